Context: an optimization exercise on an open-source flow, tuned for small area, a short achievable clock period and few clock cycles per item. The choices shown serve that exercise and are no tape-out recipe.
Where RTL was checked, it was by simulation tests only, not by an equivalence proof against the original.
Runs are listed by start time; runs that overlapped did not see each other's results, and the first one shown may already differ from the original design.
Not every run is shown, and edits may drop behaviour that the tests do not exercise.
For runs 2 to 8, 14 to 16 and 20 to 24, only the layout was checked, not whether the RTL still works.
Power and IR drop assume default switching activity.

`run.sh`:
```
#!/bin/bash
# synth_recipe.tcl (not shown) runs the flow's synth.tcl, then flattens the netlist and writes it again
# the make line also repeats each setting of config.mk as NAME=value (left out here)
make -C /OpenROAD-flow-scripts/flow DESIGN_CONFIG=/design/flow/config.mk WORK_HOME=/design/flow/orfs CLKGATE_MAP_FILE= SYNTH_SCRIPT=/design/flow/synth_recipe.tcl finish
```
`config.mk`:
```
export PLATFORM = sky130hd
export DESIGN_NAME = unsigned_decimal_to_ascii
export DESIGN_NICKNAME = unsigned_decimal_to_ascii
export VERILOG_FILES = /design/flow/design.v
export SDC_FILE = /design/flow/constraint.sdc
export NUM_CORES = 4
export LEC_CHECK = 0
export CAP_MARGIN = 20
export CORE_MARGIN = 2
export CORE_UTILIZATION = 40
export SLEW_MARGIN = 20
```
`constraint.sdc`:
```
create_clock -name core_clock -period 5.5 [get_ports {clk}]
set_input_delay 1.1000 -clock core_clock [delete_from_list [all_inputs] [get_ports {clk}]]
set_output_delay 1.1000 -clock core_clock [all_outputs]
set_load 0.01 [all_outputs]
```
`design.v`:
```
`timescale 1ns / 1ps
package udta_pkg;
    localparam int VALUE_WIDTH_DEF = 32;
    localparam int MAX_DIGITS_DEF  = 10;
    localparam int STEP_BITS = 4;
    localparam int DIGIT_W = 4;
    localparam logic [DIGIT_W-1:0] DABBLE_LIMIT = 4'd5;
    localparam logic [DIGIT_W-1:0] DABBLE_ADJ   = 4'd3;
    localparam int                 CHAR_W     = 6;
    localparam logic [CHAR_W-1:0]  ASCII_ZERO = 6'd48;
endpackage
`timescale 1ns / 1ps
module udta_dabble_stage #(
    parameter int VALUE_WIDTH = udta_pkg::VALUE_WIDTH_DEF,
    parameter int MAX_DIGITS  = udta_pkg::MAX_DIGITS_DEF,
    parameter int STEPS       = udta_pkg::STEP_BITS
) (
    input  logic                                   clk,
    input  logic                                   rst_n,
    input  logic                                   in_valid,
    input  logic [VALUE_WIDTH-1:0]                 in_val,
    input  logic [MAX_DIGITS*udta_pkg::DIGIT_W-1:0] in_bcd,
    input  logic                                   in_ovf,
    output logic                                   ready,
    output logic                                   out_valid,
    output logic [VALUE_WIDTH-1:0]                 out_val,
    output logic [MAX_DIGITS*udta_pkg::DIGIT_W-1:0] out_bcd,
    output logic                                   out_ovf,
    input  logic                                   out_ready
);
    localparam int BCD_W = MAX_DIGITS * udta_pkg::DIGIT_W;
    logic                   valid_reg;
    logic [VALUE_WIDTH-1:0] val_reg;
    logic [BCD_W-1:0]       bcd_reg;
    logic                   ovf_reg;
    logic [VALUE_WIDTH-1:0] val_next;
    logic [BCD_W-1:0]       bcd_next;
    logic                   ovf_next;
    always_comb
    begin
        val_next = in_val;
        bcd_next = in_bcd;
        ovf_next = in_ovf;
        for (int s = 0; s < STEPS; s++)
        begin
            for (int d = 0; d < MAX_DIGITS; d++)
            begin
                if (bcd_next[d*udta_pkg::DIGIT_W +: udta_pkg::DIGIT_W] >= udta_pkg::DABBLE_LIMIT)
                begin
                    bcd_next[d*udta_pkg::DIGIT_W +: udta_pkg::DIGIT_W] =
                        bcd_next[d*udta_pkg::DIGIT_W +: udta_pkg::DIGIT_W] + udta_pkg::DABBLE_ADJ;
                end
            end
            ovf_next = ovf_next | bcd_next[BCD_W-1];
            bcd_next = {bcd_next[BCD_W-2:0], val_next[VALUE_WIDTH-1]};
            val_next = {val_next[VALUE_WIDTH-2:0], 1'b0};
        end
    end
    assign ready = !valid_reg || out_ready;
    always_ff @(posedge clk or negedge rst_n)
    begin
        if (!rst_n)
        begin
            valid_reg <= 1'b0;
        end
        else if (ready)
        begin
            valid_reg <= in_valid;
        end
    end
    always_ff @(posedge clk)
    begin
        if (ready && in_valid)
        begin
            val_reg <= val_next;
            bcd_reg <= bcd_next;
            ovf_reg <= ovf_next;
        end
    end
    assign out_valid = valid_reg;
    assign out_val   = val_reg;
    assign out_bcd   = bcd_reg;
    assign out_ovf   = ovf_reg;
endmodule
`timescale 1ns / 1ps
module udta_emit #(
    parameter int MAX_DIGITS = udta_pkg::MAX_DIGITS_DEF
) (
    input  logic                                    clk,
    input  logic                                    rst_n,
    input  logic                                    in_valid,
    input  logic [MAX_DIGITS*udta_pkg::DIGIT_W-1:0] in_bcd,
    input  logic                                    in_ovf,
    output logic                                    ready,
    output logic                                    digit_valid,
    input  logic                                    digit_stall,
    output logic [udta_pkg::CHAR_W-1:0]             digit_char,
    output logic                                    last_digit
);
    localparam int BCD_W = MAX_DIGITS * udta_pkg::DIGIT_W;
    localparam int IDX_W = $clog2(MAX_DIGITS);
    logic                valid_reg;
    logic [BCD_W-1:0]    bcd_reg;
    logic [IDX_W-1:0]    idx_reg;
    logic [IDX_W-1:0]    idx_next;
    logic [IDX_W-1:0]    lead;
    logic                done;
    logic                load;
    logic [udta_pkg::DIGIT_W-1:0] cur_digit;
    always_comb
    begin
        lead = '0;
        for (int d = 0; d < MAX_DIGITS; d++)
        begin
            if (in_bcd[d*udta_pkg::DIGIT_W +: udta_pkg::DIGIT_W] != '0)
            begin
                lead = IDX_W'(d);
            end
        end
        if (in_ovf)
        begin
            lead = IDX_W'(MAX_DIGITS - 1);
        end
    end
    assign done  = valid_reg && !digit_stall && (idx_reg == '0);
    assign ready = !valid_reg || done;
    assign load  = ready && in_valid;
    always_comb
    begin
        idx_next = idx_reg;
        if (load)
        begin
            idx_next = lead;
        end
        else if (valid_reg && !digit_stall && (idx_reg != '0))
        begin
            idx_next = idx_reg - 1'b1;
        end
    end
    always_ff @(posedge clk or negedge rst_n)
    begin
        if (!rst_n)
        begin
            valid_reg <= 1'b0;
            idx_reg   <= '0;
        end
        else
        begin
            idx_reg <= idx_next;
            if (ready)
            begin
                valid_reg <= in_valid;
            end
        end
    end
    always_ff @(posedge clk)
    begin
        if (load)
        begin
            bcd_reg <= in_bcd;
        end
    end
    assign cur_digit   = bcd_reg[idx_reg*udta_pkg::DIGIT_W +: udta_pkg::DIGIT_W];
    assign digit_valid = valid_reg;
    assign digit_char  = udta_pkg::ASCII_ZERO
                         + {{(udta_pkg::CHAR_W-udta_pkg::DIGIT_W){1'b0}}, cur_digit};
    assign last_digit  = (idx_reg == '0);
endmodule
`timescale 1ns / 1ps
module unsigned_decimal_to_ascii #(
    parameter int VALUE_WIDTH = udta_pkg::VALUE_WIDTH_DEF,
    parameter int MAX_DIGITS  = udta_pkg::MAX_DIGITS_DEF
) (
    input  logic                          clk,
    input  logic                          rst_n,
    input  logic                          value_valid,
    output logic                          value_stall,
    input  logic [VALUE_WIDTH-1:0]        value,
    output logic                          digit_valid,
    input  logic                          digit_stall,
    output logic [udta_pkg::CHAR_W-1:0]   digit_char,
    output logic                          last_digit
);
    localparam int BCD_W      = MAX_DIGITS * udta_pkg::DIGIT_W;
    localparam int NUM_STAGES = (VALUE_WIDTH + udta_pkg::STEP_BITS - 1) / udta_pkg::STEP_BITS;
    logic                   st_valid [0:NUM_STAGES];
    logic                   st_ready [0:NUM_STAGES];
    logic [VALUE_WIDTH-1:0] st_val   [0:NUM_STAGES];
    logic [BCD_W-1:0]       st_bcd   [0:NUM_STAGES];
    logic                   st_ovf   [0:NUM_STAGES];
    assign st_valid[0]  = value_valid;
    assign st_val[0]    = value;
    assign st_bcd[0]    = '0;
    assign st_ovf[0]    = 1'b0;
    assign value_stall  = !st_ready[0];
    for (genvar g = 0; g < NUM_STAGES; g++)
    begin : g_stage
        localparam int LEFT  = VALUE_WIDTH - g * udta_pkg::STEP_BITS;
        localparam int STEPS = (LEFT < udta_pkg::STEP_BITS) ? LEFT : udta_pkg::STEP_BITS;
        udta_dabble_stage #(
            .VALUE_WIDTH (VALUE_WIDTH),
            .MAX_DIGITS  (MAX_DIGITS),
            .STEPS       (STEPS)
        ) u_stage (
            .clk       (clk),
            .rst_n     (rst_n),
            .in_valid  (st_valid[g]),
            .in_val    (st_val[g]),
            .in_bcd    (st_bcd[g]),
            .in_ovf    (st_ovf[g]),
            .ready     (st_ready[g]),
            .out_valid (st_valid[g+1]),
            .out_val   (st_val[g+1]),
            .out_bcd   (st_bcd[g+1]),
            .out_ovf   (st_ovf[g+1]),
            .out_ready (st_ready[g+1])
        );
    end
    udta_emit #(
        .MAX_DIGITS (MAX_DIGITS)
    ) u_emit (
        .clk         (clk),
        .rst_n       (rst_n),
        .in_valid    (st_valid[NUM_STAGES]),
        .in_bcd      (st_bcd[NUM_STAGES]),
        .in_ovf      (st_ovf[NUM_STAGES]),
        .ready       (st_ready[NUM_STAGES]),
        .digit_valid (digit_valid),
        .digit_stall (digit_stall),
        .digit_char  (digit_char),
        .last_digit  (last_digit)
    );
endmodule
```
==> results of run 1 <==
how the worst max path moves through the flow:
stage               slack [ps]  cells after the start                            end                     startpoint
finish                     400                     10                    value_stall              u_emit.idx_reg[0]
detailed placement         700                     21  g_stage[5].u_stage.bcd_reg[8]  g_stage[4].u_stage.bcd_reg[1]
global route               130                     10                    value_stall              u_emit.idx_reg[0]
CTS                        390                     10                    value_stall              u_emit.idx_reg[0]
global placement           750                      8                    value_stall                    digit_stall
floorplan                  620                      9  g_stage[4].u_stage.bcd_reg[0]              u_emit.idx_reg[0]
cells in the mapped netlist (51+ instances only):
| cell | n |
|---|---|
| a211oi_1 | 54 |
| a21oi_1 | 218 |
| edfxtp_1 | 338 |
| ha_1 | 249 |
| inv_1 | 282 |
| mux2_2 | 60 |
| mux2i_1 | 141 |
| nand2_1 | 180 |
| nand2b_1 | 102 |
| nor2_1 | 145 |
| nor2b_1 | 51 |
| nor3_1 | 69 |
| o21ai_0 | 170 |
| xnor2_1 | 90 |
final cells by class:
class                   count  area [um^2]  area share (%)
clock buffers              47         1090            3.47
clock inverters            28          322            1.02
inverters                 288         1080            3.43
multi-input cells        2281        16800            53.5
flip-flops and latches    351        10500            33.3
well taps                 940         1180            3.74
repair buffers             50          493            1.57
worst max-delay path: stages (launching register included):
cell and delay [ps]:
dfrtp_1 820, inv_1 130, ha_1 250, nand3b_1 140
o21a_1 370, nand3_1 150, nor2_1 390, and3_1 360
nand4_1 180, inv_1 100, clkdlybuf4s50_1 540
per-layer routing:
layer | vias up | routed length [um] | track usage (%)
met5 | - | 0 | 0
met4 | 0 | 1030 | 3.97
met3 | 69 | 1260 | 1.77
met2 | 218 | 26700 | 26.4
met1 | 10300 | 23800 | 16.5
li1 | 11200 | - | -
kinds of logic after synthesis:
| group | after synthesis | share of synthesized area (%) |
|---|---|---|
| muxes | 212 | 8.14 |
| buffers and inverters | 307 | 4.12 |
| adders and majority gates | 249 | 11.0 |
| xor gates and xnor gates | 107 | 3.45 |
| AOI/OAI and AO/OA | 930 | 22.1 |
| DFF | 351 | 36.8 |
| other | 1 | 0.0132 |
| and+or+nand+nor | 781 | 14.4 |
power by group through the flow:
stage | combinational [mW] | sequential, mW | clock [mW]
after global routing | 12.0 | 4.16 | 3.02
after CTS | 10.6 | 4.12 | 2.92
after detailed placement | 10.5 | 4.17 | 0
after floorplan | 8.60 | 4.08 | 0
final | 10.6 | 4.11 | 2.83
after global placement | 9.87 | 4.15 | 0
==> results.toml, run 1 <==
[floorplanning]
coreArea_mm2 = 0.0703
num_rows = 97
io_pins = 45
die_x_um = 271
start_util_pct = 40.5
die_area_mm2 = 0.0733
die_h_um = 271

[timing]
setup_viol = 0
period_share_pct = 92.8
fmax_mhz = 196
maxSlewViolCount = 0
whs_ps = 410
setup_slack_ps = 398
maxSlewHeadroom_pct = 35.7
worstMarginPinSlew_ps = 953
final.setup.tns_ps = 0
period_minus_slack_ps = 5100
finalHoldViolCount = 0
rsz0062_at_grt = "no"
final.setup_skew_ps = 24.9

[layout]
fillers = 6585
nets = 3299
instances_no_fill = 3985
drive_gt1_share_pct = 7.95
area_delta_synth_final_pct = 10.7
insertedDiodeCount = 0
final_common_cell = "edfxtp_1"
stdcell_area_mm2 = 0.0315
fin_util_pct = 44.8
largest_reg_flops = 185
most-common-layout-cells = "338 x edfxtp_1, 282 x inv_1, 249 x ha_1, 218 x a21oi_1, 180 x nand2_1"

[global_route]
grt_pass1_wl_um = 91200
grt_usage_pct = 14.0
gr-total-overflow = 0
first_global_vias = 21100
antenna_found_initial = 1
grt_max_degree = 45

[clocking]
cts_resized = 0
clock_latency_ps = 570
ctsRootBufferMaster = "clkbuf_16"
cts_buffers = 42
cts_buffer_depth = 3
path_clk_slew_ps = 60
ctsHoldBuffers = 0
htree_levels = 2
cts_sinks = 351
cts_tree = "done"
post-cts-setup-buffers = 0

[setup_path]
critPathKind = "flip-flop to output pin"
reg2reg_depth = 21
crit_path_max_fanout = 15
cp.arrival_ps = 4000
r2r_slack_ps = 680
r2r-end = "g_stage[3].u_stage.bcd_reg[13]"
r2r-start = "g_stage[2].u_stage.bcd_reg[12]"
end_kind = "output pin"
startpoint_type = "flip-flop"
required_ps = 4400

[job]
drv_cap = 0

[placement]
dpl.hpwl_um = 41100
gp_congestion = 0.778
place_ws_ps = 695
port-buffer-count = 42
dp_cells = 3909
place_area_mm2 = 0.0300

[route]
totalWireLength_um = 52800
drt_iter0_drc = 858
vias = 21800
drtPass1Iterations = 5
routedWlPerCell_um = 13.3
vias_per_cell = 5.46
ant_nets = 0
drc = 0

[power]
p_sw_share_pct = 41.8
power_per_cell_area_mw_per_mm2 = 556
power_frac_seq_pct = 23.5
p_clk_share_pct = 16.2
intPower_mw = 10.2
combPwrFrac_pct = 60.4
ir_drop_uv = 247
p_leak_nw = 12.7
finalPower_mw = 17.5
p_switching_mw = 7.32

[synthesis]
synth-edff-count = 338
ys_ff_latch = 351
async_reset_ff_share_pct = 3.70
ys_seq_area_share_pct = 36.8
syn_area_mm2 = 0.0284
ys_types = 111
yosysWarnings = 12
yosysTopAreaCellShare_pct = 35.7
ys_top_cells_by_area = "edfxtp_1 36%, ha_1 11%, mux2i_1 5.0%, a21oi_1 3.8%, inv_1 3.7%"
syn_area_per_cell_um2 = 9.68
netlist_instances = 2938
synth_top_area_cell = "edfxtp_1"
synth_flop_cell = "edfxtp_1"

[run_status]
status = "complete, no violations"

[min_path]
worst_hold_path_type = "flip-flop to flip-flop"
min_to = "g_stage[3].u_stage.bcd_reg[0]"
hold_depth = 0
hold_path.startpoint = "g_stage[2].u_stage.val_reg[28]"
Testbench counts, summed over its fixed seeds: cycles 16,370, items 3,200.
==> run 2, diff against run 1 <==
==> design.v (replaced) <==
`timescale 1ns / 1ps
package udta_pkg;
    localparam int VALUE_WIDTH_DEF = 32;
    localparam int MAX_DIGITS_DEF  = 10;
    localparam int DIGIT_W = 4;
    localparam int STEP_BITS = 4;
    localparam int CONV_W = MAX_DIGITS_DEF * DIGIT_W;
    localparam int NIBBLES = VALUE_WIDTH_DEF / STEP_BITS;
    localparam int                 CHAR_W     = 6;
    localparam logic [CHAR_W-1:0]  ASCII_ZERO = 6'd48;
endpackage
`timescale 1ns / 1ps
module udta_dabble_stage (
    input  logic [udta_pkg::CONV_W-1:0]  in_r,
    input  logic [udta_pkg::NIBBLES-1:0] en,
    output logic [udta_pkg::CONV_W-1:0]  out_r
);
    localparam int W = udta_pkg::CONV_W;
    localparam int V = udta_pkg::VALUE_WIDTH_DEF;
    localparam int N = udta_pkg::NIBBLES;
    function automatic logic [3:0] dab(input logic [3:0] d, input logic e);
        logic a;
        a = e & (d[3] | (d[2] & (d[1] | d[0])));
        dab[3] = d[3] | a;
        dab[2] = a ? (d[3] & d[0]) : d[2];
        dab[1] = a ? ((d[2] & d[1] & d[0]) | (d[3] & ~d[0])) : d[1];
        dab[0] = d[0] ^ a;
    endfunction
    always_comb
    begin
        out_r = in_r;
        for (int j = 0; j < udta_pkg::STEP_BITS; j++)
        begin
            for (int p = (4 - j) % 4; p + 3 < W; p += 4)
            begin
                if ((V - j - p) / 4 < N)
                begin
                    out_r[p +: 4] = dab(out_r[p +: 4],
                                        en[((V - j - p) / 4 < 0) ? 0 : (V - j - p) / 4]);
                end
            end
        end
    end
endmodule
`timescale 1ns / 1ps
module udta_emit #(
    parameter int MAX_DIGITS = udta_pkg::MAX_DIGITS_DEF
) (
    input  logic                                    clk,
    input  logic                                    rst_n,
    input  logic                                    in_valid,
    input  logic [MAX_DIGITS*udta_pkg::DIGIT_W-1:0] in_bcd,
    output logic                                    ready,
    output logic                                    digit_valid,
    input  logic                                    digit_stall,
    output logic [udta_pkg::CHAR_W-1:0]             digit_char,
    output logic                                    last_digit
);
    localparam int DW    = udta_pkg::DIGIT_W;
    localparam int BCD_W = MAX_DIGITS * DW;
    localparam int IDX_W = $clog2(MAX_DIGITS);
    logic                em_valid;
    logic                em_first;
    logic [BCD_W-1:0]    em_bcd;
    logic [IDX_W-1:0]    em_idx;
    logic [IDX_W-1:0]    lead;
    logic [IDX_W-1:0]    sel;
    logic [DW-1:0]       cur_digit;
    logic                cur_last;
    logic                push;
    logic                o_valid;
    logic [DW:0]         o_data;
    logic                s_valid;
    logic [DW:0]         s_data;
    logic                o_en;
    always_comb
    begin
        lead = '0;
        for (int d = 0; d < MAX_DIGITS; d++)
        begin
            if (em_bcd[d*DW +: DW] != '0)
            begin
                lead = IDX_W'(d);
            end
        end
    end
    assign sel       = em_first ? lead : em_idx;
    assign cur_digit = em_bcd[sel*DW +: DW];
    assign cur_last  = (sel == '0);
    assign push  = em_valid && !s_valid;
    assign ready = !em_valid || (push && cur_last);
    always_ff @(posedge clk or negedge rst_n)
    begin
        if (!rst_n)
        begin
            em_valid <= 1'b0;
        end
        else if (ready)
        begin
            em_valid <= in_valid;
        end
    end
    always_ff @(posedge clk)
    begin
        if (ready && in_valid)
        begin
            em_bcd   <= in_bcd;
            em_first <= 1'b1;
        end
        else if (push)
        begin
            em_first <= 1'b0;
        end
        if (push)
        begin
            em_idx <= sel - 1'b1;
        end
    end
    assign o_en = !o_valid || !digit_stall;
    always_ff @(posedge clk or negedge rst_n)
    begin
        if (!rst_n)
        begin
            o_valid <= 1'b0;
            s_valid <= 1'b0;
        end
        else
        begin
            if (o_en)
            begin
                o_valid <= s_valid || push;
            end
            s_valid <= s_valid ? !o_en : (push && !o_en);
        end
    end
    always_ff @(posedge clk)
    begin
        if (o_en)
        begin
            o_data <= s_valid ? s_data : {cur_last, cur_digit};
        end
        if (!s_valid)
        begin
            s_data <= {cur_last, cur_digit};
        end
    end
    assign digit_valid = o_valid;
    assign digit_char  = udta_pkg::ASCII_ZERO + {{(udta_pkg::CHAR_W-DW){1'b0}}, o_data[DW-1:0]};
    assign last_digit  = o_data[DW];
endmodule
`timescale 1ns / 1ps
module unsigned_decimal_to_ascii #(
    parameter int VALUE_WIDTH = udta_pkg::VALUE_WIDTH_DEF,
    parameter int MAX_DIGITS  = udta_pkg::MAX_DIGITS_DEF
) (
    input  logic                          clk,
    input  logic                          rst_n,
    input  logic                          value_valid,
    output logic                          value_stall,
    input  logic [VALUE_WIDTH-1:0]        value,
    output logic                          digit_valid,
    input  logic                          digit_stall,
    output logic [udta_pkg::CHAR_W-1:0]   digit_char,
    output logic                          last_digit
);
    localparam int W = udta_pkg::CONV_W;
    localparam int N = udta_pkg::NIBBLES;
    logic          r_valid;
    logic [W-1:0]  r_q;
    logic [N-1:0]  e_q;
    logic [W-1:0]  r_step;
    logic [W-1:0]  r_load;
    logic [N-1:0]  e_load;
    logic [N-1:0]  zabove;
    logic          r_finish;
    logic          em_ready;
    logic          handoff;
    logic          take;
    always_comb
    begin
        r_load = W'(value);
        for (int q = 0; q < N; q++)
        begin
            zabove[q] = (q == N - 1) ? 1'b1 : (value >> (4 * q + 4)) == '0;
            if (zabove[q] && value[4*q+3] && (value[4*q+2] || value[4*q+1]))
            begin
                r_load[4*q +: 4] = value[4*q +: 4] + 4'd6;
                r_load[4*q+4]    = 1'b1;
            end
        end
        for (int i = 0; i < N; i++)
        begin
            e_load[i] = (value >> 4) != '0;
            if (i >= 2)
            begin
                e_load[i] = e_load[i] && ((value >> (VALUE_WIDTH - 4 * (i - 1))) == '0);
            end
        end
    end
    udta_dabble_stage u_step (
        .in_r  (r_q),
        .en    (e_q),
        .out_r (r_step)
    );
    assign r_finish    = r_valid && (e_q[N-1] || !e_q[0]);
    assign handoff     = r_finish && em_ready;
    assign value_stall = r_valid && !handoff;
    assign take        = value_valid && !value_stall;
    always_ff @(posedge clk or negedge rst_n)
    begin
        if (!rst_n)
        begin
            r_valid <= 1'b0;
        end
        else
        begin
            r_valid <= take || (r_valid && !handoff);
        end
    end
    always_ff @(posedge clk)
    begin
        if (take)
        begin
            r_q <= r_load;
            e_q <= e_load;
        end
        else
        begin
            r_q <= r_step;
            e_q <= (e_q[0] && !e_q[N-1]) ? {e_q[N-2:0], 1'b1} : '0;
        end
    end
    udta_emit #(
        .MAX_DIGITS (MAX_DIGITS)
    ) u_emit (
        .clk         (clk),
        .rst_n       (rst_n),
        .in_valid    (handoff),
        .in_bcd      (r_step),
        .ready       (em_ready),
        .digit_valid (digit_valid),
        .digit_stall (digit_stall),
        .digit_char  (digit_char),
        .last_digit  (last_digit)
    );
endmodule
==> run 2 against run 1 <==
Effect of this change:
- still clean on timing, DRC and antenna
- clock skew fell by 12 ps
- count of clock-buffer cells in the layout fell by 36
- non-clock buffer count fell by 1
- first-iteration DRC count fell by 28%
- wire length fell by 59%
- largest cell class unchanged
- highest routed layer unchanged
==> results.toml, run 2 <==
[setup_path]
cp.arrival_ps = 3200
critPathBufInv = 3
cpPeakStageDelay_ps = 540
crit_top_cell = "nand3_1"
crit_path_max_fanout = 19
startpoint_type = "flip-flop"
crit_path_cell_trace = "nor4_1 > nand3_1 > a22oi_2 > buf_4 > ha_1 > nand3_1 > a21oi_4 > nand2b_1 > inv_1 > clkdlybuf4s50_1"
crit_slowest_cell = "nor4_1"
cpLargestDelayFamily = "simple AND/OR/NAND/NOR gates"
end_kind = "output pin"
required_ps = 4400
critPathKind = "flip-flop to output pin"

[layout]
area_delta_synth_final_pct = 9.09
nets = 1111
drive_gt1_share_pct = 5.46
most-common-layout-cells = "100 x nand2_1, 87 x nor2_1, 63 x o21ai_0, 54 x inv_1, 52 x dfxtp_1"
fillers = 2084
insertedDiodeCount = 0
multi_input_area_mm2 = 0.00554
final_common_cell = "nand2_1"
regArea_mm2 = 0.00264

[global_route]
antenna_found_initial = 0
grt_max_degree = 50
grt_pass1_wl_um = 35600
grt_usage_pct = 19.2
first_global_vias = 7028
gr-total-overflow = 0

[placement]
dpl.hpwl_um = 15700
port-buffer-count = 42
gp_congestion = 0.881

[clocking]
ctsRootBufferMaster = "clkbuf_16"
clock_latency_ps = 360
cts_sinks = 106
cts_buffers = 9
cts_resized = 0
path_clk_slew_ps = 80
cts_buffer_depth = 2
ctsHoldBuffers = 0
cts_tree = "done"
post-cts-setup-buffers = 0
htree_levels = 3

[route]
drtPass1Iterations = 5
vias = 7956
drc = 0
totalWireLength_um = 21700
vias_per_cell = 5.95
routedWlPerCell_um = 16.2
drt_iter0_drc = 616
ant_nets = 0

[timing]
final.setup_skew_ps = 12.5
final.setup.tns_ps = 0
period_share_pct = 78.3
maxSlewViolCount = 0
fmax_mhz = 232
finalHoldViolCount = 0
whs_ps = 432
period_minus_slack_ps = 4300
rsz0062_at_grt = "no"
worstMarginPinSlew_ps = 1050
setup_viol = 0
maxSlewHeadroom_pct = 29.9

[floorplanning]
die_h_um = 151
die_area_mm2 = 0.0229
num_rows = 53
io_pins = 45
start_util_pct = 41.1
die_x_um = 151
coreArea_mm2 = 0.0212

[synthesis]
async_reset_ff_share_pct = 3.77
synth_top_area_cell = "edfxtp_1"
ys_seq_area_share_pct = 30.4
synthMostInstantiatedCell = "nand2_1"
netlist_instances = 1073
ys_types = 89
yosysWarnings = 3
syn_area_per_cell_um2 = 8.10
synth-edff-count = 50
synth_flop_cell = "dfxtp_1"
ys_top_cells_by_area = "edfxtp_1 17%, dfxtp_1 12%, mux2i_1 4.5%, nand2_1 4.3%, nor2_1 3.8%"
yosysTopAreaCellShare_pct = 17.3
synth_common_cells = "100 x nand2_1, 87 x nor2_1, 63 x o21ai_0"
syn_area_mm2 = 0.00870
ys_ff_latch = 106

[job]
drv_cap = 0

[min_path]
worst_hold_path_type = "flip-flop to flip-flop"

[run_status]
status = "complete, no violations"
-- run 2: changes by cell type after synthesis, sizes merged, moves of 59 or more --
cell and delta:
mux2i -104, ha -232, inv -234, nand2b -79, a21oi -183, nor2 -59, nand2 -79, xnor2 -81
edfxtp -288, o21ai -129
-- run 2: final cells by class --
class,count,share of cell area (%)
Clock buffer,11,2.45
Clock inverter,5,0.462
Inverter,55,2.18
Multi-Input combinational cell,837,58.4
Sequential cell,106,27.9
Tap cell,275,3.63
Timing Repair Buffer,49,4.99
-- run 2: worst reg2reg max path, stage by stage (launching register included) --
cell,delay (ps)
edfxtp_1,390
nor4_1,540
nand3_1,200
a22oi_2,180
buf_4,310
ha_1,200
nand3_1,170
a21oi_4,210
nand2b_1,160
nand2_1,480
inv_1,170
buf_4,450
mux2_2,400
-- run 2: per-layer routing --
metal / share of wire (%) / global-route usage, %
met5: 0 / 0
met4: 0.84 / 3.88
met3: 3.4 / 1.96
met2: 45 / 29.9
met1: 51 / 28.7
-- run 2: path summary, 6_finish.rpt --
kind	slack (ps)	from	to	depth (start not counted)
max in group asynchronous	4390	rst_n	u_emit.em_valid	1
worst min register to register	430	r_q[0]	u_emit.em_bcd[0]	0
worst max-delay path	1200	u_emit.em_bcd[29]	value_stall	10
worst min-delay path	430	r_q[0]	u_emit.em_bcd[0]	0
worst max register to register	1550	u_emit.em_bcd[29]	r_q[25]	12
min in group asynchronous	940	rst_n	u_emit.o_valid	1
-- run 2: per-stage QoR --
step	area, um^2	setup slack (ps)	utilization (%)	instances
6_report	9490	1200	44.8	1338
5_1_grt	9490	901	44.8	1338
4_1_cts	9490	1170	44.8	1338
3_5_place_dp	9210	1090	43.5	1322
3_3_place_gp	9210	1140	43.5	1322
2_1_floorplan	8700	507	-	1074
-- run 2: logic make-up (layout without fill, tap and decap cells) --
| kind of cell | Yosys count | count (layout) | share of synthesized area [%] |
|---|---|---|---|
| AND/OR/NAND/NOR | 357 | 357 | 20.3 |
| XOR/XNOR | 18 | 18 | 1.81 |
| other | 1 | 2 | 0.0431 |
| AO/OA/AOI/OAI | 386 | 386 | 32.0 |
| flip-flops | 106 | 106 | 30.4 |
| buffers and inverters | 131 | 120 | 6.16 |
| adder cells (fa/ha/maj) | 23 | 23 | 3.14 |
| multiplexers | 51 | 51 | 6.17 |
Power of run 2 is not shown: the default activity estimate is doubtful for this run.
==> run 3, diff against run 2 <==
--- a/design.v
+++ b/design.v
@@ -24,4 +24,4 @@
         dab[3] = d[3] | a;
-        dab[2] = a ? (d[3] & d[0]) : d[2];
-        dab[1] = a ? ((d[2] & d[1] & d[0]) | (d[3] & ~d[0])) : d[1];
+        dab[2] = d[2] ? !a : (a & d[0]);
+        dab[1] = d[1] ? (!a | d[0]) : (a & d[3] & !d[0]);
         dab[0] = d[0] ^ a;
@@ -35,3 +35,3 @@
             begin
-                if ((V - j - p) / 4 < N)
+                if ((V - j - p) / 4 < N && p + 4 < W)
                 begin
@@ -52,2 +52,3 @@
     input  logic [MAX_DIGITS*udta_pkg::DIGIT_W-1:0] in_bcd,
+    input  logic                                    in_single,
     output logic                                    ready,
@@ -63,2 +64,3 @@
     logic                em_first;
+    logic                em_lastnext;
     logic [BCD_W-1:0]    em_bcd;
@@ -88,5 +90,5 @@
     assign cur_digit = em_bcd[sel*DW +: DW];
-    assign cur_last  = (sel == '0);
+    assign cur_last  = em_lastnext;
     assign push  = em_valid && !s_valid;
-    assign ready = !em_valid || (push && cur_last);
+    assign ready = !em_valid || (!s_valid && em_lastnext);
     always_ff @(posedge clk or negedge rst_n)
@@ -106,4 +108,5 @@
         begin
-            em_bcd   <= in_bcd;
-            em_first <= 1'b1;
+            em_bcd      <= in_bcd;
+            em_first    <= 1'b1;
+            em_lastnext <= in_single;
         end
@@ -111,3 +114,4 @@
         begin
-            em_first <= 1'b0;
+            em_first    <= 1'b0;
+            em_lastnext <= (sel == IDX_W'(1));
         end
@@ -168,2 +172,3 @@
     logic          r_valid;
+    logic          r_single;
     logic [W-1:0]  r_q;
@@ -223,4 +228,5 @@
         begin
-            r_q <= r_load;
-            e_q <= e_load;
+            r_q      <= r_load;
+            e_q      <= e_load;
+            r_single <= (value < VALUE_WIDTH'(10));
         end
@@ -239,2 +245,3 @@
         .in_bcd      (r_step),
+        .in_single   (r_single),
         .ready       (em_ready),
==> run 3 against run 2 <==
Effect of this change:
- flip-flop and latch count unchanged
- synthesized cell count shrank 12%
- wire length down 5.9%
- via count is 10% lower
- maximum frequency shrank 8.9%
- worst setup slack got worse by 420 ps
- die area fell by 4.7%
- critical path type is now flip-flop to flip-flop
==> results.toml, run 3 <==
[clocking]
ctsHoldBuffers = 0
clock_latency_ps = 360
cts_buffers = 9
cts_buffer_depth = 2
cts_tree = "done"
cts_resized = 0
ctsRootBufferMaster = "clkbuf_16"
path_clk_slew_ps = 70
cts_sinks = 106
htree_levels = 3
post-cts-setup-buffers = 0

[setup_path]
crit_path_cell_trace = "a21boi_0 > ha_1 > nor2b_1 > nand2_1 > nand2_1 > nand2_1 > ha_1 > or4b_1 > a21o_1 > a21oi_1 > nor2b_1 > ha_1 > nand2_1 > a311oi_1 > a41oi_1 > nand2_1 > ha_1 > nand2_1 > a31oi_1 > a41o_1 > o21a_1"
startpoint_type = "flip-flop"
crit_slowest_cell = "dfxtp_1"
crit_path_max_fanout = 17
cpPeakStageDelay_ps = 700
cp.arrival_ps = 4980
critPathKind = "flip-flop to flip-flop"
required_ps = 5750
crit_top_cell = "nand2_1"
end_kind = "flip-flop"

[route]
drt_iter0_drc = 472
vias_per_cell = 5.70
routedWlPerCell_um = 16.4
drtPass1Iterations = 5
vias = 7122
totalWireLength_um = 20500
ant_nets = 0
drc = 0

[synthesis]
ys_types = 101
yosysTopAreaCellShare_pct = 18.5
synth-edff-count = 51
synth_top_area_cell = "edfxtp_1"
ys_top_cells_by_area = "edfxtp_1 19%, dfxtp_1 12%, ha_1 12%, inv_1 4.1%, nand2_1 3.8%"
synthMostInstantiatedCell = "inv_1"
ys_seq_area_share_pct = 32.0
synth_flop_cell = "edfxtp_1"
async_reset_ff_share_pct = 3.77
syn_area_mm2 = 0.00828
netlist_instances = 946
yosysWarnings = 3
synth_common_cells = "90 x inv_1, 84 x nand2_1, 78 x ha_1"
syn_area_per_cell_um2 = 8.75
ys_ff_latch = 106

[timing]
fmax_mhz = 212
final.setup.tns_ps = 0
final.setup_skew_ps = 14.0
worstMarginPinSlew_ps = 901
maxSlewViolCount = 0
rsz0062_at_grt = "no"
period_share_pct = 85.9
maxSlewHeadroom_pct = 39.9
finalHoldViolCount = 0
setup_viol = 0
period_minus_slack_ps = 4730

[layout]
stdcell_area_mm2 = 0.00921
most-common-layout-cells = "90 x inv_1, 84 x nand2_1, 78 x ha_1, 73 x nor2_1"
drive_gt1_share_pct = 7.56
area_delta_synth_final_pct = 11.3
final_common_cell = "inv_1"
insertedDiodeCount = 0
instances_no_fill = 1249
nets = 1088

[run_status]
status = "complete, no violations"

[floorplanning]
die_h_um = 148
num_rows = 52
die_area_mm2 = 0.0219
coreArea_mm2 = 0.0203
start_util_pct = 40.8
die_x_um = 148
io_pins = 45

[placement]
dpl.hpwl_um = 15500
port-buffer-count = 42
place_area_mm2 = 0.00893
dp_cells = 1233
gp_congestion = 0.913

[job]
drv_cap = 0

[global_route]
first_global_vias = 6702
antenna_found_initial = 0
gr-total-overflow = 0
grt_max_degree = 40
grt_pass1_wl_um = 34000
grt_usage_pct = 19.2

[min_path]
worst_hold_path_type = "flip-flop to flip-flop"
## run 3: worst max-delay path: cells and delay by family, from the launching register on
| family | cells | cell delay, ps |
|---|---|---|
| AOI/OAI and AO/OA | 8 | 1580 |
| adders and majority gates | 4 | 990 |
| DFF | 1 | 700 |
| and+or+nand+nor | 9 | 1330 |
## run 3: logic make-up after synthesis
group / after synthesis / share of synthesized area, %
XOR/XNOR: 10 / 1.06
AND/OR/NAND/NOR: 334 / 21.9
multiplexers: 17 / 2.13
buffers and inverters: 128 / 6.29
other: 1 / 0.0453
AO/OA/AOI/OAI: 272 / 24.7
adder cells (fa/ha/maj): 78 / 11.8
flip-flops: 106 / 32.0
## run 3: final timing paths
kind	from	to	slack, ps	depth (start not counted)
worst min-delay path	r_q[0]	u_emit.em_bcd[0]	420	0
max in group asynchronous	rst_n	u_emit.em_valid	4390	1
worst max register to register	e_q[5]	r_q[11]	770	21
min in group asynchronous	rst_n	r_valid	940	1
worst min register to register	r_q[0]	u_emit.em_bcd[0]	420	0
worst max-delay path	e_q[5]	r_q[11]	770	21
## run 3: area by class of cell
cell class	count	area (um^2)
flip-flops and latches	106	2650
multi-input cells	713	5110
clock inverters	3	25.0
well taps	270	338
clock buffers	13	260
inverters	96	362
repair buffers	48	465
fillers	2023	11100
## run 3: through the flow
| stage | hold slack (ps) | worst slack (ps) | utilization [%] |
|---|---|---|---|
| 2_1_floorplan | 400 | 1260 | - |
| 3_3_place_gp | 407 | 993 | 44.0 |
| 3_5_place_dp | 412 | 842 | 44.0 |
| 4_1_cts | 421 | 822 | 45.4 |
| 5_1_grt | 439 | 431 | 45.4 |
| 6_report | 421 | 774 | 45.4 |
## run 3: per-layer routing
layer | track usage [%] | routed length, um | up-vias
li1 | - | - | 3544
met1 | 26.5 | 9750 | 3380
met2 | 31.6 | 9450 | 177
met3 | 3.61 | 1010 | 21
met4 | 3.76 | 251 | 0
met5 | 0 | 0 | -
Power of run 3 is not shown: the default activity estimate is doubtful for this run.
==> run 4, diff against run 3 <==
--- a/config.mk
+++ b/config.mk
@@ -7,2 +7,3 @@
 export LEC_CHECK = 0
+export ABC_CLOCK_PERIOD_IN_PS = 2000
 export CAP_MARGIN = 20
@@ -10,2 +11,3 @@
 export CORE_UTILIZATION = 40
+export SETUP_SLACK_MARGIN = 3.0
 export SLEW_MARGIN = 20
==> run 4 against run 3 <==
Effect of this change:
- sequential share of layout area shrank 7.4 points
- global-route usage increased by 2.9 points
- worst setup slack better by 850 ps
- maximum frequency rose by 22%
- clock skew fell by 8.0 ps
- critical path depth fell by 1
- area after synthesis did not move
- worst hold slack gained 5.7 ps
- flip-flop and latch count unchanged
- critical path type unchanged
==> results.toml, run 4 <==
[layout]
area_delta_synth_final_pct = 55.4
insertedDiodeCount = 0
drive_gt1_share_pct = 49.9
most-common-layout-cells = "172 x buf_4, 68 x inv_1, 65 x nand2_1, 52 x nor2_1, 51 x edfxtp_1"
final_common_cell = "buf_4"
nets = 1288

[synthesis]
syn_area_mm2 = 0.00828
syn_area_per_cell_um2 = 8.75
ys_seq_area_share_pct = 32.0
ys_top_cells_by_area = "edfxtp_1 19%, dfxtp_1 12%, ha_1 12%, inv_1 4.1%, nand2_1 3.8%"
synth_top_area_cell = "edfxtp_1"
synth_common_cells = "90 x inv_1, 84 x nand2_1, 78 x ha_1"
synthMostInstantiatedCell = "inv_1"
yosysTopAreaCellShare_pct = 18.5
async_reset_ff_share_pct = 3.77
synth-edff-count = 51
netlist_instances = 946
ys_ff_latch = 106
yosysWarnings = 3
synth_flop_cell = "edfxtp_1"
ys_types = 101

[global_route]
grt_max_degree = 41
gr-total-overflow = 0
antenna_found_initial = 0
first_global_vias = 7477
grt_usage_pct = 22.1
grt_pass1_wl_um = 38500

[timing]
rsz0062_at_grt = "yes"
fmax_mhz = 258
final.setup.tns_ps = 0
period_share_pct = 70.4
period_minus_slack_ps = 3870
maxSlewHeadroom_pct = 47.6
final.setup_skew_ps = 6.03
worstMarginPinSlew_ps = 779
maxSlewViolCount = 0
setup_viol = 0
finalHoldViolCount = 0

[setup_path]
critPathKind = "flip-flop to flip-flop"
startpoint_type = "flip-flop"
end_kind = "flip-flop"
cp.arrival_ps = 4130
required_ps = 5760
crit_path_max_fanout = 4

[floorplanning]
coreArea_mm2 = 0.0203
die_x_um = 148
num_rows = 52
io_pins = 45
die_area_mm2 = 0.0219
start_util_pct = 40.8
die_h_um = 148

[route]
drc = 0
drt_iter0_drc = 461
routedWlPerCell_um = 18.4
vias = 8199
vias_per_cell = 5.66
ant_nets = 0
drtPass1Iterations = 5
totalWireLength_um = 26600

[placement]
dpl.hpwl_um = 16200
gp_congestion = 0.874
port-buffer-count = 42

[clocking]
path_clk_slew_ps = 70
ctsHoldBuffers = 0
cts_sinks = 106
ctsRootBufferMaster = "clkbuf_16"
htree_levels = 3
cts_buffer_depth = 2
clock_latency_ps = 360
cts_buffers = 9
cts_tree = "done"

[run_status]
status = "complete, no violations"

[job]
drv_cap = 0

[min_path]
worst_hold_path_type = "flip-flop to flip-flop"
## run 4: cell types whose count changed in the layout (fill, tap and decap cells not counted), moves of 22 or more
cell | before | now
buf_4 | 6 | 172
ha_1 | 78 | 30
dfxtp_1 | 51 | 15
buf_6 | 0 | 32
ha_4 | 0 | 30
clkdlybuf4s50_1 | 42 | 14
a21oi_1 | 40 | 18
dfxtp_4 | 0 | 22
inv_1 | 90 | 68
## run 4: worst paths after layout
kind | to | slack, ps | cells past startpoint | startpoint
min | u_emit.em_bcd[0] | 430 | 0 | r_q[0]
min in group asynchronous | u_emit.o_valid | 940 | 1 | rst_n
max reg2reg | r_q[11] | 1630 | 20 | r_q[12]
max in group asynchronous | u_emit.s_valid | 4380 | 1 | rst_n
min reg2reg | u_emit.em_bcd[0] | 430 | 0 | r_q[0]
max | r_q[11] | 1630 | 20 | r_q[12]
## run 4: final cells by class
type / instances / area, um^2
Clock buffer: 12 / 246
Clock inverter: 4 / 51.3
Fill cell: 1664 / 7430
Inverter: 96 / 404
Multi-Input combinational cell: 714 / 7000
Sequential cell: 106 / 2750
Tap cell: 270 / 338
Timing Repair Buffer: 247 / 2070
## run 4: cells by family (layout without fill, tap and decap cells)
group | after synthesis | count (layout) | share of synthesized area, %
and+or+nand+nor | 334 | 334 | 21.9
other | 1 | 2 | 0.0453
DFF | 106 | 106 | 32.0
AOI/OAI and AO/OA | 272 | 273 | 24.7
muxes | 17 | 17 | 2.13
buffers and inverters | 128 | 359 | 6.29
adders and majority gates | 78 | 78 | 11.8
xor gates and xnor gates | 10 | 10 | 1.06
## run 4: worst max-delay path, cell delays in order (launching register included)
cell	delay (ps)
dfxtp_4	360
o21ai_2	140
a21boi_2	80
ha_1	310
nor2b_4	160
nand2_2	70
buf_4	150
buf_4	130
o31ai_1	660
a21oi_2	60
nor2b_2	180
ha_2	180
nand2b_4	120
a21bo_4	220
o211ai_1	120
nand2_1	130
ha_2	190
nand2_1	50
a31oi_1	40
a41o_1	250
o21a_1	160
## run 4: what timing repair did
item / CTS / global route
resized for setup: 206 / 228
cloned: 1 / 0
pin swaps: 67 / 94
setup buffers: 98 / 101
setup endpoints to repair: 94 / 110
## run 4: per-stage QoR
step                      hold slack, ps  worst slack [ps]  instance area (um^2)  util (%)  cells
after floorplan                      400              1460                  9070         -    947
after global placement               408              1080                  9660      47.6   1233
after global routing                 440              1400                 12900      63.4   1449
after detailed placement             414              1020                  9660      47.6   1233
final                                426              1630                 12900      63.4   1449
after CTS                            431              1760                 11200      55.3   1348
## run 4: layer usage
metal | share of wire [%] | vias to the layer above | wire length (um) | GRT usage [%]
met5 | 0 | - | 0 | 0
met4 | 2.5 | 0 | 667 | 5.90
met3 | 4.2 | 44 | 1100 | 3.95
met2 | 51 | 204 | 13500 | 38.0
met1 | 42 | 3988 | 11300 | 28.6
li1 | - | 3963 | - | -
Power of run 4 is not shown: the default activity estimate is doubtful for this run.
==> run 5, diff against run 4 <==
--- a/design.v
+++ b/design.v
@@ -23,5 +23,5 @@
         a = e & (d[3] | (d[2] & (d[1] | d[0])));
-        dab[3] = d[3] | a;
-        dab[2] = d[2] ? !a : (a & d[0]);
-        dab[1] = d[1] ? (!a | d[0]) : (a & d[3] & !d[0]);
+        dab[3] = d[3] | (e & d[2] & (d[1] | d[0]));
+        dab[2] = d[2] ? !(e & (d[1] | d[0])) : (e & d[3] & d[0]);
+        dab[1] = d[1] ? (!(e & d[2]) | d[0]) : (e & d[3] & !d[0]);
         dab[0] = d[0] ^ a;
--- a/config.mk
+++ b/config.mk
@@ -7,3 +7,3 @@
 export LEC_CHECK = 0
-export ABC_CLOCK_PERIOD_IN_PS = 2000
+export ABC_AREA = 1
 export CAP_MARGIN = 20
@@ -11,3 +11,2 @@
 export CORE_UTILIZATION = 40
-export SETUP_SLACK_MARGIN = 3.0
 export SLEW_MARGIN = 20
==> run 5 against run 4 <==
Effect of this change:
- flip-flop and latch count unchanged
- still clean on timing, DRC and antenna
- clock skew rose by 2.2 ps
- worst hold slack better by 24 ps
- via count is 16% lower
- global-route usage is 4.2 points lower
- first-iteration DRC count is 14% lower
==> results.toml, run 5 <==
[synthesis]
synth_compound_area_share_pct = 10.3
synth_simple_gate_area_share_pct = 42.2
synth_common_cells = "343 x nand2_1, 158 x nand3_1, 130 x inv_1"
async_reset_ff_share_pct = 3.77
yosysWarnings = 3
ys_types = 50
yosysTopAreaCellShare_pct = 20.6
syn_area_mm2 = 0.00743
ys_seq_area_share_pct = 35.7
synth_comb_area_leader = "simple AND/OR/NAND/NOR gates"
synth-edff-count = 51
synth_top_area_cell = "edfxtp_1"
ys_top_cells_by_area = "edfxtp_1 21%, nand2_1 17%, dfxtp_1 14%, nand3_1 11%, inv_1 6.6%"
muxShareOfSynthArea_pct = 0
synth_flop_cell = "edfxtp_1"
synth_xor_area_share_pct = 0.471
synthAdderAreaFrac_pct = 2.36
netlist_instances = 1106
syn_area_per_cell_um2 = 6.72
synthMostInstantiatedCell = "nand2_1"
ys_ff_latch = 106

[clocking]
cts_buffers = 9
path_clk_slew_ps = 70
cts_resized = 0
post-cts-setup-buffers = 0
cts_sinks = 106
ctsRootBufferMaster = "clkbuf_16"
clock_latency_ps = 360
ctsHoldBuffers = 0
cts_buffer_depth = 2
htree_levels = 3
cts_tree = "done"

[setup_path]
crit_path_cell_trace = "inv_2 > nor2_1 > nor2_4 > inv_2 > nand2_1 > inv_1 > clkdlybuf4s50_1"
cpLargestDelayFamily = "buffers and inverters"
crit_top_cell = "inv_2"
required_ps = 4400
cpPeakStageDelay_ps = 750
critPathBufInv = 4
startpoint_type = "flip-flop"
cp.arrival_ps = 2570
end_kind = "output pin"
critPathKind = "flip-flop to output pin"
crit_path_max_fanout = 18
crit_slowest_cell = "dfxtp_1"

[timing]
fmax_mhz = 272
setup_viol = 0
maxSlewHeadroom_pct = 46.8
final.setup.tns_ps = 0
period_minus_slack_ps = 3670
period_share_pct = 66.7
worstMarginPinSlew_ps = 796
finalHoldViolCount = 0
maxSlewViolCount = 0
final.setup_skew_ps = 8.26
rsz0062_at_grt = "no"

[layout]
most-common-layout-cells = "343 x nand2_1, 158 x nand3_1, 130 x inv_1, 69 x nor2_1"
nets = 1196
fillers = 1864
area_delta_synth_final_pct = 13.0
drive_gt1_share_pct = 11.0
insertedDiodeCount = 0
final_common_cell = "nand2_1"

[route]
drtPass1Iterations = 5
routedWlPerCell_um = 12.4
vias_per_cell = 4.97
vias = 6857
totalWireLength_um = 17100
ant_nets = 0
drt_iter0_drc = 395
drc = 0

[floorplanning]
die_area_mm2 = 0.0197
io_pins = 45
start_util_pct = 41.1
coreArea_mm2 = 0.0181
die_x_um = 140
die_h_um = 140
num_rows = 49

[run_status]
status = "complete, no violations"

[global_route]
grt_pass1_wl_um = 28800
first_global_vias = 6210
antenna_found_initial = 0
grt_max_degree = 41
gr-total-overflow = 0
grt_usage_pct = 17.8

[job]
drv_cap = 0

[placement]
gp_congestion = 0.814
dpl.hpwl_um = 13300
port-buffer-count = 42

[min_path]
worst_hold_path_type = "flip-flop to flip-flop"
[run 5: worst register-to-register path, stage by stage (launching register included)]
cell	delay, ps
edfxtp_1	370
inv_1	80
nand2_1	50
nor3_1	270
nand2_1	90
nand2_1	70
nand2_1	50
nand2_1	70
nand2_1	60
nand2_2	250
nand2_1	560
nand2_1	250
nand3_1	100
nand3_1	110
nand3_1	140
a21oi_1	230
[run 5: routing by layer]
| layer | part of all wire, % | up-vias | global-route usage, % |
|---|---|---|---|
| li1 | - | 3691 | - |
| met1 | 52 | 3037 | 24.6 |
| met2 | 44 | 103 | 29.1 |
| met3 | 2.6 | 26 | 3.04 |
| met4 | 1.7 | 0 | 4.78 |
| met5 | 0 | - | 0 |
[run 5: layout make-up]
cell class,instances,area [um^2],share of cell area (%)
Inverter,155,583,6.94
Multi-Input combinational cell,829,4120,49.1
Clock inverter,6,81.3,0.969
Tap cell,229,287,3.41
Sequential cell,106,2650,31.6
Clock buffer,10,229,2.73
Timing Repair Buffer,45,443,5.28
[run 5: logic make-up (layout without fill, tap and decap cells)]
group,after synthesis,count (layout)
buffers and inverters,172,216
other,1,2
adder cells (fa/ha/maj),14,14
AND/OR/NAND/NOR,685,685
flip-flops,106,106
XOR/XNOR,4,4
AO/OA/AOI/OAI,124,124
[run 5: worst paths after layout]
path,startpoint,to,slack (ps),depth (start not counted)
min in group asynchronous,rst_n,u_emit.s_valid,940,1
max reg2reg,u_emit.em_bcd[19],u_emit.o_data[0],2590,15
max in group asynchronous,rst_n,u_emit.em_valid,4400,1
max,e_q[1],value_stall,1830,7
min,u_emit.s_data[4],u_emit.s_data[4],450,2
min reg2reg,u_emit.s_data[4],u_emit.s_data[4],450,2
[run 5: through the flow]
| step | cells | hold WS, ps | utilization [%] | area (um^2) | worst slack, ps |
|---|---|---|---|---|---|
| after CTS | 1380 | 452 | 46.4 | 8400 | 1810 |
| after global placement | 1364 | 434 | 44.7 | 8090 | 2050 |
| after global routing | 1380 | 493 | 46.4 | 8400 | 1640 |
| final | 1380 | 450 | 46.4 | 8400 | 1830 |
| after floorplan | 1107 | 400 | - | 7440 | 1570 |
| after detailed placement | 1364 | 436 | 44.7 | 8090 | 2020 |
Power of run 5 is not shown: the default activity estimate is doubtful for this run.
==> run 6, diff against run 5 <==
--- a/config.mk
+++ b/config.mk
@@ -7,3 +7,2 @@
 export LEC_CHECK = 0
-export ABC_AREA = 1
 export CAP_MARGIN = 20
==> run 6 against run 5 <==
Effect of this change:
- first-iteration DRC count rose by 74%
- count of clock-buffer cells in the layout decreased by 1
- design area increased by 22%
- critical endpoint is now r_q[2]
==> results.toml, run 6 <==
[job]
drv_cap = 0

[placement]
port-buffer-count = 42
place_ws_ps = 1440
dpl.hpwl_um = 17400
dp_cells = 1434
gp_congestion = 0.912

[timing]
period_share_pct = 68.1
final.setup.tns_ps = 0
worstMarginPinSlew_ps = 935
maxSlewViolCount = 0
maxSlewHeadroom_pct = 37.4
fmax_mhz = 267
finalHoldViolCount = 0
rsz0062_at_grt = "no"
period_minus_slack_ps = 3750
setup_viol = 0
final.setup_skew_ps = 12.1
setup_slack_ps = 1750

[layout]
fin_util_pct = 43.8
nets = 1176
area_delta_synth_final_pct = 7.98
insertedDiodeCount = 0
drive_gt1_share_pct = 7.52
final_common_cell = "nand2_1"
instances_no_fill = 1450
most-common-layout-cells = "102 x nand2_1, 64 x nor2_1, 63 x a21oi_1, 58 x inv_1, 56 x o21ai_0"

[setup_path]
required_ps = 5740
critPathKind = "input port to flip-flop"
crit_path_max_fanout = 6
reg2reg_depth = 9
crit_path_cell_trace = "clkdlybuf4s50_1 > nor4_1 > nand3_1 > nand3b_1 > nand2b_1 > nor2_1 > nand2_1 > mux2i_1 > mux2_2"
startpoint_type = "input port"
crit_slowest_cell = "nor4_1"
cp.arrival_ps = 3990
end_kind = "flip-flop"
cpPeakStageDelay_ps = 770

[global_route]
gr-total-overflow = 0
first_global_vias = 7869
grt_usage_pct = 19.9
antenna_found_initial = 0
grt_max_degree = 38
grt_pass1_wl_um = 40700

[clocking]
path_clk_slew_ps = 80
post-cts-setup-buffers = 0
cts_tree = "done"
ctsRootBufferMaster = "clkbuf_16"
cts_buffers = 9
htree_levels = 3
ctsHoldBuffers = 0
cts_buffer_depth = 2
clock_latency_ps = 350
cts_sinks = 106
cts_resized = 0

[min_path]
hold_depth = 0
worst_hold_path_type = "flip-flop to flip-flop"

[floorplanning]
io_pins = 45
start_util_pct = 40.5
die_x_um = 158
coreArea_mm2 = 0.0233
num_rows = 56
die_area_mm2 = 0.0249
die_h_um = 158

[synthesis]
yosysTopAreaCellShare_pct = 16.2
async_reset_ff_share_pct = 3.77
synthMostInstantiatedCell = "nand2_1"
synth_flop_cell = "edfxtp_1"
syn_area_mm2 = 0.00946
synth_top_area_cell = "edfxtp_1"
ys_seq_area_share_pct = 28.0
ys_types = 118
ys_top_cells_by_area = "edfxtp_1 16%, dfxtp_1 11%, nand2_1 4.0%, mux2i_1 3.5%, a21oi_1 3.3%"
synth-edff-count = 51
ys_ff_latch = 106
syn_area_per_cell_um2 = 8.22
netlist_instances = 1150
synth_common_cells = "102 x nand2_1, 64 x nor2_1, 63 x a21oi_1"
yosysWarnings = 3

[route]
vias = 8664
totalWireLength_um = 24200
drt_iter0_drc = 687
vias_per_cell = 5.98
routedWlPerCell_um = 16.7
drc = 0
drtPass1Iterations = 5
ant_nets = 0

[run_status]
status = "complete, no violations"
==> run 6: logic make-up (layout without fill, tap and decap cells) <==
family,after synthesis,after routing,synth area share [%]
and+or+nand+nor,436,436,25.8
AOI/OAI and AO/OA,389,389,31.0
buffers and inverters,144,124,6.92
DFF,106,106,28.0
muxes,44,44,4.92
adders and majority gates,15,15,1.96
xor gates and xnor gates,15,15,1.39
other,1,2,0.0397
==> run 6: area by class of cell <==
cell class              instances  area, um^2
clock inverters                 7        80.1
fillers                      2268       13100
flip-flops and latches        106        2650
repair buffers                 47         458
inverters                      61         229
clock buffers                   9         225
well taps                     319         399
multi-input cells             901        6170
==> run 6: stage by stage <==
step / area, um^2 / hold WS, ps
global route: 10200 / 457
CTS: 10200 / 441
finish: 10200 / 436
floorplan: 9460 / 400
detailed placement: 9900 / 417
global placement: 9900 / 411
==> run 6: critical path, delay by kind of cell <==
kind / cells / cell delay, ps
and+or+nand+nor: 6 / 2040
buffers and inverters: 1 / 460
muxes: 2 / 380
==> run 6: path summary, 6_finish.rpt <==
check / endpoint / slack (ps) / from
hold / removal: u_emit.em_bcd[0] / 440 / r_q[0]
setup / recovery: r_q[2] / 1750 / value[25]
hold reg to reg: u_emit.em_bcd[0] / 440 / r_q[0]
setup reg to reg: r_q[2] / 2040 / e_q[7]
max in group asynchronous: u_emit.em_valid / 4390 / rst_n
min in group asynchronous: u_emit.o_valid / 940 / rst_n
==> run 6: per-layer routing <==
layer  up-vias  part of all wire, %  global-route usage, %
li1       4349                    -                      -
met1      4060                   49                   29.3
met2       223                   44                   30.7
met3        32                  4.7                   2.05
met4         0                  2.2                   6.06
met5         -                    0                      0
Power of run 6 is not shown: the default activity estimate is doubtful for this run.
==> run 7, diff against run 6 <==
--- a/config.mk
+++ b/config.mk
@@ -7,2 +7,3 @@
 export LEC_CHECK = 0
+export ABC_AREA = 1
 export CAP_MARGIN = 20
@@ -10,2 +11,3 @@
 export CORE_UTILIZATION = 40
+export SETUP_SLACK_MARGIN = 2.8
 export SLEW_MARGIN = 20
==> run 7 against run 6 <==
Effect of this change:
- largest cell class unchanged
- synthesized cell count down 3.8%
- sequential share of layout area up 4.5 points
- count of clock-buffer cells in the layout unchanged
- critical endpoint is now value_stall
- clock skew down 4.0 ps
- area after synthesis down 21%
- worst hold slack better by 25 ps
- maximum frequency up 44%
- design area down 14%
==> results.toml, run 7 <==
[timing]
final.setup.tns_ps = 0
period_share_pct = 47.4
finalHoldViolCount = 0
whs_ps = 461
worstMarginPinSlew_ps = 1020
rsz0062_at_grt = "no"
maxSlewViolCount = 0
maxSlewHeadroom_pct = 32.1
period_minus_slack_ps = 2610
fmax_mhz = 383
final.setup_skew_ps = 8.05
setup_viol = 0

[clocking]
clock_latency_ps = 360
cts_buffers = 9
ctsHoldBuffers = 0
htree_levels = 3
cts_tree = "done"
path_clk_slew_ps = 70
cts_buffer_depth = 2
cts_sinks = 106
ctsRootBufferMaster = "clkbuf_16"

[setup_path]
end_kind = "output pin"
crit_slowest_cell = "dfrtp_2"
startpoint_type = "flip-flop"
critPathKind = "flip-flop to output pin"
cpLargestDelayFamily = "flip-flops"
crit_path_cell_trace = "inv_4 > nand2_2 > nand2_4 > nand2_4 > nor2_4 > inv_2 > nand2_2 > inv_2 > clkbuf_2"
cpPeakStageDelay_ps = 430
cp.arrival_ps = 1510
required_ps = 4400
critPathBufInv = 4
crit_path_max_fanout = 5

[layout]
area_delta_synth_final_pct = 17.6
final_common_cell = "nand2_1"
fillers = 1818
most-common-layout-cells = "334 x nand2_1, 155 x nand3_1, 120 x inv_1, 63 x nor2_1, 51 x edfxtp_1"
drive_gt1_share_pct = 15.8
insertedDiodeCount = 0
stdcell_area_mm2 = 0.00874
instances_no_fill = 1398
nets = 1214
multi_input_area_mm2 = 0.00432
regArea_mm2 = 0.00266

[global_route]
grt_pass1_wl_um = 29500
gr-total-overflow = 0
grt_usage_pct = 18.3
antenna_found_initial = 0
first_global_vias = 6217
grt_max_degree = 45

[floorplanning]
num_rows = 49
die_area_mm2 = 0.0197
io_pins = 45
start_util_pct = 41.1
coreArea_mm2 = 0.0181
die_x_um = 140
die_h_um = 140

[route]
vias_per_cell = 5.02
ant_nets = 0
drtPass1Iterations = 7
drt_iter0_drc = 450
totalWireLength_um = 17800
vias = 7014
routedWlPerCell_um = 12.7
drc = 0

[min_path]
worst_hold_path_type = "flip-flop to flip-flop"

[synthesis]
syn_area_per_cell_um2 = 6.72
ys_types = 50
synth_flop_cell = "edfxtp_1"
ys_ff_latch = 106
yosysTopAreaCellShare_pct = 20.6
synth-edff-count = 51
ys_top_cells_by_area = "edfxtp_1 21%, nand2_1 17%, dfxtp_1 14%, nand3_1 11%, inv_1 6.6%"
synthMostInstantiatedCell = "nand2_1"
syn_area_mm2 = 0.00743
synth_top_area_cell = "edfxtp_1"
ys_seq_area_share_pct = 35.7
yosysWarnings = 3
synth_common_cells = "343 x nand2_1, 158 x nand3_1, 130 x inv_1"
netlist_instances = 1106
async_reset_ff_share_pct = 3.77

[placement]
port-buffer-count = 42
place_area_mm2 = 0.00809
gp_congestion = 0.819
dp_cells = 1363
dpl.hpwl_um = 13200

[job]
drv_cap = 0

[run_status]
status = "complete, no violations"
## run 7: cell types whose count changed after synthesis, sizes merged, moves of 23 or more
| cell | previous run | this run |
|---|---|---|
| nand3 | 42 | 171 |
| a21oi | 63 | 20 |
| nor2b | 23 | 0 |
| nand2 | 103 | 385 |
| o31ai | 24 | 0 |
| inv | 59 | 153 |
| buf | 54 | 12 |
| mux2i | 33 | 0 |
| nand2b | 29 | 0 |
| clkbuf | 29 | 5 |
## run 7: layer usage
layer | track usage [%] | up-vias | wire length [um]
met5 | 0 | - | 0
met3 | 3.66 | 13 | 555
li1 | - | 3731 | -
met1 | 25.4 | 3160 | 8770
met4 | 3.62 | 0 | 144
met2 | 29.8 | 110 | 8300
## run 7: cell type report
class | instances | share of cell area, %
clock inverters | 7 | 0.687
multi-input cells | 831 | 49.4
flip-flops and latches | 106 | 30.4
repair buffers | 61 | 6.80
inverters | 155 | 6.77
well taps | 229 | 3.28
clock buffers | 9 | 2.58
## run 7: final timing paths
check,depth (start not counted),endpoint,slack [ps],startpoint
min in group asynchronous,1,u_emit.em_valid,940,rst_n
min,2,u_emit.s_data[4],460,u_emit.s_data[4]
max in group asynchronous,1,u_emit.s_valid,4380,rst_n
max,9,value_stall,2890,u_emit.s_valid
min reg2reg,2,u_emit.s_data[4],460,u_emit.s_data[4]
max reg2reg,10,u_emit.o_data[0],2980,u_emit.em_first
## run 7: cell families (layout without fill, tap and decap cells)
kind of cell,count (synthesis),in the layout,synth area share [%]
AO/OA/AOI/OAI,124,124,10.3
buffers and inverters,172,232,9.02
adder cells (fa/ha/maj),14,14,2.36
AND/OR/NAND/NOR,685,687,42.2
flip-flops,106,106,35.7
other,1,2,0.0505
XOR/XNOR,4,4,0.471
## run 7: worst min-delay path: cells and delay by family (launching register included)
family | cells | cell delay [ps]
flip-flops | 1 | 310
AND/OR/NAND/NOR | 2 | 100
## run 7: metrics by stage
step / worst slack (ps) / utilization, %
floorplan: 2730 / -
global placement: 1680 / 44.7
detailed placement: 1590 / 44.7
CTS: 2650 / 47.4
global route: 2800 / 48.3
finish: 2890 / 48.3
## run 7: what timing repair did
| item | in CTS | in global routing |
|---|---|---|
| endpoints found under the hold margin | 0 | 0 |
| gates resized for setup | 38 | 36 |
| pin swaps | 8 | 8 |
| gates cloned | 2 | 0 |
| endpoints found under the setup margin | 61 | 29 |
| setup buffers | 10 | 7 |
Power of run 7 is not shown: the default activity estimate is doubtful for this run.
==> run 8, diff against run 7 <==
--- a/config.mk
+++ b/config.mk
@@ -11,3 +11,3 @@
 export CORE_UTILIZATION = 40
-export SETUP_SLACK_MARGIN = 2.8
+export SETUP_SLACK_MARGIN = 2.0
 export SLEW_MARGIN = 20
==> run 8 against run 7 <==
Effect of this change:
- first-iteration DRC count down 11%
- wire length down 4.4%
- register-to-register slack worse by 380 ps
- non-clock buffer count down 16
- worst hold slack worse by 4.8 ps
- critical path depth down 2
- critical endpoint unchanged
==> results.toml, run 8 <==
[run_status]
status = "complete, no violations"

[min_path]
worst_hold_path_type = "flip-flop to flip-flop"
hold_path.startpoint = "u_emit.s_data[4]"
min_to = "u_emit.s_data[4]"
hold_depth = 2

[route]
vias = 6850
ant_nets = 0
routedWlPerCell_um = 12.3
drc = 0
vias_per_cell = 4.96
totalWireLength_um = 17000
drtPass1Iterations = 5
drt_iter0_drc = 399

[synthesis]
synth_flop_cell = "edfxtp_1"
synthAdderAreaFrac_pct = 2.36
synth_simple_gate_area_share_pct = 42.2
syn_area_per_cell_um2 = 6.72
ys_seq_area_share_pct = 35.7
yosysTopAreaCellShare_pct = 20.6
async_reset_ff_share_pct = 3.77
synth_top_area_cell = "edfxtp_1"
synthMostInstantiatedCell = "nand2_1"
yosysWarnings = 3
netlist_instances = 1106
synth_comb_area_leader = "simple AND/OR/NAND/NOR gates"
synth_xor_area_share_pct = 0.471
ys_ff_latch = 106
syn_area_mm2 = 0.00743
ys_top_cells_by_area = "edfxtp_1 21%, nand2_1 17%, dfxtp_1 14%, nand3_1 11%, inv_1 6.6%"
muxShareOfSynthArea_pct = 0
synth_compound_area_share_pct = 10.3
synth_common_cells = "343 x nand2_1, 158 x nand3_1, 130 x inv_1"
ys_types = 50
synth-edff-count = 51

[placement]
dpl.hpwl_um = 13200
gp_congestion = 0.805
port-buffer-count = 42

[setup_path]
r2r_slack_ps = 2600
crit_top_cell = "inv_2"
cpPeakStageDelay_ps = 550
end_kind = "output pin"
cp.arrival_ps = 2130
r2r-start = "u_emit.em_bcd[18]"
crit_slowest_cell = "clkdlybuf4s50_1"
r2r-end = "u_emit.o_data[1]"
reg2reg_depth = 15
critPathKind = "flip-flop to output pin"
crit_path_cell_trace = "inv_2 > nor2_1 > nor2_4 > inv_2 > nand2_1 > inv_1 > clkdlybuf4s50_1"
crit_path_max_fanout = 18
startpoint_type = "flip-flop"
cpLargestDelayFamily = "buffers and inverters"
critPathBufInv = 4
required_ps = 4400

[layout]
area_delta_synth_final_pct = 12.9
final_common_cell = "nand2_1"
most-common-layout-cells = "343 x nand2_1, 158 x nand3_1, 130 x inv_1, 69 x nor2_1, 51 x edfxtp_1"
drive_gt1_share_pct = 11.2
nets = 1196
insertedDiodeCount = 0

[floorplanning]
die_x_um = 140
start_util_pct = 41.1
die_h_um = 140
coreArea_mm2 = 0.0181
num_rows = 49
io_pins = 45
die_area_mm2 = 0.0197

[timing]
period_minus_slack_ps = 3230
finalHoldViolCount = 0
final.setup.tns_ps = 0
maxSlewHeadroom_pct = 46.3
fmax_mhz = 309
setup_viol = 0
rsz0062_at_grt = "no"
final.setup_skew_ps = 8.71
maxSlewViolCount = 0
worstMarginPinSlew_ps = 804
period_share_pct = 58.8

[clocking]
clock_latency_ps = 350
htree_levels = 3
cts_sinks = 106
post-cts-setup-buffers = 0
cts_buffer_depth = 2
ctsRootBufferMaster = "clkbuf_16"
cts_buffers = 9
cts_tree = "done"
path_clk_slew_ps = 70

[global_route]
grt_pass1_wl_um = 28400
first_global_vias = 6113
grt_max_degree = 41
antenna_found_initial = 0
grt_usage_pct = 17.6
gr-total-overflow = 0

[job]
drv_cap = 0
[run 8: cell counts after synthesis]
No cell type changed its count.
[run 8: worst min-delay path, delay by kind of cell, from the launching register on]
kind	cells	cell delay, ps
DFF	1	310
and+or+nand+nor	2	120
[run 8: worst max path at each step]
stage / from / to / slack (ps) / cells past startpoint
2_1_floorplan: e_q[1] / value_stall / 2260 / 8
3_3_place_gp: value[31] / r_q[9] / 2100 / 11
3_5_place_dp: value[31] / r_q[6] / 2040 / 13
4_1_cts: e_q[1] / value_stall / 2110 / 7
5_1_grt: value[19] / r_q[1] / 2090 / 10
6_report: e_q[1] / value_stall / 2270 / 7
[run 8: cell families (layout without fill, tap and decap cells)]
| family | after synthesis | in the layout |
|---|---|---|
| other cells | 1 | 2 |
| flops | 106 | 106 |
| buf+inv | 172 | 216 |
| xor+xnor | 4 | 4 |
| simple gates | 685 | 685 |
| compound gates | 124 | 124 |
| fa+ha+maj | 14 | 14 |
[run 8: layout make-up]
cell class	count	area, um^2
clock buffer	12	256
clock inverter	4	48.8
fill	1892	9690
inverter	155	583
multi-input combinational	829	4120
sequential	106	2660
tap	229	287
timing repair buffer	45	443
[run 8: per-stage QoR]
| step | cells | area (um^2) | setup WS (ps) | hold slack (ps) | utilization, % |
|---|---|---|---|---|---|
| final | 1380 | 8390 | 2270 | 457 | 46.4 |
| after global routing | 1380 | 8390 | 2090 | 482 | 46.4 |
| after CTS | 1380 | 8390 | 2110 | 459 | 46.4 |
| after detailed placement | 1364 | 8090 | 2040 | 440 | 44.7 |
| after global placement | 1364 | 8090 | 2100 | 438 | 44.7 |
| after floorplan | 1107 | 7440 | 2260 | 400 | - |
[run 8: metal layers]
layer  part of all wire [%]  up-vias  track usage (%)
met2                     44      107             28.2
li1                       -     3689                -
met1                     51     3033             24.6
met5                      0        -                0
met3                    3.7       21             3.66
met4                    1.6        0             4.25
[run 8: repair_timing]
| item | 4_1_cts | 5_1_grt |
|---|---|---|
| hold buffers | 0 | 0 |
| endpoints found under the setup margin | 1 | 1 |
| pin swaps | 0 | 0 |
| gates resized for setup | 1 | 1 |
Power of run 8 is not shown: the default activity estimate is doubtful for this run.
==> run 9, diff against run 8 <==
--- a/design.v
+++ b/design.v
@@ -173,2 +173,3 @@
     logic          r_single;
+    logic          r_last;
     logic [W-1:0]  r_q;
@@ -209,3 +210,3 @@
     );
-    assign r_finish    = r_valid && (e_q[N-1] || !e_q[0]);
+    assign r_finish    = r_valid && r_last;
     assign handoff     = r_finish && em_ready;
@@ -231,2 +232,3 @@
             r_single <= (value < VALUE_WIDTH'(10));
+            r_last   <= e_load[N-1] || !e_load[0];
         end
@@ -235,3 +237,4 @@
             r_q <= r_step;
-            e_q <= (e_q[0] && !e_q[N-1]) ? {e_q[N-2:0], 1'b1} : '0;
+            e_q    <= (e_q[0] && !e_q[N-1]) ? {e_q[N-2:0], 1'b1} : '0;
+            r_last <= !e_q[0] || e_q[N-1] || e_q[N-2];
         end
--- a/config.mk
+++ b/config.mk
@@ -8,2 +8,3 @@
 export ABC_AREA = 1
+export ABC_CLOCK_PERIOD_IN_PS = 2400
 export CAP_MARGIN = 20
@@ -11,3 +12,3 @@
 export CORE_UTILIZATION = 40
-export SETUP_SLACK_MARGIN = 2.0
+export SETUP_SLACK_MARGIN = 3.3
 export SLEW_MARGIN = 20
==> run 9 against run 8 <==
Effect of this change:
- maximum frequency grew 35%
- clock skew shrank 0.71 ps
- core utilization grew 17 points
- design area grew 36%
- cell count grew 11%
- synthesized cell count grew 0.45%
- flip-flop and latch count grew 1
- die area shrank 1.5%
==> results.toml, run 9 <==
[run_status]
status = "complete, no violations"

[setup_path]
crit_slowest_cell = "dfrtp_2"
required_ps = 4400
crit_top_cell = "nand2_2"
crit_path_max_fanout = 2
crit_path_cell_trace = "inv_4 > nand2_4 > nand2_2 > nand3_2 > nand2_2 > inv_2 > buf_6"
critPathKind = "flip-flop to output pin"
cpPeakStageDelay_ps = 430
end_kind = "output pin"
startpoint_type = "flip-flop"
cp.arrival_ps = 1290

[placement]
gp_congestion = 0.855
port-buffer-count = 42
dpl.hpwl_um = 13300

[route]
wl_met1_um = 9760
vias_per_cell = 5.22
drtPass1Iterations = 5
wl_met3_um = 782
drt_iter0_drc = 372
totalWireLength_um = 22200
ant_nets = 0
routedWlPerCell_um = 14.5
vias = 7982
drc = 0
met2WireLength_um = 11300
top_layer = "met4"

[clocking]
cts_buffer_depth = 2
cts_sinks = 107
path_clk_slew_ps = 70
ctsRootBufferMaster = "clkbuf_16"
cts_buffers = 9
htree_levels = 3
clock_latency_ps = 360
cts_tree = "done"

[global_route]
grt_max_degree = 45
gr-total-overflow = 0
grt_usage_pct = 19.4
antenna_found_initial = 0
first_global_vias = 6709
grt_pass1_wl_um = 31100

[synthesis]
ys_ff_latch = 107
yosysWarnings = 3
ys_types = 44
synth_common_cells = "354 x nand2_1, 173 x nand3_1, 142 x inv_1"
synth_flop_cell = "dfxtp_1"
syn_area_mm2 = 0.00732
synth_top_area_cell = "edfxtp_1"
ys_top_cells_by_area = "edfxtp_1 21%, nand2_1 18%, dfxtp_1 14%, nand3_1 12%, inv_1 7.3%"
synthMostInstantiatedCell = "nand2_1"
netlist_instances = 1111
ys_seq_area_share_pct = 36.5
yosysTopAreaCellShare_pct = 20.9
async_reset_ff_share_pct = 3.74
synth-edff-count = 51
syn_area_per_cell_um2 = 6.58

[floorplanning]
start_util_pct = 40.7
die_h_um = 139
coreArea_mm2 = 0.0180
io_pins = 45
num_rows = 49
die_area_mm2 = 0.0194
die_x_um = 139

[timing]
setup_viol = 0
finalHoldViolCount = 0
period_share_pct = 43.5
final.setup_skew_ps = 8.00
final.setup.tns_ps = 0
maxSlewViolCount = 0
rsz0062_at_grt = "yes"
worstMarginPinSlew_ps = 647
period_minus_slack_ps = 2390
fmax_mhz = 418
maxSlewHeadroom_pct = 56.9

[layout]
nets = 1343
area_delta_synth_final_pct = 56.2
drive_gt1_share_pct = 48.6
most-common-layout-cells = "224 x nand2_1, 115 x buf_4, 105 x inv_1, 103 x nand2_2, 83 x nand3_1"
final_common_cell = "nand2_1"
insertedDiodeCount = 0

[job]
drv_cap = 0

[min_path]
worst_hold_path_type = "flip-flop to flip-flop"
## run 9: layout make-up
| type | count | area [um^2] |
|---|---|---|
| multi-input cells | 828 | 5860 |
| flip-flops and latches | 107 | 2730 |
| repair buffers | 185 | 1590 |
| clock buffers | 10 | 239 |
| fillers | 1531 | 6540 |
| well taps | 229 | 287 |
| clock inverters | 6 | 38.8 |
| inverters | 163 | 684 |
## run 9: logic make-up (layout without fill, tap and decap cells)
logic type	count (synthesis)	count (layout)	synth area share, %
and+or+nand+nor	680	683	40.8
buffers and inverters	180	364	9.47
AOI/OAI and AO/OA	126	126	10.4
DFF	107	107	36.5
adders and majority gates	13	13	2.22
xor gates and xnor gates	4	4	0.479
other	1	2	0.0513
## run 9: repair_timing
action,CTS,global route
setup endpoints to repair,116,112
endpoints found under the hold margin,0,0
setup buffers,43,96
pin swaps,44,175
resized for setup,215,466
hold buffers,0,0
gates cloned,0,4
## run 9: final timing paths
check	startpoint	to	slack [ps]	depth (start not counted)
max in group asynchronous	rst_n	u_emit.s_valid	4370	1
setup / recovery	u_emit.s_valid	value_stall	3110	7
hold reg to reg	r_q[0]	u_emit.em_bcd[0]	440	0
min in group asynchronous	rst_n	u_emit.o_valid	940	1
hold / removal	r_q[0]	u_emit.em_bcd[0]	440	0
setup reg to reg	r_q[28]	u_emit.em_bcd[29]	3200	19
## run 9: routing by layer
| metal | track usage [%] | up-vias |
|---|---|---|
| met1 | 26.0 | 3802 |
| met3 | 3.92 | 27 |
| met5 | 0 | - |
| met4 | 4.78 | 0 |
| li1 | - | 4007 |
| met2 | 32.2 | 146 |
## run 9: critical path: cells and delay by family (launching register included)
family,cells,cell delay (ps)
flip-flops,1,430
buffers and inverters,3,220
AND/OR/NAND/NOR,4,290
## run 9: stage by stage
| step | instances | util (%) | area, um^2 | hold WS, ps | setup slack, ps |
|---|---|---|---|---|---|
| 2_1_floorplan | 1112 | - | 7370 | 400 | 3170 |
| 3_3_place_gp | 1369 | 44.6 | 8020 | 428 | 2370 |
| 3_5_place_dp | 1369 | 44.6 | 8020 | 424 | 2320 |
| 4_1_cts | 1428 | 49.9 | 8970 | 452 | 3100 |
| 5_1_grt | 1528 | 63.6 | 11400 | 450 | 3030 |
| 6_report | 1528 | 63.6 | 11400 | 444 | 3110 |
Testbench counts for the RTL of run 9, summed over its fixed seeds: cycles 18,639, items 3,200.
Power of run 9 is not shown: the default activity estimate is doubtful for this run.
==> run 10, diff against run 9 <==
--- a/config.mk
+++ b/config.mk
@@ -8,3 +8,2 @@
 export ABC_AREA = 1
-export ABC_CLOCK_PERIOD_IN_PS = 2400
 export CAP_MARGIN = 20
==> run 10 against run 9 <==
Effect of this change:
- non-clock buffer count unchanged
- sequential share of layout area did not move
- cell count stayed put
- count of clock-buffer cells in the layout is the same
- register-to-register slack about the same
- worst hold slack is the same
- worst setup slack unchanged
- via count unchanged
- critical path depth unchanged
- die area unchanged
- global-route usage did not move
- design area is the same
- largest cell class unchanged
==> results.toml, run 10 <==
[run_status]
status = "complete, no violations"

[timing]
worstMarginPinSlew_ps = 647
setup_viol = 0
period_minus_slack_ps = 2390
final.setup_skew_ps = 8.00
maxSlewHeadroom_pct = 56.9
period_share_pct = 43.5
finalHoldViolCount = 0
final.setup.tns_ps = 0
rsz0062_at_grt = "yes"
fmax_mhz = 418
maxSlewViolCount = 0

[layout]
nets = 1343
fillers = 1531
insertedDiodeCount = 0
most-common-layout-cells = "224 x nand2_1, 115 x buf_4, 105 x inv_1, 103 x nand2_2, 83 x nand3_1"
area_delta_synth_final_pct = 56.2
final_common_cell = "nand2_1"
drive_gt1_share_pct = 48.6

[setup_path]
cp.arrival_ps = 1290
critPathBufInv = 3
crit_path_max_fanout = 2
startpoint_type = "flip-flop"
critPathKind = "flip-flop to output pin"
required_ps = 4400
cpPeakStageDelay_ps = 430
crit_slowest_cell = "dfrtp_2"
crit_path_cell_trace = "inv_4 > nand2_4 > nand2_2 > nand3_2 > nand2_2 > inv_2 > buf_6"
startpoint = "u_emit.s_valid"
crit_top_cell = "nand2_2"
end_kind = "output pin"
r2r-start = "r_q[28]"
cpLargestDelayFamily = "flip-flops"

[placement]
port-buffer-count = 42
dpl.hpwl_um = 13300
gp_congestion = 0.855

[synthesis]
syn_area_mm2 = 0.00732
synth_compound_area_share_pct = 10.4
synth_common_cells = "354 x nand2_1, 173 x nand3_1, 142 x inv_1"
syn_area_per_cell_um2 = 6.58
ys_top_cells_by_area = "edfxtp_1 21%, nand2_1 18%, dfxtp_1 14%, nand3_1 12%, inv_1 7.3%"
synth_simple_gate_area_share_pct = 40.8
ys_seq_area_share_pct = 36.5
muxShareOfSynthArea_pct = 0
synth_flop_cell = "dfxtp_1"
synth_comb_area_leader = "simple AND/OR/NAND/NOR gates"
yosysWarnings = 3
yosysTopAreaCellShare_pct = 20.9
synthMostInstantiatedCell = "nand2_1"
async_reset_ff_share_pct = 3.74
synth-edff-count = 51
synth_top_area_cell = "edfxtp_1"
ys_ff_latch = 107
synth_xor_area_share_pct = 0.479
netlist_instances = 1111
synthAdderAreaFrac_pct = 2.22
ys_types = 44

[clocking]
ctsHoldBuffers = 0
htree_levels = 3
ctsRootBufferMaster = "clkbuf_16"
cts_sinks = 107
clock_latency_ps = 360
cts_tree = "done"
cts_buffers = 9
cts_buffer_depth = 2
path_clk_slew_ps = 70

[route]
routedWlPerCell_um = 14.5
totalWireLength_um = 22200
vias = 7982
drtPass1Iterations = 5
ant_nets = 0
drc = 0
vias_per_cell = 5.22
drt_iter0_drc = 372

[floorplanning]
die_area_mm2 = 0.0194
die_x_um = 139
io_pins = 45
num_rows = 49
start_util_pct = 40.7
die_h_um = 139
coreArea_mm2 = 0.0180

[job]
drv_cap = 0

[min_path]
hold_path.startpoint = "r_q[0]"
worst_hold_path_type = "flip-flop to flip-flop"

[global_route]
grt_max_degree = 45
grt_pass1_wl_um = 31100
first_global_vias = 6709
antenna_found_initial = 0
grt_usage_pct = 19.4
gr-total-overflow = 0
## run 10: cell counts after synthesis
No cell type changed its count.
## run 10: per-layer routing
metal,up-vias,global-route usage [%],share of wire (%)
met4,0,4.78,1.7
met5,-,0,0
li1,4007,-,-
met2,146,32.2,51
met1,3802,26.0,44
met3,27,3.92,3.5
## run 10: path summary, 6_finish.rpt
kind / end / cells past startpoint / slack [ps]
hold reg to reg: u_emit.em_bcd[0] / 0 / 440
hold / removal: u_emit.em_bcd[0] / 0 / 440
max in group asynchronous: u_emit.s_valid / 1 / 4370
min in group asynchronous: u_emit.o_valid / 1 / 940
setup / recovery: value_stall / 7 / 3110
setup reg to reg: u_emit.em_bcd[29] / 19 / 3200
## run 10: cell families after synthesis
family	count (synthesis)
and+or+nand+nor	680
AOI/OAI and AO/OA	126
buffers and inverters	180
DFF	107
other	1
xor gates and xnor gates	4
adders and majority gates	13
## run 10: final cells by class
cell class,count,area [um^2],area share (%)
well taps,229,287,2.51
multi-input cells,828,5860,51.3
repair buffers,185,1590,13.9
clock inverters,6,38.8,0.339
clock buffers,10,239,2.09
inverters,163,684,5.99
flip-flops and latches,107,2730,23.9
## run 10: what timing repair did
action | in CTS | in global routing
hold endpoints to repair | 0 | 0
gates resized for setup | 215 | 466
setup buffers | 43 | 96
pin swaps | 44 | 175
setup endpoints to repair | 116 | 112
cloned | 0 | 4
## run 10: stage by stage
step | setup WS [ps] | instance area (um^2) | utilization (%) | cells | hold WS [ps]
detailed placement | 2320 | 8020 | 44.6 | 1369 | 424
floorplan | 3170 | 7370 | - | 1112 | 400
global placement | 2370 | 8020 | 44.6 | 1369 | 428
CTS | 3100 | 8970 | 49.9 | 1428 | 452
finish | 3110 | 11400 | 63.6 | 1528 | 444
global route | 3030 | 11400 | 63.6 | 1528 | 450
Power of run 10 is not shown: the default activity estimate is doubtful for this run.
==> run 11, diff against run 10 <==
--- a/config.mk
+++ b/config.mk
@@ -11,3 +11,3 @@
 export CORE_UTILIZATION = 40
-export SETUP_SLACK_MARGIN = 3.3
+export SETUP_SLACK_MARGIN = 2.8
 export SLEW_MARGIN = 20
==> run 11 against run 10 <==
Effect of this change:
- die area stayed put
- wire length down 24%
- flip-flop and latch count did not move
- maximum frequency is 7.9% lower
- synthesized cell count is the same
- via count fell by 13%
- critical path type unchanged
- count of clock-buffer cells in the layout down 1
- first-iteration DRC count shrank 7.3%
==> results.toml, run 11 <==
[run_status]
status = "complete, no violations"

[synthesis]
ys_seq_area_share_pct = 36.5
yosysWarnings = 3
synth_top_area_cell = "edfxtp_1"
ys_top_cells_by_area = "edfxtp_1 21%, nand2_1 18%, dfxtp_1 14%, nand3_1 12%, inv_1 7.3%"
synth_common_cells = "354 x nand2_1, 173 x nand3_1, 142 x inv_1"
syn_area_per_cell_um2 = 6.58
syn_area_mm2 = 0.00732
netlist_instances = 1111
ys_ff_latch = 107
synth_flop_cell = "dfxtp_1"
synthMostInstantiatedCell = "nand2_1"
yosysTopAreaCellShare_pct = 20.9
synth-edff-count = 51
async_reset_ff_share_pct = 3.74
ys_types = 44

[global_route]
grt_pass1_wl_um = 28400
gr-total-overflow = 0
grt_usage_pct = 17.6
antenna_found_initial = 0
grt_max_degree = 46
first_global_vias = 6182

[layout]
stdcell_area_mm2 = 0.00855
drive_gt1_share_pct = 11.1
most-common-layout-cells = "346 x nand2_1, 172 x nand3_1, 138 x inv_1, 67 x nor2_1"
final_common_cell = "nand2_1"
area_delta_synth_final_pct = 16.9
insertedDiodeCount = 0
nets = 1213

[route]
drtPass1Iterations = 5
drc = 0
routedWlPerCell_um = 12.1
vias = 6951
vias_per_cell = 4.97
drt_iter0_drc = 345
totalWireLength_um = 16900
ant_nets = 0

[setup_path]
startpoint = "u_emit.s_valid"
r2r-start = "u_emit.em_bcd[8]"
cp-endpoint = "value_stall"
end_kind = "output pin"
startpoint_type = "flip-flop"
crit_top_cell = "nand2_2"
reg2reg_depth = 17
r2r-end = "u_emit.o_data[2]"
cpPeakStageDelay_ps = 430
crit_path_max_fanout = 4
r2r_slack_ps = 3080
cp.arrival_ps = 1500
critPathKind = "flip-flop to output pin"
crit_path_cell_trace = "inv_4 > nand2_2 > nand2_2 > nand3_4 > nand2_2 > inv_1 > dlygate4sd2_1"
required_ps = 4400
crit_slowest_cell = "dfrtp_2"

[timing]
setup_slack_ps = 2900
rsz0062_at_grt = "yes"
maxSlewViolCount = 0
fmax_mhz = 385
maxSlewHeadroom_pct = 58.7
setup_viol = 0
worstMarginPinSlew_ps = 618
final.setup.tns_ps = 0
period_share_pct = 47.3
finalHoldViolCount = 0
period_minus_slack_ps = 2600
whs_ps = 482
final.setup_skew_ps = 9.79

[clocking]
ctsHoldBuffers = 0
cts_sinks = 107
path_clk_slew_ps = 80
ctsRootBufferMaster = "clkbuf_16"
cts_buffer_depth = 2
htree_levels = 3
cts_buffers = 9
cts_tree = "done"
clock_latency_ps = 360

[min_path]
hold_path.startpoint = "u_emit.s_data[4]"
worst_hold_path_type = "flip-flop to flip-flop"

[placement]
place_ws_ps = 1960
dpl.hpwl_um = 12800
gp_congestion = 0.829
place_area_mm2 = 0.00797
port-buffer-count = 42

[floorplanning]
die_area_mm2 = 0.0194
coreArea_mm2 = 0.0180
die_x_um = 139
die_h_um = 139
num_rows = 49
start_util_pct = 40.7
io_pins = 45

[job]
drv_cap = 0
[run 11: cell counts after synthesis]
Identical to the previous run, type by type.
[run 11: logic make-up after synthesis]
| logic type | synth area share [%] |
|---|---|
| other cells | 0.0513 |
| compound gates | 10.4 |
| buf+inv | 9.47 |
| flops | 36.5 |
| fa+ha+maj | 2.22 |
| simple gates | 40.8 |
| xor+xnor | 0.479 |
[run 11: layout make-up]
| cell class | instances | area (um^2) |
|---|---|---|
| fillers | 1852 | 9410 |
| multi-input cells | 825 | 4090 |
| repair buffers | 58 | 577 |
| clock inverters | 7 | 73.8 |
| clock buffers | 9 | 225 |
| flip-flops and latches | 107 | 2680 |
| inverters | 163 | 621 |
| well taps | 229 | 287 |
[run 11: stage by stage]
| step | util, % | cells |
|---|---|---|
| final | 47.6 | 1398 |
| after global routing | 47.6 | 1398 |
| after CTS | 46.5 | 1386 |
| after detailed placement | 44.4 | 1369 |
| after global placement | 44.4 | 1369 |
| after floorplan | - | 1112 |
[run 11: worst max-delay path, delay by kind of cell, from the launching register on]
kind                   cells  cell delay (ps)
buffers and inverters      3              420
flip-flops                 1              430
AND/OR/NAND/NOR            4              280
[run 11: timing repair]
action | in CTS | in global routing
setup buffers | 1 | 12
pin swaps | 1 | 9
hold endpoints to repair | 0 | 0
endpoints found under the setup margin | 53 | 44
gates resized for setup | 21 | 33
[run 11: routing by layer]
layer,GRT usage (%),up-vias,wire length [um]
met2,29.6,102,7880
met4,3.40,0,151
li1,-,3729,-
met1,23.6,3108,8340
met5,0,-,0
met3,3.85,12,546
[run 11: worst min-delay path by stage]
stage,endpoint,slack (ps),cells after the start
floorplan,u_emit.em_bcd[0],400,0
global placement,u_emit.s_data[4],440,2
detailed placement,u_emit.s_data[4],460,2
CTS,u_emit.s_data[4],480,2
global route,u_emit.em_bcd[0],490,0
finish,u_emit.s_data[4],480,2
Power of run 11 is not shown: the default activity estimate is doubtful for this run.
==> run 12, diff against run 11 <==
--- a/config.mk
+++ b/config.mk
@@ -11,3 +11,3 @@
 export CORE_UTILIZATION = 40
-export SETUP_SLACK_MARGIN = 2.8
+export SETUP_SLACK_MARGIN = 3.0
 export SLEW_MARGIN = 20
==> run 12 against run 11 <==
Effect of this change:
- area after synthesis unchanged
- via count up 0.50%
- first-iteration DRC count up 11%
- critical endpoint is now r_q[1]
- register-to-register slack better by 150 ps
- still clean on timing, DRC and antenna
- design area up 1.6%
- highest routed layer unchanged
==> results.toml, run 12 <==
[layout]
area_delta_synth_final_pct = 18.7
drive_gt1_share_pct = 14.0
most-common-layout-cells = "344 x nand2_1, 172 x nand3_1, 136 x inv_1, 59 x nor2_1, 51 x edfxtp_1"
multi_input_area_mm2 = 0.00419
insertedDiodeCount = 0
fillers = 1852
final_common_cell = "nand2_1"
stdcell_area_mm2 = 0.00869
instances_no_fill = 1407
nets = 1222
regArea_mm2 = 0.00269

[synthesis]
synthMostInstantiatedCell = "nand2_1"
ys_types = 44
async_reset_ff_share_pct = 3.74
syn_area_mm2 = 0.00732
ys_ff_latch = 107
ys_seq_area_share_pct = 36.5
syn_area_per_cell_um2 = 6.58
synth_common_cells = "354 x nand2_1, 173 x nand3_1, 142 x inv_1"
yosysWarnings = 3
synth_flop_cell = "dfxtp_1"
yosysTopAreaCellShare_pct = 20.9
synth_top_area_cell = "edfxtp_1"
ys_top_cells_by_area = "edfxtp_1 21%, nand2_1 18%, dfxtp_1 14%, nand3_1 12%, inv_1 7.3%"
netlist_instances = 1111
synth-edff-count = 51

[route]
drtPass1Iterations = 5
drc = 0
totalWireLength_um = 17100
vias_per_cell = 4.97
drt_iter0_drc = 382
ant_nets = 0
vias = 6986
routedWlPerCell_um = 12.1

[timing]
maxSlewHeadroom_pct = 57.3
period_minus_slack_ps = 2420
final.setup_skew_ps = 7.66
setup_slack_ps = 3080
rsz0062_at_grt = "yes"
setup_viol = 0
final.setup.tns_ps = 0
worstMarginPinSlew_ps = 639
period_share_pct = 44.0
maxSlewViolCount = 0
finalHoldViolCount = 0
fmax_mhz = 413

[placement]
dp_cells = 1369
dpl.hpwl_um = 13000
place_area_mm2 = 0.00798
gp_congestion = 0.846
place_ws_ps = 2110
port-buffer-count = 42

[clocking]
cts_tree = "done"
clock_latency_ps = 360
cts_buffers = 9
path_clk_slew_ps = 70
cts_sinks = 107
cts_buffer_depth = 2
htree_levels = 3
ctsRootBufferMaster = "clkbuf_16"

[floorplanning]
io_pins = 45
die_x_um = 139
num_rows = 49
coreArea_mm2 = 0.0180
die_area_mm2 = 0.0194
start_util_pct = 40.7
die_h_um = 139

[global_route]
first_global_vias = 6237
grt_max_degree = 45
grt_usage_pct = 17.6
gr-total-overflow = 0
grt_pass1_wl_um = 28600
antenna_found_initial = 0

[setup_path]
crit_slowest_cell = "clkdlybuf4s50_1"
crit_top_cell = "nand2_1"
startpoint_type = "input port"
crit_path_max_fanout = 5
crit_path_cell_trace = "clkdlybuf4s50_1 > nor4_2 > nand2_1 > nor2_4 > nand3b_1 > xor2_1 > nand2_1 > nand2_1"
critPathKind = "input port to flip-flop"
end_kind = "flip-flop"
cpPeakStageDelay_ps = 480
cp.arrival_ps = 2670
required_ps = 5750

[min_path]
worst_hold_path_type = "flip-flop to flip-flop"

[job]
drv_cap = 0

[run_status]
status = "complete, no violations"
==> run 12: layout make-up <==
| class | instances | share of cell area, % |
|---|---|---|
| Timing Repair Buffer | 67 | 6.78 |
| Clock buffer | 10 | 2.64 |
| Clock inverter | 6 | 1.02 |
| Inverter | 163 | 7.12 |
| Multi-Input combinational cell | 825 | 48.2 |
| Sequential cell | 107 | 31.0 |
| Tap cell | 229 | 3.30 |
==> run 12: repair_timing <==
| action | in CTS | in global routing |
|---|---|---|
| gates cloned | 0 | 0 |
| setup buffers | 4 | 18 |
| pin swaps | 10 | 12 |
| hold buffers | 0 | 0 |
| setup endpoints to repair | 71 | 52 |
| resized for setup | 51 | 50 |
==> run 12: cells by family after synthesis <==
kind of cell | synth area share [%]
AOI/OAI and AO/OA | 10.4
and+or+nand+nor | 40.8
adders and majority gates | 2.22
buffers and inverters | 9.47
DFF | 36.5
xor gates and xnor gates | 0.479
other | 0.0513
==> run 12: worst max-delay path, delay by kind of cell <==
kind | cells | cell delay [ps]
and+or+nand+nor | 6 | 890
buffers and inverters | 1 | 480
xor gates and xnor gates | 1 | 200
==> run 12: stage by stage <==
| step | hold slack [ps] | util (%) |
|---|---|---|
| finish | 457 | 48.4 |
| global placement | 437 | 44.4 |
| detailed placement | 437 | 44.4 |
| CTS | 457 | 47.0 |
| global route | 501 | 48.4 |
| floorplan | 400 | - |
==> run 12: final timing paths <==
check                                  start  slack (ps)               end  depth (start not counted)
max                                 value[6]        3080            r_q[1]                          8
min                         u_emit.s_data[4]         460  u_emit.s_data[4]                          2
min reg2reg                 u_emit.s_data[4]         460  u_emit.s_data[4]                          2
max reg2reg                u_emit.em_bcd[14]        3230  u_emit.o_data[2]                         13
max in group asynchronous              rst_n        4380    u_emit.s_valid                          1
min in group asynchronous              rst_n         940           r_valid                          1
==> run 12: routing by layer <==
metal	GRT usage, %	vias to the layer above	wire [um]
li1	-	3737	-
met1	24.1	3142	8520
met2	29.0	87	7830
met3	2.92	20	495
met4	4.68	0	223
met5	0	-	0
Power of run 12 is not shown: the default activity estimate is doubtful for this run.
==> run 13, diff against run 12 <==
--- a/config.mk
+++ b/config.mk
@@ -11,3 +11,3 @@
 export CORE_UTILIZATION = 40
-export SETUP_SLACK_MARGIN = 3.0
+export SETUP_SLACK_MARGIN = 3.15
 export SLEW_MARGIN = 20
==> run 13 against run 12 <==
Effect of this change:
- die area unchanged
- sequential share of layout area decreased by 2.7 points
- flip-flop and latch count stayed put
- non-clock buffer count increased by 59
- still clean on timing, DRC and antenna
- register-to-register slack better by 20 ps
==> results.toml, run 13 <==
[timing]
final.setup_skew_ps = 9.45
maxSlewHeadroom_pct = 63.1
period_minus_slack_ps = 2370
period_share_pct = 43.1
finalHoldViolCount = 0
worstMarginPinSlew_ps = 549
rsz0062_at_grt = "yes"
maxSlewViolCount = 0
final.setup.tns_ps = 0
setup_viol = 0
fmax_mhz = 422

[route]
vias = 7427
drc = 0
drtPass1Iterations = 5
totalWireLength_um = 19800
ant_nets = 0
routedWlPerCell_um = 13.5
vias_per_cell = 5.06
drt_iter0_drc = 394

[global_route]
antenna_found_initial = 0
grt_usage_pct = 18.6
grt_max_degree = 44
first_global_vias = 6387
gr-total-overflow = 0
grt_pass1_wl_um = 29800

[synthesis]
ys_seq_area_share_pct = 36.5
synth_flop_cell = "dfxtp_1"
synthMostInstantiatedCell = "nand2_1"
ys_types = 44
yosysTopAreaCellShare_pct = 20.9
async_reset_ff_share_pct = 3.74
ys_ff_latch = 107
ys_top_cells_by_area = "edfxtp_1 21%, nand2_1 18%, dfxtp_1 14%, nand3_1 12%, inv_1 7.3%"
syn_area_per_cell_um2 = 6.58
synth-edff-count = 51
synth_common_cells = "354 x nand2_1, 173 x nand3_1, 142 x inv_1"
yosysWarnings = 3
synth_top_area_cell = "edfxtp_1"
netlist_instances = 1111
syn_area_mm2 = 0.00732

[layout]
insertedDiodeCount = 0
drive_gt1_share_pct = 28.2
area_delta_synth_final_pct = 31.5
final_common_cell = "nand2_1"
most-common-layout-cells = "303 x nand2_1, 146 x nand3_1, 125 x inv_1, 75 x buf_4, 71 x nand2_2"
nets = 1282

[floorplanning]
die_area_mm2 = 0.0194
io_pins = 45
start_util_pct = 40.7
die_h_um = 139
die_x_um = 139
coreArea_mm2 = 0.0180
num_rows = 49

[setup_path]
end_kind = "output pin"
cp.arrival_ps = 1270
crit_path_cell_trace = "inv_4 > nand2_4 > nand2_4 > nand3_4 > nand2_2 > inv_2 > buf_6"
reg2reg_depth = 16
critPathKind = "flip-flop to output pin"
startpoint_type = "flip-flop"
crit_slowest_cell = "dfrtp_2"
required_ps = 4400
crit_top_cell = "nand2_4"
cpPeakStageDelay_ps = 430
crit_path_max_fanout = 2

[min_path]
hold_depth = 0
worst_hold_path_type = "flip-flop to flip-flop"

[clocking]
htree_levels = 3
cts_tree = "done"
cts_sinks = 107
cts_buffers = 9
clock_latency_ps = 360
cts_buffer_depth = 2
ctsHoldBuffers = 0
path_clk_slew_ps = 70
ctsRootBufferMaster = "clkbuf_16"

[placement]
dpl.hpwl_um = 13400
port-buffer-count = 42
gp_congestion = 0.832

[job]
drv_cap = 0

[run_status]
status = "complete, no violations"
## run 13: cell counts after synthesis
No cell type changed its count.
## run 13: layer usage
metal	vias to the layer above	global-route usage (%)	wire, um
met3	18	3.61	755
met5	-	0	0
met2	149	29.8	9510
met4	0	4.78	185
met1	3390	25.8	9310
li1	3870	-	-
## run 13: cells by family (layout without fill, tap and decap cells)
group | count (synthesis) | count (layout) | synth area share, %
AOI/OAI and AO/OA | 126 | 126 | 10.4
xor gates and xnor gates | 4 | 4 | 0.479
other | 1 | 2 | 0.0513
DFF | 107 | 107 | 36.5
buffers and inverters | 180 | 305 | 9.47
adders and majority gates | 13 | 13 | 2.22
and+or+nand+nor | 680 | 681 | 40.8
## run 13: worst max-delay path: cells and delay by family, from the launching register on
family / cells / cell delay (ps)
flops: 1 / 430
buf+inv: 3 / 220
simple gates: 4 / 250
## run 13: final timing paths
| path | end | slack, ps | startpoint |
|---|---|---|---|
| worst max-delay path | value_stall | 3130 | u_emit.s_valid |
| worst min-delay path | u_emit.em_bcd[0] | 440 | r_q[0] |
| worst max register to register | u_emit.em_bcd[29] | 3250 | e_q[1] |
| worst min register to register | u_emit.em_bcd[0] | 440 | r_q[0] |
| max in group asynchronous | u_emit.s_valid | 4380 | rst_n |
| min in group asynchronous | u_emit.o_valid | 940 | rst_n |
## run 13: cell type report
| class | count | area (um^2) |
|---|---|---|
| Fill cell | 1766 | 8340 |
| Multi-Input combinational cell | 826 | 4630 |
| Sequential cell | 107 | 2720 |
| Timing Repair Buffer | 126 | 1060 |
| Inverter | 163 | 628 |
| Tap cell | 229 | 287 |
| Clock buffer | 10 | 239 |
| Clock inverter | 6 | 62.6 |
## run 13: repair_timing
action / 4_1_cts / 5_1_grt
endpoints found under the setup margin: 74 / 120
gates resized for setup: 97 / 202
gates cloned: 0 / 2
setup buffers: 28 / 52
pin swaps: 18 / 78
## run 13: through the flow
stage	cells	hold slack (ps)	utilization (%)	worst slack (ps)	area, um^2
final	1467	443	53.5	3130	9620
after global routing	1467	455	53.5	3050	9620
after CTS	1413	439	48.0	3130	8630
after detailed placement	1369	419	44.6	2260	8010
after global placement	1369	424	44.6	2280	8010
after floorplan	1112	400	-	3160	7350
Power of run 13 is not shown: the default activity estimate is doubtful for this run.
==> run 14, diff against run 13 <==
--- a/design.v
+++ b/design.v
@@ -54,2 +54,3 @@
     output logic                                    ready,
+    output logic                                    ready_next,
     output logic                                    digit_valid,
@@ -77,2 +78,5 @@
     logic                o_en;
+    logic                em_valid_d;
+    logic                em_lastnext_d;
+    logic                s_valid_d;
     always_comb
@@ -99,5 +103,5 @@
         end
-        else if (ready)
-        begin
-            em_valid <= in_valid;
+        else
+        begin
+            em_valid <= em_valid_d;
         end
@@ -110,3 +114,2 @@
             em_first    <= 1'b1;
-            em_lastnext <= in_single;
         end
@@ -115,4 +118,4 @@
             em_first    <= 1'b0;
-            em_lastnext <= (sel == IDX_W'(1));
-        end
+        end
+        em_lastnext <= em_lastnext_d;
         if (push)
@@ -123,2 +126,10 @@
     assign o_en = !o_valid || !digit_stall;
+    always_comb
+    begin
+        em_valid_d    = ready ? in_valid : em_valid;
+        em_lastnext_d = (ready && in_valid) ? in_single
+                      : push ? (sel == IDX_W'(1)) : em_lastnext;
+        s_valid_d     = s_valid ? !o_en : (push && !o_en);
+    end
+    assign ready_next = !em_valid_d || (!s_valid_d && em_lastnext_d);
     always_ff @(posedge clk or negedge rst_n)
@@ -136,3 +147,3 @@
             end
-            s_valid <= s_valid ? !o_en : (push && !o_en);
+            s_valid <= s_valid_d;
         end
@@ -184,2 +195,7 @@
     logic          take;
+    logic          r_free;
+    logic          r_free_q;
+    logic          r_valid_d;
+    logic          r_last_d;
+    logic          em_ready_next;
     always_comb
@@ -212,4 +228,8 @@
     assign handoff     = r_finish && em_ready;
-    assign value_stall = r_valid && !handoff;
-    assign take        = value_valid && !value_stall;
+    assign r_free      = !r_valid || handoff;
+    assign value_stall = !r_free_q;
+    assign take        = value_valid && r_free_q;
+    assign r_valid_d = take || (r_valid && !handoff);
+    assign r_last_d  = r_free_q ? (e_load[N-1] || !e_load[0])
+                                : (!e_q[0] || e_q[N-1] || e_q[N-2]);
     always_ff @(posedge clk or negedge rst_n)
@@ -218,7 +238,9 @@
         begin
-            r_valid <= 1'b0;
-        end
-        else
-        begin
-            r_valid <= take || (r_valid && !handoff);
+            r_valid  <= 1'b0;
+            r_free_q <= 1'b1;
+        end
+        else
+        begin
+            r_valid  <= r_valid_d;
+            r_free_q <= !r_valid_d || (r_last_d && em_ready_next);
         end
@@ -227,3 +249,4 @@
     begin
-        if (take)
+        r_last <= r_last_d;
+        if (r_free_q)
         begin
@@ -232,3 +255,2 @@
             r_single <= (value < VALUE_WIDTH'(10));
-            r_last   <= e_load[N-1] || !e_load[0];
         end
@@ -237,4 +259,3 @@
             r_q <= r_step;
-            e_q    <= (e_q[0] && !e_q[N-1]) ? {e_q[N-2:0], 1'b1} : '0;
-            r_last <= !e_q[0] || e_q[N-1] || e_q[N-2];
+            e_q <= (e_q[0] && !e_q[N-1]) ? {e_q[N-2:0], 1'b1} : '0;
         end
@@ -250,2 +271,3 @@
         .ready       (em_ready),
+        .ready_next  (em_ready_next),
         .digit_valid (digit_valid),
--- a/config.mk
+++ b/config.mk
@@ -11,3 +11,3 @@
 export CORE_UTILIZATION = 40
-export SETUP_SLACK_MARGIN = 3.15
+export SETUP_SLACK_MARGIN = 3.2
 export SLEW_MARGIN = 20
==> run 14 against run 13 <==
Effect of this change:
- clock skew is 2.1 ps higher
- first-iteration DRC count is 10% higher
- register-to-register slack better by 30 ps
- area after synthesis is 0.84% higher
- flip-flop and latch count is 1 higher
- worst hold slack worse by 5.0 ps
- core utilization hardly changed
- count of clock-buffer cells in the layout is 1 higher
- die area is 0.81% higher
- worst setup slack better by 48 ps
- sequential share of layout area hardly changed
- largest cell class unchanged
- highest routed layer unchanged
==> results.toml, run 14 <==
[run_status]
status = "complete, no violations"

[route]
ant_nets = 0
drc = 0
drtPass1Iterations = 7
totalWireLength_um = 19200
vias_per_cell = 5.05
drt_iter0_drc = 434
routedWlPerCell_um = 13.1
vias = 7398

[setup_path]
crit_path_cell_trace = "buf_8 > nor4_4 > buf_4 > nand3_4 > inv_4 > nand2_4 > nor2_4 > nand2_2 > inv_2 > nand3b_1 > buf_4 > nand2_1 > nand3_1 > nand2_1"
required_ps = 5800
cpPeakStageDelay_ps = 260
crit_path_max_fanout = 3
cp.arrival_ps = 2620
end_kind = "flip-flop"
crit_slowest_cell = "nor4_4"
r2r_slack_ps = 3280
critPathKind = "input port to flip-flop"
startpoint_type = "input port"

[synthesis]
syn_area_per_cell_um2 = 6.62
syn_area_mm2 = 0.00738
ys_seq_area_share_pct = 36.4
ys_ff_latch = 108
async_reset_ff_share_pct = 4.63
yosysWarnings = 3
yosysTopAreaCellShare_pct = 20.4
synth-edff-count = 50
synth_top_area_cell = "edfxtp_1"
synth_common_cells = "355 x nand2_1, 171 x nand3_1, 146 x inv_1"
synth_flop_cell = "dfxtp_1"
ys_top_cells_by_area = "edfxtp_1 20%, nand2_1 18%, dfxtp_1 14%, nand3_1 12%, inv_1 7.4%"
synthMostInstantiatedCell = "nand2_1"
ys_types = 45
netlist_instances = 1114

[placement]
place_ws_ps = 2110
port-buffer-count = 42
gp_congestion = 0.852
dpl.hpwl_um = 13200

[layout]
final_common_cell = "nand2_1"
area_delta_synth_final_pct = 30.9
most-common-layout-cells = "308 x nand2_1, 140 x nand3_1, 122 x inv_1, 73 x buf_4, 65 x nand2_2"
insertedDiodeCount = 0
nets = 1279
drive_gt1_share_pct = 29.8

[floorplanning]
start_util_pct = 40.9
die_area_mm2 = 0.0195
die_x_um = 140
die_h_um = 140
coreArea_mm2 = 0.0180
io_pins = 45
num_rows = 49

[min_path]
worst_hold_path_type = "flip-flop to flip-flop"

[job]
drv_cap = 0

[timing]
rsz0062_at_grt = "yes"
setup_viol = 0
maxSlewHeadroom_pct = 44.3
final.setup_skew_ps = 11.6
finalHoldViolCount = 0
worstMarginPinSlew_ps = 835
period_minus_slack_ps = 2320
setup_slack_ps = 3180
maxSlewViolCount = 0
final.setup.tns_ps = 0
fmax_mhz = 431
period_share_pct = 42.2

[clocking]
cts_sinks = 108
cts_buffer_depth = 2
ctsHoldBuffers = 0
ctsRootBufferMaster = "clkbuf_16"
path_clk_slew_ps = 70
clock_latency_ps = 360
cts_tree = "done"
htree_levels = 3
cts_buffers = 9

[global_route]
grt_max_degree = 46
gr-total-overflow = 0
antenna_found_initial = 0
grt_pass1_wl_um = 30400
first_global_vias = 6455
grt_usage_pct = 18.8
-- run 14: cell count changes in the layout (fill, tap and decap cells not counted), moves of 5 or more --
cell | previous run | this run
nand2_2 | 71 | 65
o21ai_1 | 39 | 30
o21ai_2 | 5 | 12
a21oi_2 | 7 | 13
nand3_1 | 146 | 140
dfxtp_2 | 5 | 10
buf_2 | 6 | 13
nand2_1 | 303 | 308
-- run 14: logic make-up after synthesis --
family | after synthesis | share of synthesized area, %
other | 1 | 0.0508
AND/OR/NAND/NOR | 685 | 41.0
adder cells (fa/ha/maj) | 13 | 2.20
XOR/XNOR | 3 | 0.356
AO/OA/AOI/OAI | 124 | 10.5
flip-flops | 108 | 36.4
buffers and inverters | 180 | 9.43
-- run 14: path summary, 6_finish.rpt --
check	from	endpoint	cells past startpoint
hold reg to reg	r_q[0]	u_emit.em_bcd[0]	0
min in group asynchronous	rst_n	r_valid	1
setup reg to reg	u_emit.em_bcd[9]	r_free_q	15
hold / removal	r_q[0]	u_emit.em_bcd[0]	0
setup / recovery	value[24]	r_q[5]	14
max in group asynchronous	rst_n	r_free_q	1
-- run 14: routing by layer --
| layer | global-route usage [%] | share of wire (%) | vias to the layer above |
|---|---|---|---|
| met1 | 26.2 | 47 | 3392 |
| met3 | 3.37 | 3.2 | 13 |
| met5 | 0 | 0 | - |
| li1 | - | - | 3884 |
| met2 | 30.6 | 48 | 109 |
| met4 | 3.95 | 1.0 | 0 |
-- run 14: through the flow --
stage	util, %	cell area, um^2	cells	hold slack [ps]
6_report	53.6	9660	1464	438
5_1_grt	53.6	9660	1464	456
4_1_cts	47.9	8630	1404	451
3_5_place_dp	44.8	8070	1371	439
3_3_place_gp	44.8	8070	1371	436
2_1_floorplan	-	7420	1115	400
-- run 14: final cells by class --
type	instances	area (um^2)
clock buffers	11	254
clock inverters	5	41.3
fillers	1782	8370
inverters	162	626
multi-input cells	828	4730
flip-flops and latches	108	2730
well taps	229	287
repair buffers	121	990
-- run 14: what timing repair did --
| item | in CTS | in global routing |
|---|---|---|
| pin swaps | 21 | 81 |
| gates resized for setup | 151 | 202 |
| setup endpoints to repair | 84 | 72 |
| cloned | 1 | 1 |
| setup buffers | 16 | 59 |
-- run 14: worst max-delay path: cells and delay by family --
family        cells  cell delay (ps)
simple gates      9              910
buf+inv           5              590
Power of run 14 is not shown: the default activity estimate is doubtful for this run.
==> run 15, diff against run 14 <==
--- a/design.v
+++ b/design.v
@@ -67,5 +67,5 @@
     logic [BCD_W-1:0]    em_bcd;
-    logic [IDX_W-1:0]    em_idx;
-    logic [IDX_W-1:0]    lead;
-    logic [IDX_W-1:0]    sel;
+    logic [MAX_DIGITS-1:0] em_oh;
+    logic [MAX_DIGITS-1:0] lead;
+    logic [MAX_DIGITS-1:0] sel;
     logic [DW-1:0]       cur_digit;
@@ -83,13 +83,19 @@
     begin
-        lead = '0;
+        logic seen;
+        seen = 1'b0;
+        for (int d = MAX_DIGITS - 1; d >= 0; d--)
+        begin
+            lead[d] = !seen && ((em_bcd[d*DW +: DW] != '0) || (d == 0));
+            seen    = seen || (em_bcd[d*DW +: DW] != '0);
+        end
+    end
+    assign sel = em_first ? lead : em_oh;
+    always_comb
+    begin
+        cur_digit = '0;
         for (int d = 0; d < MAX_DIGITS; d++)
         begin
-            if (em_bcd[d*DW +: DW] != '0)
-            begin
-                lead = IDX_W'(d);
-            end
-        end
-    end
-    assign sel       = em_first ? lead : em_idx;
-    assign cur_digit = em_bcd[sel*DW +: DW];
+            cur_digit = cur_digit | (em_bcd[d*DW +: DW] & {DW{sel[d]}});
+        end
+    end
     assign cur_last  = em_lastnext;
@@ -122,3 +128,3 @@
         begin
-            em_idx <= sel - 1'b1;
+            em_oh <= sel >> 1;
         end
@@ -130,3 +136,3 @@
         em_lastnext_d = (ready && in_valid) ? in_single
-                      : push ? (sel == IDX_W'(1)) : em_lastnext;
+                      : push ? sel[1] : em_lastnext;
         s_valid_d     = s_valid ? !o_en : (push && !o_en);
--- a/config.mk
+++ b/config.mk
@@ -11,3 +11,3 @@
 export CORE_UTILIZATION = 40
-export SETUP_SLACK_MARGIN = 3.2
+export SETUP_SLACK_MARGIN = 3.0
 export SLEW_MARGIN = 20
==> run 15 against run 14 <==
Effect of this change:
- core utilization down 3.1 points
- cell count shrank 5.9%
- global-route usage fell by 0.32 points
- critical path type is now flip-flop to output pin
- critical endpoint is now value_stall
- largest cell class unchanged
- highest routed layer unchanged
==> results.toml, run 15 <==
[floorplanning]
die_x_um = 139
start_util_pct = 40.6
coreArea_mm2 = 0.0179
io_pins = 45
die_area_mm2 = 0.0192
die_h_um = 139
num_rows = 49

[timing]
final.setup_skew_ps = 7.00
whs_ps = 424
final.setup.tns_ps = 0
fmax_mhz = 415
maxSlewViolCount = 0
period_minus_slack_ps = 2410
maxSlewHeadroom_pct = 31.7
worstMarginPinSlew_ps = 1020
period_share_pct = 43.8
finalHoldViolCount = 0
setup_viol = 0
rsz0062_at_grt = "yes"

[layout]
area_delta_synth_final_pct = 24.4
final_common_cell = "nand2_1"
drive_gt1_share_pct = 14.3
insertedDiodeCount = 0
instances_no_fill = 1377
most-common-layout-cells = "345 x nand2_1, 125 x nand3_1, 117 x inv_1, 67 x nor2_1, 55 x edfxtp_1"
nets = 1182

[synthesis]
synth-edff-count = 55
netlist_instances = 1063
syn_area_per_cell_um2 = 6.83
yosysTopAreaCellShare_pct = 22.7
synthMostInstantiatedCell = "nand2_1"
ys_top_cells_by_area = "edfxtp_1 23%, nand2_1 18%, dfxtp_1 15%, nand3_1 9.0%, inv_1 6.2%"
synth_top_area_cell = "edfxtp_1"
ys_types = 47
synth_common_cells = "356 x nand2_1, 130 x nand3_1, 120 x inv_1"
yosysWarnings = 3
ys_ff_latch = 113
syn_area_mm2 = 0.00726
ys_seq_area_share_pct = 39.1
async_reset_ff_share_pct = 4.42
synth_flop_cell = "edfxtp_1"

[power]
ir_drop_uv = 358
p_leak_nw = 4.22
power_per_cell_area_mw_per_mm2 = 642

[setup_path]
critPathKind = "flip-flop to output pin"
startpoint_type = "flip-flop"
cpPeakStageDelay_ps = 550
cp.arrival_ps = 1310
crit_slowest_cell = "dfstp_2"
crit_path_cell_trace = "clkinv_2 > clkdlybuf4s15_1"
crit_path_max_fanout = 2
end_kind = "output pin"
required_ps = 4400

[min_path]
worst_hold_path_type = "flip-flop to flip-flop"

[job]
drv_cap = 0

[route]
drt_iter0_drc = 364
totalWireLength_um = 17500
vias = 6875
ant_nets = 0
drc = 0
drtPass1Iterations = 5
vias_per_cell = 4.99
routedWlPerCell_um = 12.7

[clocking]
cts_sinks = 113
clock_latency_ps = 420
path_clk_slew_ps = 50
cts_tree = "done"
cts_buffer_depth = 2
cts_buffers = 17
htree_levels = 4
ctsRootBufferMaster = "clkbuf_16"

[placement]
port-buffer-count = 42
gp_congestion = 0.790
dp_cells = 1323
dpl.hpwl_um = 12800

[run_status]
status = "complete, no violations"

[global_route]
gr-total-overflow = 0
first_global_vias = 6255
grt_pass1_wl_um = 29100
grt_max_degree = 43
grt_usage_pct = 18.5
antenna_found_initial = 0
[run 15: cell types whose count changed after synthesis, moves of 6 or more]
cell,delta
inv_1,-26
o21ai_1,+12
nand2_2,-24
nand3_1,-41
o21ai_0,+11
nand3b_1,-6
[run 15: path summary, 6_finish.rpt]
check	start	end	slack, ps	cells past startpoint
setup / recovery	r_free_q	value_stall	3090	2
hold / removal	r_q[0]	u_emit.em_bcd[0]	420	0
setup reg to reg	r_q[20]	u_emit.em_bcd[25]	3190	12
hold reg to reg	r_q[0]	u_emit.em_bcd[0]	420	0
max in group asynchronous	rst_n	r_free_q	4300	1
min in group asynchronous	rst_n	u_emit.o_valid	930	1
[run 15: worst max-delay path: cells and delay by family (launching register included)]
family / cells / cell delay (ps)
DFF: 1 / 550
buffers and inverters: 2 / 350
[run 15: power by group]
group	total (mW)	internal, mW	leakage [nW]	switching, mW
logic	3.09	1.06	2.92	2.03
clock network	1.06	0.684	0.278	0.380
registers	1.65	1.43	1.02	0.221
total	5.80	3.17	4.22	2.63
[run 15: final cells by class]
class                      count  area (um^2)
clock buffer                  21          460
clock inverter                11          113
fill                        1769         8870
inverter                     136          517
multi-input combinational    800         4190
sequential                   113         2860
tap                          229          287
timing repair buffer          67          609
[run 15: cell families (layout without fill, tap and decap cells)]
group | count (synthesis) | in the layout | share of synthesized area (%)
simple gates | 630 | 630 | 37.4
compound gates | 156 | 156 | 13.4
buf+inv | 151 | 235 | 8.12
flops | 113 | 113 | 39.1
fa+ha+maj | 11 | 11 | 1.90
other cells | 1 | 2 | 0.0516
xor+xnor | 1 | 1 | 0.121
[run 15: what timing repair did]
item	CTS	global route
setup buffers	8	14
pin swaps	11	18
resized for setup	43	63
hold buffers	0	0
endpoints found under the setup margin	60	75
[run 15: routing by layer]
metal / routed length, um / vias up / GRT usage, %
met2: 8120 / 116 / 30.5
met5: 0 / - / 0
met4: 252 / 0 / 5.32
met3: 627 / 20 / 3.94
met1: 8450 / 3089 / 24.6
li1: - / 3650 / -
[run 15: stage by stage]
stage,area [um^2],setup slack [ps],util (%),total power [mW]
after floorplan,7290,3070,-,3.81
final,9030,3090,50.5,5.80
after CTS,8720,3000,48.7,5.61
after detailed placement,7940,1930,44.3,4.52
after global routing,9030,2930,50.5,6.35
after global placement,7940,1910,44.3,4.49
==> run 16, diff against run 15 <==
--- a/design.v
+++ b/design.v
@@ -214,3 +214,4 @@
             begin
-                r_load[4*q +: 4] = value[4*q +: 4] + 4'd6;
+                r_load[4*q +: 4] = {1'b0, value[4*q+2] & value[4*q+1],
+                                    value[4*q+2] & !value[4*q+1], value[4*q]};
                 r_load[4*q+4]    = 1'b1;
@@ -260,3 +261,3 @@
             e_q      <= e_load;
-            r_single <= (value < VALUE_WIDTH'(10));
+            r_single <= zabove[0] && !(value[3] && (value[2] || value[1]));
         end
==> run 16 against run 15 <==
Effect of this change:
- largest cell class unchanged
- flip-flop and latch count did not move
- synthesized cell count fell by 1.4%
- count of clock-buffer cells in the layout fell by 1
- critical path depth rose by 12
- clock skew rose by 1.4 ps
- global-route usage rose by 0.72 points
- sequential share of layout area rose by 0.34 points
- wire length rose by 0.60%
- area after synthesis fell by 2.8%
- die area fell by 2.7%
- register-to-register slack barely moved
==> results.toml, run 16 <==
[route]
routedWlPerCell_um = 12.9
drc = 0
ant_nets = 0
vias = 6839
drt_iter0_drc = 384
totalWireLength_um = 17600
drtPass1Iterations = 5
vias_per_cell = 5.02

[synthesis]
synth_simple_gate_area_share_pct = 38.6
netlist_instances = 1048
yosysWarnings = 3
muxShareOfSynthArea_pct = 0
synthAdderAreaFrac_pct = 0
ys_seq_area_share_pct = 40.2
synth_common_cells = "347 x nand2_1, 132 x nand3_1, 113 x inv_1"
yosysTopAreaCellShare_pct = 23.4
syn_area_per_cell_um2 = 6.73
synth_flop_cell = "edfxtp_1"
ys_top_cells_by_area = "edfxtp_1 23%, nand2_1 18%, dfxtp_1 15%, nand3_1 9.4%, inv_1 6.0%"
synth_xor_area_share_pct = 0
ys_ff_latch = 113
synth_comb_area_leader = "simple AND/OR/NAND/NOR gates"
synthMostInstantiatedCell = "nand2_1"
synth_top_area_cell = "edfxtp_1"
syn_area_mm2 = 0.00706
async_reset_ff_share_pct = 4.42
synth-edff-count = 55
ys_types = 41
synth_compound_area_share_pct = 13.2

[layout]
stdcell_area_mm2 = 0.00892
area_delta_synth_final_pct = 26.4
nets = 1159
most-common-layout-cells = "335 x nand2_1, 127 x nand3_1, 108 x inv_1, 77 x nor2_1, 55 x edfxtp_1"
fin_util_pct = 51.6
drive_gt1_share_pct = 15.0
final_common_cell = "nand2_1"
insertedDiodeCount = 0

[timing]
maxSlewHeadroom_pct = 38.8
period_share_pct = 45.0
setup_viol = 0
final.setup_skew_ps = 8.42
rsz0062_at_grt = "yes"
period_minus_slack_ps = 2470
finalHoldViolCount = 0
worstMarginPinSlew_ps = 914
fmax_mhz = 404
final.setup.tns_ps = 0
maxSlewViolCount = 0

[floorplanning]
start_util_pct = 40.8
die_area_mm2 = 0.0187
io_pins = 45
num_rows = 48
die_h_um = 137
die_x_um = 137
coreArea_mm2 = 0.0173

[setup_path]
critPathKind = "input port to flip-flop"
crit_top_cell = "buf_4"
cpPeakStageDelay_ps = 210
crit_path_max_fanout = 3
cp.arrival_ps = 2770
crit_slowest_cell = "clkdlybuf4s15_2"
crit_path_cell_trace = "clkdlybuf4s15_2 > nor2_4 > inv_2 > buf_4 > buf_4 > buf_4 > buf_4 > buf_4 > buf_4 > buf_4 > buf_4 > buf_4 > a21oi_2 > a31oi_1"
required_ps = 5790
end_kind = "flip-flop"
startpoint_type = "input port"

[clocking]
path_clk_slew_ps = 50
cts_buffers = 17
cts_sinks = 113
cts_buffer_depth = 2
cts_tree = "done"
ctsRootBufferMaster = "clkbuf_16"
htree_levels = 4
clock_latency_ps = 410

[global_route]
grt_max_degree = 50
grt_usage_pct = 19.2
first_global_vias = 6126
gr-total-overflow = 0
antenna_found_initial = 0
grt_pass1_wl_um = 28100

[min_path]
worst_hold_path_type = "flip-flop to flip-flop"

[job]
drv_cap = 0

[placement]
port-buffer-count = 42
dpl.hpwl_um = 12500
place_area_mm2 = 0.00772
gp_congestion = 0.851

[run_status]
status = "complete, no violations"
run 16: cell count changes after synthesis, moves of 5 or more:
cell,delta
nor3_1,-6
o21ai_0,+6
o211ai_1,-5
nor2_2,+5
inv_1,-7
nand2_1,-9
ha_1,-11
nor2_1,+12
run 16: final cells by class:
| cell class | instances | area (um^2) |
|---|---|---|
| inverter | 129 | 490 |
| tap | 225 | 282 |
| timing repair buffer | 70 | 671 |
| clock buffer | 20 | 447 |
| sequential | 113 | 2850 |
| fill | 1672 | 8380 |
| clock inverter | 12 | 188 |
| multi-input combinational | 792 | 3990 |
run 16: metal layers:
metal	global-route usage (%)	routed length, um	vias up	share of wire (%)
met5	0	0	-	0
met2	30.9	7930	142	45
met4	4.64	179	0	1.0
met1	26.2	8650	3073	49
met3	4.30	790	14	4.5
li1	-	-	3610	-
run 16: kinds of logic (layout without fill, tap and decap cells):
kind of cell           count (synthesis)  in the layout
and+or+nand+nor                      634            634
AOI/OAI and AO/OA                    156            156
buffers and inverters                144            231
DFF                                  113            113
other                                  1              2
run 16: worst paths after layout:
kind	from	to	slack (ps)	cells after the start
max in group asynchronous	rst_n	r_free_q	4330	1
max	value[30]	r_q[32]	3030	14
min	r_q[0]	u_emit.em_bcd[0]	430	0
max reg2reg	e_q[1]	u_emit.em_bcd[25]	3180	12
min in group asynchronous	rst_n	u_emit.o_valid	910	1
min reg2reg	r_q[0]	u_emit.em_bcd[0]	430	0
run 16: per-stage QoR:
step | worst slack [ps] | hold slack [ps] | instances
floorplan | 3030 | 400 | 1049
global placement | 2140 | 407 | 1304
detailed placement | 2080 | 412 | 1304
CTS | 2960 | 434 | 1352
global route | 2970 | 438 | 1361
finish | 3030 | 429 | 1361
run 16: worst max-delay path: cells and delay by family:
family | cells | cell delay [ps]
buffers and inverters | 11 | 1370
AOI/OAI and AO/OA | 2 | 200
and+or+nand+nor | 1 | 110
run 16: what timing repair did:
| item | in CTS | in global routing |
|---|---|---|
| gates resized for setup | 52 | 70 |
| setup buffers | 15 | 9 |
| pin swaps | 15 | 17 |
| hold buffers | 0 | 0 |
| cloned | 1 | 0 |
| setup endpoints to repair | 54 | 83 |
Power of run 16 is not shown: the default activity estimate is doubtful for this run.
==> run 17, diff against run 16 <==
--- a/design.v
+++ b/design.v
@@ -67,2 +67,3 @@
     logic [BCD_W-1:0]    em_bcd;
+    logic [BCD_W-2:0]    em_keep;    
     logic [MAX_DIGITS-1:0] em_oh;
@@ -81,2 +82,3 @@
     logic                s_valid_d;
+    assign em_bcd = {1'b0, em_keep};
     always_comb
@@ -118,3 +120,3 @@
         begin
-            em_bcd      <= in_bcd;
+            em_keep     <= in_bcd[BCD_W-2:0];
             em_first    <= 1'b1;
@@ -191,2 +193,3 @@
     logic          r_last;
+    logic [W-2:0]  r_keep;
     logic [W-1:0]  r_q;
@@ -228,2 +231,3 @@
     end
+    assign r_q = {1'b0, r_keep};
     udta_dabble_stage u_step (
@@ -259,3 +263,3 @@
         begin
-            r_q      <= r_load;
+            r_keep   <= r_load[W-2:0];
             e_q      <= e_load;
@@ -265,3 +269,3 @@
         begin
-            r_q <= r_step;
+            r_keep <= r_step[W-2:0];
             e_q <= (e_q[0] && !e_q[N-1]) ? {e_q[N-2:0], 1'b1} : '0;
--- a/config.mk
+++ b/config.mk
@@ -11,2 +11,3 @@
 export CORE_UTILIZATION = 40
+export CTS_BUF_LIST = sky130_fd_sc_hd__clkbuf_4 sky130_fd_sc_hd__clkbuf_8
 export SETUP_SLACK_MARGIN = 3.0
==> run 17 against run 16 <==
Effect of this change:
- still clean
- largest cell class unchanged
- worst hold slack improved by 16 ps
- synthesized cell count did not move
- highest routed layer unchanged
- wire length rose by 0.34%
- critical path type is now flip-flop to output pin
==> results.toml, run 17 <==
[setup_path]
cpPeakStageDelay_ps = 570
end_kind = "output pin"
crit_path_max_fanout = 3
cpLargestDelayFamily = "flip-flops"
critPathKind = "flip-flop to output pin"
cp.arrival_ps = 1370
crit_slowest_cell = "dfstp_2"
startpoint_type = "flip-flop"
crit_path_cell_trace = "clkinvlp_4 > buf_12 > buf_6"
required_ps = 4400
critPathBufInv = 3

[clocking]
clock_latency_ps = 440
cts_tree = "done"
cts_buffers = 17
cts_buffer_depth = 2
path_clk_slew_ps = 70
ctsRootBufferMaster = "clkbuf_8"
htree_levels = 4
cts_sinks = 113

[global_route]
grt_usage_pct = 19.2
antenna_found_initial = 0
gr-total-overflow = 0
grt_max_degree = 50
first_global_vias = 6014
grt_pass1_wl_um = 28300

[timing]
finalHoldViolCount = 0
rsz0062_at_grt = "yes"
setup_viol = 0
period_minus_slack_ps = 2470
worstMarginPinSlew_ps = 946
fmax_mhz = 405
period_share_pct = 44.9
maxSlewHeadroom_pct = 36.7
maxSlewViolCount = 0
final.setup.tns_ps = 0
final.setup_skew_ps = 8.99

[route]
vias = 6812
ant_nets = 0
drt_iter0_drc = 445
routedWlPerCell_um = 12.9
drtPass1Iterations = 5
vias_per_cell = 5.00
drc = 0
totalWireLength_um = 17600

[min_path]
worst_hold_path_type = "flip-flop to flip-flop"

[layout]
nets = 1160
drive_gt1_share_pct = 14.7
insertedDiodeCount = 0
area_delta_synth_final_pct = 23.2
most-common-layout-cells = "339 x nand2_1, 130 x nand3_1, 108 x inv_1, 77 x nor2_1, 55 x edfxtp_1"
final_common_cell = "nand2_1"

[floorplanning]
die_h_um = 137
num_rows = 48
die_area_mm2 = 0.0187
die_x_um = 137
io_pins = 45
start_util_pct = 40.8
coreArea_mm2 = 0.0173

[synthesis]
synth-edff-count = 55
synth_flop_cell = "edfxtp_1"
async_reset_ff_share_pct = 4.42
ys_types = 41
netlist_instances = 1048
synthMostInstantiatedCell = "nand2_1"
ys_ff_latch = 113
syn_area_mm2 = 0.00706
yosysWarnings = 3
ys_top_cells_by_area = "edfxtp_1 23%, nand2_1 18%, dfxtp_1 15%, nand3_1 9.4%, inv_1 6.0%"
ys_seq_area_share_pct = 40.2
synth_top_area_cell = "edfxtp_1"
synth_common_cells = "347 x nand2_1, 132 x nand3_1, 113 x inv_1"
syn_area_per_cell_um2 = 6.73
yosysTopAreaCellShare_pct = 23.4

[run_status]
status = "complete, no violations"

[job]
drv_cap = 0

[placement]
gp_congestion = 0.853
dpl.hpwl_um = 12500
port-buffer-count = 42
==> run 17: cell counts after synthesis <==
Identical to the previous run, type by type.
==> run 17: kinds of logic after synthesis <==
kind of cell	share of synthesized area, %
AND/OR/NAND/NOR	38.6
AO/OA/AOI/OAI	13.2
buffers and inverters	7.93
flip-flops	40.2
other	0.0531
==> run 17: final timing paths <==
check | slack, ps | from | endpoint | depth (start not counted)
max in group asynchronous | 4360 | rst_n | r_free_q | 1
hold reg to reg | 450 | r_keep[0] | u_emit.em_keep[0] | 0
setup / recovery | 3030 | r_free_q | value_stall | 3
hold / removal | 450 | r_keep[0] | u_emit.em_keep[0] | 0
setup reg to reg | 3200 | r_keep[8] | u_emit.em_keep[13] | 13
min in group asynchronous | 880 | rst_n | u_emit.s_valid | 1
==> run 17: through the flow <==
stage                     hold slack [ps]  instances  area, um^2  worst slack (ps)  util, %
after floorplan                       400       1049        7070              3030        -
after global placement                408       1304        7720              2150     44.6
after detailed placement              414       1304        7720              2090     44.6
after CTS                             444       1349        8410              2890     48.6
after global routing                  457       1362        8690              2930     50.3
final                                 445       1362        8690              3030     50.3
==> run 17: what timing repair did <==
item / 4_1_cts / 5_1_grt
setup buffers: 13 / 11
resized for setup: 58 / 58
pin swaps: 14 / 12
setup endpoints to repair: 53 / 64
hold buffers: 0 / 0
gates cloned: 0 / 2
==> run 17: worst register-to-register path: stages, from the launching register on <==
cell     delay, ps
dfxtp_1        340
inv_1          120
nand2_1         70
nand2_1         90
nand2_1         60
nand2_1         80
nand3_1        130
a21oi_4        230
nand3_1        190
a21oi_4        230
nand3_1        100
nand2_1        120
nand3_1        100
and2_1         190
==> run 17: area by class of cell <==
type	instances	area, um^2
inverter	129	492
tap	225	282
timing repair inverter	1	5.00
timing repair buffer	70	663
clock buffer	23	298
multi-input combinational	792	3940
sequential	113	2860
clock inverter	9	154
fill	1756	8600
==> run 17: layer usage <==
metal	track usage, %	vias to the layer above	share of wire [%]
met4	5.27	0	0.99
met1	26.9	3081	50
met2	30.2	113	45
met3	3.81	13	4.3
li1	-	3605	-
met5	0	-	0
Testbench counts for the RTL of run 17, summed over its fixed seeds: cycles 18,639, items 3,200.
Power of run 17 is not shown: the default activity estimate is doubtful for this run.
==> run 18, diff against run 17 <==
--- a/config.mk
+++ b/config.mk
@@ -10,3 +10,3 @@
 export CORE_MARGIN = 2
-export CORE_UTILIZATION = 40
+export CORE_UTILIZATION = 60
 export CTS_BUF_LIST = sky130_fd_sc_hd__clkbuf_4 sky130_fd_sc_hd__clkbuf_8
==> run 18 against run 17 <==
Effect of this change:
- largest cell class unchanged
- still clean
- critical path depth fell by 1
- worst setup slack improved by 41 ps
- synthesized cell count did not move
- global-route usage rose by 8.3 points
==> results.toml, run 18 <==
[clocking]
cts_buffers = 17
clock_latency_ps = 450
cts_tree = "done"
cts_buffer_depth = 2
cts_sinks = 113
path_clk_slew_ps = 70
ctsRootBufferMaster = "clkbuf_8"
htree_levels = 4
ctsHoldBuffers = 0

[timing]
maxSlewViolCount = 0
maxSlewHeadroom_pct = 38.4
final.setup_skew_ps = 10.3
finalHoldViolCount = 0
rsz0062_at_grt = "yes"
period_minus_slack_ps = 2430
period_share_pct = 44.2
final.setup.tns_ps = 0
worstMarginPinSlew_ps = 921
setup_viol = 0
fmax_mhz = 412

[floorplanning]
die_h_um = 112
coreArea_mm2 = 0.0115
die_x_um = 112
start_util_pct = 61.5
die_area_mm2 = 0.0126
num_rows = 39
io_pins = 45

[synthesis]
synth-edff-count = 55
netlist_instances = 1048
syn_area_mm2 = 0.00706
synth_flop_cell = "edfxtp_1"
ys_seq_area_share_pct = 40.2
muxShareOfSynthArea_pct = 0
ys_top_cells_by_area = "edfxtp_1 23%, nand2_1 18%, dfxtp_1 15%, nand3_1 9.4%, inv_1 6.0%"
synth_xor_area_share_pct = 0
async_reset_ff_share_pct = 4.42
synthMostInstantiatedCell = "nand2_1"
synth_common_cells = "347 x nand2_1, 132 x nand3_1, 113 x inv_1"
yosysWarnings = 3
ys_ff_latch = 113
synth_compound_area_share_pct = 13.2
synth_comb_area_leader = "simple AND/OR/NAND/NOR gates"
yosysTopAreaCellShare_pct = 23.4
syn_area_per_cell_um2 = 6.73
synth_simple_gate_area_share_pct = 38.6
synth_top_area_cell = "edfxtp_1"
ys_types = 41
synthAdderAreaFrac_pct = 0

[placement]
port-buffer-count = 42
gp_congestion = 0.863
dpl.hpwl_um = 12000

[setup_path]
critPathBufInv = 2
cpPeakStageDelay_ps = 540
startpoint_type = "flip-flop"
critPathKind = "flip-flop to output pin"
crit_path_cell_trace = "inv_1 > dlygate4sd2_1"
cpLargestDelayFamily = "flip-flops"
cp.arrival_ps = 1330
crit_slowest_cell = "dfstp_2"
crit_path_max_fanout = 2
end_kind = "output pin"
required_ps = 4400

[global_route]
grt_pass1_wl_um = 28000
antenna_found_initial = 0
grt_max_degree = 50
grt_usage_pct = 27.5
first_global_vias = 6152
gr-total-overflow = 0

[route]
vias = 6938
ant_nets = 0
routedWlPerCell_um = 13.5
drtPass1Iterations = 4
drc = 0
drt_iter0_drc = 489
totalWireLength_um = 17300
vias_per_cell = 5.41

[run_status]
status = "complete, no violations"

[layout]
fillers = 887
area_delta_synth_final_pct = 22.2
drive_gt1_share_pct = 15.4
insertedDiodeCount = 0
final_common_cell = "nand2_1"
nets = 1163
most-common-layout-cells = "336 x nand2_1, 127 x nand3_1, 111 x inv_1, 77 x nor2_1, 55 x edfxtp_1"

[job]
drv_cap = 0

[min_path]
worst_hold_path_type = "flip-flop to flip-flop"
run 18: cell counts after synthesis:
Identical to the previous run, type by type.
run 18: stage by stage:
| stage | std cells | utilization (%) | worst slack, ps | instance area [um^2] | hold slack [ps] |
|---|---|---|---|---|---|
| 6_report | 1283 | 75.2 | 3070 | 8620 | 437 |
| 5_1_grt | 1283 | 75.2 | 2960 | 8620 | 451 |
| 4_1_cts | 1264 | 71.5 | 3000 | 8200 | 442 |
| 3_5_place_dp | 1222 | 66.4 | 2150 | 7610 | 414 |
| 3_3_place_gp | 1222 | 66.4 | 2230 | 7610 | 428 |
| 2_1_floorplan | 1049 | - | 3030 | 7070 | 400 |
run 18: cell type report:
class / instances / area [um^2] / share of cell area, %
timing repair buffer: 74 / 692 / 8.02
inverter: 129 / 484 / 5.62
clock buffer: 22 / 290 / 3.37
clock inverter: 10 / 133 / 1.54
tap: 143 / 179 / 2.07
sequential: 113 / 2870 / 33.3
multi-input combinational: 792 / 3980 / 46.1
run 18: layer usage:
metal | wire, um | global-route usage [%] | vias up
met2 | 8140 | 45.3 | 159
met1 | 8100 | 36.7 | 3148
li1 | - | - | 3611
met5 | 0 | 0 | -
met3 | 826 | 6.75 | 20
met4 | 234 | 6.99 | 0
run 18: timing repair:
item | CTS | global route
endpoints found under the setup margin | 50 | 74
setup buffers | 10 | 19
pin swaps | 12 | 23
gates resized for setup | 36 | 83
run 18: kinds of logic after synthesis:
logic type	after synthesis
buffers and inverters	144
AOI/OAI and AO/OA	156
other	1
and+or+nand+nor	634
DFF	113
run 18: path summary, 6_finish.rpt:
| kind | from | end | slack (ps) | cells after the start |
|---|---|---|---|---|
| setup reg to reg | e_q[6] | u_emit.em_keep[13] | 3160 | 13 |
| hold reg to reg | r_keep[0] | u_emit.em_keep[0] | 440 | 0 |
| min in group asynchronous | rst_n | u_emit.s_valid | 860 | 1 |
| hold / removal | r_keep[0] | u_emit.em_keep[0] | 440 | 0 |
| max in group asynchronous | rst_n | r_free_q | 4380 | 1 |
| setup / recovery | r_free_q | value_stall | 3070 | 2 |
Power of run 18 is not shown: the default activity estimate is doubtful for this run.
==> run 19, diff against run 18 <==
--- a/config.mk
+++ b/config.mk
@@ -10,5 +10,8 @@
 export CORE_MARGIN = 2
-export CORE_UTILIZATION = 60
+export CORE_UTILIZATION = 40
 export CTS_BUF_LIST = sky130_fd_sc_hd__clkbuf_4 sky130_fd_sc_hd__clkbuf_8
+export CTS_CLUSTER_DIAMETER = 80
+export CTS_CLUSTER_SIZE = 40
 export SETUP_SLACK_MARGIN = 3.0
 export SLEW_MARGIN = 20
+export TNS_END_PERCENT = 0
==> run 19 against run 18 <==
Effect of this change:
- maximum frequency shrank 2.4%
- largest cell class unchanged
- flip-flop and latch count is the same
- global-route usage shrank 8.6 points
- cell count grew 5.0%
- clock skew is essentially flat
- die area grew 48%
- register-to-register slack lost 40 ps
- synthesized cell count is the same
- worst hold slack gained 8.3 ps
- via count shrank 2.6%
- worst setup slack lost 60 ps
==> results.toml, run 19 <==
[run_status]
status = "complete, no violations"

[setup_path]
required_ps = 4400
critPathBufInv = 3
cpPeakStageDelay_ps = 570
startpoint_type = "flip-flop"
crit_slowest_cell = "dfstp_2"
cpLargestDelayFamily = "flip-flops"
crit_path_max_fanout = 2
crit_path_cell_trace = "clkinvlp_4 > buf_12 > buf_2"
cp.arrival_ps = 1390
critPathKind = "flip-flop to output pin"
end_kind = "output pin"

[route]
totalWireLength_um = 17400
ant_nets = 0
drc = 0
drt_iter0_drc = 401
routedWlPerCell_um = 12.9
vias_per_cell = 5.02
vias = 6756
drtPass1Iterations = 5

[synthesis]
ys_top_cells_by_area = "edfxtp_1 23%, nand2_1 18%, dfxtp_1 15%, nand3_1 9.4%, inv_1 6.0%"
syn_area_per_cell_um2 = 6.73
ys_types = 41
synth_flop_cell = "edfxtp_1"
yosysTopAreaCellShare_pct = 23.4
synth-edff-count = 55
async_reset_ff_share_pct = 4.42
ys_ff_latch = 113
yosysWarnings = 3
ys_seq_area_share_pct = 40.2
synth_common_cells = "347 x nand2_1, 132 x nand3_1, 113 x inv_1"
syn_area_mm2 = 0.00706
synthMostInstantiatedCell = "nand2_1"
netlist_instances = 1048
synth_top_area_cell = "edfxtp_1"

[global_route]
grt_usage_pct = 19.0
grt_max_degree = 50
gr-total-overflow = 0
grt_pass1_wl_um = 27900
antenna_found_initial = 0
first_global_vias = 5927

[timing]
maxSlewHeadroom_pct = 37.7
setup_viol = 0
period_minus_slack_ps = 2490
final.setup.tns_ps = 0
worstMarginPinSlew_ps = 931
fmax_mhz = 402
rsz0062_at_grt = "yes"
period_share_pct = 45.3
maxSlewViolCount = 0
final.setup_skew_ps = 10.6
whs_ps = 445
finalHoldViolCount = 0

[clocking]
cts_tree = "done"
path_clk_slew_ps = 70
cts_sinks = 113
clock_latency_ps = 450
htree_levels = 4
cts_buffer_depth = 2
ctsRootBufferMaster = "clkbuf_8"
cts_buffers = 17

[placement]
dp_cells = 1304
port-buffer-count = 42
dpl.hpwl_um = 12500
gp_congestion = 0.853

[floorplanning]
io_pins = 45
num_rows = 48
die_area_mm2 = 0.0187
die_h_um = 137
die_x_um = 137
coreArea_mm2 = 0.0173
start_util_pct = 40.8

[layout]
regArea_mm2 = 0.00285
multi_input_area_mm2 = 0.00387
area_delta_synth_final_pct = 20.8
nets = 1145
final_common_cell = "nand2_1"
instances_no_fill = 1347
drive_gt1_share_pct = 12.5
fillers = 1764
insertedDiodeCount = 0
most-common-layout-cells = "343 x nand2_1, 132 x nand3_1, 109 x inv_1, 79 x nor2_1, 55 x edfxtp_1"

[min_path]
worst_hold_path_type = "flip-flop to flip-flop"

[job]
drv_cap = 0
-- run 19: cell counts after synthesis --
No cell type changed its count.
-- run 19: final cells by class --
cell class,count,share of cell area (%)
Multi-Input combinational cell,792,45.5
Sequential cell,113,33.5
Timing Repair Buffer,55,6.66
Clock inverter,9,1.81
Tap cell,225,3.30
Timing Repair inverter,1,0.0587
Inverter,129,5.77
Clock buffer,23,3.49
-- run 19: layer usage --
metal  vias up  global-route usage [%]  share of wire (%)
li1       3566                       -                  -
met3        12                    3.78                4.2
met4         0                    5.15               0.83
met2       127                    29.7                 44
met1      3051                    26.8                 51
met5         -                       0                  0
-- run 19: metrics by stage --
stage               util [%]  instance area (um^2)  worst slack, ps
floorplan                  -                  7070             3030
global placement        44.6                  7720             2150
detailed placement      44.6                  7720             2090
CTS                     48.1                  8320             2890
global route            49.3                  8530             2920
finish                  49.3                  8530             3010
-- run 19: worst paths after layout --
path | slack (ps) | startpoint | cells past startpoint | endpoint
max in group asynchronous | 4370 | rst_n | 1 | r_free_q
setup reg to reg | 3120 | e_q[7] | 12 | u_emit.em_keep[9]
setup / recovery | 3010 | r_free_q | 3 | value_stall
hold reg to reg | 450 | r_keep[0] | 0 | u_emit.em_keep[0]
hold / removal | 450 | r_keep[0] | 0 | u_emit.em_keep[0]
min in group asynchronous | 880 | rst_n | 1 | u_emit.s_valid
-- run 19: what timing repair did --
action | 4_1_cts | 5_1_grt
setup endpoints to repair | 53 | 78
resized for setup | 40 | 41
hold buffers | 0 | 0
setup buffers | 3 | 6
pin swaps | 11 | 11
gates cloned | 0 | 2
-- run 19: kinds of logic after synthesis --
| logic type | count (synthesis) | synth area share, % |
|---|---|---|
| AOI/OAI and AO/OA | 156 | 13.2 |
| buffers and inverters | 144 | 7.93 |
| DFF | 113 | 40.2 |
| other | 1 | 0.0531 |
| and+or+nand+nor | 634 | 38.6 |
Power of run 19 is not shown: the default activity estimate is doubtful for this run.
==> run 20, diff against run 19 <==
--- a/design.v
+++ b/design.v
@@ -206,2 +206,4 @@
     logic          r_free_q;
+    logic          stall_q;
+    logic          r_free_d;
     logic          r_valid_d;
@@ -240,5 +242,6 @@
     assign r_free      = !r_valid || handoff;
-    assign value_stall = !r_free_q;
+    assign value_stall = stall_q;
     assign take        = value_valid && r_free_q;
     assign r_valid_d = take || (r_valid && !handoff);
+    assign r_free_d  = !r_valid_d || (r_last_d && em_ready_next);
     assign r_last_d  = r_free_q ? (e_load[N-1] || !e_load[0])
@@ -251,2 +254,3 @@
             r_free_q <= 1'b1;
+            stall_q  <= 1'b0;
         end
@@ -255,3 +259,4 @@
             r_valid  <= r_valid_d;
-            r_free_q <= !r_valid_d || (r_last_d && em_ready_next);
+            r_free_q <= r_free_d;
+            stall_q  <= !r_free_d;
         end
--- a/config.mk
+++ b/config.mk
@@ -12,5 +12,3 @@
 export CTS_BUF_LIST = sky130_fd_sc_hd__clkbuf_4 sky130_fd_sc_hd__clkbuf_8
-export CTS_CLUSTER_DIAMETER = 80
-export CTS_CLUSTER_SIZE = 40
-export SETUP_SLACK_MARGIN = 3.0
+export SETUP_SLACK_MARGIN = 3.2
 export SLEW_MARGIN = 20
==> run 20 against run 19 <==
Effect of this change:
- register-to-register slack gained 100 ps
- design area grew 5.4%
- sequential share of layout area shrank 1.3 points
- worst hold slack gained 17 ps
- global-route usage shrank 1.1 points
- via count grew 1.0%
- first-iteration DRC count grew 29%
- die area grew 4.9%
- wire length grew 1.6%
- worst setup slack gained 89 ps
- largest cell class unchanged
- highest routed layer unchanged
- critical endpoint unchanged
- maximum frequency grew 3.7%
==> results.toml, run 20 <==
[floorplanning]
num_rows = 49
io_pins = 45
die_area_mm2 = 0.0196
die_x_um = 140
coreArea_mm2 = 0.0181
start_util_pct = 41.0
die_h_um = 140

[setup_path]
cpPeakStageDelay_ps = 530
r2r-end = "u_emit.o_data[2]"
crit_path_cell_trace = "clkdlybuf4s50_1"
reg2reg_depth = 13
startpoint_type = "flip-flop"
required_ps = 4400
startpoint = "stall_q"
cpLargestDelayFamily = "buffers and inverters"
crit_slowest_cell = "clkdlybuf4s50_1"
critPathBufInv = 1
critPathKind = "flip-flop to output pin"
crit_path_max_fanout = 1
cp.arrival_ps = 1300
r2r-start = "u_emit.em_first"
end_kind = "output pin"
r2r_slack_ps = 3220

[timing]
fmax_mhz = 417
period_share_pct = 43.6
final.setup.tns_ps = 0
worstMarginPinSlew_ps = 957
finalHoldViolCount = 0
setup_viol = 0
period_minus_slack_ps = 2400
maxSlewViolCount = 0
rsz0062_at_grt = "yes"
final.setup_skew_ps = 8.07
maxSlewHeadroom_pct = 36.0

[layout]
fin_util_pct = 49.7
stdcell_area_mm2 = 0.00898
insertedDiodeCount = 0
final_common_cell = "nand2_1"
drive_gt1_share_pct = 21.2
instances_no_fill = 1357
nets = 1151
fillers = 1812
area_delta_synth_final_pct = 21.2
most-common-layout-cells = "314 x nand2_1, 126 x nand3_1, 102 x inv_1, 73 x nor2_1, 55 x edfxtp_1"

[global_route]
grt_usage_pct = 17.9
antenna_found_initial = 0
grt_pass1_wl_um = 28200
gr-total-overflow = 0
first_global_vias = 6007
grt_max_degree = 51

[min_path]
hold_depth = 2
min_to = "u_emit.s_data[4]"
hold_path.startpoint = "u_emit.s_data[4]"
worst_hold_path_type = "flip-flop to flip-flop"

[synthesis]
ys_ff_latch = 114
yosysTopAreaCellShare_pct = 22.3
synth-edff-count = 55
ys_seq_area_share_pct = 38.6
netlist_instances = 1044
synth_flop_cell = "edfxtp_1"
syn_area_mm2 = 0.00741
ys_top_cells_by_area = "edfxtp_1 22%, nand2_1 16%, dfxtp_1 14%, nand3_1 8.6%, inv_1 5.4%"
syn_area_per_cell_um2 = 7.10
synthMostInstantiatedCell = "nand2_1"
yosysWarnings = 3
synth_top_area_cell = "edfxtp_1"
async_reset_ff_share_pct = 5.26
synth_common_cells = "322 x nand2_1, 128 x nand3_1, 107 x inv_1"
ys_types = 44

[route]
drtPass1Iterations = 7
ant_nets = 0
drc = 0
drt_iter0_drc = 517
routedWlPerCell_um = 13.0
totalWireLength_um = 17700
vias = 6825
vias_per_cell = 5.03

[job]
drv_cap = 0

[clocking]
clock_latency_ps = 440
cts_buffer_depth = 2
cts_sinks = 114
cts_buffers = 17
htree_levels = 4
cts_tree = "done"
ctsRootBufferMaster = "clkbuf_8"
path_clk_slew_ps = 70

[placement]
dp_cells = 1304
port-buffer-count = 42
place_area_mm2 = 0.00807
gp_congestion = 0.820
dpl.hpwl_um = 12700

[run_status]
status = "complete, no violations"
-- run 20: layer usage --
layer	vias to the layer above	track usage (%)	wire length [um]
met4	0	5.37	223
met2	124	28.4	8040
met5	-	0	0
met3	17	3.66	655
met1	3096	24.7	8760
li1	3588	-	-
-- run 20: what timing repair did --
action | 4_1_cts | 5_1_grt
cloned | 1 | 0
resized for setup | 50 | 63
hold buffers | 0 | 0
pin swaps | 14 | 22
setup endpoints to repair | 97 | 94
setup buffers | 4 | 16
-- run 20: kinds of logic after synthesis --
logic type	synth area share, %
DFF	38.6
other	0.0506
and+or+nand+nor	39.0
AOI/OAI and AO/OA	14.8
buffers and inverters	7.44
-- run 20: layout make-up --
class	instances	area, um^2	area share [%]
multi-input combinational	791	4280	47.6
sequential	114	2890	32.2
timing repair buffer	65	598	6.66
inverter	125	477	5.31
tap	229	287	3.19
clock buffer	20	269	2.99
clock inverter	12	181	2.02
timing repair inverter	1	5.00	0.0557
-- run 20: worst max-delay path by stage --
stage	end	slack, ps	depth (start not counted)
6_report	value_stall	3100	1
5_1_grt	stall_q	3010	16
4_1_cts	u_emit.em_keep[13]	3030	12
3_5_place_dp	r_keep[2]	2070	8
3_3_place_gp	r_keep[1]	2160	9
2_1_floorplan	r_keep[5]	3030	14
-- run 20: worst register-to-register path, cell delays in order, from the launching register on --
cell and delay (ps):
dfxtp_1 410, clkinvlp_4 160, buf_4 190, nor2_1 70, a22oi_2 160, inv_1 100, nand2_1 70, nand2_1 50
a21oi_1 170, nand3_1 120, a21oi_1 140, nand3_1 120, nor2_1 180, nor2_1 70
-- run 20: metrics by stage --
step | hold slack, ps | setup slack [ps]
final | 463 | 3100
after global routing | 474 | 3010
after CTS | 463 | 3030
after detailed placement | 442 | 2070
after global placement | 438 | 2160
after floorplan | 400 | 3030
Power of run 20 is not shown: the default activity estimate is doubtful for this run.
==> run 21, diff against run 20 <==
--- a/config.mk
+++ b/config.mk
@@ -12,4 +12,3 @@
 export CTS_BUF_LIST = sky130_fd_sc_hd__clkbuf_4 sky130_fd_sc_hd__clkbuf_8
-export SETUP_SLACK_MARGIN = 3.2
+export SETUP_SLACK_MARGIN = 3.0
 export SLEW_MARGIN = 20
-export TNS_END_PERCENT = 0
==> run 21 against run 20 <==
Effect of this change:
- cell count is 0.15% higher
- maximum frequency is 0.81% lower
- still clean
- critical path type unchanged
- wire length is 1.3% higher
- design area is 1.1% lower
- global-route usage is 0.68 points higher
- count of clock-buffer cells in the layout is 2 lower
- critical path depth stayed put
- area after synthesis stayed put
==> results.toml, run 21 <==
[run_status]
status = "complete, no violations"

[synthesis]
syn_area_per_cell_um2 = 7.10
synth_flop_cell = "edfxtp_1"
yosysWarnings = 3
syn_area_mm2 = 0.00741
ys_top_cells_by_area = "edfxtp_1 22%, nand2_1 16%, dfxtp_1 14%, nand3_1 8.6%, inv_1 5.4%"
netlist_instances = 1044
async_reset_ff_share_pct = 5.26
ys_types = 44
synth-edff-count = 55
synthMostInstantiatedCell = "nand2_1"
ys_ff_latch = 114
synth_top_area_cell = "edfxtp_1"
synth_common_cells = "322 x nand2_1, 128 x nand3_1, 107 x inv_1"
ys_seq_area_share_pct = 38.6
yosysTopAreaCellShare_pct = 22.3

[layout]
most-common-layout-cells = "315 x nand2_1, 126 x nand3_1, 102 x inv_1, 75 x nor2_1, 55 x edfxtp_1"
final_common_cell = "nand2_1"
nets = 1153
insertedDiodeCount = 0
area_delta_synth_final_pct = 19.9
fillers = 1800
drive_gt1_share_pct = 20.4

[timing]
fmax_mhz = 413
maxSlewViolCount = 0
period_share_pct = 44.0
worstMarginPinSlew_ps = 963
final.setup_skew_ps = 17.5
maxSlewHeadroom_pct = 35.6
period_minus_slack_ps = 2420
finalHoldViolCount = 0
setup_viol = 0
rsz0062_at_grt = "yes"
final.setup.tns_ps = 0

[setup_path]
required_ps = 4400
cpLargestDelayFamily = "buffers and inverters"
reg2reg_depth = 12
end_kind = "output pin"
crit_slowest_cell = "clkdlybuf4s50_1"
crit_path_max_fanout = 2
cp.arrival_ps = 1320
startpoint_type = "flip-flop"
crit_cells = 1
crit_path_cell_trace = "clkdlybuf4s50_1"
critPathBufInv = 1
critPathKind = "flip-flop to output pin"
r2r_slack_ps = 3190
cpPeakStageDelay_ps = 530
r2r-end = "u_emit.em_keep[5]"
r2r-start = "e_q[7]"

[route]
drtPass1Iterations = 22
ant_nets = 0
vias = 6819
totalWireLength_um = 17900
drt_iter0_drc = 469
routedWlPerCell_um = 13.2
drc = 0
vias_per_cell = 5.02

[global_route]
antenna_found_initial = 0
grt_pass1_wl_um = 29600
grt_usage_pct = 18.6
gr-total-overflow = 0
first_global_vias = 6240
grt_max_degree = 52

[placement]
dpl.hpwl_um = 13000
gp_congestion = 0.817
port-buffer-count = 42

[clocking]
clock_latency_ps = 460
path_clk_slew_ps = 70
cts_buffers = 17
htree_levels = 4
cts_buffer_depth = 2
ctsRootBufferMaster = "clkbuf_8"
ctsHoldBuffers = 0
cts_sinks = 114
cts_tree = "done"

[job]
drv_cap = 0

[min_path]
hold_depth = 2
hold_path.startpoint = "u_emit.s_data[4]"
worst_hold_path_type = "flip-flop to flip-flop"
min_to = "u_emit.s_data[4]"

[floorplanning]
die_h_um = 140
die_area_mm2 = 0.0196
io_pins = 45
start_util_pct = 41.0
die_x_um = 140
coreArea_mm2 = 0.0181
num_rows = 49
-- run 21: cell types whose count changed in the layout (fill, tap and decap cells not counted), moves of 3 or more --
cell,previous run,this run
inv_6,1,4
dlymetal6s2s_1,10,13
dlygate4sd2_1,17,14
nor2_4,21,17
-- run 21: area by class of cell --
| class | count | area [um^2] | area share, % |
|---|---|---|---|
| multi-input combinational | 791 | 4210 | 47.3 |
| sequential | 114 | 2890 | 32.5 |
| timing repair buffer | 67 | 623 | 7.01 |
| inverter | 125 | 477 | 5.36 |
| tap | 229 | 287 | 3.22 |
| clock buffer | 18 | 248 | 2.79 |
| clock inverter | 14 | 154 | 1.73 |
| timing repair inverter | 1 | 5.00 | 0.0563 |
-- run 21: through the flow --
stage	worst slack (ps)	cell area, um^2	util [%]	std cells	hold WS, ps
2_1_floorplan	3030	7420	-	1045	400
3_3_place_gp	2160	8070	44.6	1304	436
3_5_place_dp	2100	8070	44.6	1304	446
4_1_cts	3000	8640	47.8	1343	467
5_1_grt	2940	8890	49.1	1359	478
6_report	3080	8890	49.1	1359	465
-- run 21: logic make-up (layout without fill, tap and decap cells) --
kind of cell / after synthesis / count (layout) / synth area share, %
compound gates: 155 / 155 / 14.8
simple gates: 634 / 634 / 39.0
buf+inv: 140 / 225 / 7.44
other cells: 1 / 2 / 0.0506
flops: 114 / 114 / 38.6
-- run 21: what timing repair did --
item / CTS / global route
resized for setup: 47 / 44
setup buffers: 7 / 15
endpoints found under the hold margin: 0 / 0
pin swaps: 12 / 19
endpoints found under the setup margin: 51 / 77
cloned: 0 / 1
-- run 21: per-layer routing --
metal	part of all wire (%)	vias up	global-route usage [%]
met4	1.5	0	6.01
met3	3.3	21	3.35
met1	50	3101	25.9
met2	45	111	29.3
li1	-	3586	-
met5	0	-	0
-- run 21: how the worst max path moves through the flow --
stage                             from           to  slack (ps)
floorplan                    value[29]    r_keep[5]        3030
global placement             value[19]      stall_q        2160
detailed placement           value[19]      stall_q        2100
CTS                           value[5]    r_keep[1]        3000
global route        u_emit.em_keep[37]      stall_q        2940
finish                  u_emit.o_valid  digit_valid        3080
Power of run 21 is not shown: the default activity estimate is doubtful for this run.
==> run 22, diff against run 21 <==
==> flow/run.sh (new file) <==
#!/bin/bash
# layout flow: the standard synthesis, then the combinational cells of its
# netlist mapped again for area (the flip-flops are kept as they are, same
# names and cell types), then the standard layout from that netlist.
# Each tool's full output goes to a log file of its own in this folder.
set -euo pipefail
R=orfs/results/$FLOW_PLATFORM/unsigned_decimal_to_ascii/base
bash standard.sh synth > log_1_standard_synth.txt 2>&1
cp "$R/1_2_yosys.v" standard_1_2_yosys.v
bash flow/remap.sh standard_1_2_yosys.v remapped.v "$FLOW_TOP" > log_2_remap.txt 2>&1
cp remapped.v "$R/1_2_yosys.v"
bash standard.sh finish > log_3_standard_layout.txt 2>&1
==> flow/remap.sh (new file) <==
#!/bin/bash
# remap.sh IN.v OUT.v TOP: map the combinational part of a mapped sky130hd
# netlist again, for area. Sequential cells stay black boxes, so every
# flip-flop keeps its instance name, cell type and connections.
set -euo pipefail
IN=$1; OUT=$2; TOP=$3
P=$FLOW_HOME/platforms/sky130hd
LIB=$P/lib/sky130_fd_sc_hd__tt_025C_1v80.lib
SEQ=$(grep -oE "sky130_fd_sc_hd__(e?df|sdf|sedf|dl|dfb)[a-z0-9_]*" "$IN" | sort -u | tr '\n' ' ')
DU=$(grep -oE "sky130_fd_sc_hd__(probe|lpflow)[a-z0-9_]*" "$P/config.mk" | sort -u | sed 's/^/-dont_use /' | tr '\n' ' ')
cat > remap.ys <<EOT
read_liberty -ignore_miss_func -ignore_miss_dir $LIB
blackbox $SEQ
read_verilog $IN
hierarchy -top $TOP
flatten
hierarchy -top $TOP
opt_clean -purge
abc -liberty $LIB $DU -script +strash;dch,-f;map,-a;mfs2;map,-a
opt_clean -purge
setundef -zero
splitnets
opt_clean -purge
hilomap -singleton -hicell sky130_fd_sc_hd__conb_1 HI -locell sky130_fd_sc_hd__conb_1 LO
insbuf -buf sky130_fd_sc_hd__buf_4 A X
stat -liberty $LIB
write_verilog -noattr -nohex -nodec $OUT
EOT
yosys -s remap.ys
==> standard.sh (new file) <==
#!/bin/bash
# synth_recipe.tcl (not shown) runs the flow's synth.tcl, then flattens the netlist and writes it again
# the make line also repeats each setting of config.mk as NAME=value (left out here)
make -C /OpenROAD-flow-scripts/flow DESIGN_CONFIG=/design/flow/config.mk WORK_HOME=/design/flow/orfs CLKGATE_MAP_FILE= SYNTH_SCRIPT=/design/flow/synth_recipe.tcl "${@:-finish}"
--- a/config.mk
+++ b/config.mk
@@ -14 +14,2 @@
 export SLEW_MARGIN = 20
+export SYNTH_HIERARCHICAL = 1
removed: run.sh
==> run 22 against run 21 <==
Effect of this change:
- via count is 2.1% higher
- clock skew is 6.6 ps lower
- critical path depth is 12 higher
- maximum frequency is 17% lower
- synthesized cell count is 14% lower
- critical path type is now flip-flop to flip-flop
- sequential share of layout area is 5.0 points lower
- design area is 20% higher
==> results.toml, run 22 <==
[clocking]
htree_levels = 4
cts_buffers = 17
cts_buffer_depth = 2
ctsRootBufferMaster = "clkbuf_8"
ctsHoldBuffers = 0
cts_sinks = 114
cts_tree = "done"
path_clk_slew_ps = 70
clock_latency_ps = 440

[global_route]
gr-total-overflow = 0
grt_pass1_wl_um = 29700
grt_max_degree = 39
first_global_vias = 6299
antenna_found_initial = 0
grt_usage_pct = 21.1

[synthesis]
syn_area_mm2 = 0.00649
yosysWarnings = 9
syn_area_per_cell_um2 = 7.27
netlist_instances = 893

[timing]
final.setup_skew_ps = 10.9
fmax_mhz = 345
maxSlewViolCount = 0
period_share_pct = 52.7
finalHoldViolCount = 0
maxSlewHeadroom_pct = 36.6
period_minus_slack_ps = 2900
final.setup.tns_ps = 0
rsz0062_at_grt = "yes"
worstMarginPinSlew_ps = 951
setup_viol = 0
whs_ps = 442

[layout]
fin_util_pct = 67.3
drive_gt1_share_pct = 50.0
most-common-layout-cells = "131 x nand2_1, 115 x buf_4, 78 x clkinv_1, 66 x nor2_4, 61 x nor2_1"
instances_no_fill = 1322
area_delta_synth_final_pct = 64.7
final_common_cell = "nand2_1"
insertedDiodeCount = 0
nets = 1129

[floorplanning]
num_rows = 46
coreArea_mm2 = 0.0159
start_util_pct = 40.8
die_h_um = 131
die_area_mm2 = 0.0173
die_x_um = 131
io_pins = 45

[route]
totalWireLength_um = 20700
drc = 0
vias_per_cell = 5.27
drtPass1Iterations = 5
ant_nets = 0
vias = 6961
drt_iter0_drc = 376
routedWlPerCell_um = 15.7

[setup_path]
critPathBufInv = 2
end_kind = "flip-flop"
cpLargestDelayFamily = "compound AO/OA/AOI/OAI gates"
startpoint_type = "flip-flop"
r2r-start = "r_keep[35]"
crit_path_max_fanout = 3
cpPeakStageDelay_ps = 420
crit_path_cell_trace = "nand3_1 > a21oi_1 > nand2_1 > o21ai_0 > nand2_1 > nor2_2 > nand2_1 > a21oi_1 > clkinv_1 > a21oi_2 > a21oi_2 > xor2_2 > buf_4"
cp.arrival_ps = 3100
startpoint = "r_keep[35]"
crit_top_cell = "nand2_1"
critPathKind = "flip-flop to flip-flop"
crit_slowest_cell = "dfxtp_1"
required_ps = 5700

[min_path]
worst_hold_path_type = "flip-flop to flip-flop"
hold_path.startpoint = "r_keep[0]"

[placement]
dpl.hpwl_um = 11300
port-buffer-count = 42
gp_congestion = 0.826
dp_cells = 1152

[job]
drv_cap = 0

[run_status]
status = "complete, no violations"
run 22: layout make-up:
class                      count  area, um^2
fill                        1264        5200
multi-input combinational    640        4900
sequential                   114        2930
timing repair buffer         181        1600
inverter                     139         609
tap                          216         270
clock buffer                  20         263
clock inverter                12         115
run 22: timing repair:
| item | CTS | global route |
|---|---|---|
| pin swaps | 81 | 126 |
| resized for setup | 243 | 336 |
| cloned | 1 | 0 |
| setup buffers | 78 | 59 |
| endpoints found under the setup margin | 115 | 91 |
run 22: worst paths after layout:
path | end | slack (ps) | cells past startpoint
worst max-delay path | u_emit.em_keep[29] | 2600 | 13
worst min-delay path | u_emit.em_keep[0] | 440 | 0
worst max register to register | u_emit.em_keep[29] | 2600 | 13
worst min register to register | u_emit.em_keep[0] | 440 | 0
max in group asynchronous | r_free_q | 4330 | 1
min in group asynchronous | stall_q | 890 | 1
run 22: per-layer routing:
layer	global-route usage (%)	routed length, um	vias up
met5	0	0	-
met4	6.28	448	0
met3	3.86	742	47
met2	36.7	10900	166
met1	26.7	8620	3337
li1	-	-	3411
run 22: worst register-to-register path, cell delays in order, from the launching register on:
cell	delay (ps)
dfxtp_1	420
nand3_1	110
a21oi_1	350
nand2_1	170
o21ai_0	380
nand2_1	140
nor2_2	140
nand2_1	80
a21oi_1	150
clkinv_1	130
a21oi_2	210
a21oi_2	70
xor2_2	160
buf_4	140
run 22: stage by stage:
stage / cell area [um^2] / setup slack (ps)
after global placement: 7340 / 1910
after CTS: 9060 / 2730
after detailed placement: 7340 / 1840
final: 10700 / 2600
after global routing: 10700 / 2440
after floorplan: 6650 / 2740
Power of run 22 is not shown: the default activity estimate is doubtful for this run.
==> run 23, diff against run 22 <==
==> run.sh (new file) <==
#!/bin/bash
# synth_recipe.tcl (not shown) runs the flow's synth.tcl, then flattens the netlist and writes it again
# the make line also repeats each setting of config.mk as NAME=value (left out here)
make -C /OpenROAD-flow-scripts/flow DESIGN_CONFIG=/design/flow/config.mk WORK_HOME=/design/flow/orfs CLKGATE_MAP_FILE= SYNTH_SCRIPT=/design/flow/synth_recipe.tcl finish
--- a/config.mk
+++ b/config.mk
@@ -12,4 +12,4 @@
 export CTS_BUF_LIST = sky130_fd_sc_hd__clkbuf_4 sky130_fd_sc_hd__clkbuf_8
-export SETUP_SLACK_MARGIN = 3.0
+export SETUP_SLACK_MARGIN = 3.4
 export SLEW_MARGIN = 20
-export SYNTH_HIERARCHICAL = 1
+export TNS_END_PERCENT = 0
removed: flow/run.sh
removed: flow/remap.sh
removed: standard.sh
==> run 23 against run 22 <==
Effect of this change:
- die area up 14%
- cell count up 7.0%
- flip-flop and latch count unchanged
- first-iteration DRC count up 21%
- highest routed layer unchanged
==> results.toml, run 23 <==
[timing]
setup_viol = 0
final.setup.tns_ps = 0
maxSlewHeadroom_pct = 55.8
maxSlewViolCount = 0
rsz0062_at_grt = "yes"
fmax_mhz = 445
worstMarginPinSlew_ps = 657
final.setup_skew_ps = 10.8
period_minus_slack_ps = 2250
period_share_pct = 40.9
finalHoldViolCount = 0

[setup_path]
critPathKind = "flip-flop to flip-flop"
r2r_slack_ps = 3250
startpoint_type = "flip-flop"
r2r-end = "u_emit.em_keep[25]"
crit_path_max_fanout = 6
r2r-start = "e_q[1]"
required_ps = 5690
reg2reg_depth = 12
cp.arrival_ps = 2440
end_kind = "flip-flop"

[synthesis]
synth_flop_cell = "edfxtp_1"
ys_types = 44
synth-edff-count = 55
ys_seq_area_share_pct = 38.6
synthMostInstantiatedCell = "nand2_1"
netlist_instances = 1044
ys_top_cells_by_area = "edfxtp_1 22%, nand2_1 16%, dfxtp_1 14%, nand3_1 8.6%, inv_1 5.4%"
yosysWarnings = 3
syn_area_mm2 = 0.00741
synth_common_cells = "322 x nand2_1, 128 x nand3_1, 107 x inv_1"
yosysTopAreaCellShare_pct = 22.3
synth_top_area_cell = "edfxtp_1"
async_reset_ff_share_pct = 5.26
ys_ff_latch = 114
syn_area_per_cell_um2 = 7.10

[layout]
insertedDiodeCount = 0
final_common_cell = "nand2_1"
stdcell_area_mm2 = 0.00975
drive_gt1_share_pct = 36.5
nets = 1208
regArea_mm2 = 0.00291
most-common-layout-cells = "271 x nand2_1, 98 x nand3_1, 92 x inv_1, 77 x buf_4, 75 x nand2_2"
multi_input_area_mm2 = 0.00469
fillers = 1728
fin_util_pct = 53.9
area_delta_synth_final_pct = 31.6

[floorplanning]
die_area_mm2 = 0.0196
die_x_um = 140
io_pins = 45
num_rows = 49
die_h_um = 140
start_util_pct = 41.0
coreArea_mm2 = 0.0181

[placement]
port-buffer-count = 42
dpl.hpwl_um = 12700
place_area_mm2 = 0.00807
gp_congestion = 0.820

[route]
drt_iter0_drc = 456
vias_per_cell = 5.06
drtPass1Iterations = 17
vias = 7148
drc = 0
totalWireLength_um = 19100
routedWlPerCell_um = 13.5
ant_nets = 0

[global_route]
grt_usage_pct = 18.2
antenna_found_initial = 0
grt_max_degree = 51
first_global_vias = 6086
grt_pass1_wl_um = 28700
gr-total-overflow = 0

[min_path]
min_to = "u_emit.s_data[4]"
hold_depth = 2
worst_hold_path_type = "flip-flop to flip-flop"
hold_path.startpoint = "u_emit.s_data[4]"

[run_status]
status = "complete, no violations"

[clocking]
cts_sinks = 114
ctsHoldBuffers = 0
clock_latency_ps = 440
path_clk_slew_ps = 70
ctsRootBufferMaster = "clkbuf_8"
htree_levels = 4
cts_tree = "done"
cts_buffer_depth = 2
cts_buffers = 17

[job]
drv_cap = 0
-- run 23: logic make-up (layout without fill, tap and decap cells) --
family	count (synthesis)	in the layout	synth area share, %
buffers and inverters	140	280	7.44
AND/OR/NAND/NOR	634	634	39.0
other	1	2	0.0506
AO/OA/AOI/OAI	155	155	14.8
flip-flops	114	114	38.6
-- run 23: how the worst max path moves through the flow --
| stage | start | slack (ps) | end |
|---|---|---|---|
| detailed placement | value[19] | 2070 | r_keep[2] |
| finish | e_q[1] | 3250 | u_emit.em_keep[25] |
| global placement | value[19] | 2160 | r_keep[1] |
| global route | e_q[7] | 3130 | u_emit.em_keep[1] |
| floorplan | value[29] | 3030 | r_keep[5] |
| CTS | value[30] | 3230 | r_keep[5] |
-- run 23: metal layers --
layer / share of wire (%) / vias up / track usage (%)
met1: 47 / 3303 / 25.2
met4: 1.1 / 0 / 5.21
met3: 3.5 / 18 / 3.66
met2: 48 / 134 / 28.9
li1: - / 3693 / -
met5: 0 / - / 0
-- run 23: worst max-delay path, stage by stage (launching register included) --
cell      delay (ps)
dfxtp_4          430
nand2_2           80
o21bai_1         220
nand3_2          170
o21ai_2          150
o21ai_2          100
nor2_4           180
nand2_1          100
o21ai_2          150
nor2_2            60
nand2_2           90
nand3_1           90
and2_1           170
-- run 23: cell type report --
class	count	share of cell area, %
clock buffers	20	2.76
multi-input cells	791	48.1
clock inverters	12	1.86
flip-flops and latches	114	29.9
repair buffers	122	9.48
inverters	125	4.94
well taps	229	2.94
repair inverters	1	0.0513
-- run 23: metrics by stage --
| stage | std cells | hold slack (ps) | setup WS (ps) |
|---|---|---|---|
| after floorplan | 1045 | 400 | 3030 |
| after global placement | 1304 | 438 | 2160 |
| after detailed placement | 1304 | 442 | 2070 |
| after CTS | 1350 | 463 | 3230 |
| after global routing | 1414 | 474 | 3130 |
| final | 1414 | 462 | 3250 |
-- run 23: what timing repair did --
item                                    in CTS  in global routing
gates resized for setup                    112                207
setup buffers                               13                 64
cloned                                       1                  0
endpoints found under the setup margin     120                107
pin swaps                                   16                100
Power of run 23 is not shown: the default activity estimate is doubtful for this run.
==> run 24, diff against run 23 <==
--- a/config.mk
+++ b/config.mk
@@ -12,3 +12,3 @@
 export CTS_BUF_LIST = sky130_fd_sc_hd__clkbuf_4 sky130_fd_sc_hd__clkbuf_8
-export SETUP_SLACK_MARGIN = 3.4
+export SETUP_SLACK_MARGIN = 3.6
 export SLEW_MARGIN = 20
==> run 24 against run 23 <==
Effect of this change:
- still clean
- non-clock buffer count is the same
- maximum frequency stayed put
- wire length unchanged
- critical path depth unchanged
- core utilization unchanged
- synthesized cell count unchanged
- flip-flop and latch count stayed put
- critical path type unchanged
- largest cell class unchanged
==> results.toml, run 24 <==
[setup_path]
crit_path_cell_trace = "nand2_2 > o21bai_1 > nand3_2 > o21ai_2 > o21ai_2 > nor2_4 > nand2_1 > o21ai_2 > nor2_2 > nand2_2 > nand3_1 > and2_1"
crit_top_cell = "o21ai_2"
critPathKind = "flip-flop to flip-flop"
r2r-end = "u_emit.em_keep[25]"
required_ps = 5690
critPathBufInv = 0
cpLargestDelayFamily = "simple AND/OR/NAND/NOR gates"
end_kind = "flip-flop"
startpoint = "e_q[1]"
cpPeakStageDelay_ps = 430
startpoint_type = "flip-flop"
crit_path_max_fanout = 6
crit_cells = 12
cp.arrival_ps = 2440
crit_slowest_cell = "dfxtp_4"
r2r-start = "e_q[1]"
reg2reg_depth = 12
cp-endpoint = "u_emit.em_keep[25]"
r2r_slack_ps = 3250

[floorplanning]
io_pins = 45
coreArea_mm2 = 0.0181
die_h_um = 140
start_util_pct = 41.0
num_rows = 49
die_x_um = 140
die_area_mm2 = 0.0196

[route]
drt_iter0_drc = 456
drtPass1Iterations = 17
routedWlPerCell_um = 13.5
totalWireLength_um = 19100
vias = 7148
drc = 0
vias_per_cell = 5.06
ant_nets = 0

[layout]
most-common-layout-cells = "271 x nand2_1, 98 x nand3_1, 92 x inv_1, 77 x buf_4, 75 x nand2_2"
area_delta_synth_final_pct = 31.6
drive_gt1_share_pct = 36.5
stdcell_area_mm2 = 0.00975
nets = 1208
insertedDiodeCount = 0
final_common_cell = "nand2_1"

[clocking]
cts_buffers = 17
htree_levels = 4
path_clk_slew_ps = 70
cts_sinks = 114
cts_buffer_depth = 2
clock_latency_ps = 440
cts_tree = "done"
ctsHoldBuffers = 0
ctsRootBufferMaster = "clkbuf_8"

[synthesis]
yosysWarnings = 3
ys_seq_area_share_pct = 38.6
ys_ff_latch = 114
yosysTopAreaCellShare_pct = 22.3
synth_flop_cell = "edfxtp_1"
synth-edff-count = 55
netlist_instances = 1044
synthMostInstantiatedCell = "nand2_1"
ys_types = 44
synth_top_area_cell = "edfxtp_1"
ys_top_cells_by_area = "edfxtp_1 22%, nand2_1 16%, dfxtp_1 14%, nand3_1 8.6%, inv_1 5.4%"
syn_area_mm2 = 0.00741
synth_common_cells = "322 x nand2_1, 128 x nand3_1, 107 x inv_1"
async_reset_ff_share_pct = 5.26
syn_area_per_cell_um2 = 7.10

[placement]
gp_congestion = 0.820
place_area_mm2 = 0.00807
port-buffer-count = 42
place_ws_ps = 2070
dpl.hpwl_um = 12700

[global_route]
first_global_vias = 6086
gr-total-overflow = 0
antenna_found_initial = 0
grt_max_degree = 51
grt_pass1_wl_um = 28700
grt_usage_pct = 18.2

[timing]
setup_viol = 0
final.setup.tns_ps = 0
fmax_mhz = 445
period_minus_slack_ps = 2250
maxSlewViolCount = 0
worstMarginPinSlew_ps = 657
setup_slack_ps = 3250
period_share_pct = 40.9
maxSlewHeadroom_pct = 55.8
finalHoldViolCount = 0
rsz0062_at_grt = "yes"
final.setup_skew_ps = 10.8

[run_status]
status = "complete, no violations"

[min_path]
worst_hold_path_type = "flip-flop to flip-flop"

[job]
drv_cap = 0
[run 24: cell counts in the layout (fill, tap and decap cells not counted)]
Identical to the previous run, type by type.
[run 24: tightest hold or removal path, delay by kind of cell, from the launching register on]
kind             cells  cell delay [ps]
and+or+nand+nor      2              120
DFF                  1              310
[run 24: logic make-up (layout without fill, tap and decap cells)]
| kind of cell | after synthesis | after routing | synth area share, % |
|---|---|---|---|
| and+or+nand+nor | 634 | 634 | 39.0 |
| AOI/OAI and AO/OA | 155 | 155 | 14.8 |
| DFF | 114 | 114 | 38.6 |
| buffers and inverters | 140 | 280 | 7.44 |
| other | 1 | 2 | 0.0506 |
[run 24: cell type report]
cell class | instances | area (um^2)
Clock buffer | 20 | 269
Inverter | 125 | 482
Sequential cell | 114 | 2910
Multi-Input combinational cell | 791 | 4690
Clock inverter | 12 | 181
Fill cell | 1728 | 8330
Timing Repair inverter | 1 | 5.00
Tap cell | 229 | 287
Timing Repair Buffer | 122 | 925
[run 24: worst min-delay path by stage]
stage	from	end	depth (start not counted)
after detailed placement	u_emit.s_data[4]	u_emit.s_data[4]	2
final	u_emit.s_data[4]	u_emit.s_data[4]	2
after global placement	u_emit.s_data[4]	u_emit.s_data[4]	2
after global routing	u_emit.s_data[4]	u_emit.s_data[4]	2
after floorplan	r_keep[0]	u_emit.em_keep[0]	0
after CTS	u_emit.s_data[4]	u_emit.s_data[4]	2
[run 24: routing by layer]
metal	vias up	global-route usage [%]	wire length [um]
li1	3693	-	-
met1	3303	25.2	9080
met2	134	28.9	9180
met3	18	3.66	678
met4	0	5.21	215
met5	-	0	0
[run 24: timing repair]
action,4_1_cts,5_1_grt
pin swaps,16,100
hold endpoints to repair,0,0
gates cloned,1,0
gates resized for setup,112,207
setup endpoints to repair,142,143
setup buffers,13,64
[run 24: metrics by stage]
stage,utilization (%),hold WS (ps),std cells
floorplan,-,400,1045
global placement,44.6,438,1304
detailed placement,44.6,442,1304
CTS,48.5,463,1350
global route,53.9,474,1414
finish,53.9,462,1414
Power of run 24 is not shown: the default activity estimate is doubtful for this run.
==> run 25, diff against run 24 <==
--- a/design.v
+++ b/design.v
@@ -206,4 +206,2 @@
     logic          r_free_q;
-    logic          stall_q;
-    logic          r_free_d;
     logic          r_valid_d;
@@ -242,6 +240,5 @@
     assign r_free      = !r_valid || handoff;
-    assign value_stall = stall_q;
+    assign value_stall = !r_free_q;
     assign take        = value_valid && r_free_q;
     assign r_valid_d = take || (r_valid && !handoff);
-    assign r_free_d  = !r_valid_d || (r_last_d && em_ready_next);
     assign r_last_d  = r_free_q ? (e_load[N-1] || !e_load[0])
@@ -254,3 +251,2 @@
             r_free_q <= 1'b1;
-            stall_q  <= 1'b0;
         end
@@ -259,4 +255,3 @@
             r_valid  <= r_valid_d;
-            r_free_q <= r_free_d;
-            stall_q  <= !r_free_d;
+            r_free_q <= !r_valid_d || (r_last_d && em_ready_next);
         end
--- a/config.mk
+++ b/config.mk
@@ -12,3 +12,3 @@
 export CTS_BUF_LIST = sky130_fd_sc_hd__clkbuf_4 sky130_fd_sc_hd__clkbuf_8
-export SETUP_SLACK_MARGIN = 3.6
+export SETUP_SLACK_MARGIN = 3.2
 export SLEW_MARGIN = 20
==> run 25 against run 24 <==
Effect of this change:
- wire length down 6.7%
- sequential share of layout area up 2.6 points
- critical endpoint is now digit_char[1]
- largest cell class unchanged
- design area down 9.6%
- still clean on timing, DRC and antenna
- die area down 4.7%
- maximum frequency down 5.6%
==> results.toml, run 25 <==
[synthesis]
synth_top_area_cell = "edfxtp_1"
syn_area_mm2 = 0.00706
synth_compound_area_share_pct = 13.2
syn_area_per_cell_um2 = 6.73
synthAdderAreaFrac_pct = 0
synth_comb_area_leader = "simple AND/OR/NAND/NOR gates"
synth-edff-count = 55
synthMostInstantiatedCell = "nand2_1"
ys_ff_latch = 113
async_reset_ff_share_pct = 4.42
synth_flop_cell = "edfxtp_1"
muxShareOfSynthArea_pct = 0
ys_seq_area_share_pct = 40.2
yosysWarnings = 3
synth_simple_gate_area_share_pct = 38.6
yosysTopAreaCellShare_pct = 23.4
ys_types = 41
netlist_instances = 1048
synth_common_cells = "347 x nand2_1, 132 x nand3_1, 113 x inv_1"
synth_xor_area_share_pct = 0
ys_top_cells_by_area = "edfxtp_1 23%, nand2_1 18%, dfxtp_1 15%, nand3_1 9.4%, inv_1 6.0%"

[route]
routedWlPerCell_um = 13.1
drtPass1Iterations = 4
vias = 6788
drt_iter0_drc = 386
totalWireLength_um = 17900
ant_nets = 0
drc = 0
vias_per_cell = 4.98

[timing]
worstMarginPinSlew_ps = 916
final.setup.tns_ps = 0
finalHoldViolCount = 0
rsz0062_at_grt = "yes"
final.setup_skew_ps = 12.0
period_minus_slack_ps = 2380
fmax_mhz = 420
setup_viol = 0
period_share_pct = 43.3
maxSlewHeadroom_pct = 38.7
maxSlewViolCount = 0

[clocking]
htree_levels = 4
clock_latency_ps = 440
cts_buffer_depth = 2
cts_sinks = 113
cts_tree = "done"
ctsRootBufferMaster = "clkbuf_8"
cts_buffers = 17
ctsHoldBuffers = 0
path_clk_slew_ps = 60

[floorplanning]
start_util_pct = 40.8
io_pins = 45
die_x_um = 137
coreArea_mm2 = 0.0173
die_area_mm2 = 0.0187
die_h_um = 137
num_rows = 48

[job]
drv_cap = 0

[global_route]
grt_usage_pct = 19.2
antenna_found_initial = 0
gr-total-overflow = 0
grt_max_degree = 50
grt_pass1_wl_um = 28000
first_global_vias = 5965

[layout]
most-common-layout-cells = "325 x nand2_1, 122 x nand3_1, 105 x inv_1, 73 x nor2_1, 55 x edfxtp_1"
drive_gt1_share_pct = 17.6
insertedDiodeCount = 0
final_common_cell = "nand2_1"
nets = 1162
area_delta_synth_final_pct = 25.0

[setup_path]
crit_path_cell_trace = "clkdlybuf4s50_1"
cpLargestDelayFamily = "buffers and inverters"
end_kind = "output pin"
crit_slowest_cell = "clkdlybuf4s50_1"
cp.arrival_ps = 1280
cpPeakStageDelay_ps = 530
critPathBufInv = 1
required_ps = 4400
startpoint_type = "flip-flop"
cp-endpoint = "digit_char[1]"
r2r_slack_ps = 3200
reg2reg_depth = 12
r2r-start = "r_keep[8]"
startpoint = "u_emit.o_data[1]"
crit_cells = 1
r2r-end = "u_emit.em_keep[13]"
critPathKind = "flip-flop to output pin"
crit_path_max_fanout = 1

[placement]
dpl.hpwl_um = 12500
gp_congestion = 0.848
port-buffer-count = 42

[run_status]
status = "complete, no violations"

[min_path]
worst_hold_path_type = "flip-flop to flip-flop"
hold_path.startpoint = "r_keep[0]"
==> run 25: how the worst min path moves through the flow <==
stage	cells past startpoint	slack, ps	end
after floorplan	0	400	u_emit.em_keep[0]
after global placement	0	410	u_emit.em_keep[0]
final	0	430	u_emit.em_keep[0]
after detailed placement	0	410	u_emit.em_keep[0]
after CTS	0	440	u_emit.em_keep[0]
after global routing	0	450	u_emit.em_keep[0]
==> run 25: per-layer routing <==
layer	track usage [%]	vias up	wire, um
met2	30.6	118	8290
met3	3.96	13	659
met5	0	-	0
li1	-	3611	-
met4	5.61	0	133
met1	26.4	3046	8790
==> run 25: cell families (layout without fill, tap and decap cells) <==
| family | after synthesis | in the layout |
|---|---|---|
| other | 1 | 2 |
| buffers and inverters | 144 | 234 |
| DFF | 113 | 113 |
| and+or+nand+nor | 634 | 634 |
| AOI/OAI and AO/OA | 156 | 156 |
==> run 25: timing repair <==
| action | in CTS | in global routing |
|---|---|---|
| cloned | 1 | 2 |
| setup buffers | 7 | 17 |
| pin swaps | 15 | 26 |
| endpoints found under the setup margin | 86 | 114 |
| resized for setup | 71 | 95 |
==> run 25: final cells by class <==
class / instances / area, um^2
Inverter: 129 / 490
Timing Repair Buffer: 72 / 698
Fill cell: 1733 / 8480
Multi-Input combinational cell: 792 / 4090
Tap cell: 225 / 282
Clock buffer: 22 / 284
Sequential cell: 113 / 2870
Timing Repair inverter: 1 / 5.00
Clock inverter: 10 / 109
==> run 25: through the flow <==
| stage | utilization (%) | instance area, um^2 | hold slack (ps) | instances | worst slack, ps |
|---|---|---|---|---|---|
| 3_3_place_gp | 44.7 | 7720 | 410 | 1305 | 2130 |
| 2_1_floorplan | - | 7070 | 400 | 1049 | 3030 |
| 6_report | 51.0 | 8820 | 429 | 1364 | 3120 |
| 4_1_cts | 48.2 | 8350 | 435 | 1345 | 3070 |
| 3_5_place_dp | 44.7 | 7720 | 410 | 1305 | 2060 |
| 5_1_grt | 51.0 | 8820 | 447 | 1364 | 3030 |
Testbench counts for the RTL of run 25, summed over its fixed seeds: cycles 18,639, items 3,200.
Power of run 25 is not shown: the default activity estimate is doubtful for this run.

port drivers added, routing unchanged:
The flow's constraints put no driver on any port. The routed layouts listed below were extracted and timed again, unchanged, in two steps. Step 1 sets driving cells, clkbuf_16 on the clock port and buf_2 on the other inputs (assumed; they add their load-dependent delay and slew). Step 2, shift: input delay + t, output delay - t, t = (earliest + latest rising clock arrival at the registers) / 2. This alone moves slack from input paths to output paths. Three values: ideal ports, drivers, drivers and shift; two values: the first two.
run	shift t [ns]	slack for setup (ns)	slew at the worst register clock pin (ns)
run 1	0.616	0.398 / 0.340 / 0.657	0.07 / 0.07
run 2	0.394	1.196 / 1.154 / 1.139	0.08 / 0.08
run 3	0.399	0.774 / 0.774 / 0.774	0.08 / 0.08
run 4	0.398	1.627 / 1.627 / 1.627	0.07 / 0.07
run 5	0.393	1.829 / 1.790 / 2.023	0.07 / 0.07
run 6	0.392	1.753 / 1.776 / 1.384	0.08 / 0.08
run 7	0.395	2.891 / 2.847 / 2.519	0.07 / 0.07
run 8	0.391	2.266 / 2.225 / 2.038	0.07 / 0.07
run 9	0.399	3.106 / 3.061 / 2.877	0.07 / 0.07
run 10	0.399	3.106 / 3.061 / 2.877	0.07 / 0.07
run 11	0.397	2.901 / 2.859 / 2.562	0.08 / 0.08
run 12	0.397	3.081 / 3.054 / 2.707	0.07 / 0.07
run 13	0.399	3.131 / 3.087 / 2.827	0.07 / 0.07
run 14	0.396	3.179 / 3.144 / 2.784	0.08 / 0.08
run 15	0.454	3.090 / 3.048 / 2.656	0.06 / 0.06
run 16	0.453	3.027 / 3.053 / 2.600	0.06 / 0.06
run 17	0.473	3.029 / 2.990 / 2.661	0.07 / 0.07
run 18	0.480	3.070 / 3.031 / 2.608	0.07 / 0.07
run 19	0.480	3.010 / 2.972 / 2.558	0.07 / 0.07
run 20	0.479	3.100 / 3.060 / 2.658	0.08 / 0.08
run 21	0.488	3.080 / 3.039 / 2.661	0.08 / 0.08
run 22	0.473	2.600 / 2.600 / 2.463	0.07 / 0.07
run 23	0.478	3.253 / 3.253 / 2.819	0.08 / 0.08
run 24	0.478	3.253 / 3.253 / 2.819	0.08 / 0.08
run 25	0.469	3.119 / 3.080 / 2.682	0.07 / 0.07
After both steps every run listed still meets setup and hold. The setup slack of run 18, which loses most, moves by -0.039 ns with the drivers and by -0.462 ns with both steps.
